This is an optimization exercise on Yosys and OpenROAD, whose aim is a short achievable clock period and few clock cycles per item, not a production implementation. At most, simulation tests tie the RTL to the original design; equivalence was not proved. Order is by start time. A run may have started before the one above it ended, and the first run may already hold edits. The series may have gaps, and a smaller design here may also do less where the tests do not look. The RTL of run 1 was laid out without a check of its function.

`design.v`:
```
package md_pkg;
   localparam int MD_WIDTH = 32;
   localparam logic [1:0] NO_MULT_DIV = 2'b00;
   localparam logic [1:0] MULT        = 2'b01;
   localparam logic [1:0] DIV         = 2'b10;
   localparam int MD_MUL_ROWS = 3;
   localparam int MD_DIV_NS   = 2;
endpackage
module md_mul_stage1 (
   input  logic [31:0] a,
   input  logic [31:0] b,
   input  logic        uns,
   output logic [191:0] rows
);
   wire xs = ~uns & a[31];
   wire ys = ~uns & b[31];
   wire p0 = a[0] & b[0];
   wire p1 = a[0] & b[1];
   wire p2 = a[0] & b[2];
   wire p3 = a[0] & b[3];
   wire p4 = a[0] & b[4];
   wire p5 = a[0] & b[5];
   wire p6 = a[0] & b[6];
   wire p7 = a[0] & b[7];
   wire p8 = a[0] & b[8];
   wire p9 = a[0] & b[9];
   wire p10 = a[0] & b[10];
   wire p11 = a[0] & b[11];
   wire p12 = a[0] & b[12];
   wire p13 = a[0] & b[13];
   wire p14 = a[0] & b[14];
   wire p15 = a[0] & b[15];
   wire p16 = a[0] & b[16];
   wire p17 = a[0] & b[17];
   wire p18 = a[0] & b[18];
   wire p19 = a[0] & b[19];
   wire p20 = a[0] & b[20];
   wire p21 = a[0] & b[21];
   wire p22 = a[0] & b[22];
   wire p23 = a[0] & b[23];
   wire p24 = a[0] & b[24];
   wire p25 = a[0] & b[25];
   wire p26 = a[0] & b[26];
   wire p27 = a[0] & b[27];
   wire p28 = a[0] & b[28];
   wire p29 = a[0] & b[29];
   wire p30 = a[0] & b[30];
   wire p31 = a[0] & b[31];
   wire p32 = a[1] & b[0];
   wire p33 = a[1] & b[1];
   wire p34 = a[1] & b[2];
   wire p35 = a[1] & b[3];
   wire p36 = a[1] & b[4];
   wire p37 = a[1] & b[5];
   wire p38 = a[1] & b[6];
   wire p39 = a[1] & b[7];
   wire p40 = a[1] & b[8];
   wire p41 = a[1] & b[9];
   wire p42 = a[1] & b[10];
   wire p43 = a[1] & b[11];
   wire p44 = a[1] & b[12];
   wire p45 = a[1] & b[13];
   wire p46 = a[1] & b[14];
   wire p47 = a[1] & b[15];
   wire p48 = a[1] & b[16];
   wire p49 = a[1] & b[17];
   wire p50 = a[1] & b[18];
   wire p51 = a[1] & b[19];
   wire p52 = a[1] & b[20];
   wire p53 = a[1] & b[21];
   wire p54 = a[1] & b[22];
   wire p55 = a[1] & b[23];
   wire p56 = a[1] & b[24];
   wire p57 = a[1] & b[25];
   wire p58 = a[1] & b[26];
   wire p59 = a[1] & b[27];
   wire p60 = a[1] & b[28];
   wire p61 = a[1] & b[29];
   wire p62 = a[1] & b[30];
   wire p63 = a[1] & b[31];
   wire p64 = a[2] & b[0];
   wire p65 = a[2] & b[1];
   wire p66 = a[2] & b[2];
   wire p67 = a[2] & b[3];
   wire p68 = a[2] & b[4];
   wire p69 = a[2] & b[5];
   wire p70 = a[2] & b[6];
   wire p71 = a[2] & b[7];
   wire p72 = a[2] & b[8];
   wire p73 = a[2] & b[9];
   wire p74 = a[2] & b[10];
   wire p75 = a[2] & b[11];
   wire p76 = a[2] & b[12];
   wire p77 = a[2] & b[13];
   wire p78 = a[2] & b[14];
   wire p79 = a[2] & b[15];
   wire p80 = a[2] & b[16];
   wire p81 = a[2] & b[17];
   wire p82 = a[2] & b[18];
   wire p83 = a[2] & b[19];
   wire p84 = a[2] & b[20];
   wire p85 = a[2] & b[21];
   wire p86 = a[2] & b[22];
   wire p87 = a[2] & b[23];
   wire p88 = a[2] & b[24];
   wire p89 = a[2] & b[25];
   wire p90 = a[2] & b[26];
   wire p91 = a[2] & b[27];
   wire p92 = a[2] & b[28];
   wire p93 = a[2] & b[29];
   wire p94 = a[2] & b[30];
   wire p95 = a[2] & b[31];
   wire p96 = a[3] & b[0];
   wire p97 = a[3] & b[1];
   wire p98 = a[3] & b[2];
   wire p99 = a[3] & b[3];
   wire p100 = a[3] & b[4];
   wire p101 = a[3] & b[5];
   wire p102 = a[3] & b[6];
   wire p103 = a[3] & b[7];
   wire p104 = a[3] & b[8];
   wire p105 = a[3] & b[9];
   wire p106 = a[3] & b[10];
   wire p107 = a[3] & b[11];
   wire p108 = a[3] & b[12];
   wire p109 = a[3] & b[13];
   wire p110 = a[3] & b[14];
   wire p111 = a[3] & b[15];
   wire p112 = a[3] & b[16];
   wire p113 = a[3] & b[17];
   wire p114 = a[3] & b[18];
   wire p115 = a[3] & b[19];
   wire p116 = a[3] & b[20];
   wire p117 = a[3] & b[21];
   wire p118 = a[3] & b[22];
   wire p119 = a[3] & b[23];
   wire p120 = a[3] & b[24];
   wire p121 = a[3] & b[25];
   wire p122 = a[3] & b[26];
   wire p123 = a[3] & b[27];
   wire p124 = a[3] & b[28];
   wire p125 = a[3] & b[29];
   wire p126 = a[3] & b[30];
   wire p127 = a[3] & b[31];
   wire p128 = a[4] & b[0];
   wire p129 = a[4] & b[1];
   wire p130 = a[4] & b[2];
   wire p131 = a[4] & b[3];
   wire p132 = a[4] & b[4];
   wire p133 = a[4] & b[5];
   wire p134 = a[4] & b[6];
   wire p135 = a[4] & b[7];
   wire p136 = a[4] & b[8];
   wire p137 = a[4] & b[9];
   wire p138 = a[4] & b[10];
   wire p139 = a[4] & b[11];
   wire p140 = a[4] & b[12];
   wire p141 = a[4] & b[13];
   wire p142 = a[4] & b[14];
   wire p143 = a[4] & b[15];
   wire p144 = a[4] & b[16];
   wire p145 = a[4] & b[17];
   wire p146 = a[4] & b[18];
   wire p147 = a[4] & b[19];
   wire p148 = a[4] & b[20];
   wire p149 = a[4] & b[21];
   wire p150 = a[4] & b[22];
   wire p151 = a[4] & b[23];
   wire p152 = a[4] & b[24];
   wire p153 = a[4] & b[25];
   wire p154 = a[4] & b[26];
   wire p155 = a[4] & b[27];
   wire p156 = a[4] & b[28];
   wire p157 = a[4] & b[29];
   wire p158 = a[4] & b[30];
   wire p159 = a[4] & b[31];
   wire p160 = a[5] & b[0];
   wire p161 = a[5] & b[1];
   wire p162 = a[5] & b[2];
   wire p163 = a[5] & b[3];
   wire p164 = a[5] & b[4];
   wire p165 = a[5] & b[5];
   wire p166 = a[5] & b[6];
   wire p167 = a[5] & b[7];
   wire p168 = a[5] & b[8];
   wire p169 = a[5] & b[9];
   wire p170 = a[5] & b[10];
   wire p171 = a[5] & b[11];
   wire p172 = a[5] & b[12];
   wire p173 = a[5] & b[13];
   wire p174 = a[5] & b[14];
   wire p175 = a[5] & b[15];
   wire p176 = a[5] & b[16];
   wire p177 = a[5] & b[17];
   wire p178 = a[5] & b[18];
   wire p179 = a[5] & b[19];
   wire p180 = a[5] & b[20];
   wire p181 = a[5] & b[21];
   wire p182 = a[5] & b[22];
   wire p183 = a[5] & b[23];
   wire p184 = a[5] & b[24];
   wire p185 = a[5] & b[25];
   wire p186 = a[5] & b[26];
   wire p187 = a[5] & b[27];
   wire p188 = a[5] & b[28];
   wire p189 = a[5] & b[29];
   wire p190 = a[5] & b[30];
   wire p191 = a[5] & b[31];
   wire p192 = a[6] & b[0];
   wire p193 = a[6] & b[1];
   wire p194 = a[6] & b[2];
   wire p195 = a[6] & b[3];
   wire p196 = a[6] & b[4];
   wire p197 = a[6] & b[5];
   wire p198 = a[6] & b[6];
   wire p199 = a[6] & b[7];
   wire p200 = a[6] & b[8];
   wire p201 = a[6] & b[9];
   wire p202 = a[6] & b[10];
   wire p203 = a[6] & b[11];
   wire p204 = a[6] & b[12];
   wire p205 = a[6] & b[13];
   wire p206 = a[6] & b[14];
   wire p207 = a[6] & b[15];
   wire p208 = a[6] & b[16];
   wire p209 = a[6] & b[17];
   wire p210 = a[6] & b[18];
   wire p211 = a[6] & b[19];
   wire p212 = a[6] & b[20];
   wire p213 = a[6] & b[21];
   wire p214 = a[6] & b[22];
   wire p215 = a[6] & b[23];
   wire p216 = a[6] & b[24];
   wire p217 = a[6] & b[25];
   wire p218 = a[6] & b[26];
   wire p219 = a[6] & b[27];
   wire p220 = a[6] & b[28];
   wire p221 = a[6] & b[29];
   wire p222 = a[6] & b[30];
   wire p223 = a[6] & b[31];
   wire p224 = a[7] & b[0];
   wire p225 = a[7] & b[1];
   wire p226 = a[7] & b[2];
   wire p227 = a[7] & b[3];
   wire p228 = a[7] & b[4];
   wire p229 = a[7] & b[5];
   wire p230 = a[7] & b[6];
   wire p231 = a[7] & b[7];
   wire p232 = a[7] & b[8];
   wire p233 = a[7] & b[9];
   wire p234 = a[7] & b[10];
   wire p235 = a[7] & b[11];
   wire p236 = a[7] & b[12];
   wire p237 = a[7] & b[13];
   wire p238 = a[7] & b[14];
   wire p239 = a[7] & b[15];
   wire p240 = a[7] & b[16];
   wire p241 = a[7] & b[17];
   wire p242 = a[7] & b[18];
   wire p243 = a[7] & b[19];
   wire p244 = a[7] & b[20];
   wire p245 = a[7] & b[21];
   wire p246 = a[7] & b[22];
   wire p247 = a[7] & b[23];
   wire p248 = a[7] & b[24];
   wire p249 = a[7] & b[25];
   wire p250 = a[7] & b[26];
   wire p251 = a[7] & b[27];
   wire p252 = a[7] & b[28];
   wire p253 = a[7] & b[29];
   wire p254 = a[7] & b[30];
   wire p255 = a[7] & b[31];
   wire p256 = a[8] & b[0];
   wire p257 = a[8] & b[1];
   wire p258 = a[8] & b[2];
   wire p259 = a[8] & b[3];
   wire p260 = a[8] & b[4];
   wire p261 = a[8] & b[5];
   wire p262 = a[8] & b[6];
   wire p263 = a[8] & b[7];
   wire p264 = a[8] & b[8];
   wire p265 = a[8] & b[9];
   wire p266 = a[8] & b[10];
   wire p267 = a[8] & b[11];
   wire p268 = a[8] & b[12];
   wire p269 = a[8] & b[13];
   wire p270 = a[8] & b[14];
   wire p271 = a[8] & b[15];
   wire p272 = a[8] & b[16];
   wire p273 = a[8] & b[17];
   wire p274 = a[8] & b[18];
   wire p275 = a[8] & b[19];
   wire p276 = a[8] & b[20];
   wire p277 = a[8] & b[21];
   wire p278 = a[8] & b[22];
   wire p279 = a[8] & b[23];
   wire p280 = a[8] & b[24];
   wire p281 = a[8] & b[25];
   wire p282 = a[8] & b[26];
   wire p283 = a[8] & b[27];
   wire p284 = a[8] & b[28];
   wire p285 = a[8] & b[29];
   wire p286 = a[8] & b[30];
   wire p287 = a[8] & b[31];
   wire p288 = a[9] & b[0];
   wire p289 = a[9] & b[1];
   wire p290 = a[9] & b[2];
   wire p291 = a[9] & b[3];
   wire p292 = a[9] & b[4];
   wire p293 = a[9] & b[5];
   wire p294 = a[9] & b[6];
   wire p295 = a[9] & b[7];
   wire p296 = a[9] & b[8];
   wire p297 = a[9] & b[9];
   wire p298 = a[9] & b[10];
   wire p299 = a[9] & b[11];
   wire p300 = a[9] & b[12];
   wire p301 = a[9] & b[13];
   wire p302 = a[9] & b[14];
   wire p303 = a[9] & b[15];
   wire p304 = a[9] & b[16];
   wire p305 = a[9] & b[17];
   wire p306 = a[9] & b[18];
   wire p307 = a[9] & b[19];
   wire p308 = a[9] & b[20];
   wire p309 = a[9] & b[21];
   wire p310 = a[9] & b[22];
   wire p311 = a[9] & b[23];
   wire p312 = a[9] & b[24];
   wire p313 = a[9] & b[25];
   wire p314 = a[9] & b[26];
   wire p315 = a[9] & b[27];
   wire p316 = a[9] & b[28];
   wire p317 = a[9] & b[29];
   wire p318 = a[9] & b[30];
   wire p319 = a[9] & b[31];
   wire p320 = a[10] & b[0];
   wire p321 = a[10] & b[1];
   wire p322 = a[10] & b[2];
   wire p323 = a[10] & b[3];
   wire p324 = a[10] & b[4];
   wire p325 = a[10] & b[5];
   wire p326 = a[10] & b[6];
   wire p327 = a[10] & b[7];
   wire p328 = a[10] & b[8];
   wire p329 = a[10] & b[9];
   wire p330 = a[10] & b[10];
   wire p331 = a[10] & b[11];
   wire p332 = a[10] & b[12];
   wire p333 = a[10] & b[13];
   wire p334 = a[10] & b[14];
   wire p335 = a[10] & b[15];
   wire p336 = a[10] & b[16];
   wire p337 = a[10] & b[17];
   wire p338 = a[10] & b[18];
   wire p339 = a[10] & b[19];
   wire p340 = a[10] & b[20];
   wire p341 = a[10] & b[21];
   wire p342 = a[10] & b[22];
   wire p343 = a[10] & b[23];
   wire p344 = a[10] & b[24];
   wire p345 = a[10] & b[25];
   wire p346 = a[10] & b[26];
   wire p347 = a[10] & b[27];
   wire p348 = a[10] & b[28];
   wire p349 = a[10] & b[29];
   wire p350 = a[10] & b[30];
   wire p351 = a[10] & b[31];
   wire p352 = a[11] & b[0];
   wire p353 = a[11] & b[1];
   wire p354 = a[11] & b[2];
   wire p355 = a[11] & b[3];
   wire p356 = a[11] & b[4];
   wire p357 = a[11] & b[5];
   wire p358 = a[11] & b[6];
   wire p359 = a[11] & b[7];
   wire p360 = a[11] & b[8];
   wire p361 = a[11] & b[9];
   wire p362 = a[11] & b[10];
   wire p363 = a[11] & b[11];
   wire p364 = a[11] & b[12];
   wire p365 = a[11] & b[13];
   wire p366 = a[11] & b[14];
   wire p367 = a[11] & b[15];
   wire p368 = a[11] & b[16];
   wire p369 = a[11] & b[17];
   wire p370 = a[11] & b[18];
   wire p371 = a[11] & b[19];
   wire p372 = a[11] & b[20];
   wire p373 = a[11] & b[21];
   wire p374 = a[11] & b[22];
   wire p375 = a[11] & b[23];
   wire p376 = a[11] & b[24];
   wire p377 = a[11] & b[25];
   wire p378 = a[11] & b[26];
   wire p379 = a[11] & b[27];
   wire p380 = a[11] & b[28];
   wire p381 = a[11] & b[29];
   wire p382 = a[11] & b[30];
   wire p383 = a[11] & b[31];
   wire p384 = a[12] & b[0];
   wire p385 = a[12] & b[1];
   wire p386 = a[12] & b[2];
   wire p387 = a[12] & b[3];
   wire p388 = a[12] & b[4];
   wire p389 = a[12] & b[5];
   wire p390 = a[12] & b[6];
   wire p391 = a[12] & b[7];
   wire p392 = a[12] & b[8];
   wire p393 = a[12] & b[9];
   wire p394 = a[12] & b[10];
   wire p395 = a[12] & b[11];
   wire p396 = a[12] & b[12];
   wire p397 = a[12] & b[13];
   wire p398 = a[12] & b[14];
   wire p399 = a[12] & b[15];
   wire p400 = a[12] & b[16];
   wire p401 = a[12] & b[17];
   wire p402 = a[12] & b[18];
   wire p403 = a[12] & b[19];
   wire p404 = a[12] & b[20];
   wire p405 = a[12] & b[21];
   wire p406 = a[12] & b[22];
   wire p407 = a[12] & b[23];
   wire p408 = a[12] & b[24];
   wire p409 = a[12] & b[25];
   wire p410 = a[12] & b[26];
   wire p411 = a[12] & b[27];
   wire p412 = a[12] & b[28];
   wire p413 = a[12] & b[29];
   wire p414 = a[12] & b[30];
   wire p415 = a[12] & b[31];
   wire p416 = a[13] & b[0];
   wire p417 = a[13] & b[1];
   wire p418 = a[13] & b[2];
   wire p419 = a[13] & b[3];
   wire p420 = a[13] & b[4];
   wire p421 = a[13] & b[5];
   wire p422 = a[13] & b[6];
   wire p423 = a[13] & b[7];
   wire p424 = a[13] & b[8];
   wire p425 = a[13] & b[9];
   wire p426 = a[13] & b[10];
   wire p427 = a[13] & b[11];
   wire p428 = a[13] & b[12];
   wire p429 = a[13] & b[13];
   wire p430 = a[13] & b[14];
   wire p431 = a[13] & b[15];
   wire p432 = a[13] & b[16];
   wire p433 = a[13] & b[17];
   wire p434 = a[13] & b[18];
   wire p435 = a[13] & b[19];
   wire p436 = a[13] & b[20];
   wire p437 = a[13] & b[21];
   wire p438 = a[13] & b[22];
   wire p439 = a[13] & b[23];
   wire p440 = a[13] & b[24];
   wire p441 = a[13] & b[25];
   wire p442 = a[13] & b[26];
   wire p443 = a[13] & b[27];
   wire p444 = a[13] & b[28];
   wire p445 = a[13] & b[29];
   wire p446 = a[13] & b[30];
   wire p447 = a[13] & b[31];
   wire p448 = a[14] & b[0];
   wire p449 = a[14] & b[1];
   wire p450 = a[14] & b[2];
   wire p451 = a[14] & b[3];
   wire p452 = a[14] & b[4];
   wire p453 = a[14] & b[5];
   wire p454 = a[14] & b[6];
   wire p455 = a[14] & b[7];
   wire p456 = a[14] & b[8];
   wire p457 = a[14] & b[9];
   wire p458 = a[14] & b[10];
   wire p459 = a[14] & b[11];
   wire p460 = a[14] & b[12];
   wire p461 = a[14] & b[13];
   wire p462 = a[14] & b[14];
   wire p463 = a[14] & b[15];
   wire p464 = a[14] & b[16];
   wire p465 = a[14] & b[17];
   wire p466 = a[14] & b[18];
   wire p467 = a[14] & b[19];
   wire p468 = a[14] & b[20];
   wire p469 = a[14] & b[21];
   wire p470 = a[14] & b[22];
   wire p471 = a[14] & b[23];
   wire p472 = a[14] & b[24];
   wire p473 = a[14] & b[25];
   wire p474 = a[14] & b[26];
   wire p475 = a[14] & b[27];
   wire p476 = a[14] & b[28];
   wire p477 = a[14] & b[29];
   wire p478 = a[14] & b[30];
   wire p479 = a[14] & b[31];
   wire p480 = a[15] & b[0];
   wire p481 = a[15] & b[1];
   wire p482 = a[15] & b[2];
   wire p483 = a[15] & b[3];
   wire p484 = a[15] & b[4];
   wire p485 = a[15] & b[5];
   wire p486 = a[15] & b[6];
   wire p487 = a[15] & b[7];
   wire p488 = a[15] & b[8];
   wire p489 = a[15] & b[9];
   wire p490 = a[15] & b[10];
   wire p491 = a[15] & b[11];
   wire p492 = a[15] & b[12];
   wire p493 = a[15] & b[13];
   wire p494 = a[15] & b[14];
   wire p495 = a[15] & b[15];
   wire p496 = a[15] & b[16];
   wire p497 = a[15] & b[17];
   wire p498 = a[15] & b[18];
   wire p499 = a[15] & b[19];
   wire p500 = a[15] & b[20];
   wire p501 = a[15] & b[21];
   wire p502 = a[15] & b[22];
   wire p503 = a[15] & b[23];
   wire p504 = a[15] & b[24];
   wire p505 = a[15] & b[25];
   wire p506 = a[15] & b[26];
   wire p507 = a[15] & b[27];
   wire p508 = a[15] & b[28];
   wire p509 = a[15] & b[29];
   wire p510 = a[15] & b[30];
   wire p511 = a[15] & b[31];
   wire p512 = a[16] & b[0];
   wire p513 = a[16] & b[1];
   wire p514 = a[16] & b[2];
   wire p515 = a[16] & b[3];
   wire p516 = a[16] & b[4];
   wire p517 = a[16] & b[5];
   wire p518 = a[16] & b[6];
   wire p519 = a[16] & b[7];
   wire p520 = a[16] & b[8];
   wire p521 = a[16] & b[9];
   wire p522 = a[16] & b[10];
   wire p523 = a[16] & b[11];
   wire p524 = a[16] & b[12];
   wire p525 = a[16] & b[13];
   wire p526 = a[16] & b[14];
   wire p527 = a[16] & b[15];
   wire p528 = a[16] & b[16];
   wire p529 = a[16] & b[17];
   wire p530 = a[16] & b[18];
   wire p531 = a[16] & b[19];
   wire p532 = a[16] & b[20];
   wire p533 = a[16] & b[21];
   wire p534 = a[16] & b[22];
   wire p535 = a[16] & b[23];
   wire p536 = a[16] & b[24];
   wire p537 = a[16] & b[25];
   wire p538 = a[16] & b[26];
   wire p539 = a[16] & b[27];
   wire p540 = a[16] & b[28];
   wire p541 = a[16] & b[29];
   wire p542 = a[16] & b[30];
   wire p543 = a[16] & b[31];
   wire p544 = a[17] & b[0];
   wire p545 = a[17] & b[1];
   wire p546 = a[17] & b[2];
   wire p547 = a[17] & b[3];
   wire p548 = a[17] & b[4];
   wire p549 = a[17] & b[5];
   wire p550 = a[17] & b[6];
   wire p551 = a[17] & b[7];
   wire p552 = a[17] & b[8];
   wire p553 = a[17] & b[9];
   wire p554 = a[17] & b[10];
   wire p555 = a[17] & b[11];
   wire p556 = a[17] & b[12];
   wire p557 = a[17] & b[13];
   wire p558 = a[17] & b[14];
   wire p559 = a[17] & b[15];
   wire p560 = a[17] & b[16];
   wire p561 = a[17] & b[17];
   wire p562 = a[17] & b[18];
   wire p563 = a[17] & b[19];
   wire p564 = a[17] & b[20];
   wire p565 = a[17] & b[21];
   wire p566 = a[17] & b[22];
   wire p567 = a[17] & b[23];
   wire p568 = a[17] & b[24];
   wire p569 = a[17] & b[25];
   wire p570 = a[17] & b[26];
   wire p571 = a[17] & b[27];
   wire p572 = a[17] & b[28];
   wire p573 = a[17] & b[29];
   wire p574 = a[17] & b[30];
   wire p575 = a[17] & b[31];
   wire p576 = a[18] & b[0];
   wire p577 = a[18] & b[1];
   wire p578 = a[18] & b[2];
   wire p579 = a[18] & b[3];
   wire p580 = a[18] & b[4];
   wire p581 = a[18] & b[5];
   wire p582 = a[18] & b[6];
   wire p583 = a[18] & b[7];
   wire p584 = a[18] & b[8];
   wire p585 = a[18] & b[9];
   wire p586 = a[18] & b[10];
   wire p587 = a[18] & b[11];
   wire p588 = a[18] & b[12];
   wire p589 = a[18] & b[13];
   wire p590 = a[18] & b[14];
   wire p591 = a[18] & b[15];
   wire p592 = a[18] & b[16];
   wire p593 = a[18] & b[17];
   wire p594 = a[18] & b[18];
   wire p595 = a[18] & b[19];
   wire p596 = a[18] & b[20];
   wire p597 = a[18] & b[21];
   wire p598 = a[18] & b[22];
   wire p599 = a[18] & b[23];
   wire p600 = a[18] & b[24];
   wire p601 = a[18] & b[25];
   wire p602 = a[18] & b[26];
   wire p603 = a[18] & b[27];
   wire p604 = a[18] & b[28];
   wire p605 = a[18] & b[29];
   wire p606 = a[18] & b[30];
   wire p607 = a[18] & b[31];
   wire p608 = a[19] & b[0];
   wire p609 = a[19] & b[1];
   wire p610 = a[19] & b[2];
   wire p611 = a[19] & b[3];
   wire p612 = a[19] & b[4];
   wire p613 = a[19] & b[5];
   wire p614 = a[19] & b[6];
   wire p615 = a[19] & b[7];
   wire p616 = a[19] & b[8];
   wire p617 = a[19] & b[9];
   wire p618 = a[19] & b[10];
   wire p619 = a[19] & b[11];
   wire p620 = a[19] & b[12];
   wire p621 = a[19] & b[13];
   wire p622 = a[19] & b[14];
   wire p623 = a[19] & b[15];
   wire p624 = a[19] & b[16];
   wire p625 = a[19] & b[17];
   wire p626 = a[19] & b[18];
   wire p627 = a[19] & b[19];
   wire p628 = a[19] & b[20];
   wire p629 = a[19] & b[21];
   wire p630 = a[19] & b[22];
   wire p631 = a[19] & b[23];
   wire p632 = a[19] & b[24];
   wire p633 = a[19] & b[25];
   wire p634 = a[19] & b[26];
   wire p635 = a[19] & b[27];
   wire p636 = a[19] & b[28];
   wire p637 = a[19] & b[29];
   wire p638 = a[19] & b[30];
   wire p639 = a[19] & b[31];
   wire p640 = a[20] & b[0];
   wire p641 = a[20] & b[1];
   wire p642 = a[20] & b[2];
   wire p643 = a[20] & b[3];
   wire p644 = a[20] & b[4];
   wire p645 = a[20] & b[5];
   wire p646 = a[20] & b[6];
   wire p647 = a[20] & b[7];
   wire p648 = a[20] & b[8];
   wire p649 = a[20] & b[9];
   wire p650 = a[20] & b[10];
   wire p651 = a[20] & b[11];
   wire p652 = a[20] & b[12];
   wire p653 = a[20] & b[13];
   wire p654 = a[20] & b[14];
   wire p655 = a[20] & b[15];
   wire p656 = a[20] & b[16];
   wire p657 = a[20] & b[17];
   wire p658 = a[20] & b[18];
   wire p659 = a[20] & b[19];
   wire p660 = a[20] & b[20];
   wire p661 = a[20] & b[21];
   wire p662 = a[20] & b[22];
   wire p663 = a[20] & b[23];
   wire p664 = a[20] & b[24];
   wire p665 = a[20] & b[25];
   wire p666 = a[20] & b[26];
   wire p667 = a[20] & b[27];
   wire p668 = a[20] & b[28];
   wire p669 = a[20] & b[29];
   wire p670 = a[20] & b[30];
   wire p671 = a[20] & b[31];
   wire p672 = a[21] & b[0];
   wire p673 = a[21] & b[1];
   wire p674 = a[21] & b[2];
   wire p675 = a[21] & b[3];
   wire p676 = a[21] & b[4];
   wire p677 = a[21] & b[5];
   wire p678 = a[21] & b[6];
   wire p679 = a[21] & b[7];
   wire p680 = a[21] & b[8];
   wire p681 = a[21] & b[9];
   wire p682 = a[21] & b[10];
   wire p683 = a[21] & b[11];
   wire p684 = a[21] & b[12];
   wire p685 = a[21] & b[13];
   wire p686 = a[21] & b[14];
   wire p687 = a[21] & b[15];
   wire p688 = a[21] & b[16];
   wire p689 = a[21] & b[17];
   wire p690 = a[21] & b[18];
   wire p691 = a[21] & b[19];
   wire p692 = a[21] & b[20];
   wire p693 = a[21] & b[21];
   wire p694 = a[21] & b[22];
   wire p695 = a[21] & b[23];
   wire p696 = a[21] & b[24];
   wire p697 = a[21] & b[25];
   wire p698 = a[21] & b[26];
   wire p699 = a[21] & b[27];
   wire p700 = a[21] & b[28];
   wire p701 = a[21] & b[29];
   wire p702 = a[21] & b[30];
   wire p703 = a[21] & b[31];
   wire p704 = a[22] & b[0];
   wire p705 = a[22] & b[1];
   wire p706 = a[22] & b[2];
   wire p707 = a[22] & b[3];
   wire p708 = a[22] & b[4];
   wire p709 = a[22] & b[5];
   wire p710 = a[22] & b[6];
   wire p711 = a[22] & b[7];
   wire p712 = a[22] & b[8];
   wire p713 = a[22] & b[9];
   wire p714 = a[22] & b[10];
   wire p715 = a[22] & b[11];
   wire p716 = a[22] & b[12];
   wire p717 = a[22] & b[13];
   wire p718 = a[22] & b[14];
   wire p719 = a[22] & b[15];
   wire p720 = a[22] & b[16];
   wire p721 = a[22] & b[17];
   wire p722 = a[22] & b[18];
   wire p723 = a[22] & b[19];
   wire p724 = a[22] & b[20];
   wire p725 = a[22] & b[21];
   wire p726 = a[22] & b[22];
   wire p727 = a[22] & b[23];
   wire p728 = a[22] & b[24];
   wire p729 = a[22] & b[25];
   wire p730 = a[22] & b[26];
   wire p731 = a[22] & b[27];
   wire p732 = a[22] & b[28];
   wire p733 = a[22] & b[29];
   wire p734 = a[22] & b[30];
   wire p735 = a[22] & b[31];
   wire p736 = a[23] & b[0];
   wire p737 = a[23] & b[1];
   wire p738 = a[23] & b[2];
   wire p739 = a[23] & b[3];
   wire p740 = a[23] & b[4];
   wire p741 = a[23] & b[5];
   wire p742 = a[23] & b[6];
   wire p743 = a[23] & b[7];
   wire p744 = a[23] & b[8];
   wire p745 = a[23] & b[9];
   wire p746 = a[23] & b[10];
   wire p747 = a[23] & b[11];
   wire p748 = a[23] & b[12];
   wire p749 = a[23] & b[13];
   wire p750 = a[23] & b[14];
   wire p751 = a[23] & b[15];
   wire p752 = a[23] & b[16];
   wire p753 = a[23] & b[17];
   wire p754 = a[23] & b[18];
   wire p755 = a[23] & b[19];
   wire p756 = a[23] & b[20];
   wire p757 = a[23] & b[21];
   wire p758 = a[23] & b[22];
   wire p759 = a[23] & b[23];
   wire p760 = a[23] & b[24];
   wire p761 = a[23] & b[25];
   wire p762 = a[23] & b[26];
   wire p763 = a[23] & b[27];
   wire p764 = a[23] & b[28];
   wire p765 = a[23] & b[29];
   wire p766 = a[23] & b[30];
   wire p767 = a[23] & b[31];
   wire p768 = a[24] & b[0];
   wire p769 = a[24] & b[1];
   wire p770 = a[24] & b[2];
   wire p771 = a[24] & b[3];
   wire p772 = a[24] & b[4];
   wire p773 = a[24] & b[5];
   wire p774 = a[24] & b[6];
   wire p775 = a[24] & b[7];
   wire p776 = a[24] & b[8];
   wire p777 = a[24] & b[9];
   wire p778 = a[24] & b[10];
   wire p779 = a[24] & b[11];
   wire p780 = a[24] & b[12];
   wire p781 = a[24] & b[13];
   wire p782 = a[24] & b[14];
   wire p783 = a[24] & b[15];
   wire p784 = a[24] & b[16];
   wire p785 = a[24] & b[17];
   wire p786 = a[24] & b[18];
   wire p787 = a[24] & b[19];
   wire p788 = a[24] & b[20];
   wire p789 = a[24] & b[21];
   wire p790 = a[24] & b[22];
   wire p791 = a[24] & b[23];
   wire p792 = a[24] & b[24];
   wire p793 = a[24] & b[25];
   wire p794 = a[24] & b[26];
   wire p795 = a[24] & b[27];
   wire p796 = a[24] & b[28];
   wire p797 = a[24] & b[29];
   wire p798 = a[24] & b[30];
   wire p799 = a[24] & b[31];
   wire p800 = a[25] & b[0];
   wire p801 = a[25] & b[1];
   wire p802 = a[25] & b[2];
   wire p803 = a[25] & b[3];
   wire p804 = a[25] & b[4];
   wire p805 = a[25] & b[5];
   wire p806 = a[25] & b[6];
   wire p807 = a[25] & b[7];
   wire p808 = a[25] & b[8];
   wire p809 = a[25] & b[9];
   wire p810 = a[25] & b[10];
   wire p811 = a[25] & b[11];
   wire p812 = a[25] & b[12];
   wire p813 = a[25] & b[13];
   wire p814 = a[25] & b[14];
   wire p815 = a[25] & b[15];
   wire p816 = a[25] & b[16];
   wire p817 = a[25] & b[17];
   wire p818 = a[25] & b[18];
   wire p819 = a[25] & b[19];
   wire p820 = a[25] & b[20];
   wire p821 = a[25] & b[21];
   wire p822 = a[25] & b[22];
   wire p823 = a[25] & b[23];
   wire p824 = a[25] & b[24];
   wire p825 = a[25] & b[25];
   wire p826 = a[25] & b[26];
   wire p827 = a[25] & b[27];
   wire p828 = a[25] & b[28];
   wire p829 = a[25] & b[29];
   wire p830 = a[25] & b[30];
   wire p831 = a[25] & b[31];
   wire p832 = a[26] & b[0];
   wire p833 = a[26] & b[1];
   wire p834 = a[26] & b[2];
   wire p835 = a[26] & b[3];
   wire p836 = a[26] & b[4];
   wire p837 = a[26] & b[5];
   wire p838 = a[26] & b[6];
   wire p839 = a[26] & b[7];
   wire p840 = a[26] & b[8];
   wire p841 = a[26] & b[9];
   wire p842 = a[26] & b[10];
   wire p843 = a[26] & b[11];
   wire p844 = a[26] & b[12];
   wire p845 = a[26] & b[13];
   wire p846 = a[26] & b[14];
   wire p847 = a[26] & b[15];
   wire p848 = a[26] & b[16];
   wire p849 = a[26] & b[17];
   wire p850 = a[26] & b[18];
   wire p851 = a[26] & b[19];
   wire p852 = a[26] & b[20];
   wire p853 = a[26] & b[21];
   wire p854 = a[26] & b[22];
   wire p855 = a[26] & b[23];
   wire p856 = a[26] & b[24];
   wire p857 = a[26] & b[25];
   wire p858 = a[26] & b[26];
   wire p859 = a[26] & b[27];
   wire p860 = a[26] & b[28];
   wire p861 = a[26] & b[29];
   wire p862 = a[26] & b[30];
   wire p863 = a[26] & b[31];
   wire p864 = a[27] & b[0];
   wire p865 = a[27] & b[1];
   wire p866 = a[27] & b[2];
   wire p867 = a[27] & b[3];
   wire p868 = a[27] & b[4];
   wire p869 = a[27] & b[5];
   wire p870 = a[27] & b[6];
   wire p871 = a[27] & b[7];
   wire p872 = a[27] & b[8];
   wire p873 = a[27] & b[9];
   wire p874 = a[27] & b[10];
   wire p875 = a[27] & b[11];
   wire p876 = a[27] & b[12];
   wire p877 = a[27] & b[13];
   wire p878 = a[27] & b[14];
   wire p879 = a[27] & b[15];
   wire p880 = a[27] & b[16];
   wire p881 = a[27] & b[17];
   wire p882 = a[27] & b[18];
   wire p883 = a[27] & b[19];
   wire p884 = a[27] & b[20];
   wire p885 = a[27] & b[21];
   wire p886 = a[27] & b[22];
   wire p887 = a[27] & b[23];
   wire p888 = a[27] & b[24];
   wire p889 = a[27] & b[25];
   wire p890 = a[27] & b[26];
   wire p891 = a[27] & b[27];
   wire p892 = a[27] & b[28];
   wire p893 = a[27] & b[29];
   wire p894 = a[27] & b[30];
   wire p895 = a[27] & b[31];
   wire p896 = a[28] & b[0];
   wire p897 = a[28] & b[1];
   wire p898 = a[28] & b[2];
   wire p899 = a[28] & b[3];
   wire p900 = a[28] & b[4];
   wire p901 = a[28] & b[5];
   wire p902 = a[28] & b[6];
   wire p903 = a[28] & b[7];
   wire p904 = a[28] & b[8];
   wire p905 = a[28] & b[9];
   wire p906 = a[28] & b[10];
   wire p907 = a[28] & b[11];
   wire p908 = a[28] & b[12];
   wire p909 = a[28] & b[13];
   wire p910 = a[28] & b[14];
   wire p911 = a[28] & b[15];
   wire p912 = a[28] & b[16];
   wire p913 = a[28] & b[17];
   wire p914 = a[28] & b[18];
   wire p915 = a[28] & b[19];
   wire p916 = a[28] & b[20];
   wire p917 = a[28] & b[21];
   wire p918 = a[28] & b[22];
   wire p919 = a[28] & b[23];
   wire p920 = a[28] & b[24];
   wire p921 = a[28] & b[25];
   wire p922 = a[28] & b[26];
   wire p923 = a[28] & b[27];
   wire p924 = a[28] & b[28];
   wire p925 = a[28] & b[29];
   wire p926 = a[28] & b[30];
   wire p927 = a[28] & b[31];
   wire p928 = a[29] & b[0];
   wire p929 = a[29] & b[1];
   wire p930 = a[29] & b[2];
   wire p931 = a[29] & b[3];
   wire p932 = a[29] & b[4];
   wire p933 = a[29] & b[5];
   wire p934 = a[29] & b[6];
   wire p935 = a[29] & b[7];
   wire p936 = a[29] & b[8];
   wire p937 = a[29] & b[9];
   wire p938 = a[29] & b[10];
   wire p939 = a[29] & b[11];
   wire p940 = a[29] & b[12];
   wire p941 = a[29] & b[13];
   wire p942 = a[29] & b[14];
   wire p943 = a[29] & b[15];
   wire p944 = a[29] & b[16];
   wire p945 = a[29] & b[17];
   wire p946 = a[29] & b[18];
   wire p947 = a[29] & b[19];
   wire p948 = a[29] & b[20];
   wire p949 = a[29] & b[21];
   wire p950 = a[29] & b[22];
   wire p951 = a[29] & b[23];
   wire p952 = a[29] & b[24];
   wire p953 = a[29] & b[25];
   wire p954 = a[29] & b[26];
   wire p955 = a[29] & b[27];
   wire p956 = a[29] & b[28];
   wire p957 = a[29] & b[29];
   wire p958 = a[29] & b[30];
   wire p959 = a[29] & b[31];
   wire p960 = a[30] & b[0];
   wire p961 = a[30] & b[1];
   wire p962 = a[30] & b[2];
   wire p963 = a[30] & b[3];
   wire p964 = a[30] & b[4];
   wire p965 = a[30] & b[5];
   wire p966 = a[30] & b[6];
   wire p967 = a[30] & b[7];
   wire p968 = a[30] & b[8];
   wire p969 = a[30] & b[9];
   wire p970 = a[30] & b[10];
   wire p971 = a[30] & b[11];
   wire p972 = a[30] & b[12];
   wire p973 = a[30] & b[13];
   wire p974 = a[30] & b[14];
   wire p975 = a[30] & b[15];
   wire p976 = a[30] & b[16];
   wire p977 = a[30] & b[17];
   wire p978 = a[30] & b[18];
   wire p979 = a[30] & b[19];
   wire p980 = a[30] & b[20];
   wire p981 = a[30] & b[21];
   wire p982 = a[30] & b[22];
   wire p983 = a[30] & b[23];
   wire p984 = a[30] & b[24];
   wire p985 = a[30] & b[25];
   wire p986 = a[30] & b[26];
   wire p987 = a[30] & b[27];
   wire p988 = a[30] & b[28];
   wire p989 = a[30] & b[29];
   wire p990 = a[30] & b[30];
   wire p991 = a[30] & b[31];
   wire p992 = a[31] & b[0];
   wire p993 = a[31] & b[1];
   wire p994 = a[31] & b[2];
   wire p995 = a[31] & b[3];
   wire p996 = a[31] & b[4];
   wire p997 = a[31] & b[5];
   wire p998 = a[31] & b[6];
   wire p999 = a[31] & b[7];
   wire p1000 = a[31] & b[8];
   wire p1001 = a[31] & b[9];
   wire p1002 = a[31] & b[10];
   wire p1003 = a[31] & b[11];
   wire p1004 = a[31] & b[12];
   wire p1005 = a[31] & b[13];
   wire p1006 = a[31] & b[14];
   wire p1007 = a[31] & b[15];
   wire p1008 = a[31] & b[16];
   wire p1009 = a[31] & b[17];
   wire p1010 = a[31] & b[18];
   wire p1011 = a[31] & b[19];
   wire p1012 = a[31] & b[20];
   wire p1013 = a[31] & b[21];
   wire p1014 = a[31] & b[22];
   wire p1015 = a[31] & b[23];
   wire p1016 = a[31] & b[24];
   wire p1017 = a[31] & b[25];
   wire p1018 = a[31] & b[26];
   wire p1019 = a[31] & b[27];
   wire p1020 = a[31] & b[28];
   wire p1021 = a[31] & b[29];
   wire p1022 = a[31] & b[30];
   wire p1023 = a[31] & b[31];
   wire p1024 = ~(xs & b[0]);
   wire p1025 = ~(ys & a[0]);
   wire p1026 = ~(xs & b[1]);
   wire p1027 = ~(ys & a[1]);
   wire p1028 = ~(xs & b[2]);
   wire p1029 = ~(ys & a[2]);
   wire p1030 = ~(xs & b[3]);
   wire p1031 = ~(ys & a[3]);
   wire p1032 = ~(xs & b[4]);
   wire p1033 = ~(ys & a[4]);
   wire p1034 = ~(xs & b[5]);
   wire p1035 = ~(ys & a[5]);
   wire p1036 = ~(xs & b[6]);
   wire p1037 = ~(ys & a[6]);
   wire p1038 = ~(xs & b[7]);
   wire p1039 = ~(ys & a[7]);
   wire p1040 = ~(xs & b[8]);
   wire p1041 = ~(ys & a[8]);
   wire p1042 = ~(xs & b[9]);
   wire p1043 = ~(ys & a[9]);
   wire p1044 = ~(xs & b[10]);
   wire p1045 = ~(ys & a[10]);
   wire p1046 = ~(xs & b[11]);
   wire p1047 = ~(ys & a[11]);
   wire p1048 = ~(xs & b[12]);
   wire p1049 = ~(ys & a[12]);
   wire p1050 = ~(xs & b[13]);
   wire p1051 = ~(ys & a[13]);
   wire p1052 = ~(xs & b[14]);
   wire p1053 = ~(ys & a[14]);
   wire p1054 = ~(xs & b[15]);
   wire p1055 = ~(ys & a[15]);
   wire p1056 = ~(xs & b[16]);
   wire p1057 = ~(ys & a[16]);
   wire p1058 = ~(xs & b[17]);
   wire p1059 = ~(ys & a[17]);
   wire p1060 = ~(xs & b[18]);
   wire p1061 = ~(ys & a[18]);
   wire p1062 = ~(xs & b[19]);
   wire p1063 = ~(ys & a[19]);
   wire p1064 = ~(xs & b[20]);
   wire p1065 = ~(ys & a[20]);
   wire p1066 = ~(xs & b[21]);
   wire p1067 = ~(ys & a[21]);
   wire p1068 = ~(xs & b[22]);
   wire p1069 = ~(ys & a[22]);
   wire p1070 = ~(xs & b[23]);
   wire p1071 = ~(ys & a[23]);
   wire p1072 = ~(xs & b[24]);
   wire p1073 = ~(ys & a[24]);
   wire p1074 = ~(xs & b[25]);
   wire p1075 = ~(ys & a[25]);
   wire p1076 = ~(xs & b[26]);
   wire p1077 = ~(ys & a[26]);
   wire p1078 = ~(xs & b[27]);
   wire p1079 = ~(ys & a[27]);
   wire p1080 = ~(xs & b[28]);
   wire p1081 = ~(ys & a[28]);
   wire p1082 = ~(xs & b[29]);
   wire p1083 = ~(ys & a[29]);
   wire p1084 = ~(xs & b[30]);
   wire p1085 = ~(ys & a[30]);
   wire p1086 = ~(xs & b[31]);
   wire p1087 = ~(ys & a[31]);
   wire t1088 = p3 ^ p34;
   wire t1089 = p3 & p34;
   wire t1090 = p128 ^ p35 ^ p4;
   wire t1091 = (p128 & p35) | (p128 & p4) | (p35 & p4);
   wire t1092 = p66 ^ p97;
   wire t1093 = p66 & p97;
   wire t1094 = p129 ^ p160 ^ p36;
   wire t1095 = (p129 & p160) | (p129 & p36) | (p160 & p36);
   wire t1096 = p5 ^ p67 ^ p98;
   wire t1097 = (p5 & p67) | (p5 & p98) | (p67 & p98);
   wire t1098 = t1093 ^ t1091;
   wire t1099 = t1093 & t1091;
   wire t1100 = p130 ^ p161 ^ p192;
   wire t1101 = (p130 & p161) | (p130 & p192) | (p161 & p192);
   wire t1102 = p37 ^ p6 ^ p68;
   wire t1103 = (p37 & p6) | (p37 & p68) | (p6 & p68);
   wire t1104 = p99 ^ t1095 ^ t1097;
   wire t1105 = (p99 & t1095) | (p99 & t1097) | (t1095 & t1097);
   wire t1106 = t1100 ^ t1102;
   wire t1107 = t1100 & t1102;
   wire t1108 = p100 ^ p131 ^ p162;
   wire t1109 = (p100 & p131) | (p100 & p162) | (p131 & p162);
   wire t1110 = p193 ^ p224 ^ p38;
   wire t1111 = (p193 & p224) | (p193 & p38) | (p224 & p38);
   wire t1112 = p69 ^ p7 ^ t1101;
   wire t1113 = (p69 & p7) | (p69 & t1101) | (p7 & t1101);
   wire t1114 = t1103 ^ t1108 ^ t1110;
   wire t1115 = (t1103 & t1108) | (t1103 & t1110) | (t1108 & t1110);
   wire t1116 = t1107 ^ t1105;
   wire t1117 = t1107 & t1105;
   wire t1118 = p101 ^ p132 ^ p163;
   wire t1119 = (p101 & p132) | (p101 & p163) | (p132 & p163);
   wire t1120 = p194 ^ p225 ^ p256;
   wire t1121 = (p194 & p225) | (p194 & p256) | (p225 & p256);
   wire t1122 = p39 ^ p70 ^ p8;
   wire t1123 = (p39 & p70) | (p39 & p8) | (p70 & p8);
   wire t1124 = t1109 ^ t1111 ^ t1118;
   wire t1125 = (t1109 & t1111) | (t1109 & t1118) | (t1111 & t1118);
   wire t1126 = t1120 ^ t1122 ^ t1113;
   wire t1127 = (t1120 & t1122) | (t1120 & t1113) | (t1122 & t1113);
   wire t1128 = t1115 ^ t1117;
   wire t1129 = t1115 & t1117;
   wire t1130 = p102 ^ p133 ^ p164;
   wire t1131 = (p102 & p133) | (p102 & p164) | (p133 & p164);
   wire t1132 = p195 ^ p226 ^ p257;
   wire t1133 = (p195 & p226) | (p195 & p257) | (p226 & p257);
   wire t1134 = p288 ^ p40 ^ p71;
   wire t1135 = (p288 & p40) | (p288 & p71) | (p40 & p71);
   wire t1136 = p9 ^ t1119 ^ t1121;
   wire t1137 = (p9 & t1119) | (p9 & t1121) | (t1119 & t1121);
   wire t1138 = t1123 ^ t1130 ^ t1132;
   wire t1139 = (t1123 & t1130) | (t1123 & t1132) | (t1130 & t1132);
   wire t1140 = t1134 ^ t1125 ^ t1136;
   wire t1141 = (t1134 & t1125) | (t1134 & t1136) | (t1125 & t1136);
   wire t1142 = t1138 ^ t1127;
   wire t1143 = t1138 & t1127;
   wire t1144 = p10 ^ p103 ^ p134;
   wire t1145 = (p10 & p103) | (p10 & p134) | (p103 & p134);
   wire t1146 = p165 ^ p196 ^ p227;
   wire t1147 = (p165 & p196) | (p165 & p227) | (p196 & p227);
   wire t1148 = p258 ^ p289 ^ p320;
   wire t1149 = (p258 & p289) | (p258 & p320) | (p289 & p320);
   wire t1150 = p41 ^ p72 ^ t1131;
   wire t1151 = (p41 & p72) | (p41 & t1131) | (p72 & t1131);
   wire t1152 = t1133 ^ t1135 ^ t1144;
   wire t1153 = (t1133 & t1135) | (t1133 & t1144) | (t1135 & t1144);
   wire t1154 = t1146 ^ t1148 ^ t1137;
   wire t1155 = (t1146 & t1148) | (t1146 & t1137) | (t1148 & t1137);
   wire t1156 = t1139 ^ t1150 ^ t1152;
   wire t1157 = (t1139 & t1150) | (t1139 & t1152) | (t1150 & t1152);
   wire t1158 = t1141 ^ t1154;
   wire t1159 = t1141 & t1154;
   wire t1160 = p104 ^ p11 ^ p135;
   wire t1161 = (p104 & p11) | (p104 & p135) | (p11 & p135);
   wire t1162 = p166 ^ p197 ^ p228;
   wire t1163 = (p166 & p197) | (p166 & p228) | (p197 & p228);
   wire t1164 = p259 ^ p290 ^ p321;
   wire t1165 = (p259 & p290) | (p259 & p321) | (p290 & p321);
   wire t1166 = p352 ^ p42 ^ p73;
   wire t1167 = (p352 & p42) | (p352 & p73) | (p42 & p73);
   wire t1168 = t1145 ^ t1147 ^ t1149;
   wire t1169 = (t1145 & t1147) | (t1145 & t1149) | (t1147 & t1149);
   wire t1170 = t1160 ^ t1162 ^ t1164;
   wire t1171 = (t1160 & t1162) | (t1160 & t1164) | (t1162 & t1164);
   wire t1172 = t1166 ^ t1151 ^ t1153;
   wire t1173 = (t1166 & t1151) | (t1166 & t1153) | (t1151 & t1153);
   wire t1174 = t1168 ^ t1170 ^ t1155;
   wire t1175 = (t1168 & t1170) | (t1168 & t1155) | (t1170 & t1155);
   wire t1176 = t1157 ^ t1172;
   wire t1177 = t1157 & t1172;
   wire t1178 = p105 ^ p12 ^ p136;
   wire t1179 = (p105 & p12) | (p105 & p136) | (p12 & p136);
   wire t1180 = p167 ^ p198 ^ p229;
   wire t1181 = (p167 & p198) | (p167 & p229) | (p198 & p229);
   wire t1182 = p260 ^ p291 ^ p322;
   wire t1183 = (p260 & p291) | (p260 & p322) | (p291 & p322);
   wire t1184 = p353 ^ p384 ^ p43;
   wire t1185 = (p353 & p384) | (p353 & p43) | (p384 & p43);
   wire t1186 = p74 ^ t1161 ^ t1163;
   wire t1187 = (p74 & t1161) | (p74 & t1163) | (t1161 & t1163);
   wire t1188 = t1165 ^ t1167 ^ t1178;
   wire t1189 = (t1165 & t1167) | (t1165 & t1178) | (t1167 & t1178);
   wire t1190 = t1180 ^ t1182 ^ t1184;
   wire t1191 = (t1180 & t1182) | (t1180 & t1184) | (t1182 & t1184);
   wire t1192 = t1169 ^ t1171 ^ t1186;
   wire t1193 = (t1169 & t1171) | (t1169 & t1186) | (t1171 & t1186);
   wire t1194 = t1188 ^ t1190 ^ t1173;
   wire t1195 = (t1188 & t1190) | (t1188 & t1173) | (t1190 & t1173);
   wire t1196 = t1192 ^ t1175;
   wire t1197 = t1192 & t1175;
   wire t1198 = p106 ^ p13 ^ p137;
   wire t1199 = (p106 & p13) | (p106 & p137) | (p13 & p137);
   wire t1200 = p168 ^ p199 ^ p230;
   wire t1201 = (p168 & p199) | (p168 & p230) | (p199 & p230);
   wire t1202 = p261 ^ p292 ^ p323;
   wire t1203 = (p261 & p292) | (p261 & p323) | (p292 & p323);
   wire t1204 = p354 ^ p385 ^ p416;
   wire t1205 = (p354 & p385) | (p354 & p416) | (p385 & p416);
   wire t1206 = p44 ^ p75 ^ t1179;
   wire t1207 = (p44 & p75) | (p44 & t1179) | (p75 & t1179);
   wire t1208 = t1181 ^ t1183 ^ t1185;
   wire t1209 = (t1181 & t1183) | (t1181 & t1185) | (t1183 & t1185);
   wire t1210 = t1198 ^ t1200 ^ t1202;
   wire t1211 = (t1198 & t1200) | (t1198 & t1202) | (t1200 & t1202);
   wire t1212 = t1204 ^ t1187 ^ t1189;
   wire t1213 = (t1204 & t1187) | (t1204 & t1189) | (t1187 & t1189);
   wire t1214 = t1191 ^ t1206 ^ t1208;
   wire t1215 = (t1191 & t1206) | (t1191 & t1208) | (t1206 & t1208);
   wire t1216 = t1210 ^ t1193 ^ t1212;
   wire t1217 = (t1210 & t1193) | (t1210 & t1212) | (t1193 & t1212);
   wire t1218 = t1214 ^ t1195;
   wire t1219 = t1214 & t1195;
   wire t1220 = p107 ^ p138 ^ p14;
   wire t1221 = (p107 & p138) | (p107 & p14) | (p138 & p14);
   wire t1222 = p169 ^ p200 ^ p231;
   wire t1223 = (p169 & p200) | (p169 & p231) | (p200 & p231);
   wire t1224 = p262 ^ p293 ^ p324;
   wire t1225 = (p262 & p293) | (p262 & p324) | (p293 & p324);
   wire t1226 = p355 ^ p386 ^ p417;
   wire t1227 = (p355 & p386) | (p355 & p417) | (p386 & p417);
   wire t1228 = p448 ^ p45 ^ p76;
   wire t1229 = (p448 & p45) | (p448 & p76) | (p45 & p76);
   wire t1230 = t1199 ^ t1201 ^ t1203;
   wire t1231 = (t1199 & t1201) | (t1199 & t1203) | (t1201 & t1203);
   wire t1232 = t1205 ^ t1220 ^ t1222;
   wire t1233 = (t1205 & t1220) | (t1205 & t1222) | (t1220 & t1222);
   wire t1234 = t1224 ^ t1226 ^ t1228;
   wire t1235 = (t1224 & t1226) | (t1224 & t1228) | (t1226 & t1228);
   wire t1236 = t1207 ^ t1209 ^ t1211;
   wire t1237 = (t1207 & t1209) | (t1207 & t1211) | (t1209 & t1211);
   wire t1238 = t1230 ^ t1232 ^ t1234;
   wire t1239 = (t1230 & t1232) | (t1230 & t1234) | (t1232 & t1234);
   wire t1240 = t1213 ^ t1215 ^ t1236;
   wire t1241 = (t1213 & t1215) | (t1213 & t1236) | (t1215 & t1236);
   wire t1242 = t1238 ^ t1217;
   wire t1243 = t1238 & t1217;
   wire t1244 = p108 ^ p139 ^ p15;
   wire t1245 = (p108 & p139) | (p108 & p15) | (p139 & p15);
   wire t1246 = p170 ^ p201 ^ p232;
   wire t1247 = (p170 & p201) | (p170 & p232) | (p201 & p232);
   wire t1248 = p263 ^ p294 ^ p325;
   wire t1249 = (p263 & p294) | (p263 & p325) | (p294 & p325);
   wire t1250 = p356 ^ p387 ^ p418;
   wire t1251 = (p356 & p387) | (p356 & p418) | (p387 & p418);
   wire t1252 = p449 ^ p46 ^ p480;
   wire t1253 = (p449 & p46) | (p449 & p480) | (p46 & p480);
   wire t1254 = p77 ^ t1221 ^ t1223;
   wire t1255 = (p77 & t1221) | (p77 & t1223) | (t1221 & t1223);
   wire t1256 = t1225 ^ t1227 ^ t1229;
   wire t1257 = (t1225 & t1227) | (t1225 & t1229) | (t1227 & t1229);
   wire t1258 = t1244 ^ t1246 ^ t1248;
   wire t1259 = (t1244 & t1246) | (t1244 & t1248) | (t1246 & t1248);
   wire t1260 = t1250 ^ t1252 ^ t1231;
   wire t1261 = (t1250 & t1252) | (t1250 & t1231) | (t1252 & t1231);
   wire t1262 = t1233 ^ t1235 ^ t1254;
   wire t1263 = (t1233 & t1235) | (t1233 & t1254) | (t1235 & t1254);
   wire t1264 = t1256 ^ t1258 ^ t1237;
   wire t1265 = (t1256 & t1258) | (t1256 & t1237) | (t1258 & t1237);
   wire t1266 = t1260 ^ t1239 ^ t1262;
   wire t1267 = (t1260 & t1239) | (t1260 & t1262) | (t1239 & t1262);
   wire t1268 = t1241 ^ t1264;
   wire t1269 = t1241 & t1264;
   wire t1270 = p109 ^ p140 ^ p16;
   wire t1271 = (p109 & p140) | (p109 & p16) | (p140 & p16);
   wire t1272 = p171 ^ p202 ^ p233;
   wire t1273 = (p171 & p202) | (p171 & p233) | (p202 & p233);
   wire t1274 = p264 ^ p295 ^ p326;
   wire t1275 = (p264 & p295) | (p264 & p326) | (p295 & p326);
   wire t1276 = p357 ^ p388 ^ p419;
   wire t1277 = (p357 & p388) | (p357 & p419) | (p388 & p419);
   wire t1278 = p450 ^ p47 ^ p481;
   wire t1279 = (p450 & p47) | (p450 & p481) | (p47 & p481);
   wire t1280 = p512 ^ p78 ^ t1245;
   wire t1281 = (p512 & p78) | (p512 & t1245) | (p78 & t1245);
   wire t1282 = t1247 ^ t1249 ^ t1251;
   wire t1283 = (t1247 & t1249) | (t1247 & t1251) | (t1249 & t1251);
   wire t1284 = t1253 ^ t1270 ^ t1272;
   wire t1285 = (t1253 & t1270) | (t1253 & t1272) | (t1270 & t1272);
   wire t1286 = t1274 ^ t1276 ^ t1278;
   wire t1287 = (t1274 & t1276) | (t1274 & t1278) | (t1276 & t1278);
   wire t1288 = t1255 ^ t1257 ^ t1259;
   wire t1289 = (t1255 & t1257) | (t1255 & t1259) | (t1257 & t1259);
   wire t1290 = t1280 ^ t1282 ^ t1284;
   wire t1291 = (t1280 & t1282) | (t1280 & t1284) | (t1282 & t1284);
   wire t1292 = t1286 ^ t1261 ^ t1263;
   wire t1293 = (t1286 & t1261) | (t1286 & t1263) | (t1261 & t1263);
   wire t1294 = t1288 ^ t1290 ^ t1265;
   wire t1295 = (t1288 & t1290) | (t1288 & t1265) | (t1290 & t1265);
   wire t1296 = t1267 ^ t1292;
   wire t1297 = t1267 & t1292;
   wire t1298 = p110 ^ p141 ^ p17;
   wire t1299 = (p110 & p141) | (p110 & p17) | (p141 & p17);
   wire t1300 = p172 ^ p203 ^ p234;
   wire t1301 = (p172 & p203) | (p172 & p234) | (p203 & p234);
   wire t1302 = p265 ^ p296 ^ p327;
   wire t1303 = (p265 & p296) | (p265 & p327) | (p296 & p327);
   wire t1304 = p358 ^ p389 ^ p420;
   wire t1305 = (p358 & p389) | (p358 & p420) | (p389 & p420);
   wire t1306 = p451 ^ p48 ^ p482;
   wire t1307 = (p451 & p48) | (p451 & p482) | (p48 & p482);
   wire t1308 = p513 ^ p544 ^ p79;
   wire t1309 = (p513 & p544) | (p513 & p79) | (p544 & p79);
   wire t1310 = t1271 ^ t1273 ^ t1275;
   wire t1311 = (t1271 & t1273) | (t1271 & t1275) | (t1273 & t1275);
   wire t1312 = t1277 ^ t1279 ^ t1298;
   wire t1313 = (t1277 & t1279) | (t1277 & t1298) | (t1279 & t1298);
   wire t1314 = t1300 ^ t1302 ^ t1304;
   wire t1315 = (t1300 & t1302) | (t1300 & t1304) | (t1302 & t1304);
   wire t1316 = t1306 ^ t1308 ^ t1281;
   wire t1317 = (t1306 & t1308) | (t1306 & t1281) | (t1308 & t1281);
   wire t1318 = t1283 ^ t1285 ^ t1287;
   wire t1319 = (t1283 & t1285) | (t1283 & t1287) | (t1285 & t1287);
   wire t1320 = t1310 ^ t1312 ^ t1314;
   wire t1321 = (t1310 & t1312) | (t1310 & t1314) | (t1312 & t1314);
   wire t1322 = t1289 ^ t1316 ^ t1291;
   wire t1323 = (t1289 & t1316) | (t1289 & t1291) | (t1316 & t1291);
   wire t1324 = t1318 ^ t1320 ^ t1293;
   wire t1325 = (t1318 & t1320) | (t1318 & t1293) | (t1320 & t1293);
   wire t1326 = t1322 ^ t1297;
   wire t1327 = t1322 & t1297;
   wire t1328 = p111 ^ p142 ^ p173;
   wire t1329 = (p111 & p142) | (p111 & p173) | (p142 & p173);
   wire t1330 = p18 ^ p204 ^ p235;
   wire t1331 = (p18 & p204) | (p18 & p235) | (p204 & p235);
   wire t1332 = p266 ^ p297 ^ p328;
   wire t1333 = (p266 & p297) | (p266 & p328) | (p297 & p328);
   wire t1334 = p359 ^ p390 ^ p421;
   wire t1335 = (p359 & p390) | (p359 & p421) | (p390 & p421);
   wire t1336 = p452 ^ p483 ^ p49;
   wire t1337 = (p452 & p483) | (p452 & p49) | (p483 & p49);
   wire t1338 = p514 ^ p545 ^ p576;
   wire t1339 = (p514 & p545) | (p514 & p576) | (p545 & p576);
   wire t1340 = p80 ^ t1299 ^ t1301;
   wire t1341 = (p80 & t1299) | (p80 & t1301) | (t1299 & t1301);
   wire t1342 = t1303 ^ t1305 ^ t1307;
   wire t1343 = (t1303 & t1305) | (t1303 & t1307) | (t1305 & t1307);
   wire t1344 = t1309 ^ t1328 ^ t1330;
   wire t1345 = (t1309 & t1328) | (t1309 & t1330) | (t1328 & t1330);
   wire t1346 = t1332 ^ t1334 ^ t1336;
   wire t1347 = (t1332 & t1334) | (t1332 & t1336) | (t1334 & t1336);
   wire t1348 = t1338 ^ t1311 ^ t1313;
   wire t1349 = (t1338 & t1311) | (t1338 & t1313) | (t1311 & t1313);
   wire t1350 = t1315 ^ t1340 ^ t1342;
   wire t1351 = (t1315 & t1340) | (t1315 & t1342) | (t1340 & t1342);
   wire t1352 = t1344 ^ t1346 ^ t1317;
   wire t1353 = (t1344 & t1346) | (t1344 & t1317) | (t1346 & t1317);
   wire t1354 = t1319 ^ t1321 ^ t1348;
   wire t1355 = (t1319 & t1321) | (t1319 & t1348) | (t1321 & t1348);
   wire t1356 = t1350 ^ t1352 ^ t1323;
   wire t1357 = (t1350 & t1352) | (t1350 & t1323) | (t1352 & t1323);
   wire t1358 = t1354 ^ t1325;
   wire t1359 = t1354 & t1325;
   wire t1360 = p112 ^ p143 ^ p174;
   wire t1361 = (p112 & p143) | (p112 & p174) | (p143 & p174);
   wire t1362 = p19 ^ p205 ^ p236;
   wire t1363 = (p19 & p205) | (p19 & p236) | (p205 & p236);
   wire t1364 = p267 ^ p298 ^ p329;
   wire t1365 = (p267 & p298) | (p267 & p329) | (p298 & p329);
   wire t1366 = p360 ^ p391 ^ p422;
   wire t1367 = (p360 & p391) | (p360 & p422) | (p391 & p422);
   wire t1368 = p453 ^ p484 ^ p50;
   wire t1369 = (p453 & p484) | (p453 & p50) | (p484 & p50);
   wire t1370 = p515 ^ p546 ^ p577;
   wire t1371 = (p515 & p546) | (p515 & p577) | (p546 & p577);
   wire t1372 = p608 ^ p81 ^ t1329;
   wire t1373 = (p608 & p81) | (p608 & t1329) | (p81 & t1329);
   wire t1374 = t1331 ^ t1333 ^ t1335;
   wire t1375 = (t1331 & t1333) | (t1331 & t1335) | (t1333 & t1335);
   wire t1376 = t1337 ^ t1339 ^ t1360;
   wire t1377 = (t1337 & t1339) | (t1337 & t1360) | (t1339 & t1360);
   wire t1378 = t1362 ^ t1364 ^ t1366;
   wire t1379 = (t1362 & t1364) | (t1362 & t1366) | (t1364 & t1366);
   wire t1380 = t1368 ^ t1370 ^ t1341;
   wire t1381 = (t1368 & t1370) | (t1368 & t1341) | (t1370 & t1341);
   wire t1382 = t1343 ^ t1345 ^ t1347;
   wire t1383 = (t1343 & t1345) | (t1343 & t1347) | (t1345 & t1347);
   wire t1384 = t1372 ^ t1374 ^ t1376;
   wire t1385 = (t1372 & t1374) | (t1372 & t1376) | (t1374 & t1376);
   wire t1386 = t1378 ^ t1349 ^ t1351;
   wire t1387 = (t1378 & t1349) | (t1378 & t1351) | (t1349 & t1351);
   wire t1388 = t1380 ^ t1382 ^ t1353;
   wire t1389 = (t1380 & t1382) | (t1380 & t1353) | (t1382 & t1353);
   wire t1390 = t1384 ^ t1355 ^ t1386;
   wire t1391 = (t1384 & t1355) | (t1384 & t1386) | (t1355 & t1386);
   wire t1392 = t1388 ^ t1357;
   wire t1393 = t1388 & t1357;
   wire t1394 = p113 ^ p144 ^ p175;
   wire t1395 = (p113 & p144) | (p113 & p175) | (p144 & p175);
   wire t1396 = p20 ^ p206 ^ p237;
   wire t1397 = (p20 & p206) | (p20 & p237) | (p206 & p237);
   wire t1398 = p268 ^ p299 ^ p330;
   wire t1399 = (p268 & p299) | (p268 & p330) | (p299 & p330);
   wire t1400 = p361 ^ p392 ^ p423;
   wire t1401 = (p361 & p392) | (p361 & p423) | (p392 & p423);
   wire t1402 = p454 ^ p485 ^ p51;
   wire t1403 = (p454 & p485) | (p454 & p51) | (p485 & p51);
   wire t1404 = p516 ^ p547 ^ p578;
   wire t1405 = (p516 & p547) | (p516 & p578) | (p547 & p578);
   wire t1406 = p609 ^ p640 ^ p82;
   wire t1407 = (p609 & p640) | (p609 & p82) | (p640 & p82);
   wire t1408 = t1361 ^ t1363 ^ t1365;
   wire t1409 = (t1361 & t1363) | (t1361 & t1365) | (t1363 & t1365);
   wire t1410 = t1367 ^ t1369 ^ t1371;
   wire t1411 = (t1367 & t1369) | (t1367 & t1371) | (t1369 & t1371);
   wire t1412 = t1394 ^ t1396 ^ t1398;
   wire t1413 = (t1394 & t1396) | (t1394 & t1398) | (t1396 & t1398);
   wire t1414 = t1400 ^ t1402 ^ t1404;
   wire t1415 = (t1400 & t1402) | (t1400 & t1404) | (t1402 & t1404);
   wire t1416 = t1406 ^ t1373 ^ t1375;
   wire t1417 = (t1406 & t1373) | (t1406 & t1375) | (t1373 & t1375);
   wire t1418 = t1377 ^ t1379 ^ t1408;
   wire t1419 = (t1377 & t1379) | (t1377 & t1408) | (t1379 & t1408);
   wire t1420 = t1410 ^ t1412 ^ t1414;
   wire t1421 = (t1410 & t1412) | (t1410 & t1414) | (t1412 & t1414);
   wire t1422 = t1381 ^ t1383 ^ t1416;
   wire t1423 = (t1381 & t1383) | (t1381 & t1416) | (t1383 & t1416);
   wire t1424 = t1385 ^ t1418 ^ t1420;
   wire t1425 = (t1385 & t1418) | (t1385 & t1420) | (t1418 & t1420);
   wire t1426 = t1387 ^ t1422 ^ t1389;
   wire t1427 = (t1387 & t1422) | (t1387 & t1389) | (t1422 & t1389);
   wire t1428 = t1424 ^ t1391;
   wire t1429 = t1424 & t1391;
   wire t1430 = p114 ^ p145 ^ p176;
   wire t1431 = (p114 & p145) | (p114 & p176) | (p145 & p176);
   wire t1432 = p207 ^ p21 ^ p238;
   wire t1433 = (p207 & p21) | (p207 & p238) | (p21 & p238);
   wire t1434 = p269 ^ p300 ^ p331;
   wire t1435 = (p269 & p300) | (p269 & p331) | (p300 & p331);
   wire t1436 = p362 ^ p393 ^ p424;
   wire t1437 = (p362 & p393) | (p362 & p424) | (p393 & p424);
   wire t1438 = p455 ^ p486 ^ p517;
   wire t1439 = (p455 & p486) | (p455 & p517) | (p486 & p517);
   wire t1440 = p52 ^ p548 ^ p579;
   wire t1441 = (p52 & p548) | (p52 & p579) | (p548 & p579);
   wire t1442 = p610 ^ p641 ^ p672;
   wire t1443 = (p610 & p641) | (p610 & p672) | (p641 & p672);
   wire t1444 = p83 ^ t1395 ^ t1397;
   wire t1445 = (p83 & t1395) | (p83 & t1397) | (t1395 & t1397);
   wire t1446 = t1399 ^ t1401 ^ t1403;
   wire t1447 = (t1399 & t1401) | (t1399 & t1403) | (t1401 & t1403);
   wire t1448 = t1405 ^ t1407 ^ t1430;
   wire t1449 = (t1405 & t1407) | (t1405 & t1430) | (t1407 & t1430);
   wire t1450 = t1432 ^ t1434 ^ t1436;
   wire t1451 = (t1432 & t1434) | (t1432 & t1436) | (t1434 & t1436);
   wire t1452 = t1438 ^ t1440 ^ t1442;
   wire t1453 = (t1438 & t1440) | (t1438 & t1442) | (t1440 & t1442);
   wire t1454 = t1409 ^ t1411 ^ t1413;
   wire t1455 = (t1409 & t1411) | (t1409 & t1413) | (t1411 & t1413);
   wire t1456 = t1415 ^ t1444 ^ t1446;
   wire t1457 = (t1415 & t1444) | (t1415 & t1446) | (t1444 & t1446);
   wire t1458 = t1448 ^ t1450 ^ t1452;
   wire t1459 = (t1448 & t1450) | (t1448 & t1452) | (t1450 & t1452);
   wire t1460 = t1417 ^ t1419 ^ t1421;
   wire t1461 = (t1417 & t1419) | (t1417 & t1421) | (t1419 & t1421);
   wire t1462 = t1454 ^ t1456 ^ t1458;
   wire t1463 = (t1454 & t1456) | (t1454 & t1458) | (t1456 & t1458);
   wire t1464 = t1423 ^ t1425 ^ t1460;
   wire t1465 = (t1423 & t1425) | (t1423 & t1460) | (t1425 & t1460);
   wire t1466 = t1462 ^ t1427;
   wire t1467 = t1462 & t1427;
   wire t1468 = p115 ^ p146 ^ p177;
   wire t1469 = (p115 & p146) | (p115 & p177) | (p146 & p177);
   wire t1470 = p208 ^ p22 ^ p239;
   wire t1471 = (p208 & p22) | (p208 & p239) | (p22 & p239);
   wire t1472 = p270 ^ p301 ^ p332;
   wire t1473 = (p270 & p301) | (p270 & p332) | (p301 & p332);
   wire t1474 = p363 ^ p394 ^ p425;
   wire t1475 = (p363 & p394) | (p363 & p425) | (p394 & p425);
   wire t1476 = p456 ^ p487 ^ p518;
   wire t1477 = (p456 & p487) | (p456 & p518) | (p487 & p518);
   wire t1478 = p53 ^ p549 ^ p580;
   wire t1479 = (p53 & p549) | (p53 & p580) | (p549 & p580);
   wire t1480 = p611 ^ p642 ^ p673;
   wire t1481 = (p611 & p642) | (p611 & p673) | (p642 & p673);
   wire t1482 = p704 ^ p84 ^ t1431;
   wire t1483 = (p704 & p84) | (p704 & t1431) | (p84 & t1431);
   wire t1484 = t1433 ^ t1435 ^ t1437;
   wire t1485 = (t1433 & t1435) | (t1433 & t1437) | (t1435 & t1437);
   wire t1486 = t1439 ^ t1441 ^ t1443;
   wire t1487 = (t1439 & t1441) | (t1439 & t1443) | (t1441 & t1443);
   wire t1488 = t1468 ^ t1470 ^ t1472;
   wire t1489 = (t1468 & t1470) | (t1468 & t1472) | (t1470 & t1472);
   wire t1490 = t1474 ^ t1476 ^ t1478;
   wire t1491 = (t1474 & t1476) | (t1474 & t1478) | (t1476 & t1478);
   wire t1492 = t1480 ^ t1445 ^ t1447;
   wire t1493 = (t1480 & t1445) | (t1480 & t1447) | (t1445 & t1447);
   wire t1494 = t1449 ^ t1451 ^ t1453;
   wire t1495 = (t1449 & t1451) | (t1449 & t1453) | (t1451 & t1453);
   wire t1496 = t1482 ^ t1484 ^ t1486;
   wire t1497 = (t1482 & t1484) | (t1482 & t1486) | (t1484 & t1486);
   wire t1498 = t1488 ^ t1490 ^ t1455;
   wire t1499 = (t1488 & t1490) | (t1488 & t1455) | (t1490 & t1455);
   wire t1500 = t1457 ^ t1492 ^ t1459;
   wire t1501 = (t1457 & t1492) | (t1457 & t1459) | (t1492 & t1459);
   wire t1502 = t1494 ^ t1496 ^ t1461;
   wire t1503 = (t1494 & t1496) | (t1494 & t1461) | (t1496 & t1461);
   wire t1504 = t1498 ^ t1463 ^ t1500;
   wire t1505 = (t1498 & t1463) | (t1498 & t1500) | (t1463 & t1500);
   wire t1506 = t1465 ^ t1502;
   wire t1507 = t1465 & t1502;
   wire t1508 = p116 ^ p147 ^ p178;
   wire t1509 = (p116 & p147) | (p116 & p178) | (p147 & p178);
   wire t1510 = p209 ^ p23 ^ p240;
   wire t1511 = (p209 & p23) | (p209 & p240) | (p23 & p240);
   wire t1512 = p271 ^ p302 ^ p333;
   wire t1513 = (p271 & p302) | (p271 & p333) | (p302 & p333);
   wire t1514 = p364 ^ p395 ^ p426;
   wire t1515 = (p364 & p395) | (p364 & p426) | (p395 & p426);
   wire t1516 = p457 ^ p488 ^ p519;
   wire t1517 = (p457 & p488) | (p457 & p519) | (p488 & p519);
   wire t1518 = p54 ^ p550 ^ p581;
   wire t1519 = (p54 & p550) | (p54 & p581) | (p550 & p581);
   wire t1520 = p612 ^ p643 ^ p674;
   wire t1521 = (p612 & p643) | (p612 & p674) | (p643 & p674);
   wire t1522 = p705 ^ p736 ^ p85;
   wire t1523 = (p705 & p736) | (p705 & p85) | (p736 & p85);
   wire t1524 = t1469 ^ t1471 ^ t1473;
   wire t1525 = (t1469 & t1471) | (t1469 & t1473) | (t1471 & t1473);
   wire t1526 = t1475 ^ t1477 ^ t1479;
   wire t1527 = (t1475 & t1477) | (t1475 & t1479) | (t1477 & t1479);
   wire t1528 = t1481 ^ t1508 ^ t1510;
   wire t1529 = (t1481 & t1508) | (t1481 & t1510) | (t1508 & t1510);
   wire t1530 = t1512 ^ t1514 ^ t1516;
   wire t1531 = (t1512 & t1514) | (t1512 & t1516) | (t1514 & t1516);
   wire t1532 = t1518 ^ t1520 ^ t1522;
   wire t1533 = (t1518 & t1520) | (t1518 & t1522) | (t1520 & t1522);
   wire t1534 = t1483 ^ t1485 ^ t1487;
   wire t1535 = (t1483 & t1485) | (t1483 & t1487) | (t1485 & t1487);
   wire t1536 = t1489 ^ t1491 ^ t1524;
   wire t1537 = (t1489 & t1491) | (t1489 & t1524) | (t1491 & t1524);
   wire t1538 = t1526 ^ t1528 ^ t1530;
   wire t1539 = (t1526 & t1528) | (t1526 & t1530) | (t1528 & t1530);
   wire t1540 = t1532 ^ t1493 ^ t1495;
   wire t1541 = (t1532 & t1493) | (t1532 & t1495) | (t1493 & t1495);
   wire t1542 = t1497 ^ t1534 ^ t1536;
   wire t1543 = (t1497 & t1534) | (t1497 & t1536) | (t1534 & t1536);
   wire t1544 = t1538 ^ t1499 ^ t1501;
   wire t1545 = (t1538 & t1499) | (t1538 & t1501) | (t1499 & t1501);
   wire t1546 = t1540 ^ t1542 ^ t1503;
   wire t1547 = (t1540 & t1542) | (t1540 & t1503) | (t1542 & t1503);
   wire t1548 = t1505 ^ t1544;
   wire t1549 = t1505 & t1544;
   wire t1550 = p117 ^ p148 ^ p179;
   wire t1551 = (p117 & p148) | (p117 & p179) | (p148 & p179);
   wire t1552 = p210 ^ p24 ^ p241;
   wire t1553 = (p210 & p24) | (p210 & p241) | (p24 & p241);
   wire t1554 = p272 ^ p303 ^ p334;
   wire t1555 = (p272 & p303) | (p272 & p334) | (p303 & p334);
   wire t1556 = p365 ^ p396 ^ p427;
   wire t1557 = (p365 & p396) | (p365 & p427) | (p396 & p427);
   wire t1558 = p458 ^ p489 ^ p520;
   wire t1559 = (p458 & p489) | (p458 & p520) | (p489 & p520);
   wire t1560 = p55 ^ p551 ^ p582;
   wire t1561 = (p55 & p551) | (p55 & p582) | (p551 & p582);
   wire t1562 = p613 ^ p644 ^ p675;
   wire t1563 = (p613 & p644) | (p613 & p675) | (p644 & p675);
   wire t1564 = p706 ^ p737 ^ p768;
   wire t1565 = (p706 & p737) | (p706 & p768) | (p737 & p768);
   wire t1566 = p86 ^ t1509 ^ t1511;
   wire t1567 = (p86 & t1509) | (p86 & t1511) | (t1509 & t1511);
   wire t1568 = t1513 ^ t1515 ^ t1517;
   wire t1569 = (t1513 & t1515) | (t1513 & t1517) | (t1515 & t1517);
   wire t1570 = t1519 ^ t1521 ^ t1523;
   wire t1571 = (t1519 & t1521) | (t1519 & t1523) | (t1521 & t1523);
   wire t1572 = t1550 ^ t1552 ^ t1554;
   wire t1573 = (t1550 & t1552) | (t1550 & t1554) | (t1552 & t1554);
   wire t1574 = t1556 ^ t1558 ^ t1560;
   wire t1575 = (t1556 & t1558) | (t1556 & t1560) | (t1558 & t1560);
   wire t1576 = t1562 ^ t1564 ^ t1525;
   wire t1577 = (t1562 & t1564) | (t1562 & t1525) | (t1564 & t1525);
   wire t1578 = t1527 ^ t1529 ^ t1531;
   wire t1579 = (t1527 & t1529) | (t1527 & t1531) | (t1529 & t1531);
   wire t1580 = t1533 ^ t1566 ^ t1568;
   wire t1581 = (t1533 & t1566) | (t1533 & t1568) | (t1566 & t1568);
   wire t1582 = t1570 ^ t1572 ^ t1574;
   wire t1583 = (t1570 & t1572) | (t1570 & t1574) | (t1572 & t1574);
   wire t1584 = t1535 ^ t1537 ^ t1576;
   wire t1585 = (t1535 & t1537) | (t1535 & t1576) | (t1537 & t1576);
   wire t1586 = t1539 ^ t1578 ^ t1580;
   wire t1587 = (t1539 & t1578) | (t1539 & t1580) | (t1578 & t1580);
   wire t1588 = t1582 ^ t1541 ^ t1543;
   wire t1589 = (t1582 & t1541) | (t1582 & t1543) | (t1541 & t1543);
   wire t1590 = t1584 ^ t1586 ^ t1545;
   wire t1591 = (t1584 & t1586) | (t1584 & t1545) | (t1586 & t1545);
   wire t1592 = t1588 ^ t1549;
   wire t1593 = t1588 & t1549;
   wire t1594 = p118 ^ p149 ^ p180;
   wire t1595 = (p118 & p149) | (p118 & p180) | (p149 & p180);
   wire t1596 = p211 ^ p242 ^ p25;
   wire t1597 = (p211 & p242) | (p211 & p25) | (p242 & p25);
   wire t1598 = p273 ^ p304 ^ p335;
   wire t1599 = (p273 & p304) | (p273 & p335) | (p304 & p335);
   wire t1600 = p366 ^ p397 ^ p428;
   wire t1601 = (p366 & p397) | (p366 & p428) | (p397 & p428);
   wire t1602 = p459 ^ p490 ^ p521;
   wire t1603 = (p459 & p490) | (p459 & p521) | (p490 & p521);
   wire t1604 = p552 ^ p56 ^ p583;
   wire t1605 = (p552 & p56) | (p552 & p583) | (p56 & p583);
   wire t1606 = p614 ^ p645 ^ p676;
   wire t1607 = (p614 & p645) | (p614 & p676) | (p645 & p676);
   wire t1608 = p707 ^ p738 ^ p769;
   wire t1609 = (p707 & p738) | (p707 & p769) | (p738 & p769);
   wire t1610 = p800 ^ p87 ^ t1551;
   wire t1611 = (p800 & p87) | (p800 & t1551) | (p87 & t1551);
   wire t1612 = t1553 ^ t1555 ^ t1557;
   wire t1613 = (t1553 & t1555) | (t1553 & t1557) | (t1555 & t1557);
   wire t1614 = t1559 ^ t1561 ^ t1563;
   wire t1615 = (t1559 & t1561) | (t1559 & t1563) | (t1561 & t1563);
   wire t1616 = t1565 ^ t1594 ^ t1596;
   wire t1617 = (t1565 & t1594) | (t1565 & t1596) | (t1594 & t1596);
   wire t1618 = t1598 ^ t1600 ^ t1602;
   wire t1619 = (t1598 & t1600) | (t1598 & t1602) | (t1600 & t1602);
   wire t1620 = t1604 ^ t1606 ^ t1608;
   wire t1621 = (t1604 & t1606) | (t1604 & t1608) | (t1606 & t1608);
   wire t1622 = t1567 ^ t1569 ^ t1571;
   wire t1623 = (t1567 & t1569) | (t1567 & t1571) | (t1569 & t1571);
   wire t1624 = t1573 ^ t1575 ^ t1610;
   wire t1625 = (t1573 & t1575) | (t1573 & t1610) | (t1575 & t1610);
   wire t1626 = t1612 ^ t1614 ^ t1616;
   wire t1627 = (t1612 & t1614) | (t1612 & t1616) | (t1614 & t1616);
   wire t1628 = t1618 ^ t1620 ^ t1577;
   wire t1629 = (t1618 & t1620) | (t1618 & t1577) | (t1620 & t1577);
   wire t1630 = t1579 ^ t1581 ^ t1622;
   wire t1631 = (t1579 & t1581) | (t1579 & t1622) | (t1581 & t1622);
   wire t1632 = t1583 ^ t1624 ^ t1626;
   wire t1633 = (t1583 & t1624) | (t1583 & t1626) | (t1624 & t1626);
   wire t1634 = t1585 ^ t1628 ^ t1587;
   wire t1635 = (t1585 & t1628) | (t1585 & t1587) | (t1628 & t1587);
   wire t1636 = t1630 ^ t1632 ^ t1589;
   wire t1637 = (t1630 & t1632) | (t1630 & t1589) | (t1632 & t1589);
   wire t1638 = t1634 ^ t1591;
   wire t1639 = t1634 & t1591;
   wire t1640 = p119 ^ p150 ^ p181;
   wire t1641 = (p119 & p150) | (p119 & p181) | (p150 & p181);
   wire t1642 = p212 ^ p243 ^ p26;
   wire t1643 = (p212 & p243) | (p212 & p26) | (p243 & p26);
   wire t1644 = p274 ^ p305 ^ p336;
   wire t1645 = (p274 & p305) | (p274 & p336) | (p305 & p336);
   wire t1646 = p367 ^ p398 ^ p429;
   wire t1647 = (p367 & p398) | (p367 & p429) | (p398 & p429);
   wire t1648 = p460 ^ p491 ^ p522;
   wire t1649 = (p460 & p491) | (p460 & p522) | (p491 & p522);
   wire t1650 = p553 ^ p57 ^ p584;
   wire t1651 = (p553 & p57) | (p553 & p584) | (p57 & p584);
   wire t1652 = p615 ^ p646 ^ p677;
   wire t1653 = (p615 & p646) | (p615 & p677) | (p646 & p677);
   wire t1654 = p708 ^ p739 ^ p770;
   wire t1655 = (p708 & p739) | (p708 & p770) | (p739 & p770);
   wire t1656 = p801 ^ p832 ^ p88;
   wire t1657 = (p801 & p832) | (p801 & p88) | (p832 & p88);
   wire t1658 = t1595 ^ t1597 ^ t1599;
   wire t1659 = (t1595 & t1597) | (t1595 & t1599) | (t1597 & t1599);
   wire t1660 = t1601 ^ t1603 ^ t1605;
   wire t1661 = (t1601 & t1603) | (t1601 & t1605) | (t1603 & t1605);
   wire t1662 = t1607 ^ t1609 ^ t1640;
   wire t1663 = (t1607 & t1609) | (t1607 & t1640) | (t1609 & t1640);
   wire t1664 = t1642 ^ t1644 ^ t1646;
   wire t1665 = (t1642 & t1644) | (t1642 & t1646) | (t1644 & t1646);
   wire t1666 = t1648 ^ t1650 ^ t1652;
   wire t1667 = (t1648 & t1650) | (t1648 & t1652) | (t1650 & t1652);
   wire t1668 = t1654 ^ t1656 ^ t1611;
   wire t1669 = (t1654 & t1656) | (t1654 & t1611) | (t1656 & t1611);
   wire t1670 = t1613 ^ t1615 ^ t1617;
   wire t1671 = (t1613 & t1615) | (t1613 & t1617) | (t1615 & t1617);
   wire t1672 = t1619 ^ t1621 ^ t1658;
   wire t1673 = (t1619 & t1621) | (t1619 & t1658) | (t1621 & t1658);
   wire t1674 = t1660 ^ t1662 ^ t1664;
   wire t1675 = (t1660 & t1662) | (t1660 & t1664) | (t1662 & t1664);
   wire t1676 = t1666 ^ t1623 ^ t1625;
   wire t1677 = (t1666 & t1623) | (t1666 & t1625) | (t1623 & t1625);
   wire t1678 = t1668 ^ t1627 ^ t1670;
   wire t1679 = (t1668 & t1627) | (t1668 & t1670) | (t1627 & t1670);
   wire t1680 = t1672 ^ t1629 ^ t1674;
   wire t1681 = (t1672 & t1629) | (t1672 & t1674) | (t1629 & t1674);
   wire t1682 = t1631 ^ t1676 ^ t1633;
   wire t1683 = (t1631 & t1676) | (t1631 & t1633) | (t1676 & t1633);
   wire t1684 = t1678 ^ t1680 ^ t1635;
   wire t1685 = (t1678 & t1680) | (t1678 & t1635) | (t1680 & t1635);
   wire t1686 = t1682 ^ t1637;
   wire t1687 = t1682 & t1637;
   wire t1688 = p120 ^ p151 ^ p182;
   wire t1689 = (p120 & p151) | (p120 & p182) | (p151 & p182);
   wire t1690 = p213 ^ p244 ^ p27;
   wire t1691 = (p213 & p244) | (p213 & p27) | (p244 & p27);
   wire t1692 = p275 ^ p306 ^ p337;
   wire t1693 = (p275 & p306) | (p275 & p337) | (p306 & p337);
   wire t1694 = p368 ^ p399 ^ p430;
   wire t1695 = (p368 & p399) | (p368 & p430) | (p399 & p430);
   wire t1696 = p461 ^ p492 ^ p523;
   wire t1697 = (p461 & p492) | (p461 & p523) | (p492 & p523);
   wire t1698 = p554 ^ p58 ^ p585;
   wire t1699 = (p554 & p58) | (p554 & p585) | (p58 & p585);
   wire t1700 = p616 ^ p647 ^ p678;
   wire t1701 = (p616 & p647) | (p616 & p678) | (p647 & p678);
   wire t1702 = p709 ^ p740 ^ p771;
   wire t1703 = (p709 & p740) | (p709 & p771) | (p740 & p771);
   wire t1704 = p802 ^ p833 ^ p864;
   wire t1705 = (p802 & p833) | (p802 & p864) | (p833 & p864);
   wire t1706 = p89 ^ t1641 ^ t1643;
   wire t1707 = (p89 & t1641) | (p89 & t1643) | (t1641 & t1643);
   wire t1708 = t1645 ^ t1647 ^ t1649;
   wire t1709 = (t1645 & t1647) | (t1645 & t1649) | (t1647 & t1649);
   wire t1710 = t1651 ^ t1653 ^ t1655;
   wire t1711 = (t1651 & t1653) | (t1651 & t1655) | (t1653 & t1655);
   wire t1712 = t1657 ^ t1688 ^ t1690;
   wire t1713 = (t1657 & t1688) | (t1657 & t1690) | (t1688 & t1690);
   wire t1714 = t1692 ^ t1694 ^ t1696;
   wire t1715 = (t1692 & t1694) | (t1692 & t1696) | (t1694 & t1696);
   wire t1716 = t1698 ^ t1700 ^ t1702;
   wire t1717 = (t1698 & t1700) | (t1698 & t1702) | (t1700 & t1702);
   wire t1718 = t1704 ^ t1659 ^ t1661;
   wire t1719 = (t1704 & t1659) | (t1704 & t1661) | (t1659 & t1661);
   wire t1720 = t1663 ^ t1665 ^ t1667;
   wire t1721 = (t1663 & t1665) | (t1663 & t1667) | (t1665 & t1667);
   wire t1722 = t1706 ^ t1708 ^ t1710;
   wire t1723 = (t1706 & t1708) | (t1706 & t1710) | (t1708 & t1710);
   wire t1724 = t1712 ^ t1714 ^ t1716;
   wire t1725 = (t1712 & t1714) | (t1712 & t1716) | (t1714 & t1716);
   wire t1726 = t1669 ^ t1671 ^ t1673;
   wire t1727 = (t1669 & t1671) | (t1669 & t1673) | (t1671 & t1673);
   wire t1728 = t1718 ^ t1675 ^ t1720;
   wire t1729 = (t1718 & t1675) | (t1718 & t1720) | (t1675 & t1720);
   wire t1730 = t1722 ^ t1724 ^ t1677;
   wire t1731 = (t1722 & t1724) | (t1722 & t1677) | (t1724 & t1677);
   wire t1732 = t1679 ^ t1726 ^ t1681;
   wire t1733 = (t1679 & t1726) | (t1679 & t1681) | (t1726 & t1681);
   wire t1734 = t1728 ^ t1730 ^ t1683;
   wire t1735 = (t1728 & t1730) | (t1728 & t1683) | (t1730 & t1683);
   wire t1736 = t1732 ^ t1685;
   wire t1737 = t1732 & t1685;
   wire t1738 = p121 ^ p152 ^ p183;
   wire t1739 = (p121 & p152) | (p121 & p183) | (p152 & p183);
   wire t1740 = p214 ^ p245 ^ p276;
   wire t1741 = (p214 & p245) | (p214 & p276) | (p245 & p276);
   wire t1742 = p28 ^ p307 ^ p338;
   wire t1743 = (p28 & p307) | (p28 & p338) | (p307 & p338);
   wire t1744 = p369 ^ p400 ^ p431;
   wire t1745 = (p369 & p400) | (p369 & p431) | (p400 & p431);
   wire t1746 = p462 ^ p493 ^ p524;
   wire t1747 = (p462 & p493) | (p462 & p524) | (p493 & p524);
   wire t1748 = p555 ^ p586 ^ p59;
   wire t1749 = (p555 & p586) | (p555 & p59) | (p586 & p59);
   wire t1750 = p617 ^ p648 ^ p679;
   wire t1751 = (p617 & p648) | (p617 & p679) | (p648 & p679);
   wire t1752 = p710 ^ p741 ^ p772;
   wire t1753 = (p710 & p741) | (p710 & p772) | (p741 & p772);
   wire t1754 = p803 ^ p834 ^ p865;
   wire t1755 = (p803 & p834) | (p803 & p865) | (p834 & p865);
   wire t1756 = p896 ^ p90 ^ t1689;
   wire t1757 = (p896 & p90) | (p896 & t1689) | (p90 & t1689);
   wire t1758 = t1691 ^ t1693 ^ t1695;
   wire t1759 = (t1691 & t1693) | (t1691 & t1695) | (t1693 & t1695);
   wire t1760 = t1697 ^ t1699 ^ t1701;
   wire t1761 = (t1697 & t1699) | (t1697 & t1701) | (t1699 & t1701);
   wire t1762 = t1703 ^ t1705 ^ t1738;
   wire t1763 = (t1703 & t1705) | (t1703 & t1738) | (t1705 & t1738);
   wire t1764 = t1740 ^ t1742 ^ t1744;
   wire t1765 = (t1740 & t1742) | (t1740 & t1744) | (t1742 & t1744);
   wire t1766 = t1746 ^ t1748 ^ t1750;
   wire t1767 = (t1746 & t1748) | (t1746 & t1750) | (t1748 & t1750);
   wire t1768 = t1752 ^ t1754 ^ t1707;
   wire t1769 = (t1752 & t1754) | (t1752 & t1707) | (t1754 & t1707);
   wire t1770 = t1709 ^ t1711 ^ t1713;
   wire t1771 = (t1709 & t1711) | (t1709 & t1713) | (t1711 & t1713);
   wire t1772 = t1715 ^ t1717 ^ t1756;
   wire t1773 = (t1715 & t1717) | (t1715 & t1756) | (t1717 & t1756);
   wire t1774 = t1758 ^ t1760 ^ t1762;
   wire t1775 = (t1758 & t1760) | (t1758 & t1762) | (t1760 & t1762);
   wire t1776 = t1764 ^ t1766 ^ t1719;
   wire t1777 = (t1764 & t1766) | (t1764 & t1719) | (t1766 & t1719);
   wire t1778 = t1721 ^ t1723 ^ t1768;
   wire t1779 = (t1721 & t1723) | (t1721 & t1768) | (t1723 & t1768);
   wire t1780 = t1725 ^ t1770 ^ t1772;
   wire t1781 = (t1725 & t1770) | (t1725 & t1772) | (t1770 & t1772);
   wire t1782 = t1774 ^ t1727 ^ t1776;
   wire t1783 = (t1774 & t1727) | (t1774 & t1776) | (t1727 & t1776);
   wire t1784 = t1729 ^ t1778 ^ t1780;
   wire t1785 = (t1729 & t1778) | (t1729 & t1780) | (t1778 & t1780);
   wire t1786 = t1731 ^ t1782 ^ t1733;
   wire t1787 = (t1731 & t1782) | (t1731 & t1733) | (t1782 & t1733);
   wire t1788 = t1784 ^ t1735;
   wire t1789 = t1784 & t1735;
   wire t1790 = p122 ^ p153 ^ p184;
   wire t1791 = (p122 & p153) | (p122 & p184) | (p153 & p184);
   wire t1792 = p215 ^ p246 ^ p277;
   wire t1793 = (p215 & p246) | (p215 & p277) | (p246 & p277);
   wire t1794 = p29 ^ p308 ^ p339;
   wire t1795 = (p29 & p308) | (p29 & p339) | (p308 & p339);
   wire t1796 = p370 ^ p401 ^ p432;
   wire t1797 = (p370 & p401) | (p370 & p432) | (p401 & p432);
   wire t1798 = p463 ^ p494 ^ p525;
   wire t1799 = (p463 & p494) | (p463 & p525) | (p494 & p525);
   wire t1800 = p556 ^ p587 ^ p60;
   wire t1801 = (p556 & p587) | (p556 & p60) | (p587 & p60);
   wire t1802 = p618 ^ p649 ^ p680;
   wire t1803 = (p618 & p649) | (p618 & p680) | (p649 & p680);
   wire t1804 = p711 ^ p742 ^ p773;
   wire t1805 = (p711 & p742) | (p711 & p773) | (p742 & p773);
   wire t1806 = p804 ^ p835 ^ p866;
   wire t1807 = (p804 & p835) | (p804 & p866) | (p835 & p866);
   wire t1808 = p897 ^ p91 ^ p928;
   wire t1809 = (p897 & p91) | (p897 & p928) | (p91 & p928);
   wire t1810 = t1739 ^ t1741 ^ t1743;
   wire t1811 = (t1739 & t1741) | (t1739 & t1743) | (t1741 & t1743);
   wire t1812 = t1745 ^ t1747 ^ t1749;
   wire t1813 = (t1745 & t1747) | (t1745 & t1749) | (t1747 & t1749);
   wire t1814 = t1751 ^ t1753 ^ t1755;
   wire t1815 = (t1751 & t1753) | (t1751 & t1755) | (t1753 & t1755);
   wire t1816 = t1790 ^ t1792 ^ t1794;
   wire t1817 = (t1790 & t1792) | (t1790 & t1794) | (t1792 & t1794);
   wire t1818 = t1796 ^ t1798 ^ t1800;
   wire t1819 = (t1796 & t1798) | (t1796 & t1800) | (t1798 & t1800);
   wire t1820 = t1802 ^ t1804 ^ t1806;
   wire t1821 = (t1802 & t1804) | (t1802 & t1806) | (t1804 & t1806);
   wire t1822 = t1808 ^ t1757 ^ t1759;
   wire t1823 = (t1808 & t1757) | (t1808 & t1759) | (t1757 & t1759);
   wire t1824 = t1761 ^ t1763 ^ t1765;
   wire t1825 = (t1761 & t1763) | (t1761 & t1765) | (t1763 & t1765);
   wire t1826 = t1767 ^ t1810 ^ t1812;
   wire t1827 = (t1767 & t1810) | (t1767 & t1812) | (t1810 & t1812);
   wire t1828 = t1814 ^ t1816 ^ t1818;
   wire t1829 = (t1814 & t1816) | (t1814 & t1818) | (t1816 & t1818);
   wire t1830 = t1820 ^ t1769 ^ t1771;
   wire t1831 = (t1820 & t1769) | (t1820 & t1771) | (t1769 & t1771);
   wire t1832 = t1773 ^ t1822 ^ t1775;
   wire t1833 = (t1773 & t1822) | (t1773 & t1775) | (t1822 & t1775);
   wire t1834 = t1824 ^ t1826 ^ t1777;
   wire t1835 = (t1824 & t1826) | (t1824 & t1777) | (t1826 & t1777);
   wire t1836 = t1828 ^ t1779 ^ t1781;
   wire t1837 = (t1828 & t1779) | (t1828 & t1781) | (t1779 & t1781);
   wire t1838 = t1830 ^ t1832 ^ t1783;
   wire t1839 = (t1830 & t1832) | (t1830 & t1783) | (t1832 & t1783);
   wire t1840 = t1834 ^ t1785 ^ t1836;
   wire t1841 = (t1834 & t1785) | (t1834 & t1836) | (t1785 & t1836);
   wire t1842 = t1838 ^ t1787;
   wire t1843 = t1838 & t1787;
   wire t1844 = p123 ^ p154 ^ p185;
   wire t1845 = (p123 & p154) | (p123 & p185) | (p154 & p185);
   wire t1846 = p216 ^ p247 ^ p278;
   wire t1847 = (p216 & p247) | (p216 & p278) | (p247 & p278);
   wire t1848 = p30 ^ p309 ^ p340;
   wire t1849 = (p30 & p309) | (p30 & p340) | (p309 & p340);
   wire t1850 = p371 ^ p402 ^ p433;
   wire t1851 = (p371 & p402) | (p371 & p433) | (p402 & p433);
   wire t1852 = p464 ^ p495 ^ p526;
   wire t1853 = (p464 & p495) | (p464 & p526) | (p495 & p526);
   wire t1854 = p557 ^ p588 ^ p61;
   wire t1855 = (p557 & p588) | (p557 & p61) | (p588 & p61);
   wire t1856 = p619 ^ p650 ^ p681;
   wire t1857 = (p619 & p650) | (p619 & p681) | (p650 & p681);
   wire t1858 = p712 ^ p743 ^ p774;
   wire t1859 = (p712 & p743) | (p712 & p774) | (p743 & p774);
   wire t1860 = p805 ^ p836 ^ p867;
   wire t1861 = (p805 & p836) | (p805 & p867) | (p836 & p867);
   wire t1862 = p898 ^ p92 ^ p929;
   wire t1863 = (p898 & p92) | (p898 & p929) | (p92 & p929);
   wire t1864 = p960 ^ t1791 ^ t1793;
   wire t1865 = (p960 & t1791) | (p960 & t1793) | (t1791 & t1793);
   wire t1866 = t1795 ^ t1797 ^ t1799;
   wire t1867 = (t1795 & t1797) | (t1795 & t1799) | (t1797 & t1799);
   wire t1868 = t1801 ^ t1803 ^ t1805;
   wire t1869 = (t1801 & t1803) | (t1801 & t1805) | (t1803 & t1805);
   wire t1870 = t1807 ^ t1809 ^ t1844;
   wire t1871 = (t1807 & t1809) | (t1807 & t1844) | (t1809 & t1844);
   wire t1872 = t1846 ^ t1848 ^ t1850;
   wire t1873 = (t1846 & t1848) | (t1846 & t1850) | (t1848 & t1850);
   wire t1874 = t1852 ^ t1854 ^ t1856;
   wire t1875 = (t1852 & t1854) | (t1852 & t1856) | (t1854 & t1856);
   wire t1876 = t1858 ^ t1860 ^ t1862;
   wire t1877 = (t1858 & t1860) | (t1858 & t1862) | (t1860 & t1862);
   wire t1878 = t1811 ^ t1813 ^ t1815;
   wire t1879 = (t1811 & t1813) | (t1811 & t1815) | (t1813 & t1815);
   wire t1880 = t1817 ^ t1819 ^ t1821;
   wire t1881 = (t1817 & t1819) | (t1817 & t1821) | (t1819 & t1821);
   wire t1882 = t1864 ^ t1866 ^ t1868;
   wire t1883 = (t1864 & t1866) | (t1864 & t1868) | (t1866 & t1868);
   wire t1884 = t1870 ^ t1872 ^ t1874;
   wire t1885 = (t1870 & t1872) | (t1870 & t1874) | (t1872 & t1874);
   wire t1886 = t1876 ^ t1823 ^ t1825;
   wire t1887 = (t1876 & t1823) | (t1876 & t1825) | (t1823 & t1825);
   wire t1888 = t1827 ^ t1878 ^ t1829;
   wire t1889 = (t1827 & t1878) | (t1827 & t1829) | (t1878 & t1829);
   wire t1890 = t1880 ^ t1882 ^ t1884;
   wire t1891 = (t1880 & t1882) | (t1880 & t1884) | (t1882 & t1884);
   wire t1892 = t1831 ^ t1833 ^ t1886;
   wire t1893 = (t1831 & t1833) | (t1831 & t1886) | (t1833 & t1886);
   wire t1894 = t1835 ^ t1888 ^ t1890;
   wire t1895 = (t1835 & t1888) | (t1835 & t1890) | (t1888 & t1890);
   wire t1896 = t1837 ^ t1892 ^ t1839;
   wire t1897 = (t1837 & t1892) | (t1837 & t1839) | (t1892 & t1839);
   wire t1898 = t1894 ^ t1841;
   wire t1899 = t1894 & t1841;
   wire t1900 = p124 ^ p155 ^ p186;
   wire t1901 = (p124 & p155) | (p124 & p186) | (p155 & p186);
   wire t1902 = p217 ^ p248 ^ p279;
   wire t1903 = (p217 & p248) | (p217 & p279) | (p248 & p279);
   wire t1904 = p31 ^ p310 ^ p341;
   wire t1905 = (p31 & p310) | (p31 & p341) | (p310 & p341);
   wire t1906 = p372 ^ p403 ^ p434;
   wire t1907 = (p372 & p403) | (p372 & p434) | (p403 & p434);
   wire t1908 = p465 ^ p496 ^ p527;
   wire t1909 = (p465 & p496) | (p465 & p527) | (p496 & p527);
   wire t1910 = p558 ^ p589 ^ p62;
   wire t1911 = (p558 & p589) | (p558 & p62) | (p589 & p62);
   wire t1912 = p620 ^ p651 ^ p682;
   wire t1913 = (p620 & p651) | (p620 & p682) | (p651 & p682);
   wire t1914 = p713 ^ p744 ^ p775;
   wire t1915 = (p713 & p744) | (p713 & p775) | (p744 & p775);
   wire t1916 = p806 ^ p837 ^ p868;
   wire t1917 = (p806 & p837) | (p806 & p868) | (p837 & p868);
   wire t1918 = p899 ^ p93 ^ p930;
   wire t1919 = (p899 & p93) | (p899 & p930) | (p93 & p930);
   wire t1920 = p961 ^ p992 ^ t1845;
   wire t1921 = (p961 & p992) | (p961 & t1845) | (p992 & t1845);
   wire t1922 = t1847 ^ t1849 ^ t1851;
   wire t1923 = (t1847 & t1849) | (t1847 & t1851) | (t1849 & t1851);
   wire t1924 = t1853 ^ t1855 ^ t1857;
   wire t1925 = (t1853 & t1855) | (t1853 & t1857) | (t1855 & t1857);
   wire t1926 = t1859 ^ t1861 ^ t1863;
   wire t1927 = (t1859 & t1861) | (t1859 & t1863) | (t1861 & t1863);
   wire t1928 = t1900 ^ t1902 ^ t1904;
   wire t1929 = (t1900 & t1902) | (t1900 & t1904) | (t1902 & t1904);
   wire t1930 = t1906 ^ t1908 ^ t1910;
   wire t1931 = (t1906 & t1908) | (t1906 & t1910) | (t1908 & t1910);
   wire t1932 = t1912 ^ t1914 ^ t1916;
   wire t1933 = (t1912 & t1914) | (t1912 & t1916) | (t1914 & t1916);
   wire t1934 = t1918 ^ t1865 ^ t1867;
   wire t1935 = (t1918 & t1865) | (t1918 & t1867) | (t1865 & t1867);
   wire t1936 = t1869 ^ t1871 ^ t1873;
   wire t1937 = (t1869 & t1871) | (t1869 & t1873) | (t1871 & t1873);
   wire t1938 = t1875 ^ t1877 ^ t1920;
   wire t1939 = (t1875 & t1877) | (t1875 & t1920) | (t1877 & t1920);
   wire t1940 = t1922 ^ t1924 ^ t1926;
   wire t1941 = (t1922 & t1924) | (t1922 & t1926) | (t1924 & t1926);
   wire t1942 = t1928 ^ t1930 ^ t1932;
   wire t1943 = (t1928 & t1930) | (t1928 & t1932) | (t1930 & t1932);
   wire t1944 = t1879 ^ t1881 ^ t1883;
   wire t1945 = (t1879 & t1881) | (t1879 & t1883) | (t1881 & t1883);
   wire t1946 = t1934 ^ t1885 ^ t1936;
   wire t1947 = (t1934 & t1885) | (t1934 & t1936) | (t1885 & t1936);
   wire t1948 = t1938 ^ t1940 ^ t1942;
   wire t1949 = (t1938 & t1940) | (t1938 & t1942) | (t1940 & t1942);
   wire t1950 = t1887 ^ t1889 ^ t1944;
   wire t1951 = (t1887 & t1889) | (t1887 & t1944) | (t1889 & t1944);
   wire t1952 = t1891 ^ t1946 ^ t1948;
   wire t1953 = (t1891 & t1946) | (t1891 & t1948) | (t1946 & t1948);
   wire t1954 = t1893 ^ t1950 ^ t1895;
   wire t1955 = (t1893 & t1950) | (t1893 & t1895) | (t1950 & t1895);
   wire t1956 = t1952 ^ t1897;
   wire t1957 = t1952 & t1897;
   wire t1958 = p1024 ^ p1025 ^ p125;
   wire t1959 = (p1024 & p1025) | (p1024 & p125) | (p1025 & p125);
   wire t1960 = p156 ^ p187 ^ p218;
   wire t1961 = (p156 & p187) | (p156 & p218) | (p187 & p218);
   wire t1962 = p249 ^ p280 ^ p311;
   wire t1963 = (p249 & p280) | (p249 & p311) | (p280 & p311);
   wire t1964 = p342 ^ p373 ^ p404;
   wire t1965 = (p342 & p373) | (p342 & p404) | (p373 & p404);
   wire t1966 = p435 ^ p466 ^ p497;
   wire t1967 = (p435 & p466) | (p435 & p497) | (p466 & p497);
   wire t1968 = p528 ^ p559 ^ p590;
   wire t1969 = (p528 & p559) | (p528 & p590) | (p559 & p590);
   wire t1970 = p621 ^ p63 ^ p652;
   wire t1971 = (p621 & p63) | (p621 & p652) | (p63 & p652);
   wire t1972 = p683 ^ p714 ^ p745;
   wire t1973 = (p683 & p714) | (p683 & p745) | (p714 & p745);
   wire t1974 = p776 ^ p807 ^ p838;
   wire t1975 = (p776 & p807) | (p776 & p838) | (p807 & p838);
   wire t1976 = p869 ^ p900 ^ p931;
   wire t1977 = (p869 & p900) | (p869 & p931) | (p900 & p931);
   wire t1978 = p94 ^ p962 ^ p993;
   wire t1979 = (p94 & p962) | (p94 & p993) | (p962 & p993);
   wire t1980 = t1901 ^ t1903 ^ t1905;
   wire t1981 = (t1901 & t1903) | (t1901 & t1905) | (t1903 & t1905);
   wire t1982 = t1907 ^ t1909 ^ t1911;
   wire t1983 = (t1907 & t1909) | (t1907 & t1911) | (t1909 & t1911);
   wire t1984 = t1913 ^ t1915 ^ t1917;
   wire t1985 = (t1913 & t1915) | (t1913 & t1917) | (t1915 & t1917);
   wire t1986 = t1919 ^ t1958 ^ t1960;
   wire t1987 = (t1919 & t1958) | (t1919 & t1960) | (t1958 & t1960);
   wire t1988 = t1962 ^ t1964 ^ t1966;
   wire t1989 = (t1962 & t1964) | (t1962 & t1966) | (t1964 & t1966);
   wire t1990 = t1968 ^ t1970 ^ t1972;
   wire t1991 = (t1968 & t1970) | (t1968 & t1972) | (t1970 & t1972);
   wire t1992 = t1974 ^ t1976 ^ t1978;
   wire t1993 = (t1974 & t1976) | (t1974 & t1978) | (t1976 & t1978);
   wire t1994 = t1921 ^ t1923 ^ t1925;
   wire t1995 = (t1921 & t1923) | (t1921 & t1925) | (t1923 & t1925);
   wire t1996 = t1927 ^ t1929 ^ t1931;
   wire t1997 = (t1927 & t1929) | (t1927 & t1931) | (t1929 & t1931);
   wire t1998 = t1933 ^ t1980 ^ t1982;
   wire t1999 = (t1933 & t1980) | (t1933 & t1982) | (t1980 & t1982);
   wire t2000 = t1984 ^ t1986 ^ t1988;
   wire t2001 = (t1984 & t1986) | (t1984 & t1988) | (t1986 & t1988);
   wire t2002 = t1990 ^ t1992 ^ t1935;
   wire t2003 = (t1990 & t1992) | (t1990 & t1935) | (t1992 & t1935);
   wire t2004 = t1937 ^ t1939 ^ t1941;
   wire t2005 = (t1937 & t1939) | (t1937 & t1941) | (t1939 & t1941);
   wire t2006 = t1994 ^ t1943 ^ t1996;
   wire t2007 = (t1994 & t1943) | (t1994 & t1996) | (t1943 & t1996);
   wire t2008 = t1998 ^ t2000 ^ t1945;
   wire t2009 = (t1998 & t2000) | (t1998 & t1945) | (t2000 & t1945);
   wire t2010 = t2002 ^ t1947 ^ t2004;
   wire t2011 = (t2002 & t1947) | (t2002 & t2004) | (t1947 & t2004);
   wire t2012 = t1949 ^ t2006 ^ t1951;
   wire t2013 = (t1949 & t2006) | (t1949 & t1951) | (t2006 & t1951);
   wire t2014 = t2008 ^ t2010 ^ t1953;
   wire t2015 = (t2008 & t2010) | (t2008 & t1953) | (t2010 & t1953);
   wire t2016 = t2012 ^ t1955;
   wire t2017 = t2012 & t1955;
   wire t2018 = 1'b1 ^ p1026 ^ p1027;
   wire t2019 = (1'b1 & p1026) | (1'b1 & p1027) | (p1026 & p1027);
   wire t2020 = p126 ^ p157 ^ p188;
   wire t2021 = (p126 & p157) | (p126 & p188) | (p157 & p188);
   wire t2022 = p219 ^ p250 ^ p281;
   wire t2023 = (p219 & p250) | (p219 & p281) | (p250 & p281);
   wire t2024 = p312 ^ p343 ^ p374;
   wire t2025 = (p312 & p343) | (p312 & p374) | (p343 & p374);
   wire t2026 = p405 ^ p436 ^ p467;
   wire t2027 = (p405 & p436) | (p405 & p467) | (p436 & p467);
   wire t2028 = p498 ^ p529 ^ p560;
   wire t2029 = (p498 & p529) | (p498 & p560) | (p529 & p560);
   wire t2030 = p591 ^ p622 ^ p653;
   wire t2031 = (p591 & p622) | (p591 & p653) | (p622 & p653);
   wire t2032 = p684 ^ p715 ^ p746;
   wire t2033 = (p684 & p715) | (p684 & p746) | (p715 & p746);
   wire t2034 = p777 ^ p808 ^ p839;
   wire t2035 = (p777 & p808) | (p777 & p839) | (p808 & p839);
   wire t2036 = p870 ^ p901 ^ p932;
   wire t2037 = (p870 & p901) | (p870 & p932) | (p901 & p932);
   wire t2038 = p95 ^ p963 ^ p994;
   wire t2039 = (p95 & p963) | (p95 & p994) | (p963 & p994);
   wire t2040 = t1959 ^ t1961 ^ t1963;
   wire t2041 = (t1959 & t1961) | (t1959 & t1963) | (t1961 & t1963);
   wire t2042 = t1965 ^ t1967 ^ t1969;
   wire t2043 = (t1965 & t1967) | (t1965 & t1969) | (t1967 & t1969);
   wire t2044 = t1971 ^ t1973 ^ t1975;
   wire t2045 = (t1971 & t1973) | (t1971 & t1975) | (t1973 & t1975);
   wire t2046 = t1977 ^ t1979 ^ t2018;
   wire t2047 = (t1977 & t1979) | (t1977 & t2018) | (t1979 & t2018);
   wire t2048 = t2020 ^ t2022 ^ t2024;
   wire t2049 = (t2020 & t2022) | (t2020 & t2024) | (t2022 & t2024);
   wire t2050 = t2026 ^ t2028 ^ t2030;
   wire t2051 = (t2026 & t2028) | (t2026 & t2030) | (t2028 & t2030);
   wire t2052 = t2032 ^ t2034 ^ t2036;
   wire t2053 = (t2032 & t2034) | (t2032 & t2036) | (t2034 & t2036);
   wire t2054 = t2038 ^ t1981 ^ t1983;
   wire t2055 = (t2038 & t1981) | (t2038 & t1983) | (t1981 & t1983);
   wire t2056 = t1985 ^ t1987 ^ t1989;
   wire t2057 = (t1985 & t1987) | (t1985 & t1989) | (t1987 & t1989);
   wire t2058 = t1991 ^ t1993 ^ t2040;
   wire t2059 = (t1991 & t1993) | (t1991 & t2040) | (t1993 & t2040);
   wire t2060 = t2042 ^ t2044 ^ t2046;
   wire t2061 = (t2042 & t2044) | (t2042 & t2046) | (t2044 & t2046);
   wire t2062 = t2048 ^ t2050 ^ t2052;
   wire t2063 = (t2048 & t2050) | (t2048 & t2052) | (t2050 & t2052);
   wire t2064 = t1995 ^ t1997 ^ t1999;
   wire t2065 = (t1995 & t1997) | (t1995 & t1999) | (t1997 & t1999);
   wire t2066 = t2054 ^ t2001 ^ t2056;
   wire t2067 = (t2054 & t2001) | (t2054 & t2056) | (t2001 & t2056);
   wire t2068 = t2058 ^ t2003 ^ t2060;
   wire t2069 = (t2058 & t2003) | (t2058 & t2060) | (t2003 & t2060);
   wire t2070 = t2062 ^ t2005 ^ t2007;
   wire t2071 = (t2062 & t2005) | (t2062 & t2007) | (t2005 & t2007);
   wire t2072 = t2064 ^ t2066 ^ t2009;
   wire t2073 = (t2064 & t2066) | (t2064 & t2009) | (t2066 & t2009);
   wire t2074 = t2068 ^ t2011 ^ t2070;
   wire t2075 = (t2068 & t2011) | (t2068 & t2070) | (t2011 & t2070);
   wire t2076 = t2013 ^ t2072 ^ t2015;
   wire t2077 = (t2013 & t2072) | (t2013 & t2015) | (t2072 & t2015);
   wire t2078 = p1028 ^ p1029 ^ p127;
   wire t2079 = (p1028 & p1029) | (p1028 & p127) | (p1029 & p127);
   wire t2080 = p158 ^ p189 ^ p220;
   wire t2081 = (p158 & p189) | (p158 & p220) | (p189 & p220);
   wire t2082 = p251 ^ p282 ^ p313;
   wire t2083 = (p251 & p282) | (p251 & p313) | (p282 & p313);
   wire t2084 = p344 ^ p375 ^ p406;
   wire t2085 = (p344 & p375) | (p344 & p406) | (p375 & p406);
   wire t2086 = p437 ^ p468 ^ p499;
   wire t2087 = (p437 & p468) | (p437 & p499) | (p468 & p499);
   wire t2088 = p530 ^ p561 ^ p592;
   wire t2089 = (p530 & p561) | (p530 & p592) | (p561 & p592);
   wire t2090 = p623 ^ p654 ^ p685;
   wire t2091 = (p623 & p654) | (p623 & p685) | (p654 & p685);
   wire t2092 = p716 ^ p747 ^ p778;
   wire t2093 = (p716 & p747) | (p716 & p778) | (p747 & p778);
   wire t2094 = p809 ^ p840 ^ p871;
   wire t2095 = (p809 & p840) | (p809 & p871) | (p840 & p871);
   wire t2096 = p902 ^ p933 ^ p964;
   wire t2097 = (p902 & p933) | (p902 & p964) | (p933 & p964);
   wire t2098 = p995 ^ t2019 ^ t2021;
   wire t2099 = (p995 & t2019) | (p995 & t2021) | (t2019 & t2021);
   wire t2100 = t2023 ^ t2025 ^ t2027;
   wire t2101 = (t2023 & t2025) | (t2023 & t2027) | (t2025 & t2027);
   wire t2102 = t2029 ^ t2031 ^ t2033;
   wire t2103 = (t2029 & t2031) | (t2029 & t2033) | (t2031 & t2033);
   wire t2104 = t2035 ^ t2037 ^ t2039;
   wire t2105 = (t2035 & t2037) | (t2035 & t2039) | (t2037 & t2039);
   wire t2106 = t2078 ^ t2080 ^ t2082;
   wire t2107 = (t2078 & t2080) | (t2078 & t2082) | (t2080 & t2082);
   wire t2108 = t2084 ^ t2086 ^ t2088;
   wire t2109 = (t2084 & t2086) | (t2084 & t2088) | (t2086 & t2088);
   wire t2110 = t2090 ^ t2092 ^ t2094;
   wire t2111 = (t2090 & t2092) | (t2090 & t2094) | (t2092 & t2094);
   wire t2112 = t2096 ^ t2041 ^ t2043;
   wire t2113 = (t2096 & t2041) | (t2096 & t2043) | (t2041 & t2043);
   wire t2114 = t2045 ^ t2047 ^ t2049;
   wire t2115 = (t2045 & t2047) | (t2045 & t2049) | (t2047 & t2049);
   wire t2116 = t2051 ^ t2053 ^ t2098;
   wire t2117 = (t2051 & t2053) | (t2051 & t2098) | (t2053 & t2098);
   wire t2118 = t2100 ^ t2102 ^ t2104;
   wire t2119 = (t2100 & t2102) | (t2100 & t2104) | (t2102 & t2104);
   wire t2120 = t2106 ^ t2108 ^ t2110;
   wire t2121 = (t2106 & t2108) | (t2106 & t2110) | (t2108 & t2110);
   wire t2122 = t2055 ^ t2057 ^ t2059;
   wire t2123 = (t2055 & t2057) | (t2055 & t2059) | (t2057 & t2059);
   wire t2124 = t2112 ^ t2061 ^ t2063;
   wire t2125 = (t2112 & t2061) | (t2112 & t2063) | (t2061 & t2063);
   wire t2126 = t2114 ^ t2116 ^ t2118;
   wire t2127 = (t2114 & t2116) | (t2114 & t2118) | (t2116 & t2118);
   wire t2128 = t2120 ^ t2065 ^ t2067;
   wire t2129 = (t2120 & t2065) | (t2120 & t2067) | (t2065 & t2067);
   wire t2130 = t2122 ^ t2069 ^ t2124;
   wire t2131 = (t2122 & t2069) | (t2122 & t2124) | (t2069 & t2124);
   wire t2132 = t2126 ^ t2071 ^ t2128;
   wire t2133 = (t2126 & t2071) | (t2126 & t2128) | (t2071 & t2128);
   wire t2134 = t2073 ^ t2130 ^ t2075;
   wire t2135 = (t2073 & t2130) | (t2073 & t2075) | (t2130 & t2075);
   wire t2136 = p1030 ^ p1031 ^ p159;
   wire t2137 = (p1030 & p1031) | (p1030 & p159) | (p1031 & p159);
   wire t2138 = p190 ^ p221 ^ p252;
   wire t2139 = (p190 & p221) | (p190 & p252) | (p221 & p252);
   wire t2140 = p283 ^ p314 ^ p345;
   wire t2141 = (p283 & p314) | (p283 & p345) | (p314 & p345);
   wire t2142 = p376 ^ p407 ^ p438;
   wire t2143 = (p376 & p407) | (p376 & p438) | (p407 & p438);
   wire t2144 = p469 ^ p500 ^ p531;
   wire t2145 = (p469 & p500) | (p469 & p531) | (p500 & p531);
   wire t2146 = p562 ^ p593 ^ p624;
   wire t2147 = (p562 & p593) | (p562 & p624) | (p593 & p624);
   wire t2148 = p655 ^ p686 ^ p717;
   wire t2149 = (p655 & p686) | (p655 & p717) | (p686 & p717);
   wire t2150 = p748 ^ p779 ^ p810;
   wire t2151 = (p748 & p779) | (p748 & p810) | (p779 & p810);
   wire t2152 = p841 ^ p872 ^ p903;
   wire t2153 = (p841 & p872) | (p841 & p903) | (p872 & p903);
   wire t2154 = p934 ^ p965 ^ p996;
   wire t2155 = (p934 & p965) | (p934 & p996) | (p965 & p996);
   wire t2156 = t2079 ^ t2081 ^ t2083;
   wire t2157 = (t2079 & t2081) | (t2079 & t2083) | (t2081 & t2083);
   wire t2158 = t2085 ^ t2087 ^ t2089;
   wire t2159 = (t2085 & t2087) | (t2085 & t2089) | (t2087 & t2089);
   wire t2160 = t2091 ^ t2093 ^ t2095;
   wire t2161 = (t2091 & t2093) | (t2091 & t2095) | (t2093 & t2095);
   wire t2162 = t2097 ^ t2136 ^ t2138;
   wire t2163 = (t2097 & t2136) | (t2097 & t2138) | (t2136 & t2138);
   wire t2164 = t2140 ^ t2142 ^ t2144;
   wire t2165 = (t2140 & t2142) | (t2140 & t2144) | (t2142 & t2144);
   wire t2166 = t2146 ^ t2148 ^ t2150;
   wire t2167 = (t2146 & t2148) | (t2146 & t2150) | (t2148 & t2150);
   wire t2168 = t2152 ^ t2154 ^ t2099;
   wire t2169 = (t2152 & t2154) | (t2152 & t2099) | (t2154 & t2099);
   wire t2170 = t2101 ^ t2103 ^ t2105;
   wire t2171 = (t2101 & t2103) | (t2101 & t2105) | (t2103 & t2105);
   wire t2172 = t2107 ^ t2109 ^ t2111;
   wire t2173 = (t2107 & t2109) | (t2107 & t2111) | (t2109 & t2111);
   wire t2174 = t2156 ^ t2158 ^ t2160;
   wire t2175 = (t2156 & t2158) | (t2156 & t2160) | (t2158 & t2160);
   wire t2176 = t2162 ^ t2164 ^ t2166;
   wire t2177 = (t2162 & t2164) | (t2162 & t2166) | (t2164 & t2166);
   wire t2178 = t2113 ^ t2115 ^ t2117;
   wire t2179 = (t2113 & t2115) | (t2113 & t2117) | (t2115 & t2117);
   wire t2180 = t2119 ^ t2168 ^ t2170;
   wire t2181 = (t2119 & t2168) | (t2119 & t2170) | (t2168 & t2170);
   wire t2182 = t2121 ^ t2172 ^ t2174;
   wire t2183 = (t2121 & t2172) | (t2121 & t2174) | (t2172 & t2174);
   wire t2184 = t2176 ^ t2123 ^ t2125;
   wire t2185 = (t2176 & t2123) | (t2176 & t2125) | (t2123 & t2125);
   wire t2186 = t2127 ^ t2178 ^ t2180;
   wire t2187 = (t2127 & t2178) | (t2127 & t2180) | (t2178 & t2180);
   wire t2188 = t2182 ^ t2129 ^ t2131;
   wire t2189 = (t2182 & t2129) | (t2182 & t2131) | (t2129 & t2131);
   wire t2190 = t2184 ^ t2186 ^ t2133;
   wire t2191 = (t2184 & t2186) | (t2184 & t2133) | (t2186 & t2133);
   wire t2192 = p1032 ^ p1033 ^ p191;
   wire t2193 = (p1032 & p1033) | (p1032 & p191) | (p1033 & p191);
   wire t2194 = p222 ^ p253 ^ p284;
   wire t2195 = (p222 & p253) | (p222 & p284) | (p253 & p284);
   wire t2196 = p315 ^ p346 ^ p377;
   wire t2197 = (p315 & p346) | (p315 & p377) | (p346 & p377);
   wire t2198 = p408 ^ p439 ^ p470;
   wire t2199 = (p408 & p439) | (p408 & p470) | (p439 & p470);
   wire t2200 = p501 ^ p532 ^ p563;
   wire t2201 = (p501 & p532) | (p501 & p563) | (p532 & p563);
   wire t2202 = p594 ^ p625 ^ p656;
   wire t2203 = (p594 & p625) | (p594 & p656) | (p625 & p656);
   wire t2204 = p687 ^ p718 ^ p749;
   wire t2205 = (p687 & p718) | (p687 & p749) | (p718 & p749);
   wire t2206 = p780 ^ p811 ^ p842;
   wire t2207 = (p780 & p811) | (p780 & p842) | (p811 & p842);
   wire t2208 = p873 ^ p904 ^ p935;
   wire t2209 = (p873 & p904) | (p873 & p935) | (p904 & p935);
   wire t2210 = p966 ^ p997 ^ t2137;
   wire t2211 = (p966 & p997) | (p966 & t2137) | (p997 & t2137);
   wire t2212 = t2139 ^ t2141 ^ t2143;
   wire t2213 = (t2139 & t2141) | (t2139 & t2143) | (t2141 & t2143);
   wire t2214 = t2145 ^ t2147 ^ t2149;
   wire t2215 = (t2145 & t2147) | (t2145 & t2149) | (t2147 & t2149);
   wire t2216 = t2151 ^ t2153 ^ t2155;
   wire t2217 = (t2151 & t2153) | (t2151 & t2155) | (t2153 & t2155);
   wire t2218 = t2192 ^ t2194 ^ t2196;
   wire t2219 = (t2192 & t2194) | (t2192 & t2196) | (t2194 & t2196);
   wire t2220 = t2198 ^ t2200 ^ t2202;
   wire t2221 = (t2198 & t2200) | (t2198 & t2202) | (t2200 & t2202);
   wire t2222 = t2204 ^ t2206 ^ t2208;
   wire t2223 = (t2204 & t2206) | (t2204 & t2208) | (t2206 & t2208);
   wire t2224 = t2157 ^ t2159 ^ t2161;
   wire t2225 = (t2157 & t2159) | (t2157 & t2161) | (t2159 & t2161);
   wire t2226 = t2163 ^ t2165 ^ t2167;
   wire t2227 = (t2163 & t2165) | (t2163 & t2167) | (t2165 & t2167);
   wire t2228 = t2210 ^ t2212 ^ t2214;
   wire t2229 = (t2210 & t2212) | (t2210 & t2214) | (t2212 & t2214);
   wire t2230 = t2216 ^ t2218 ^ t2220;
   wire t2231 = (t2216 & t2218) | (t2216 & t2220) | (t2218 & t2220);
   wire t2232 = t2222 ^ t2169 ^ t2171;
   wire t2233 = (t2222 & t2169) | (t2222 & t2171) | (t2169 & t2171);
   wire t2234 = t2173 ^ t2175 ^ t2224;
   wire t2235 = (t2173 & t2175) | (t2173 & t2224) | (t2175 & t2224);
   wire t2236 = t2177 ^ t2226 ^ t2228;
   wire t2237 = (t2177 & t2226) | (t2177 & t2228) | (t2226 & t2228);
   wire t2238 = t2230 ^ t2179 ^ t2181;
   wire t2239 = (t2230 & t2179) | (t2230 & t2181) | (t2179 & t2181);
   wire t2240 = t2232 ^ t2183 ^ t2234;
   wire t2241 = (t2232 & t2183) | (t2232 & t2234) | (t2183 & t2234);
   wire t2242 = t2236 ^ t2185 ^ t2187;
   wire t2243 = (t2236 & t2185) | (t2236 & t2187) | (t2185 & t2187);
   wire t2244 = t2238 ^ t2240 ^ t2189;
   wire t2245 = (t2238 & t2240) | (t2238 & t2189) | (t2240 & t2189);
   wire t2246 = p1034 ^ p1035 ^ p223;
   wire t2247 = (p1034 & p1035) | (p1034 & p223) | (p1035 & p223);
   wire t2248 = p254 ^ p285 ^ p316;
   wire t2249 = (p254 & p285) | (p254 & p316) | (p285 & p316);
   wire t2250 = p347 ^ p378 ^ p409;
   wire t2251 = (p347 & p378) | (p347 & p409) | (p378 & p409);
   wire t2252 = p440 ^ p471 ^ p502;
   wire t2253 = (p440 & p471) | (p440 & p502) | (p471 & p502);
   wire t2254 = p533 ^ p564 ^ p595;
   wire t2255 = (p533 & p564) | (p533 & p595) | (p564 & p595);
   wire t2256 = p626 ^ p657 ^ p688;
   wire t2257 = (p626 & p657) | (p626 & p688) | (p657 & p688);
   wire t2258 = p719 ^ p750 ^ p781;
   wire t2259 = (p719 & p750) | (p719 & p781) | (p750 & p781);
   wire t2260 = p812 ^ p843 ^ p874;
   wire t2261 = (p812 & p843) | (p812 & p874) | (p843 & p874);
   wire t2262 = p905 ^ p936 ^ p967;
   wire t2263 = (p905 & p936) | (p905 & p967) | (p936 & p967);
   wire t2264 = p998 ^ t2193 ^ t2195;
   wire t2265 = (p998 & t2193) | (p998 & t2195) | (t2193 & t2195);
   wire t2266 = t2197 ^ t2199 ^ t2201;
   wire t2267 = (t2197 & t2199) | (t2197 & t2201) | (t2199 & t2201);
   wire t2268 = t2203 ^ t2205 ^ t2207;
   wire t2269 = (t2203 & t2205) | (t2203 & t2207) | (t2205 & t2207);
   wire t2270 = t2209 ^ t2246 ^ t2248;
   wire t2271 = (t2209 & t2246) | (t2209 & t2248) | (t2246 & t2248);
   wire t2272 = t2250 ^ t2252 ^ t2254;
   wire t2273 = (t2250 & t2252) | (t2250 & t2254) | (t2252 & t2254);
   wire t2274 = t2256 ^ t2258 ^ t2260;
   wire t2275 = (t2256 & t2258) | (t2256 & t2260) | (t2258 & t2260);
   wire t2276 = t2262 ^ t2211 ^ t2213;
   wire t2277 = (t2262 & t2211) | (t2262 & t2213) | (t2211 & t2213);
   wire t2278 = t2215 ^ t2217 ^ t2219;
   wire t2279 = (t2215 & t2217) | (t2215 & t2219) | (t2217 & t2219);
   wire t2280 = t2221 ^ t2223 ^ t2264;
   wire t2281 = (t2221 & t2223) | (t2221 & t2264) | (t2223 & t2264);
   wire t2282 = t2266 ^ t2268 ^ t2270;
   wire t2283 = (t2266 & t2268) | (t2266 & t2270) | (t2268 & t2270);
   wire t2284 = t2272 ^ t2274 ^ t2225;
   wire t2285 = (t2272 & t2274) | (t2272 & t2225) | (t2274 & t2225);
   wire t2286 = t2227 ^ t2229 ^ t2276;
   wire t2287 = (t2227 & t2229) | (t2227 & t2276) | (t2229 & t2276);
   wire t2288 = t2231 ^ t2278 ^ t2280;
   wire t2289 = (t2231 & t2278) | (t2231 & t2280) | (t2278 & t2280);
   wire t2290 = t2233 ^ t2282 ^ t2235;
   wire t2291 = (t2233 & t2282) | (t2233 & t2235) | (t2282 & t2235);
   wire t2292 = t2284 ^ t2237 ^ t2286;
   wire t2293 = (t2284 & t2237) | (t2284 & t2286) | (t2237 & t2286);
   wire t2294 = t2288 ^ t2239 ^ t2241;
   wire t2295 = (t2288 & t2239) | (t2288 & t2241) | (t2239 & t2241);
   wire t2296 = t2290 ^ t2292 ^ t2243;
   wire t2297 = (t2290 & t2292) | (t2290 & t2243) | (t2292 & t2243);
   wire t2298 = p1036 ^ p1037 ^ p255;
   wire t2299 = (p1036 & p1037) | (p1036 & p255) | (p1037 & p255);
   wire t2300 = p286 ^ p317 ^ p348;
   wire t2301 = (p286 & p317) | (p286 & p348) | (p317 & p348);
   wire t2302 = p379 ^ p410 ^ p441;
   wire t2303 = (p379 & p410) | (p379 & p441) | (p410 & p441);
   wire t2304 = p472 ^ p503 ^ p534;
   wire t2305 = (p472 & p503) | (p472 & p534) | (p503 & p534);
   wire t2306 = p565 ^ p596 ^ p627;
   wire t2307 = (p565 & p596) | (p565 & p627) | (p596 & p627);
   wire t2308 = p658 ^ p689 ^ p720;
   wire t2309 = (p658 & p689) | (p658 & p720) | (p689 & p720);
   wire t2310 = p751 ^ p782 ^ p813;
   wire t2311 = (p751 & p782) | (p751 & p813) | (p782 & p813);
   wire t2312 = p844 ^ p875 ^ p906;
   wire t2313 = (p844 & p875) | (p844 & p906) | (p875 & p906);
   wire t2314 = p937 ^ p968 ^ p999;
   wire t2315 = (p937 & p968) | (p937 & p999) | (p968 & p999);
   wire t2316 = t2247 ^ t2249 ^ t2251;
   wire t2317 = (t2247 & t2249) | (t2247 & t2251) | (t2249 & t2251);
   wire t2318 = t2253 ^ t2255 ^ t2257;
   wire t2319 = (t2253 & t2255) | (t2253 & t2257) | (t2255 & t2257);
   wire t2320 = t2259 ^ t2261 ^ t2263;
   wire t2321 = (t2259 & t2261) | (t2259 & t2263) | (t2261 & t2263);
   wire t2322 = t2298 ^ t2300 ^ t2302;
   wire t2323 = (t2298 & t2300) | (t2298 & t2302) | (t2300 & t2302);
   wire t2324 = t2304 ^ t2306 ^ t2308;
   wire t2325 = (t2304 & t2306) | (t2304 & t2308) | (t2306 & t2308);
   wire t2326 = t2310 ^ t2312 ^ t2314;
   wire t2327 = (t2310 & t2312) | (t2310 & t2314) | (t2312 & t2314);
   wire t2328 = t2265 ^ t2267 ^ t2269;
   wire t2329 = (t2265 & t2267) | (t2265 & t2269) | (t2267 & t2269);
   wire t2330 = t2271 ^ t2273 ^ t2275;
   wire t2331 = (t2271 & t2273) | (t2271 & t2275) | (t2273 & t2275);
   wire t2332 = t2316 ^ t2318 ^ t2320;
   wire t2333 = (t2316 & t2318) | (t2316 & t2320) | (t2318 & t2320);
   wire t2334 = t2322 ^ t2324 ^ t2326;
   wire t2335 = (t2322 & t2324) | (t2322 & t2326) | (t2324 & t2326);
   wire t2336 = t2277 ^ t2279 ^ t2281;
   wire t2337 = (t2277 & t2279) | (t2277 & t2281) | (t2279 & t2281);
   wire t2338 = t2328 ^ t2283 ^ t2330;
   wire t2339 = (t2328 & t2283) | (t2328 & t2330) | (t2283 & t2330);
   wire t2340 = t2332 ^ t2285 ^ t2334;
   wire t2341 = (t2332 & t2285) | (t2332 & t2334) | (t2285 & t2334);
   wire t2342 = t2287 ^ t2289 ^ t2336;
   wire t2343 = (t2287 & t2289) | (t2287 & t2336) | (t2289 & t2336);
   wire t2344 = t2338 ^ t2291 ^ t2340;
   wire t2345 = (t2338 & t2291) | (t2338 & t2340) | (t2291 & t2340);
   wire t2346 = t2293 ^ t2342 ^ t2295;
   wire t2347 = (t2293 & t2342) | (t2293 & t2295) | (t2342 & t2295);
   wire t2348 = p1000 ^ p1038 ^ p1039;
   wire t2349 = (p1000 & p1038) | (p1000 & p1039) | (p1038 & p1039);
   wire t2350 = p287 ^ p318 ^ p349;
   wire t2351 = (p287 & p318) | (p287 & p349) | (p318 & p349);
   wire t2352 = p380 ^ p411 ^ p442;
   wire t2353 = (p380 & p411) | (p380 & p442) | (p411 & p442);
   wire t2354 = p473 ^ p504 ^ p535;
   wire t2355 = (p473 & p504) | (p473 & p535) | (p504 & p535);
   wire t2356 = p566 ^ p597 ^ p628;
   wire t2357 = (p566 & p597) | (p566 & p628) | (p597 & p628);
   wire t2358 = p659 ^ p690 ^ p721;
   wire t2359 = (p659 & p690) | (p659 & p721) | (p690 & p721);
   wire t2360 = p752 ^ p783 ^ p814;
   wire t2361 = (p752 & p783) | (p752 & p814) | (p783 & p814);
   wire t2362 = p845 ^ p876 ^ p907;
   wire t2363 = (p845 & p876) | (p845 & p907) | (p876 & p907);
   wire t2364 = p938 ^ p969 ^ t2299;
   wire t2365 = (p938 & p969) | (p938 & t2299) | (p969 & t2299);
   wire t2366 = t2301 ^ t2303 ^ t2305;
   wire t2367 = (t2301 & t2303) | (t2301 & t2305) | (t2303 & t2305);
   wire t2368 = t2307 ^ t2309 ^ t2311;
   wire t2369 = (t2307 & t2309) | (t2307 & t2311) | (t2309 & t2311);
   wire t2370 = t2313 ^ t2315 ^ t2348;
   wire t2371 = (t2313 & t2315) | (t2313 & t2348) | (t2315 & t2348);
   wire t2372 = t2350 ^ t2352 ^ t2354;
   wire t2373 = (t2350 & t2352) | (t2350 & t2354) | (t2352 & t2354);
   wire t2374 = t2356 ^ t2358 ^ t2360;
   wire t2375 = (t2356 & t2358) | (t2356 & t2360) | (t2358 & t2360);
   wire t2376 = t2362 ^ t2317 ^ t2319;
   wire t2377 = (t2362 & t2317) | (t2362 & t2319) | (t2317 & t2319);
   wire t2378 = t2321 ^ t2323 ^ t2325;
   wire t2379 = (t2321 & t2323) | (t2321 & t2325) | (t2323 & t2325);
   wire t2380 = t2327 ^ t2364 ^ t2366;
   wire t2381 = (t2327 & t2364) | (t2327 & t2366) | (t2364 & t2366);
   wire t2382 = t2368 ^ t2370 ^ t2372;
   wire t2383 = (t2368 & t2370) | (t2368 & t2372) | (t2370 & t2372);
   wire t2384 = t2374 ^ t2329 ^ t2331;
   wire t2385 = (t2374 & t2329) | (t2374 & t2331) | (t2329 & t2331);
   wire t2386 = t2333 ^ t2376 ^ t2335;
   wire t2387 = (t2333 & t2376) | (t2333 & t2335) | (t2376 & t2335);
   wire t2388 = t2378 ^ t2380 ^ t2382;
   wire t2389 = (t2378 & t2380) | (t2378 & t2382) | (t2380 & t2382);
   wire t2390 = t2337 ^ t2339 ^ t2384;
   wire t2391 = (t2337 & t2339) | (t2337 & t2384) | (t2339 & t2384);
   wire t2392 = t2341 ^ t2386 ^ t2388;
   wire t2393 = (t2341 & t2386) | (t2341 & t2388) | (t2386 & t2388);
   wire t2394 = t2343 ^ t2390 ^ t2345;
   wire t2395 = (t2343 & t2390) | (t2343 & t2345) | (t2390 & t2345);
   wire t2396 = p1001 ^ p1040 ^ p1041;
   wire t2397 = (p1001 & p1040) | (p1001 & p1041) | (p1040 & p1041);
   wire t2398 = p319 ^ p350 ^ p381;
   wire t2399 = (p319 & p350) | (p319 & p381) | (p350 & p381);
   wire t2400 = p412 ^ p443 ^ p474;
   wire t2401 = (p412 & p443) | (p412 & p474) | (p443 & p474);
   wire t2402 = p505 ^ p536 ^ p567;
   wire t2403 = (p505 & p536) | (p505 & p567) | (p536 & p567);
   wire t2404 = p598 ^ p629 ^ p660;
   wire t2405 = (p598 & p629) | (p598 & p660) | (p629 & p660);
   wire t2406 = p691 ^ p722 ^ p753;
   wire t2407 = (p691 & p722) | (p691 & p753) | (p722 & p753);
   wire t2408 = p784 ^ p815 ^ p846;
   wire t2409 = (p784 & p815) | (p784 & p846) | (p815 & p846);
   wire t2410 = p877 ^ p908 ^ p939;
   wire t2411 = (p877 & p908) | (p877 & p939) | (p908 & p939);
   wire t2412 = p970 ^ t2349 ^ t2351;
   wire t2413 = (p970 & t2349) | (p970 & t2351) | (t2349 & t2351);
   wire t2414 = t2353 ^ t2355 ^ t2357;
   wire t2415 = (t2353 & t2355) | (t2353 & t2357) | (t2355 & t2357);
   wire t2416 = t2359 ^ t2361 ^ t2363;
   wire t2417 = (t2359 & t2361) | (t2359 & t2363) | (t2361 & t2363);
   wire t2418 = t2396 ^ t2398 ^ t2400;
   wire t2419 = (t2396 & t2398) | (t2396 & t2400) | (t2398 & t2400);
   wire t2420 = t2402 ^ t2404 ^ t2406;
   wire t2421 = (t2402 & t2404) | (t2402 & t2406) | (t2404 & t2406);
   wire t2422 = t2408 ^ t2410 ^ t2365;
   wire t2423 = (t2408 & t2410) | (t2408 & t2365) | (t2410 & t2365);
   wire t2424 = t2367 ^ t2369 ^ t2371;
   wire t2425 = (t2367 & t2369) | (t2367 & t2371) | (t2369 & t2371);
   wire t2426 = t2373 ^ t2375 ^ t2412;
   wire t2427 = (t2373 & t2375) | (t2373 & t2412) | (t2375 & t2412);
   wire t2428 = t2414 ^ t2416 ^ t2418;
   wire t2429 = (t2414 & t2416) | (t2414 & t2418) | (t2416 & t2418);
   wire t2430 = t2420 ^ t2377 ^ t2379;
   wire t2431 = (t2420 & t2377) | (t2420 & t2379) | (t2377 & t2379);
   wire t2432 = t2381 ^ t2422 ^ t2383;
   wire t2433 = (t2381 & t2422) | (t2381 & t2383) | (t2422 & t2383);
   wire t2434 = t2424 ^ t2426 ^ t2428;
   wire t2435 = (t2424 & t2426) | (t2424 & t2428) | (t2426 & t2428);
   wire t2436 = t2385 ^ t2387 ^ t2430;
   wire t2437 = (t2385 & t2387) | (t2385 & t2430) | (t2387 & t2430);
   wire t2438 = t2389 ^ t2432 ^ t2434;
   wire t2439 = (t2389 & t2432) | (t2389 & t2434) | (t2432 & t2434);
   wire t2440 = t2391 ^ t2436 ^ t2393;
   wire t2441 = (t2391 & t2436) | (t2391 & t2393) | (t2436 & t2393);
   wire t2442 = p1002 ^ p1042 ^ p1043;
   wire t2443 = (p1002 & p1042) | (p1002 & p1043) | (p1042 & p1043);
   wire t2444 = p351 ^ p382 ^ p413;
   wire t2445 = (p351 & p382) | (p351 & p413) | (p382 & p413);
   wire t2446 = p444 ^ p475 ^ p506;
   wire t2447 = (p444 & p475) | (p444 & p506) | (p475 & p506);
   wire t2448 = p537 ^ p568 ^ p599;
   wire t2449 = (p537 & p568) | (p537 & p599) | (p568 & p599);
   wire t2450 = p630 ^ p661 ^ p692;
   wire t2451 = (p630 & p661) | (p630 & p692) | (p661 & p692);
   wire t2452 = p723 ^ p754 ^ p785;
   wire t2453 = (p723 & p754) | (p723 & p785) | (p754 & p785);
   wire t2454 = p816 ^ p847 ^ p878;
   wire t2455 = (p816 & p847) | (p816 & p878) | (p847 & p878);
   wire t2456 = p909 ^ p940 ^ p971;
   wire t2457 = (p909 & p940) | (p909 & p971) | (p940 & p971);
   wire t2458 = t2397 ^ t2399 ^ t2401;
   wire t2459 = (t2397 & t2399) | (t2397 & t2401) | (t2399 & t2401);
   wire t2460 = t2403 ^ t2405 ^ t2407;
   wire t2461 = (t2403 & t2405) | (t2403 & t2407) | (t2405 & t2407);
   wire t2462 = t2409 ^ t2411 ^ t2442;
   wire t2463 = (t2409 & t2411) | (t2409 & t2442) | (t2411 & t2442);
   wire t2464 = t2444 ^ t2446 ^ t2448;
   wire t2465 = (t2444 & t2446) | (t2444 & t2448) | (t2446 & t2448);
   wire t2466 = t2450 ^ t2452 ^ t2454;
   wire t2467 = (t2450 & t2452) | (t2450 & t2454) | (t2452 & t2454);
   wire t2468 = t2456 ^ t2413 ^ t2415;
   wire t2469 = (t2456 & t2413) | (t2456 & t2415) | (t2413 & t2415);
   wire t2470 = t2417 ^ t2419 ^ t2421;
   wire t2471 = (t2417 & t2419) | (t2417 & t2421) | (t2419 & t2421);
   wire t2472 = t2458 ^ t2460 ^ t2462;
   wire t2473 = (t2458 & t2460) | (t2458 & t2462) | (t2460 & t2462);
   wire t2474 = t2464 ^ t2466 ^ t2423;
   wire t2475 = (t2464 & t2466) | (t2464 & t2423) | (t2466 & t2423);
   wire t2476 = t2425 ^ t2427 ^ t2468;
   wire t2477 = (t2425 & t2427) | (t2425 & t2468) | (t2427 & t2468);
   wire t2478 = t2429 ^ t2470 ^ t2472;
   wire t2479 = (t2429 & t2470) | (t2429 & t2472) | (t2470 & t2472);
   wire t2480 = t2431 ^ t2474 ^ t2433;
   wire t2481 = (t2431 & t2474) | (t2431 & t2433) | (t2474 & t2433);
   wire t2482 = t2476 ^ t2435 ^ t2478;
   wire t2483 = (t2476 & t2435) | (t2476 & t2478) | (t2435 & t2478);
   wire t2484 = t2437 ^ t2480 ^ t2439;
   wire t2485 = (t2437 & t2480) | (t2437 & t2439) | (t2480 & t2439);
   wire t2486 = p1003 ^ p1044 ^ p1045;
   wire t2487 = (p1003 & p1044) | (p1003 & p1045) | (p1044 & p1045);
   wire t2488 = p383 ^ p414 ^ p445;
   wire t2489 = (p383 & p414) | (p383 & p445) | (p414 & p445);
   wire t2490 = p476 ^ p507 ^ p538;
   wire t2491 = (p476 & p507) | (p476 & p538) | (p507 & p538);
   wire t2492 = p569 ^ p600 ^ p631;
   wire t2493 = (p569 & p600) | (p569 & p631) | (p600 & p631);
   wire t2494 = p662 ^ p693 ^ p724;
   wire t2495 = (p662 & p693) | (p662 & p724) | (p693 & p724);
   wire t2496 = p755 ^ p786 ^ p817;
   wire t2497 = (p755 & p786) | (p755 & p817) | (p786 & p817);
   wire t2498 = p848 ^ p879 ^ p910;
   wire t2499 = (p848 & p879) | (p848 & p910) | (p879 & p910);
   wire t2500 = p941 ^ p972 ^ t2443;
   wire t2501 = (p941 & p972) | (p941 & t2443) | (p972 & t2443);
   wire t2502 = t2445 ^ t2447 ^ t2449;
   wire t2503 = (t2445 & t2447) | (t2445 & t2449) | (t2447 & t2449);
   wire t2504 = t2451 ^ t2453 ^ t2455;
   wire t2505 = (t2451 & t2453) | (t2451 & t2455) | (t2453 & t2455);
   wire t2506 = t2457 ^ t2486 ^ t2488;
   wire t2507 = (t2457 & t2486) | (t2457 & t2488) | (t2486 & t2488);
   wire t2508 = t2490 ^ t2492 ^ t2494;
   wire t2509 = (t2490 & t2492) | (t2490 & t2494) | (t2492 & t2494);
   wire t2510 = t2496 ^ t2498 ^ t2459;
   wire t2511 = (t2496 & t2498) | (t2496 & t2459) | (t2498 & t2459);
   wire t2512 = t2461 ^ t2463 ^ t2465;
   wire t2513 = (t2461 & t2463) | (t2461 & t2465) | (t2463 & t2465);
   wire t2514 = t2467 ^ t2500 ^ t2502;
   wire t2515 = (t2467 & t2500) | (t2467 & t2502) | (t2500 & t2502);
   wire t2516 = t2504 ^ t2506 ^ t2508;
   wire t2517 = (t2504 & t2506) | (t2504 & t2508) | (t2506 & t2508);
   wire t2518 = t2469 ^ t2471 ^ t2510;
   wire t2519 = (t2469 & t2471) | (t2469 & t2510) | (t2471 & t2510);
   wire t2520 = t2473 ^ t2512 ^ t2514;
   wire t2521 = (t2473 & t2512) | (t2473 & t2514) | (t2512 & t2514);
   wire t2522 = t2475 ^ t2516 ^ t2477;
   wire t2523 = (t2475 & t2516) | (t2475 & t2477) | (t2516 & t2477);
   wire t2524 = t2518 ^ t2479 ^ t2520;
   wire t2525 = (t2518 & t2479) | (t2518 & t2520) | (t2479 & t2520);
   wire t2526 = t2481 ^ t2522 ^ t2483;
   wire t2527 = (t2481 & t2522) | (t2481 & t2483) | (t2522 & t2483);
   wire t2528 = p1004 ^ p1046 ^ p1047;
   wire t2529 = (p1004 & p1046) | (p1004 & p1047) | (p1046 & p1047);
   wire t2530 = p415 ^ p446 ^ p477;
   wire t2531 = (p415 & p446) | (p415 & p477) | (p446 & p477);
   wire t2532 = p508 ^ p539 ^ p570;
   wire t2533 = (p508 & p539) | (p508 & p570) | (p539 & p570);
   wire t2534 = p601 ^ p632 ^ p663;
   wire t2535 = (p601 & p632) | (p601 & p663) | (p632 & p663);
   wire t2536 = p694 ^ p725 ^ p756;
   wire t2537 = (p694 & p725) | (p694 & p756) | (p725 & p756);
   wire t2538 = p787 ^ p818 ^ p849;
   wire t2539 = (p787 & p818) | (p787 & p849) | (p818 & p849);
   wire t2540 = p880 ^ p911 ^ p942;
   wire t2541 = (p880 & p911) | (p880 & p942) | (p911 & p942);
   wire t2542 = p973 ^ t2487 ^ t2489;
   wire t2543 = (p973 & t2487) | (p973 & t2489) | (t2487 & t2489);
   wire t2544 = t2491 ^ t2493 ^ t2495;
   wire t2545 = (t2491 & t2493) | (t2491 & t2495) | (t2493 & t2495);
   wire t2546 = t2497 ^ t2499 ^ t2528;
   wire t2547 = (t2497 & t2499) | (t2497 & t2528) | (t2499 & t2528);
   wire t2548 = t2530 ^ t2532 ^ t2534;
   wire t2549 = (t2530 & t2532) | (t2530 & t2534) | (t2532 & t2534);
   wire t2550 = t2536 ^ t2538 ^ t2540;
   wire t2551 = (t2536 & t2538) | (t2536 & t2540) | (t2538 & t2540);
   wire t2552 = t2501 ^ t2503 ^ t2505;
   wire t2553 = (t2501 & t2503) | (t2501 & t2505) | (t2503 & t2505);
   wire t2554 = t2507 ^ t2509 ^ t2542;
   wire t2555 = (t2507 & t2509) | (t2507 & t2542) | (t2509 & t2542);
   wire t2556 = t2544 ^ t2546 ^ t2548;
   wire t2557 = (t2544 & t2546) | (t2544 & t2548) | (t2546 & t2548);
   wire t2558 = t2550 ^ t2511 ^ t2513;
   wire t2559 = (t2550 & t2511) | (t2550 & t2513) | (t2511 & t2513);
   wire t2560 = t2515 ^ t2552 ^ t2517;
   wire t2561 = (t2515 & t2552) | (t2515 & t2517) | (t2552 & t2517);
   wire t2562 = t2554 ^ t2556 ^ t2519;
   wire t2563 = (t2554 & t2556) | (t2554 & t2519) | (t2556 & t2519);
   wire t2564 = t2521 ^ t2558 ^ t2560;
   wire t2565 = (t2521 & t2558) | (t2521 & t2560) | (t2558 & t2560);
   wire t2566 = t2523 ^ t2562 ^ t2525;
   wire t2567 = (t2523 & t2562) | (t2523 & t2525) | (t2562 & t2525);
   wire t2568 = p1005 ^ p1048 ^ p1049;
   wire t2569 = (p1005 & p1048) | (p1005 & p1049) | (p1048 & p1049);
   wire t2570 = p447 ^ p478 ^ p509;
   wire t2571 = (p447 & p478) | (p447 & p509) | (p478 & p509);
   wire t2572 = p540 ^ p571 ^ p602;
   wire t2573 = (p540 & p571) | (p540 & p602) | (p571 & p602);
   wire t2574 = p633 ^ p664 ^ p695;
   wire t2575 = (p633 & p664) | (p633 & p695) | (p664 & p695);
   wire t2576 = p726 ^ p757 ^ p788;
   wire t2577 = (p726 & p757) | (p726 & p788) | (p757 & p788);
   wire t2578 = p819 ^ p850 ^ p881;
   wire t2579 = (p819 & p850) | (p819 & p881) | (p850 & p881);
   wire t2580 = p912 ^ p943 ^ p974;
   wire t2581 = (p912 & p943) | (p912 & p974) | (p943 & p974);
   wire t2582 = t2529 ^ t2531 ^ t2533;
   wire t2583 = (t2529 & t2531) | (t2529 & t2533) | (t2531 & t2533);
   wire t2584 = t2535 ^ t2537 ^ t2539;
   wire t2585 = (t2535 & t2537) | (t2535 & t2539) | (t2537 & t2539);
   wire t2586 = t2541 ^ t2568 ^ t2570;
   wire t2587 = (t2541 & t2568) | (t2541 & t2570) | (t2568 & t2570);
   wire t2588 = t2572 ^ t2574 ^ t2576;
   wire t2589 = (t2572 & t2574) | (t2572 & t2576) | (t2574 & t2576);
   wire t2590 = t2578 ^ t2580 ^ t2543;
   wire t2591 = (t2578 & t2580) | (t2578 & t2543) | (t2580 & t2543);
   wire t2592 = t2545 ^ t2547 ^ t2549;
   wire t2593 = (t2545 & t2547) | (t2545 & t2549) | (t2547 & t2549);
   wire t2594 = t2551 ^ t2582 ^ t2584;
   wire t2595 = (t2551 & t2582) | (t2551 & t2584) | (t2582 & t2584);
   wire t2596 = t2586 ^ t2588 ^ t2553;
   wire t2597 = (t2586 & t2588) | (t2586 & t2553) | (t2588 & t2553);
   wire t2598 = t2555 ^ t2590 ^ t2557;
   wire t2599 = (t2555 & t2590) | (t2555 & t2557) | (t2590 & t2557);
   wire t2600 = t2592 ^ t2594 ^ t2559;
   wire t2601 = (t2592 & t2594) | (t2592 & t2559) | (t2594 & t2559);
   wire t2602 = t2596 ^ t2561 ^ t2598;
   wire t2603 = (t2596 & t2561) | (t2596 & t2598) | (t2561 & t2598);
   wire t2604 = t2563 ^ t2600 ^ t2565;
   wire t2605 = (t2563 & t2600) | (t2563 & t2565) | (t2600 & t2565);
   wire t2606 = p1006 ^ p1050 ^ p1051;
   wire t2607 = (p1006 & p1050) | (p1006 & p1051) | (p1050 & p1051);
   wire t2608 = p479 ^ p510 ^ p541;
   wire t2609 = (p479 & p510) | (p479 & p541) | (p510 & p541);
   wire t2610 = p572 ^ p603 ^ p634;
   wire t2611 = (p572 & p603) | (p572 & p634) | (p603 & p634);
   wire t2612 = p665 ^ p696 ^ p727;
   wire t2613 = (p665 & p696) | (p665 & p727) | (p696 & p727);
   wire t2614 = p758 ^ p789 ^ p820;
   wire t2615 = (p758 & p789) | (p758 & p820) | (p789 & p820);
   wire t2616 = p851 ^ p882 ^ p913;
   wire t2617 = (p851 & p882) | (p851 & p913) | (p882 & p913);
   wire t2618 = p944 ^ p975 ^ t2569;
   wire t2619 = (p944 & p975) | (p944 & t2569) | (p975 & t2569);
   wire t2620 = t2571 ^ t2573 ^ t2575;
   wire t2621 = (t2571 & t2573) | (t2571 & t2575) | (t2573 & t2575);
   wire t2622 = t2577 ^ t2579 ^ t2581;
   wire t2623 = (t2577 & t2579) | (t2577 & t2581) | (t2579 & t2581);
   wire t2624 = t2606 ^ t2608 ^ t2610;
   wire t2625 = (t2606 & t2608) | (t2606 & t2610) | (t2608 & t2610);
   wire t2626 = t2612 ^ t2614 ^ t2616;
   wire t2627 = (t2612 & t2614) | (t2612 & t2616) | (t2614 & t2616);
   wire t2628 = t2583 ^ t2585 ^ t2587;
   wire t2629 = (t2583 & t2585) | (t2583 & t2587) | (t2585 & t2587);
   wire t2630 = t2589 ^ t2618 ^ t2620;
   wire t2631 = (t2589 & t2618) | (t2589 & t2620) | (t2618 & t2620);
   wire t2632 = t2622 ^ t2624 ^ t2626;
   wire t2633 = (t2622 & t2624) | (t2622 & t2626) | (t2624 & t2626);
   wire t2634 = t2591 ^ t2593 ^ t2595;
   wire t2635 = (t2591 & t2593) | (t2591 & t2595) | (t2593 & t2595);
   wire t2636 = t2628 ^ t2630 ^ t2597;
   wire t2637 = (t2628 & t2630) | (t2628 & t2597) | (t2630 & t2597);
   wire t2638 = t2632 ^ t2599 ^ t2634;
   wire t2639 = (t2632 & t2599) | (t2632 & t2634) | (t2599 & t2634);
   wire t2640 = t2601 ^ t2636 ^ t2603;
   wire t2641 = (t2601 & t2636) | (t2601 & t2603) | (t2636 & t2603);
   wire t2642 = p1007 ^ p1052 ^ p1053;
   wire t2643 = (p1007 & p1052) | (p1007 & p1053) | (p1052 & p1053);
   wire t2644 = p511 ^ p542 ^ p573;
   wire t2645 = (p511 & p542) | (p511 & p573) | (p542 & p573);
   wire t2646 = p604 ^ p635 ^ p666;
   wire t2647 = (p604 & p635) | (p604 & p666) | (p635 & p666);
   wire t2648 = p697 ^ p728 ^ p759;
   wire t2649 = (p697 & p728) | (p697 & p759) | (p728 & p759);
   wire t2650 = p790 ^ p821 ^ p852;
   wire t2651 = (p790 & p821) | (p790 & p852) | (p821 & p852);
   wire t2652 = p883 ^ p914 ^ p945;
   wire t2653 = (p883 & p914) | (p883 & p945) | (p914 & p945);
   wire t2654 = p976 ^ t2607 ^ t2609;
   wire t2655 = (p976 & t2607) | (p976 & t2609) | (t2607 & t2609);
   wire t2656 = t2611 ^ t2613 ^ t2615;
   wire t2657 = (t2611 & t2613) | (t2611 & t2615) | (t2613 & t2615);
   wire t2658 = t2617 ^ t2642 ^ t2644;
   wire t2659 = (t2617 & t2642) | (t2617 & t2644) | (t2642 & t2644);
   wire t2660 = t2646 ^ t2648 ^ t2650;
   wire t2661 = (t2646 & t2648) | (t2646 & t2650) | (t2648 & t2650);
   wire t2662 = t2652 ^ t2619 ^ t2621;
   wire t2663 = (t2652 & t2619) | (t2652 & t2621) | (t2619 & t2621);
   wire t2664 = t2623 ^ t2625 ^ t2627;
   wire t2665 = (t2623 & t2625) | (t2623 & t2627) | (t2625 & t2627);
   wire t2666 = t2654 ^ t2656 ^ t2658;
   wire t2667 = (t2654 & t2656) | (t2654 & t2658) | (t2656 & t2658);
   wire t2668 = t2660 ^ t2629 ^ t2631;
   wire t2669 = (t2660 & t2629) | (t2660 & t2631) | (t2629 & t2631);
   wire t2670 = t2662 ^ t2633 ^ t2664;
   wire t2671 = (t2662 & t2633) | (t2662 & t2664) | (t2633 & t2664);
   wire t2672 = t2666 ^ t2635 ^ t2668;
   wire t2673 = (t2666 & t2635) | (t2666 & t2668) | (t2635 & t2668);
   wire t2674 = t2637 ^ t2670 ^ t2639;
   wire t2675 = (t2637 & t2670) | (t2637 & t2639) | (t2670 & t2639);
   wire t2676 = p1008 ^ p1054 ^ p1055;
   wire t2677 = (p1008 & p1054) | (p1008 & p1055) | (p1054 & p1055);
   wire t2678 = p543 ^ p574 ^ p605;
   wire t2679 = (p543 & p574) | (p543 & p605) | (p574 & p605);
   wire t2680 = p636 ^ p667 ^ p698;
   wire t2681 = (p636 & p667) | (p636 & p698) | (p667 & p698);
   wire t2682 = p729 ^ p760 ^ p791;
   wire t2683 = (p729 & p760) | (p729 & p791) | (p760 & p791);
   wire t2684 = p822 ^ p853 ^ p884;
   wire t2685 = (p822 & p853) | (p822 & p884) | (p853 & p884);
   wire t2686 = p915 ^ p946 ^ p977;
   wire t2687 = (p915 & p946) | (p915 & p977) | (p946 & p977);
   wire t2688 = t2643 ^ t2645 ^ t2647;
   wire t2689 = (t2643 & t2645) | (t2643 & t2647) | (t2645 & t2647);
   wire t2690 = t2649 ^ t2651 ^ t2653;
   wire t2691 = (t2649 & t2651) | (t2649 & t2653) | (t2651 & t2653);
   wire t2692 = t2676 ^ t2678 ^ t2680;
   wire t2693 = (t2676 & t2678) | (t2676 & t2680) | (t2678 & t2680);
   wire t2694 = t2682 ^ t2684 ^ t2686;
   wire t2695 = (t2682 & t2684) | (t2682 & t2686) | (t2684 & t2686);
   wire t2696 = t2655 ^ t2657 ^ t2659;
   wire t2697 = (t2655 & t2657) | (t2655 & t2659) | (t2657 & t2659);
   wire t2698 = t2661 ^ t2688 ^ t2690;
   wire t2699 = (t2661 & t2688) | (t2661 & t2690) | (t2688 & t2690);
   wire t2700 = t2692 ^ t2694 ^ t2663;
   wire t2701 = (t2692 & t2694) | (t2692 & t2663) | (t2694 & t2663);
   wire t2702 = t2665 ^ t2667 ^ t2696;
   wire t2703 = (t2665 & t2667) | (t2665 & t2696) | (t2667 & t2696);
   wire t2704 = t2698 ^ t2669 ^ t2700;
   wire t2705 = (t2698 & t2669) | (t2698 & t2700) | (t2669 & t2700);
   wire t2706 = t2671 ^ t2702 ^ t2673;
   wire t2707 = (t2671 & t2702) | (t2671 & t2673) | (t2702 & t2673);
   wire t2708 = p1009 ^ p1056 ^ p1057;
   wire t2709 = (p1009 & p1056) | (p1009 & p1057) | (p1056 & p1057);
   wire t2710 = p575 ^ p606 ^ p637;
   wire t2711 = (p575 & p606) | (p575 & p637) | (p606 & p637);
   wire t2712 = p668 ^ p699 ^ p730;
   wire t2713 = (p668 & p699) | (p668 & p730) | (p699 & p730);
   wire t2714 = p761 ^ p792 ^ p823;
   wire t2715 = (p761 & p792) | (p761 & p823) | (p792 & p823);
   wire t2716 = p854 ^ p885 ^ p916;
   wire t2717 = (p854 & p885) | (p854 & p916) | (p885 & p916);
   wire t2718 = p947 ^ p978 ^ t2677;
   wire t2719 = (p947 & p978) | (p947 & t2677) | (p978 & t2677);
   wire t2720 = t2679 ^ t2681 ^ t2683;
   wire t2721 = (t2679 & t2681) | (t2679 & t2683) | (t2681 & t2683);
   wire t2722 = t2685 ^ t2687 ^ t2708;
   wire t2723 = (t2685 & t2687) | (t2685 & t2708) | (t2687 & t2708);
   wire t2724 = t2710 ^ t2712 ^ t2714;
   wire t2725 = (t2710 & t2712) | (t2710 & t2714) | (t2712 & t2714);
   wire t2726 = t2716 ^ t2689 ^ t2691;
   wire t2727 = (t2716 & t2689) | (t2716 & t2691) | (t2689 & t2691);
   wire t2728 = t2693 ^ t2695 ^ t2718;
   wire t2729 = (t2693 & t2695) | (t2693 & t2718) | (t2695 & t2718);
   wire t2730 = t2720 ^ t2722 ^ t2724;
   wire t2731 = (t2720 & t2722) | (t2720 & t2724) | (t2722 & t2724);
   wire t2732 = t2697 ^ t2699 ^ t2726;
   wire t2733 = (t2697 & t2699) | (t2697 & t2726) | (t2699 & t2726);
   wire t2734 = t2728 ^ t2701 ^ t2730;
   wire t2735 = (t2728 & t2701) | (t2728 & t2730) | (t2701 & t2730);
   wire t2736 = t2703 ^ t2732 ^ t2705;
   wire t2737 = (t2703 & t2732) | (t2703 & t2705) | (t2732 & t2705);
   wire t2738 = p1010 ^ p1058 ^ p1059;
   wire t2739 = (p1010 & p1058) | (p1010 & p1059) | (p1058 & p1059);
   wire t2740 = p607 ^ p638 ^ p669;
   wire t2741 = (p607 & p638) | (p607 & p669) | (p638 & p669);
   wire t2742 = p700 ^ p731 ^ p762;
   wire t2743 = (p700 & p731) | (p700 & p762) | (p731 & p762);
   wire t2744 = p793 ^ p824 ^ p855;
   wire t2745 = (p793 & p824) | (p793 & p855) | (p824 & p855);
   wire t2746 = p886 ^ p917 ^ p948;
   wire t2747 = (p886 & p917) | (p886 & p948) | (p917 & p948);
   wire t2748 = p979 ^ t2709 ^ t2711;
   wire t2749 = (p979 & t2709) | (p979 & t2711) | (t2709 & t2711);
   wire t2750 = t2713 ^ t2715 ^ t2717;
   wire t2751 = (t2713 & t2715) | (t2713 & t2717) | (t2715 & t2717);
   wire t2752 = t2738 ^ t2740 ^ t2742;
   wire t2753 = (t2738 & t2740) | (t2738 & t2742) | (t2740 & t2742);
   wire t2754 = t2744 ^ t2746 ^ t2719;
   wire t2755 = (t2744 & t2746) | (t2744 & t2719) | (t2746 & t2719);
   wire t2756 = t2721 ^ t2723 ^ t2725;
   wire t2757 = (t2721 & t2723) | (t2721 & t2725) | (t2723 & t2725);
   wire t2758 = t2748 ^ t2750 ^ t2752;
   wire t2759 = (t2748 & t2750) | (t2748 & t2752) | (t2750 & t2752);
   wire t2760 = t2727 ^ t2729 ^ t2754;
   wire t2761 = (t2727 & t2729) | (t2727 & t2754) | (t2729 & t2754);
   wire t2762 = t2731 ^ t2756 ^ t2758;
   wire t2763 = (t2731 & t2756) | (t2731 & t2758) | (t2756 & t2758);
   wire t2764 = t2733 ^ t2760 ^ t2735;
   wire t2765 = (t2733 & t2760) | (t2733 & t2735) | (t2760 & t2735);
   wire t2766 = p1011 ^ p1060 ^ p1061;
   wire t2767 = (p1011 & p1060) | (p1011 & p1061) | (p1060 & p1061);
   wire t2768 = p639 ^ p670 ^ p701;
   wire t2769 = (p639 & p670) | (p639 & p701) | (p670 & p701);
   wire t2770 = p732 ^ p763 ^ p794;
   wire t2771 = (p732 & p763) | (p732 & p794) | (p763 & p794);
   wire t2772 = p825 ^ p856 ^ p887;
   wire t2773 = (p825 & p856) | (p825 & p887) | (p856 & p887);
   wire t2774 = p918 ^ p949 ^ p980;
   wire t2775 = (p918 & p949) | (p918 & p980) | (p949 & p980);
   wire t2776 = t2739 ^ t2741 ^ t2743;
   wire t2777 = (t2739 & t2741) | (t2739 & t2743) | (t2741 & t2743);
   wire t2778 = t2745 ^ t2747 ^ t2766;
   wire t2779 = (t2745 & t2747) | (t2745 & t2766) | (t2747 & t2766);
   wire t2780 = t2768 ^ t2770 ^ t2772;
   wire t2781 = (t2768 & t2770) | (t2768 & t2772) | (t2770 & t2772);
   wire t2782 = t2774 ^ t2749 ^ t2751;
   wire t2783 = (t2774 & t2749) | (t2774 & t2751) | (t2749 & t2751);
   wire t2784 = t2753 ^ t2776 ^ t2778;
   wire t2785 = (t2753 & t2776) | (t2753 & t2778) | (t2776 & t2778);
   wire t2786 = t2780 ^ t2755 ^ t2757;
   wire t2787 = (t2780 & t2755) | (t2780 & t2757) | (t2755 & t2757);
   wire t2788 = t2782 ^ t2759 ^ t2784;
   wire t2789 = (t2782 & t2759) | (t2782 & t2784) | (t2759 & t2784);
   wire t2790 = t2761 ^ t2786 ^ t2763;
   wire t2791 = (t2761 & t2786) | (t2761 & t2763) | (t2786 & t2763);
   wire t2792 = p1012 ^ p1062 ^ p1063;
   wire t2793 = (p1012 & p1062) | (p1012 & p1063) | (p1062 & p1063);
   wire t2794 = p671 ^ p702 ^ p733;
   wire t2795 = (p671 & p702) | (p671 & p733) | (p702 & p733);
   wire t2796 = p764 ^ p795 ^ p826;
   wire t2797 = (p764 & p795) | (p764 & p826) | (p795 & p826);
   wire t2798 = p857 ^ p888 ^ p919;
   wire t2799 = (p857 & p888) | (p857 & p919) | (p888 & p919);
   wire t2800 = p950 ^ p981 ^ t2767;
   wire t2801 = (p950 & p981) | (p950 & t2767) | (p981 & t2767);
   wire t2802 = t2769 ^ t2771 ^ t2773;
   wire t2803 = (t2769 & t2771) | (t2769 & t2773) | (t2771 & t2773);
   wire t2804 = t2775 ^ t2792 ^ t2794;
   wire t2805 = (t2775 & t2792) | (t2775 & t2794) | (t2792 & t2794);
   wire t2806 = t2796 ^ t2798 ^ t2777;
   wire t2807 = (t2796 & t2798) | (t2796 & t2777) | (t2798 & t2777);
   wire t2808 = t2779 ^ t2781 ^ t2800;
   wire t2809 = (t2779 & t2781) | (t2779 & t2800) | (t2781 & t2800);
   wire t2810 = t2802 ^ t2804 ^ t2783;
   wire t2811 = (t2802 & t2804) | (t2802 & t2783) | (t2804 & t2783);
   wire t2812 = t2806 ^ t2785 ^ t2808;
   wire t2813 = (t2806 & t2785) | (t2806 & t2808) | (t2785 & t2808);
   wire t2814 = t2787 ^ t2810 ^ t2789;
   wire t2815 = (t2787 & t2810) | (t2787 & t2789) | (t2810 & t2789);
   wire t2816 = p1013 ^ p1064 ^ p1065;
   wire t2817 = (p1013 & p1064) | (p1013 & p1065) | (p1064 & p1065);
   wire t2818 = p703 ^ p734 ^ p765;
   wire t2819 = (p703 & p734) | (p703 & p765) | (p734 & p765);
   wire t2820 = p796 ^ p827 ^ p858;
   wire t2821 = (p796 & p827) | (p796 & p858) | (p827 & p858);
   wire t2822 = p889 ^ p920 ^ p951;
   wire t2823 = (p889 & p920) | (p889 & p951) | (p920 & p951);
   wire t2824 = p982 ^ t2793 ^ t2795;
   wire t2825 = (p982 & t2793) | (p982 & t2795) | (t2793 & t2795);
   wire t2826 = t2797 ^ t2799 ^ t2816;
   wire t2827 = (t2797 & t2799) | (t2797 & t2816) | (t2799 & t2816);
   wire t2828 = t2818 ^ t2820 ^ t2822;
   wire t2829 = (t2818 & t2820) | (t2818 & t2822) | (t2820 & t2822);
   wire t2830 = t2801 ^ t2803 ^ t2805;
   wire t2831 = (t2801 & t2803) | (t2801 & t2805) | (t2803 & t2805);
   wire t2832 = t2824 ^ t2826 ^ t2828;
   wire t2833 = (t2824 & t2826) | (t2824 & t2828) | (t2826 & t2828);
   wire t2834 = t2807 ^ t2809 ^ t2830;
   wire t2835 = (t2807 & t2809) | (t2807 & t2830) | (t2809 & t2830);
   wire t2836 = t2811 ^ t2832 ^ t2813;
   wire t2837 = (t2811 & t2832) | (t2811 & t2813) | (t2832 & t2813);
   wire t2838 = p1014 ^ p1066 ^ p1067;
   wire t2839 = (p1014 & p1066) | (p1014 & p1067) | (p1066 & p1067);
   wire t2840 = p735 ^ p766 ^ p797;
   wire t2841 = (p735 & p766) | (p735 & p797) | (p766 & p797);
   wire t2842 = p828 ^ p859 ^ p890;
   wire t2843 = (p828 & p859) | (p828 & p890) | (p859 & p890);
   wire t2844 = p921 ^ p952 ^ p983;
   wire t2845 = (p921 & p952) | (p921 & p983) | (p952 & p983);
   wire t2846 = t2817 ^ t2819 ^ t2821;
   wire t2847 = (t2817 & t2819) | (t2817 & t2821) | (t2819 & t2821);
   wire t2848 = t2823 ^ t2838 ^ t2840;
   wire t2849 = (t2823 & t2838) | (t2823 & t2840) | (t2838 & t2840);
   wire t2850 = t2842 ^ t2844 ^ t2825;
   wire t2851 = (t2842 & t2844) | (t2842 & t2825) | (t2844 & t2825);
   wire t2852 = t2827 ^ t2829 ^ t2846;
   wire t2853 = (t2827 & t2829) | (t2827 & t2846) | (t2829 & t2846);
   wire t2854 = t2848 ^ t2831 ^ t2850;
   wire t2855 = (t2848 & t2831) | (t2848 & t2850) | (t2831 & t2850);
   wire t2856 = t2833 ^ t2852 ^ t2835;
   wire t2857 = (t2833 & t2852) | (t2833 & t2835) | (t2852 & t2835);
   wire t2858 = p1015 ^ p1068 ^ p1069;
   wire t2859 = (p1015 & p1068) | (p1015 & p1069) | (p1068 & p1069);
   wire t2860 = p767 ^ p798 ^ p829;
   wire t2861 = (p767 & p798) | (p767 & p829) | (p798 & p829);
   wire t2862 = p860 ^ p891 ^ p922;
   wire t2863 = (p860 & p891) | (p860 & p922) | (p891 & p922);
   wire t2864 = p953 ^ p984 ^ t2839;
   wire t2865 = (p953 & p984) | (p953 & t2839) | (p984 & t2839);
   wire t2866 = t2841 ^ t2843 ^ t2845;
   wire t2867 = (t2841 & t2843) | (t2841 & t2845) | (t2843 & t2845);
   wire t2868 = t2858 ^ t2860 ^ t2862;
   wire t2869 = (t2858 & t2860) | (t2858 & t2862) | (t2860 & t2862);
   wire t2870 = t2847 ^ t2849 ^ t2864;
   wire t2871 = (t2847 & t2849) | (t2847 & t2864) | (t2849 & t2864);
   wire t2872 = t2866 ^ t2868 ^ t2851;
   wire t2873 = (t2866 & t2868) | (t2866 & t2851) | (t2868 & t2851);
   wire t2874 = t2853 ^ t2870 ^ t2855;
   wire t2875 = (t2853 & t2870) | (t2853 & t2855) | (t2870 & t2855);
   wire t2876 = p1016 ^ p1070 ^ p1071;
   wire t2877 = (p1016 & p1070) | (p1016 & p1071) | (p1070 & p1071);
   wire t2878 = p799 ^ p830 ^ p861;
   wire t2879 = (p799 & p830) | (p799 & p861) | (p830 & p861);
   wire t2880 = p892 ^ p923 ^ p954;
   wire t2881 = (p892 & p923) | (p892 & p954) | (p923 & p954);
   wire t2882 = p985 ^ t2859 ^ t2861;
   wire t2883 = (p985 & t2859) | (p985 & t2861) | (t2859 & t2861);
   wire t2884 = t2863 ^ t2876 ^ t2878;
   wire t2885 = (t2863 & t2876) | (t2863 & t2878) | (t2876 & t2878);
   wire t2886 = t2880 ^ t2865 ^ t2867;
   wire t2887 = (t2880 & t2865) | (t2880 & t2867) | (t2865 & t2867);
   wire t2888 = t2869 ^ t2882 ^ t2884;
   wire t2889 = (t2869 & t2882) | (t2869 & t2884) | (t2882 & t2884);
   wire t2890 = t2871 ^ t2886 ^ t2873;
   wire t2891 = (t2871 & t2886) | (t2871 & t2873) | (t2886 & t2873);
   wire t2892 = p1017 ^ p1072 ^ p1073;
   wire t2893 = (p1017 & p1072) | (p1017 & p1073) | (p1072 & p1073);
   wire t2894 = p831 ^ p862 ^ p893;
   wire t2895 = (p831 & p862) | (p831 & p893) | (p862 & p893);
   wire t2896 = p924 ^ p955 ^ p986;
   wire t2897 = (p924 & p955) | (p924 & p986) | (p955 & p986);
   wire t2898 = t2877 ^ t2879 ^ t2881;
   wire t2899 = (t2877 & t2879) | (t2877 & t2881) | (t2879 & t2881);
   wire t2900 = t2892 ^ t2894 ^ t2896;
   wire t2901 = (t2892 & t2894) | (t2892 & t2896) | (t2894 & t2896);
   wire t2902 = t2883 ^ t2885 ^ t2898;
   wire t2903 = (t2883 & t2885) | (t2883 & t2898) | (t2885 & t2898);
   wire t2904 = t2900 ^ t2887 ^ t2889;
   wire t2905 = (t2900 & t2887) | (t2900 & t2889) | (t2887 & t2889);
   wire t2906 = p1018 ^ p1074 ^ p1075;
   wire t2907 = (p1018 & p1074) | (p1018 & p1075) | (p1074 & p1075);
   wire t2908 = p863 ^ p894 ^ p925;
   wire t2909 = (p863 & p894) | (p863 & p925) | (p894 & p925);
   wire t2910 = p956 ^ p987 ^ t2893;
   wire t2911 = (p956 & p987) | (p956 & t2893) | (p987 & t2893);
   wire t2912 = t2895 ^ t2897 ^ t2906;
   wire t2913 = (t2895 & t2897) | (t2895 & t2906) | (t2897 & t2906);
   wire t2914 = t2908 ^ t2899 ^ t2901;
   wire t2915 = (t2908 & t2899) | (t2908 & t2901) | (t2899 & t2901);
   wire t2916 = t2910 ^ t2912 ^ t2903;
   wire t2917 = (t2910 & t2912) | (t2910 & t2903) | (t2912 & t2903);
   wire t2918 = p1019 ^ p1076 ^ p1077;
   wire t2919 = (p1019 & p1076) | (p1019 & p1077) | (p1076 & p1077);
   wire t2920 = p895 ^ p926 ^ p957;
   wire t2921 = (p895 & p926) | (p895 & p957) | (p926 & p957);
   wire t2922 = p988 ^ t2907 ^ t2909;
   wire t2923 = (p988 & t2907) | (p988 & t2909) | (t2907 & t2909);
   wire t2924 = t2918 ^ t2920 ^ t2911;
   wire t2925 = (t2918 & t2920) | (t2918 & t2911) | (t2920 & t2911);
   wire t2926 = t2913 ^ t2922 ^ t2915;
   wire t2927 = (t2913 & t2922) | (t2913 & t2915) | (t2922 & t2915);
   wire t2928 = p1020 ^ p1078 ^ p1079;
   wire t2929 = (p1020 & p1078) | (p1020 & p1079) | (p1078 & p1079);
   wire t2930 = p927 ^ p958 ^ p989;
   wire t2931 = (p927 & p958) | (p927 & p989) | (p958 & p989);
   wire t2932 = t2919 ^ t2921 ^ t2928;
   wire t2933 = (t2919 & t2921) | (t2919 & t2928) | (t2921 & t2928);
   wire t2934 = t2930 ^ t2923 ^ t2932;
   wire t2935 = (t2930 & t2923) | (t2930 & t2932) | (t2923 & t2932);
   wire t2936 = p1021 ^ p1080 ^ p1081;
   wire t2937 = (p1021 & p1080) | (p1021 & p1081) | (p1080 & p1081);
   wire t2938 = p959 ^ p990 ^ t2929;
   wire t2939 = (p959 & p990) | (p959 & t2929) | (p990 & t2929);
   wire t2940 = t2931 ^ t2936 ^ t2933;
   wire t2941 = (t2931 & t2936) | (t2931 & t2933) | (t2936 & t2933);
   wire t2942 = p1022 ^ p1082 ^ p1083;
   wire t2943 = (p1022 & p1082) | (p1022 & p1083) | (p1082 & p1083);
   wire t2944 = p991 ^ t2937 ^ t2942;
   wire t2945 = (p991 & t2937) | (p991 & t2942) | (t2937 & t2942);
   wire t2946 = p1023 ^ p1084 ^ p1085;
   wire t2947 = (p1023 & p1084) | (p1023 & p1085) | (p1084 & p1085);
   assign rows[0] = p0;
   assign rows[1] = p1;
   assign rows[2] = p2;
   assign rows[3] = p65;
   assign rows[4] = t1089;
   assign rows[5] = t1094;
   assign rows[6] = t1099;
   assign rows[7] = t1112;
   assign rows[8] = t1124;
   assign rows[9] = t1129;
   assign rows[10] = t1143;
   assign rows[11] = t1159;
   assign rows[12] = t1177;
   assign rows[13] = t1197;
   assign rows[14] = t1219;
   assign rows[15] = t1266;
   assign rows[16] = t1269;
   assign rows[17] = t1295;
   assign rows[18] = t1327;
   assign rows[19] = t1359;
   assign rows[20] = t1393;
   assign rows[21] = t1429;
   assign rows[22] = t1504;
   assign rows[23] = t1507;
   assign rows[24] = t1547;
   assign rows[25] = t1636;
   assign rows[26] = t1684;
   assign rows[27] = t1687;
   assign rows[28] = t1737;
   assign rows[29] = t1840;
   assign rows[30] = t1843;
   assign rows[31] = t1899;
   assign rows[32] = t2014;
   assign rows[33] = t2074;
   assign rows[34] = t2132;
   assign rows[35] = t2188;
   assign rows[36] = t2242;
   assign rows[37] = t2294;
   assign rows[38] = t2344;
   assign rows[39] = t2392;
   assign rows[40] = t2438;
   assign rows[41] = t2482;
   assign rows[42] = t2524;
   assign rows[43] = t2564;
   assign rows[44] = t2602;
   assign rows[45] = t2638;
   assign rows[46] = t2672;
   assign rows[47] = t2704;
   assign rows[48] = t2734;
   assign rows[49] = t2762;
   assign rows[50] = t2788;
   assign rows[51] = t2812;
   assign rows[52] = t2834;
   assign rows[53] = t2854;
   assign rows[54] = t2872;
   assign rows[55] = t2888;
   assign rows[56] = t2902;
   assign rows[57] = t2914;
   assign rows[58] = t2924;
   assign rows[59] = t2925;
   assign rows[60] = t2938;
   assign rows[61] = t2939;
   assign rows[62] = t2943;
   assign rows[63] = p1086;
   assign rows[64] = 1'b0;
   assign rows[65] = p32;
   assign rows[66] = p33;
   assign rows[67] = p96;
   assign rows[68] = t1092;
   assign rows[69] = t1096;
   assign rows[70] = t1106;
   assign rows[71] = t1114;
   assign rows[72] = t1128;
   assign rows[73] = t1140;
   assign rows[74] = t1156;
   assign rows[75] = t1174;
   assign rows[76] = t1194;
   assign rows[77] = t1216;
   assign rows[78] = t1240;
   assign rows[79] = t1243;
   assign rows[80] = t1296;
   assign rows[81] = t1324;
   assign rows[82] = t1356;
   assign rows[83] = t1390;
   assign rows[84] = t1426;
   assign rows[85] = t1464;
   assign rows[86] = t1467;
   assign rows[87] = t1548;
   assign rows[88] = t1590;
   assign rows[89] = t1593;
   assign rows[90] = t1639;
   assign rows[91] = t1734;
   assign rows[92] = t1786;
   assign rows[93] = t1789;
   assign rows[94] = t1896;
   assign rows[95] = t1954;
   assign rows[96] = t1957;
   assign rows[97] = t2017;
   assign rows[98] = t2077;
   assign rows[99] = t2135;
   assign rows[100] = t2191;
   assign rows[101] = t2245;
   assign rows[102] = t2297;
   assign rows[103] = t2347;
   assign rows[104] = t2395;
   assign rows[105] = t2441;
   assign rows[106] = t2485;
   assign rows[107] = t2527;
   assign rows[108] = t2567;
   assign rows[109] = t2605;
   assign rows[110] = t2641;
   assign rows[111] = t2675;
   assign rows[112] = t2707;
   assign rows[113] = t2737;
   assign rows[114] = t2765;
   assign rows[115] = t2791;
   assign rows[116] = t2815;
   assign rows[117] = t2837;
   assign rows[118] = t2857;
   assign rows[119] = t2875;
   assign rows[120] = t2891;
   assign rows[121] = t2905;
   assign rows[122] = t2917;
   assign rows[123] = t2934;
   assign rows[124] = t2935;
   assign rows[125] = t2944;
   assign rows[126] = t2946;
   assign rows[127] = p1087;
   assign rows[128] = 1'b0;
   assign rows[129] = 1'b0;
   assign rows[130] = p64;
   assign rows[131] = t1088;
   assign rows[132] = t1090;
   assign rows[133] = t1098;
   assign rows[134] = t1104;
   assign rows[135] = t1116;
   assign rows[136] = t1126;
   assign rows[137] = t1142;
   assign rows[138] = t1158;
   assign rows[139] = t1176;
   assign rows[140] = t1196;
   assign rows[141] = t1218;
   assign rows[142] = t1242;
   assign rows[143] = t1268;
   assign rows[144] = t1294;
   assign rows[145] = t1326;
   assign rows[146] = t1358;
   assign rows[147] = t1392;
   assign rows[148] = t1428;
   assign rows[149] = t1466;
   assign rows[150] = t1506;
   assign rows[151] = t1546;
   assign rows[152] = t1592;
   assign rows[153] = t1638;
   assign rows[154] = t1686;
   assign rows[155] = t1736;
   assign rows[156] = t1788;
   assign rows[157] = t1842;
   assign rows[158] = t1898;
   assign rows[159] = t1956;
   assign rows[160] = t2016;
   assign rows[161] = t2076;
   assign rows[162] = t2134;
   assign rows[163] = t2190;
   assign rows[164] = t2244;
   assign rows[165] = t2296;
   assign rows[166] = t2346;
   assign rows[167] = t2394;
   assign rows[168] = t2440;
   assign rows[169] = t2484;
   assign rows[170] = t2526;
   assign rows[171] = t2566;
   assign rows[172] = t2604;
   assign rows[173] = t2640;
   assign rows[174] = t2674;
   assign rows[175] = t2706;
   assign rows[176] = t2736;
   assign rows[177] = t2764;
   assign rows[178] = t2790;
   assign rows[179] = t2814;
   assign rows[180] = t2836;
   assign rows[181] = t2856;
   assign rows[182] = t2874;
   assign rows[183] = t2890;
   assign rows[184] = t2904;
   assign rows[185] = t2916;
   assign rows[186] = t2926;
   assign rows[187] = t2927;
   assign rows[188] = t2940;
   assign rows[189] = t2941;
   assign rows[190] = t2945;
   assign rows[191] = t2947;
endmodule
module md_mul_stage2 (
   input  logic [191:0] rows,
   output logic [63:0] prod
);
   logic [63:0] s, c;
   wire t0 = rows[0] ^ rows[128];
   wire t1 = rows[0] & rows[128];
   wire t2 = rows[129] ^ rows[1] ^ rows[65];
   wire t3 = (rows[129] & rows[1]) | (rows[129] & rows[65]) | (rows[1] & rows[65]);
   wire t4 = rows[130] ^ rows[2] ^ rows[66];
   wire t5 = (rows[130] & rows[2]) | (rows[130] & rows[66]) | (rows[2] & rows[66]);
   wire t6 = rows[131] ^ rows[3] ^ rows[67];
   wire t7 = (rows[131] & rows[3]) | (rows[131] & rows[67]) | (rows[3] & rows[67]);
   wire t8 = rows[132] ^ rows[4] ^ rows[68];
   wire t9 = (rows[132] & rows[4]) | (rows[132] & rows[68]) | (rows[4] & rows[68]);
   wire t10 = rows[133] ^ rows[5] ^ rows[69];
   wire t11 = (rows[133] & rows[5]) | (rows[133] & rows[69]) | (rows[5] & rows[69]);
   wire t12 = rows[134] ^ rows[6] ^ rows[70];
   wire t13 = (rows[134] & rows[6]) | (rows[134] & rows[70]) | (rows[6] & rows[70]);
   wire t14 = rows[135] ^ rows[71] ^ rows[7];
   wire t15 = (rows[135] & rows[71]) | (rows[135] & rows[7]) | (rows[71] & rows[7]);
   wire t16 = rows[136] ^ rows[72] ^ rows[8];
   wire t17 = (rows[136] & rows[72]) | (rows[136] & rows[8]) | (rows[72] & rows[8]);
   wire t18 = rows[137] ^ rows[73] ^ rows[9];
   wire t19 = (rows[137] & rows[73]) | (rows[137] & rows[9]) | (rows[73] & rows[9]);
   wire t20 = rows[10] ^ rows[138] ^ rows[74];
   wire t21 = (rows[10] & rows[138]) | (rows[10] & rows[74]) | (rows[138] & rows[74]);
   wire t22 = rows[11] ^ rows[139] ^ rows[75];
   wire t23 = (rows[11] & rows[139]) | (rows[11] & rows[75]) | (rows[139] & rows[75]);
   wire t24 = rows[12] ^ rows[140] ^ rows[76];
   wire t25 = (rows[12] & rows[140]) | (rows[12] & rows[76]) | (rows[140] & rows[76]);
   wire t26 = rows[13] ^ rows[141] ^ rows[77];
   wire t27 = (rows[13] & rows[141]) | (rows[13] & rows[77]) | (rows[141] & rows[77]);
   wire t28 = rows[142] ^ rows[14] ^ rows[78];
   wire t29 = (rows[142] & rows[14]) | (rows[142] & rows[78]) | (rows[14] & rows[78]);
   wire t30 = rows[143] ^ rows[15] ^ rows[79];
   wire t31 = (rows[143] & rows[15]) | (rows[143] & rows[79]) | (rows[15] & rows[79]);
   wire t32 = rows[144] ^ rows[16] ^ rows[80];
   wire t33 = (rows[144] & rows[16]) | (rows[144] & rows[80]) | (rows[16] & rows[80]);
   wire t34 = rows[145] ^ rows[17] ^ rows[81];
   wire t35 = (rows[145] & rows[17]) | (rows[145] & rows[81]) | (rows[17] & rows[81]);
   wire t36 = rows[146] ^ rows[18] ^ rows[82];
   wire t37 = (rows[146] & rows[18]) | (rows[146] & rows[82]) | (rows[18] & rows[82]);
   wire t38 = rows[147] ^ rows[19] ^ rows[83];
   wire t39 = (rows[147] & rows[19]) | (rows[147] & rows[83]) | (rows[19] & rows[83]);
   wire t40 = rows[148] ^ rows[20] ^ rows[84];
   wire t41 = (rows[148] & rows[20]) | (rows[148] & rows[84]) | (rows[20] & rows[84]);
   wire t42 = rows[149] ^ rows[21] ^ rows[85];
   wire t43 = (rows[149] & rows[21]) | (rows[149] & rows[85]) | (rows[21] & rows[85]);
   wire t44 = rows[150] ^ rows[22] ^ rows[86];
   wire t45 = (rows[150] & rows[22]) | (rows[150] & rows[86]) | (rows[22] & rows[86]);
   wire t46 = rows[151] ^ rows[23] ^ rows[87];
   wire t47 = (rows[151] & rows[23]) | (rows[151] & rows[87]) | (rows[23] & rows[87]);
   wire t48 = rows[152] ^ rows[24] ^ rows[88];
   wire t49 = (rows[152] & rows[24]) | (rows[152] & rows[88]) | (rows[24] & rows[88]);
   wire t50 = rows[153] ^ rows[25] ^ rows[89];
   wire t51 = (rows[153] & rows[25]) | (rows[153] & rows[89]) | (rows[25] & rows[89]);
   wire t52 = rows[154] ^ rows[26] ^ rows[90];
   wire t53 = (rows[154] & rows[26]) | (rows[154] & rows[90]) | (rows[26] & rows[90]);
   wire t54 = rows[155] ^ rows[27] ^ rows[91];
   wire t55 = (rows[155] & rows[27]) | (rows[155] & rows[91]) | (rows[27] & rows[91]);
   wire t56 = rows[156] ^ rows[28] ^ rows[92];
   wire t57 = (rows[156] & rows[28]) | (rows[156] & rows[92]) | (rows[28] & rows[92]);
   wire t58 = rows[157] ^ rows[29] ^ rows[93];
   wire t59 = (rows[157] & rows[29]) | (rows[157] & rows[93]) | (rows[29] & rows[93]);
   wire t60 = rows[158] ^ rows[30] ^ rows[94];
   wire t61 = (rows[158] & rows[30]) | (rows[158] & rows[94]) | (rows[30] & rows[94]);
   wire t62 = rows[159] ^ rows[31] ^ rows[95];
   wire t63 = (rows[159] & rows[31]) | (rows[159] & rows[95]) | (rows[31] & rows[95]);
   wire t64 = rows[160] ^ rows[32] ^ rows[96];
   wire t65 = (rows[160] & rows[32]) | (rows[160] & rows[96]) | (rows[32] & rows[96]);
   wire t66 = rows[161] ^ rows[33] ^ rows[97];
   wire t67 = (rows[161] & rows[33]) | (rows[161] & rows[97]) | (rows[33] & rows[97]);
   wire t68 = rows[162] ^ rows[34] ^ rows[98];
   wire t69 = (rows[162] & rows[34]) | (rows[162] & rows[98]) | (rows[34] & rows[98]);
   wire t70 = rows[163] ^ rows[35] ^ rows[99];
   wire t71 = (rows[163] & rows[35]) | (rows[163] & rows[99]) | (rows[35] & rows[99]);
   wire t72 = rows[100] ^ rows[164] ^ rows[36];
   wire t73 = (rows[100] & rows[164]) | (rows[100] & rows[36]) | (rows[164] & rows[36]);
   wire t74 = rows[101] ^ rows[165] ^ rows[37];
   wire t75 = (rows[101] & rows[165]) | (rows[101] & rows[37]) | (rows[165] & rows[37]);
   wire t76 = rows[102] ^ rows[166] ^ rows[38];
   wire t77 = (rows[102] & rows[166]) | (rows[102] & rows[38]) | (rows[166] & rows[38]);
   wire t78 = rows[103] ^ rows[167] ^ rows[39];
   wire t79 = (rows[103] & rows[167]) | (rows[103] & rows[39]) | (rows[167] & rows[39]);
   wire t80 = rows[104] ^ rows[168] ^ rows[40];
   wire t81 = (rows[104] & rows[168]) | (rows[104] & rows[40]) | (rows[168] & rows[40]);
   wire t82 = rows[105] ^ rows[169] ^ rows[41];
   wire t83 = (rows[105] & rows[169]) | (rows[105] & rows[41]) | (rows[169] & rows[41]);
   wire t84 = rows[106] ^ rows[170] ^ rows[42];
   wire t85 = (rows[106] & rows[170]) | (rows[106] & rows[42]) | (rows[170] & rows[42]);
   wire t86 = rows[107] ^ rows[171] ^ rows[43];
   wire t87 = (rows[107] & rows[171]) | (rows[107] & rows[43]) | (rows[171] & rows[43]);
   wire t88 = rows[108] ^ rows[172] ^ rows[44];
   wire t89 = (rows[108] & rows[172]) | (rows[108] & rows[44]) | (rows[172] & rows[44]);
   wire t90 = rows[109] ^ rows[173] ^ rows[45];
   wire t91 = (rows[109] & rows[173]) | (rows[109] & rows[45]) | (rows[173] & rows[45]);
   wire t92 = rows[110] ^ rows[174] ^ rows[46];
   wire t93 = (rows[110] & rows[174]) | (rows[110] & rows[46]) | (rows[174] & rows[46]);
   wire t94 = rows[111] ^ rows[175] ^ rows[47];
   wire t95 = (rows[111] & rows[175]) | (rows[111] & rows[47]) | (rows[175] & rows[47]);
   wire t96 = rows[112] ^ rows[176] ^ rows[48];
   wire t97 = (rows[112] & rows[176]) | (rows[112] & rows[48]) | (rows[176] & rows[48]);
   wire t98 = rows[113] ^ rows[177] ^ rows[49];
   wire t99 = (rows[113] & rows[177]) | (rows[113] & rows[49]) | (rows[177] & rows[49]);
   wire t100 = rows[114] ^ rows[178] ^ rows[50];
   wire t101 = (rows[114] & rows[178]) | (rows[114] & rows[50]) | (rows[178] & rows[50]);
   wire t102 = rows[115] ^ rows[179] ^ rows[51];
   wire t103 = (rows[115] & rows[179]) | (rows[115] & rows[51]) | (rows[179] & rows[51]);
   wire t104 = rows[116] ^ rows[180] ^ rows[52];
   wire t105 = (rows[116] & rows[180]) | (rows[116] & rows[52]) | (rows[180] & rows[52]);
   wire t106 = rows[117] ^ rows[181] ^ rows[53];
   wire t107 = (rows[117] & rows[181]) | (rows[117] & rows[53]) | (rows[181] & rows[53]);
   wire t108 = rows[118] ^ rows[182] ^ rows[54];
   wire t109 = (rows[118] & rows[182]) | (rows[118] & rows[54]) | (rows[182] & rows[54]);
   wire t110 = rows[119] ^ rows[183] ^ rows[55];
   wire t111 = (rows[119] & rows[183]) | (rows[119] & rows[55]) | (rows[183] & rows[55]);
   wire t112 = rows[120] ^ rows[184] ^ rows[56];
   wire t113 = (rows[120] & rows[184]) | (rows[120] & rows[56]) | (rows[184] & rows[56]);
   wire t114 = rows[121] ^ rows[185] ^ rows[57];
   wire t115 = (rows[121] & rows[185]) | (rows[121] & rows[57]) | (rows[185] & rows[57]);
   wire t116 = rows[122] ^ rows[186] ^ rows[58];
   wire t117 = (rows[122] & rows[186]) | (rows[122] & rows[58]) | (rows[186] & rows[58]);
   wire t118 = rows[123] ^ rows[187] ^ rows[59];
   wire t119 = (rows[123] & rows[187]) | (rows[123] & rows[59]) | (rows[187] & rows[59]);
   wire t120 = rows[124] ^ rows[188] ^ rows[60];
   wire t121 = (rows[124] & rows[188]) | (rows[124] & rows[60]) | (rows[188] & rows[60]);
   wire t122 = rows[125] ^ rows[189] ^ rows[61];
   wire t123 = (rows[125] & rows[189]) | (rows[125] & rows[61]) | (rows[189] & rows[61]);
   wire t124 = rows[126] ^ rows[190] ^ rows[62];
   wire t125 = (rows[126] & rows[190]) | (rows[126] & rows[62]) | (rows[190] & rows[62]);
   wire t126 = rows[127] ^ rows[191] ^ rows[63];
   assign s[0] = rows[64];
   assign c[0] = t0;
   assign s[1] = t1;
   assign c[1] = t2;
   assign s[2] = t3;
   assign c[2] = t4;
   assign s[3] = t5;
   assign c[3] = t6;
   assign s[4] = t7;
   assign c[4] = t8;
   assign s[5] = t9;
   assign c[5] = t10;
   assign s[6] = t11;
   assign c[6] = t12;
   assign s[7] = t13;
   assign c[7] = t14;
   assign s[8] = t15;
   assign c[8] = t16;
   assign s[9] = t17;
   assign c[9] = t18;
   assign s[10] = t19;
   assign c[10] = t20;
   assign s[11] = t21;
   assign c[11] = t22;
   assign s[12] = t23;
   assign c[12] = t24;
   assign s[13] = t25;
   assign c[13] = t26;
   assign s[14] = t27;
   assign c[14] = t28;
   assign s[15] = t29;
   assign c[15] = t30;
   assign s[16] = t31;
   assign c[16] = t32;
   assign s[17] = t33;
   assign c[17] = t34;
   assign s[18] = t35;
   assign c[18] = t36;
   assign s[19] = t37;
   assign c[19] = t38;
   assign s[20] = t39;
   assign c[20] = t40;
   assign s[21] = t41;
   assign c[21] = t42;
   assign s[22] = t43;
   assign c[22] = t44;
   assign s[23] = t45;
   assign c[23] = t46;
   assign s[24] = t47;
   assign c[24] = t48;
   assign s[25] = t49;
   assign c[25] = t50;
   assign s[26] = t51;
   assign c[26] = t52;
   assign s[27] = t53;
   assign c[27] = t54;
   assign s[28] = t55;
   assign c[28] = t56;
   assign s[29] = t57;
   assign c[29] = t58;
   assign s[30] = t59;
   assign c[30] = t60;
   assign s[31] = t61;
   assign c[31] = t62;
   assign s[32] = t63;
   assign c[32] = t64;
   assign s[33] = t65;
   assign c[33] = t66;
   assign s[34] = t67;
   assign c[34] = t68;
   assign s[35] = t69;
   assign c[35] = t70;
   assign s[36] = t71;
   assign c[36] = t72;
   assign s[37] = t73;
   assign c[37] = t74;
   assign s[38] = t75;
   assign c[38] = t76;
   assign s[39] = t77;
   assign c[39] = t78;
   assign s[40] = t79;
   assign c[40] = t80;
   assign s[41] = t81;
   assign c[41] = t82;
   assign s[42] = t83;
   assign c[42] = t84;
   assign s[43] = t85;
   assign c[43] = t86;
   assign s[44] = t87;
   assign c[44] = t88;
   assign s[45] = t89;
   assign c[45] = t90;
   assign s[46] = t91;
   assign c[46] = t92;
   assign s[47] = t93;
   assign c[47] = t94;
   assign s[48] = t95;
   assign c[48] = t96;
   assign s[49] = t97;
   assign c[49] = t98;
   assign s[50] = t99;
   assign c[50] = t100;
   assign s[51] = t101;
   assign c[51] = t102;
   assign s[52] = t103;
   assign c[52] = t104;
   assign s[53] = t105;
   assign c[53] = t106;
   assign s[54] = t107;
   assign c[54] = t108;
   assign s[55] = t109;
   assign c[55] = t110;
   assign s[56] = t111;
   assign c[56] = t112;
   assign s[57] = t113;
   assign c[57] = t114;
   assign s[58] = t115;
   assign c[58] = t116;
   assign s[59] = t117;
   assign c[59] = t118;
   assign s[60] = t119;
   assign c[60] = t120;
   assign s[61] = t121;
   assign c[61] = t122;
   assign s[62] = t123;
   assign c[62] = t124;
   assign s[63] = t125;
   assign c[63] = t126;
   assign prod = s + c;
endmodule
module md_lzc32 (
   input  logic [31:0] x,
   output logic [5:0]  n
);
   wire v0_0 = x[31] | x[30];
   wire [0:0] z0_0 = ~x[31];
   wire v0_1 = x[29] | x[28];
   wire [0:0] z0_1 = ~x[29];
   wire v0_2 = x[27] | x[26];
   wire [0:0] z0_2 = ~x[27];
   wire v0_3 = x[25] | x[24];
   wire [0:0] z0_3 = ~x[25];
   wire v0_4 = x[23] | x[22];
   wire [0:0] z0_4 = ~x[23];
   wire v0_5 = x[21] | x[20];
   wire [0:0] z0_5 = ~x[21];
   wire v0_6 = x[19] | x[18];
   wire [0:0] z0_6 = ~x[19];
   wire v0_7 = x[17] | x[16];
   wire [0:0] z0_7 = ~x[17];
   wire v0_8 = x[15] | x[14];
   wire [0:0] z0_8 = ~x[15];
   wire v0_9 = x[13] | x[12];
   wire [0:0] z0_9 = ~x[13];
   wire v0_10 = x[11] | x[10];
   wire [0:0] z0_10 = ~x[11];
   wire v0_11 = x[9] | x[8];
   wire [0:0] z0_11 = ~x[9];
   wire v0_12 = x[7] | x[6];
   wire [0:0] z0_12 = ~x[7];
   wire v0_13 = x[5] | x[4];
   wire [0:0] z0_13 = ~x[5];
   wire v0_14 = x[3] | x[2];
   wire [0:0] z0_14 = ~x[3];
   wire v0_15 = x[1] | x[0];
   wire [0:0] z0_15 = ~x[1];
   wire v1_0 = v0_0 | v0_1;
   wire [1:0] z1_0 = v0_0 ? {1'b0, z0_0} : {1'b1, z0_1};
   wire v1_1 = v0_2 | v0_3;
   wire [1:0] z1_1 = v0_2 ? {1'b0, z0_2} : {1'b1, z0_3};
   wire v1_2 = v0_4 | v0_5;
   wire [1:0] z1_2 = v0_4 ? {1'b0, z0_4} : {1'b1, z0_5};
   wire v1_3 = v0_6 | v0_7;
   wire [1:0] z1_3 = v0_6 ? {1'b0, z0_6} : {1'b1, z0_7};
   wire v1_4 = v0_8 | v0_9;
   wire [1:0] z1_4 = v0_8 ? {1'b0, z0_8} : {1'b1, z0_9};
   wire v1_5 = v0_10 | v0_11;
   wire [1:0] z1_5 = v0_10 ? {1'b0, z0_10} : {1'b1, z0_11};
   wire v1_6 = v0_12 | v0_13;
   wire [1:0] z1_6 = v0_12 ? {1'b0, z0_12} : {1'b1, z0_13};
   wire v1_7 = v0_14 | v0_15;
   wire [1:0] z1_7 = v0_14 ? {1'b0, z0_14} : {1'b1, z0_15};
   wire v2_0 = v1_0 | v1_1;
   wire [2:0] z2_0 = v1_0 ? {1'b0, z1_0} : {1'b1, z1_1};
   wire v2_1 = v1_2 | v1_3;
   wire [2:0] z2_1 = v1_2 ? {1'b0, z1_2} : {1'b1, z1_3};
   wire v2_2 = v1_4 | v1_5;
   wire [2:0] z2_2 = v1_4 ? {1'b0, z1_4} : {1'b1, z1_5};
   wire v2_3 = v1_6 | v1_7;
   wire [2:0] z2_3 = v1_6 ? {1'b0, z1_6} : {1'b1, z1_7};
   wire v3_0 = v2_0 | v2_1;
   wire [3:0] z3_0 = v2_0 ? {1'b0, z2_0} : {1'b1, z2_1};
   wire v3_1 = v2_2 | v2_3;
   wire [3:0] z3_1 = v2_2 ? {1'b0, z2_2} : {1'b1, z2_3};
   wire v4_0 = v3_0 | v3_1;
   wire [4:0] z4_0 = v3_0 ? {1'b0, z3_0} : {1'b1, z3_1};
   assign n = v4_0 ? {1'b0, z4_0} : 6'd32;
endmodule
module md_divider_core #(
   parameter int NS = 2,
   parameter int DW = 42
) (
   input  logic [31:0]   rem_i,
   input  logic [31:0]   quot_i,
   input  logic [DW-1:0] d_i,
   input  logic [DW-1:0] t_i,
   output logic [31:0]   rem_o,
   output logic [31:0]   quot_o
);
   logic [31:0] rem_s [0:NS];
   logic [31:0] quot_s [0:NS];
   assign rem_s[0]  = rem_i;
   assign quot_s[0] = quot_i;
   for (genvar k = 0; k < NS; k++) begin : g_step
      logic [DW:0]   m1, m2, m3;
      logic          f1, f2, f3;
      logic [32:0]   d1, d2, d3;
      logic          ge1, ge2, ge3;
      assign m1 = {1'b0, d_i} >> (2 * k);
      assign m2 = {d_i, 1'b0} >> (2 * k);
      assign m3 = {1'b0, t_i} >> (2 * k);
      assign f1 = (m1[DW:32] == '0);
      assign f2 = (m2[DW:32] == '0);
      assign f3 = (m3[DW:32] == '0);
      assign d1 = {1'b0, rem_s[k]} - {1'b0, m1[31:0]};
      assign d2 = {1'b0, rem_s[k]} - {1'b0, m2[31:0]};
      assign d3 = {1'b0, rem_s[k]} - {1'b0, m3[31:0]};
      assign ge1 = f1 & ~d1[32];
      assign ge2 = f2 & ~d2[32];
      assign ge3 = f3 & ~d3[32];
      always_comb begin
         if (ge3)      rem_s[k+1] = d3[31:0];
         else if (ge2) rem_s[k+1] = d2[31:0];
         else if (ge1) rem_s[k+1] = d1[31:0];
         else          rem_s[k+1] = rem_s[k];
      end
      assign quot_s[k+1] = {quot_s[k][29:0], ge2, (ge1 & ~ge2) | ge3};
   end
   assign rem_o  = rem_s[NS];
   assign quot_o = quot_s[NS];
endmodule
import md_pkg::*;
module mult_div_unit
#(
   parameter int WIDTH = MD_WIDTH
) (
   input  logic             clk,
   input  logic             rst,
   input  logic             mult_en_e,
   input  logic             div_en_e,
   input  logic             unsigned_instr_e,
   input  logic             hi_write_e,
   input  logic             lo_write_e,
   input  logic [1:0]       hi_src_e,
   input  logic [1:0]       lo_src_e,
   input  logic [WIDTH-1:0] src_a_e,
   input  logic [WIDTH-1:0] src_b_e,
   output logic [WIDTH-1:0] hi_out,
   output logic [WIDTH-1:0] lo_out,
   output logic             busy,
   output logic             done
);
   localparam int NR = MD_MUL_ROWS;
   localparam int NS = MD_DIV_NS;
   localparam int K  = 2 * NS;         
   localparam int DW = 34 + K;         
   logic [NR*64-1:0] rows_s, rows_q;
   logic [63:0]      prod_s;
   md_mul_stage1 u_mul1 (
      .a    (src_a_e),
      .b    (src_b_e),
      .uns  (unsigned_instr_e),
      .rows (rows_s)
   );
   md_mul_stage2 u_mul2 (
      .rows (rows_q),
      .prod (prod_s)
   );
   logic               sa_s, sb_s;
   logic [31:0]        absa_s, absb_s;
   logic [33:0]        abs3b_s;
   logic               lt_s, bz_s;
   logic [5:0]         lza_s, lzb_s;
   logic signed [7:0]  sdiff_s;
   logic [7:0]         sh_s;
   logic [5:0]         n_s;
   logic [DW-1:0]      d0_s, t0_s;
   assign sa_s    = ~unsigned_instr_e & src_a_e[31];
   assign sb_s    = ~unsigned_instr_e & src_b_e[31];
   assign absa_s  = sa_s ? (32'd0 - src_a_e) : src_a_e;
   assign absb_s  = sb_s ? (32'd0 - src_b_e) : src_b_e;
   assign abs3b_s = {2'b00, absb_s} + {1'b0, absb_s, 1'b0};
   assign lt_s    = (absa_s < absb_s);
   assign bz_s    = (src_b_e == 32'd0);
   md_lzc32 u_lza (.x(src_a_e ^ {32{sa_s}}), .n(lza_s));
   md_lzc32 u_lzb (.x(src_b_e ^ {32{sb_s}}), .n(lzb_s));
   assign sdiff_s = $signed({2'b00, lzb_s}) - $signed({2'b00, lza_s}) + $signed({7'd0, sa_s});
   always_comb begin
      n_s = 6'd1;
      for (int i = 0; i < 64; i++) begin
         if (sdiff_s[5:0] == 6'(i)) n_s = 6'((i + K) / K);
      end
   end
   assign sh_s = 8'(K) * {2'b00, n_s} - 8'd2;
   assign d0_s = {{(DW-32){1'b0}}, absb_s} << sh_s;
   assign t0_s = {{(DW-34){1'b0}}, abs3b_s} << sh_s;
   logic [31:0]   rem_q, quot_q, rem_n, quot_n;
   logic [DW-1:0] d_q, t_q;
   logic [5:0]    cnt_q;
   logic          neg_r_q, neg_q_q;
   md_divider_core #(.NS(NS), .DW(DW)) u_div_core (
      .rem_i  (rem_q),
      .quot_i (quot_q),
      .d_i    (d_q),
      .t_i    (t_q),
      .rem_o  (rem_n),
      .quot_o (quot_n)
   );
   logic        busy_q, done_q, mode_mul_q;
   logic [31:0] hi_q, lo_q;
   logic        nh_q, nl_q;
   logic [31:0] hi_s, lo_s;
   always_ff @(posedge clk) begin
      rows_q <= rows_s;
      if (!busy_q) begin
         rem_q   <= absa_s;
         quot_q  <= 32'd0;
         d_q     <= d0_s;
         t_q     <= t0_s;
         cnt_q   <= n_s;
         neg_r_q <= sa_s;
         neg_q_q <= sa_s ^ sb_s;
      end else begin
         rem_q  <= rem_n;
         quot_q <= quot_n;
         d_q    <= d_q >> K;
         t_q    <= t_q >> K;
         cnt_q  <= cnt_q - 6'd1;
      end
   end
   always_ff @(posedge clk or posedge rst) begin
      if (rst) begin
         busy_q     <= 1'b0;
         done_q     <= 1'b0;
         mode_mul_q <= 1'b0;
         hi_q       <= 32'd0;
         lo_q       <= 32'd0;
         nh_q       <= 1'b0;
         nl_q       <= 1'b0;
      end else begin
         done_q <= 1'b0;
         if (!busy_q) begin
            if (mult_en_e) begin
               mode_mul_q <= 1'b1;
               done_q     <= 1'b1;
            end else if (div_en_e) begin
               mode_mul_q <= 1'b0;
               if (bz_s || lt_s) begin
                  hi_q   <= src_a_e;
                  lo_q   <= bz_s ? 32'hFFFF_FFFF : 32'd0;
                  nh_q   <= 1'b0;
                  nl_q   <= 1'b0;
                  done_q <= 1'b1;
               end else begin
                  busy_q <= 1'b1;
               end
            end else begin
               mode_mul_q <= 1'b0;
               hi_q <= (hi_write_e && (hi_src_e == NO_MULT_DIV)) ? src_a_e : hi_s;
               lo_q <= (lo_write_e && (lo_src_e == NO_MULT_DIV)) ? src_a_e : lo_s;
               nh_q <= 1'b0;
               nl_q <= 1'b0;
            end
         end else if (cnt_q == 6'd1) begin
            busy_q <= 1'b0;
            done_q <= 1'b1;
            hi_q   <= rem_n;
            lo_q   <= quot_n;
            nh_q   <= neg_r_q;
            nl_q   <= neg_q_q;
         end
      end
   end
   assign hi_s = mode_mul_q ? prod_s[63:32] : ((hi_q ^ {32{nh_q}}) + {31'd0, nh_q});
   assign lo_s = mode_mul_q ? prod_s[31:0]  : ((lo_q ^ {32{nl_q}}) + {31'd0, nl_q});
   assign hi_out = hi_s;
   assign lo_out = lo_s;
   assign busy   = busy_q;
   assign done   = done_q;
endmodule
```
`run.sh`:
```
#!/bin/bash
# synth_recipe.tcl (not shown) runs the flow's synth.tcl, then flattens the netlist and writes it again
# the make line also repeats each setting of config.mk as NAME=value (left out here)
make -C /OpenROAD-flow-scripts/flow DESIGN_CONFIG=/design/flow/config.mk WORK_HOME=/design/flow/orfs CLKGATE_MAP_FILE= SYNTH_SCRIPT=/design/flow/synth_recipe.tcl finish
```
`config.mk`:
```
export PLATFORM = sky130hd
export DESIGN_NAME = mult_div_unit
export DESIGN_NICKNAME = mult_div_unit
export VERILOG_FILES = /design/flow/design.v
export SDC_FILE = /design/flow/constraint.sdc
export NUM_CORES = 4
export LEC_CHECK = 0
export ABC_CLOCK_PERIOD_IN_PS = 3000
export CAP_MARGIN = 20
export CORE_MARGIN = 2
export CORE_UTILIZATION = 40
export SETUP_SLACK_MARGIN = 5
export SLEW_MARGIN = 20
export TNS_END_PERCENT = 100
```
`constraint.sdc`:
```
create_clock -name core_clock -period 11.0 [get_ports {clk}]
set_input_delay 2.2000 -clock core_clock [delete_from_list [all_inputs] [get_ports {clk}]]
set_output_delay 2.2000 -clock core_clock [all_outputs]
set_load 0.01 [all_outputs]
```
==> reports/metrics.cfg, run 1 <==
[clocking]
htreeDepth=2
root_buffer=clkbuf_16
cts_buffers=51
cts_tree=done
cts.sinks=402
clockBufferDepth=3
clkTransAtPathRegs_ns=0.07
clock_latency_ns=0.71

[yosys]
ys_seq_area_share_pct=12.4
yosys.area.top_type=fa_1
synth.top_cells.by_area=fa_1, dfxtp_1, and2_1
ys_ff_latch=402
synth_compound_area_share_pct=16.5
synth_comb_area_leader=adder cells
synth.most_common_cell=inv_1
netlist.area_leader.share_pct=28.7
yosysUniqueCellTypes=115
synth-simple-area-share_pct=19.7
synth_mux_area_share_pct=1.62
synth-xor-area-share_pct=4.84
synthAdderAreaFrac_pct=35.5
synth-async-reset-ratio_pct=17.2
synth-edff-count=2
synthesis.area_um2=67600
ys_top_cells_by_count=inv_1, fa_1, and2_1
ys_warn_count=4
synth_fp_nets=9605
synth_ff_type=dfxtp_1
syn_avg_cell_area_um2=8.25
synthesis.instances=8195

[grt]
grt_pass1_vias=66100
grt_overflow=0
grt_usage_pct=36.7
antenna_found_initial=32
grt_pass1_wl_mm=462
grt_start_max_net_pins=59

[floorplanning]
io_pins=141
rows=150
initial_utilization_pct=40.4
fp.coreArea_um2=168000
dieHeight_um=415
die_w_um=415
die-area_um2=172000

[critical_path]
crit_buf_inv=3
reg2reg_setup_slack_ns=4.47
r2r_start=d_q[8]
cp_top_family=compound AO/OA/AOI/OAI gates
cp-startpoint=rows_q[66]
start_kind=flip-flop
reg2reg_to=hi_q[28]
cp_max_fo=6
reg2reg_depth=26
endpoint_kind=output pin
path_depth=17
worstPathCellList=fa_1 > ha_2 > inv_2 > fa_2 > nor2b_4 > o31ai_2 > a21oi_2 > nor2_4 > o41ai_2 > buf_4 > o211ai_1 > a31o_2 > nor3_4 > nor2_1 > xor2_1 > a21oi_2 > buf_2
path_common_cell=a21oi_2
arrival_ns=4.63
worstSetupPathType=reg -> out
cp_slowest_cell=fa_1
cp.required_ns=8.80
crit_path_max_incr_delay_ns=0.54
critPathCapture=hi_out[30]

[timing]
slew_headroom_pct=30.9
tns_ns=0
finalMaxSlewViolations=0
hold_viol=0
min_period_over_period_pct=62.1
hold-worst-slack_ns=0.447
setup_viol_count_final=0
fmax_mhz=146
finalCriticalPeriod_ns=6.83
rsz0062_at_grt=true
worst_pin_slew_ns=1.03
finClkSkew_ns=0.0589

[flow_run]
cap_violations=0

[finish]
stdcell_count=10900
layout-drive-gt1-share_pct=22.3
nets=10100
area_growth_pct=27.9

[placement]
dpl.cell_count=10200
dp_hpwl_mm=226
io_buffers=140
place.gp.congestion=0.999

[detailed_routing]
ant_nets=0
via_count=66300
first_pass_iters=17
detail_route.vias_per_cell=6.07
drtIter0Drc=7341
drc=0
postRouteWirelength_mm=327
post_drt_wl_per_cell_um=30.0

[hold_path]
hold_path.class=reg -> reg
min-delay-start=quot_q[6]

[outcome]
status=timing/DRC/antenna clean

## flip-flops by register name (all words and copies together), names as in the netlist
signal and count:
neg_q_q 1, neg_r_q 1, quot_q 28, mode_mul_q 1, nl_q 1, lo_q 32
rows_q 189, cnt_q 6, hi_q 32, rem_q 32, d_q 38, done_q 1
busy_q 1, nh_q 1, t_q 38
## per-layer routing
layer  global-route usage [%]  share of wire [%]  up-vias
li1                         -                  -    27700
met1                     44.9                 36    32900
met2                     55.7                 43     4309
met3                     9.49                 11     1301
met4                     27.4                9.3       16
met5                        0              0.033        -
## placed cells by master, fill, tap and decap left out, types with 119 or more instances in the layout
| cell | n |
|---|---|
| ha_1 | 260 |
| dfxtp_1 | 321 |
| buf_6 | 172 |
| inv_1 | 1158 |
| nand2_1 | 663 |
| fa_1 | 924 |
| and2_1 | 836 |
| a21oi_1 | 311 |
| a21o_1 | 141 |
| buf_4 | 417 |
| xor2_1 | 119 |
| nor2_1 | 400 |
| xnor2_1 | 176 |
| o21ai_0 | 210 |
## through the flow
step	area [µm²]	util, %	worst slack [ns]
after floorplan	68600	-	4.52
after global routing	86400	51.6	4.13
after CTS	82700	49.3	4.23
final	86500	51.6	4.17
after detailed placement	71200	42.5	1.84
after global placement	71100	42.4	1.96
## area by class of cell
| cell class | instances | area (µm²) |
|---|---|---|
| diodes | 30 | 75.1 |
| clock buffers | 68 | 1460 |
| clock inverters | 26 | 330 |
| fillers | 15500 | 81100 |
| inverters | 1211 | 4680 |
| multi-input cells | 6131 | 59800 |
| flip-flops and latches | 402 | 8440 |
| well taps | 2204 | 2760 |
| repair buffers | 838 | 8930 |
| repair inverters | 5 | 61.3 |
## cell families after synthesis
kind of cell / Yosys count
fa+ha+maj: 1335
buf+inv: 1684
simple gates: 2596
flops: 402
compound gates: 1699
mux: 106
xor+xnor: 373
## worst reg2reg max path, stage by stage (launching register included)
cell and delay, ns:
dfxtp_1 0.30, inv_1 0.24, ha_4 0.41, o211ai_1 0.11
a32o_1 0.31, or3_1 0.35, o211ai_1 0.20, buf_4 0.17
a21bo_4 0.17, o21a_4 0.26, mux2_2 0.38, o21ai_2 0.19
nand2_2 0.17, ha_1 0.34, a211oi_4 0.29, o21ai_2 0.10
a211o_1 0.35, o211ai_4 0.31, a211oi_4 0.11, or2_4 0.28
buf_12 0.15, a21oi_4 0.11, buf_6 0.17, nand2_8 0.10
or3_4 0.39, a31o_4 0.27, o22a_1 0.17
## how the worst min path moves through the flow
stage                 end  cells after the start
2_1_floorplan   quot_q[5]                      2
3_3_place_gp    quot_q[5]                      2
3_5_place_dp   quot_q[20]                      1
4_1_cts        quot_q[10]                      1
5_1_grt        quot_q[10]                      1
6_report       quot_q[10]                      1
## timing repair
action,4_1_cts,5_1_grt
resized for setup,1403,499
setup endpoints to repair,316,248
pin swaps,366,284
setup buffers,362,172
gates cloned,44,13
hold buffers,0,0
Power of run 1 is not shown: default switching activity piles up to over one toggle a cycle in this logic, so the estimate is an artifact.
==> inputs of run 2 (changes only) <==
--- a/design.v
+++ b/design.v
@@ -3570,7 +3570,7 @@
    logic [33:0]        abs3b_s;
    logic               lt_s, bz_s;
    logic [5:0]         lza_s, lzb_s;
-   logic signed [7:0]  sdiff_s;
+   logic [7:0]         sdiff_s;
    logic [7:0]         sh_s;
    logic [5:0]         n_s;
    logic [DW-1:0]      d0_s, t0_s;
@@ -3583,7 +3583,7 @@
    assign bz_s    = (src_b_e == 32'd0);
    md_lzc32 u_lza (.x(src_a_e ^ {32{sa_s}}), .n(lza_s));
    md_lzc32 u_lzb (.x(src_b_e ^ {32{sb_s}}), .n(lzb_s));
-   assign sdiff_s = $signed({2'b00, lzb_s}) - $signed({2'b00, lza_s}) + $signed({7'd0, sa_s});
+   assign sdiff_s = {2'b00, lzb_s} - {2'b00, lza_s} + {7'd0, sa_s};
    always_comb begin
       n_s = 6'd1;
       for (int i = 0; i < 64; i++) begin
==> reports/metrics.cfg, run 2 <==
[yosys]
ys_seq_area_share_pct=12.4  ; unchanged
ys_ff_latch=402  ; unchanged
synth_fp_nets=9605  ; unchanged
yosys.area.top_type=fa_1  ; unchanged
synth.top_cells.by_area=fa_1, dfxtp_1, and2_1  ; unchanged
synthesis.area_um2=67600  ; unchanged
ys_top_cells_by_count=inv_1, fa_1, and2_1  ; unchanged
ys_warn_count=4  ; unchanged
synthesis.instances=8195  ; unchanged
synth.most_common_cell=inv_1  ; unchanged
yosysUniqueCellTypes=115  ; unchanged
synth_ff_type=dfxtp_1  ; unchanged
synth-async-reset-ratio_pct=17.2  ; unchanged
synth-edff-count=2  ; unchanged
syn_avg_cell_area_um2=8.25  ; unchanged
netlist.area_leader.share_pct=28.7  ; unchanged

[clocking]
root_buffer=clkbuf_16  ; unchanged
ctsHoldBuffers=0  ; unchanged
cts.sinks=402  ; unchanged
clock_latency_ns=0.71  ; about the same
cts_buffers=51  ; unchanged
htreeDepth=2  ; unchanged
cts_tree=done  ; unchanged
clockBufferDepth=3  ; unchanged
clkTransAtPathRegs_ns=0.07  ; about the same

[critical_path]
endpoint_kind=output pin  ; unchanged
cp.required_ns=8.80  ; about the same
arrival_ns=4.63  ; about the same
worstSetupPathType=reg -> out  ; unchanged
start_kind=flip-flop  ; unchanged
cp_max_fo=6  ; unchanged

[grt]
grt_overflow=0  ; unchanged
antenna_found_initial=32  ; unchanged
grt_usage_pct=36.7  ; unchanged
grt_pass1_wl_mm=462  ; unchanged
grt_pass1_vias=66100  ; unchanged
grt_start_max_net_pins=59  ; unchanged

[timing]
slew_headroom_pct=30.9  ; unchanged
setup_viol_count_final=0  ; unchanged
tns_ns=0  ; unchanged
fmax_mhz=146  ; unchanged
min_period_over_period_pct=62.1  ; unchanged
finalMaxSlewViolations=0  ; unchanged
finalCriticalPeriod_ns=6.83  ; unchanged
finClkSkew_ns=0.0589  ; unchanged
rsz0062_at_grt=true  ; unchanged
worst_pin_slew_ns=1.03  ; unchanged
hold_viol=0  ; unchanged

[floorplanning]
die_w_um=415  ; unchanged
rows=150  ; unchanged
initial_utilization_pct=40.4  ; unchanged
die-area_um2=172000  ; unchanged
dieHeight_um=415  ; unchanged
io_pins=141  ; unchanged
fp.coreArea_um2=168000  ; unchanged

[finish]
most-common-layout-cells=inv_1, fa_1, and2_1, nand2_1, buf_4  ; unchanged
nets=10100  ; unchanged
area_growth_pct=27.9  ; unchanged
layout.cells.most_common=inv_1  ; unchanged
fill_cells=15500  ; unchanged
layout-drive-gt1-share_pct=22.3  ; unchanged
largest_register=rows_q  ; unchanged
top_regs=rows_q: 189 flops, d_q: 38 flops, t_q: 38 flops  ; unchanged
largest_reg_flops=189  ; unchanged

[detailed_routing]
via_count=66300  ; unchanged
postRouteWirelength_mm=327  ; unchanged
detail_route.vias_per_cell=6.07  ; unchanged
post_drt_wl_per_cell_um=30.0  ; unchanged
drc=0  ; unchanged
ant_nets=0  ; unchanged
drtIter0Drc=7341  ; unchanged
first_pass_iters=17  ; unchanged

[placement]
dp_hpwl_mm=226  ; unchanged
place.gp.congestion=0.999  ; unchanged
io_buffers=140  ; unchanged

[outcome]
status=timing/DRC/antenna clean  ; unchanged

[flow_run]
cap_violations=0  ; unchanged

[hold_path]
hold_path.class=reg -> reg  ; unchanged

[run 2: cell counts after synthesis]
No cell type changed its count.
[run 2: layer usage]
metal	vias up	track usage (%)	wire [µm]
met4	16	27.4	30400
li1	27700	-	-
met5	-	0	109
met2	4309	55.7	142000
met3	1301	9.49	36300
met1	32900	44.9	119000
[run 2: final cells by class]
class	instances	area, µm²	area share [%]
clock buffers	68	1460	1.69
multi-input cells	6131	59800	69.1
repair inverters	5	61.3	0.0709
flip-flops and latches	402	8440	9.75
well taps	2204	2760	3.19
repair buffers	838	8930	10.3
inverters	1211	4680	5.41
diodes	30	75.1	0.0868
clock inverters	26	330	0.382
[run 2: logic make-up after synthesis]
logic type | after synthesis | synth area share (%)
DFF | 402 | 12.4
adders and majority gates | 1335 | 35.5
buffers and inverters | 1684 | 9.43
xor gates and xnor gates | 373 | 4.84
and+or+nand+nor | 2596 | 19.7
AOI/OAI and AO/OA | 1699 | 16.5
muxes | 106 | 1.62
[run 2: stage by stage]
step	hold WS (ns)	std cells	utilization (%)	worst slack [ns]	area [µm²]
after floorplan	0.410	8195	-	4.52	68600
after global placement	0.435	10200	42.4	1.96	71100
after detailed placement	0.440	10200	42.5	1.84	71200
after CTS	0.403	10700	49.3	4.23	82700
after global routing	0.457	10900	51.6	4.13	86400
final	0.447	10900	51.6	4.17	86500
[run 2: worst paths after layout]
kind / startpoint / to / slack [ns] / cells past startpoint
worst max-delay path: rows_q[66] / hi_out[30] / 4.17 / 17
worst min-delay path: quot_q[6] / quot_q[10] / 0.45 / 1
worst max register to register: d_q[8] / hi_q[28] / 4.47 / 26
worst min register to register: quot_q[6] / quot_q[10] / 0.45 / 1
max in group asynchronous: rst / busy_q / 7.86 / 3
min in group asynchronous: rst / hi_q[19] / 1.81 / 2
[run 2: worst max-delay path, cell delays in order, from the launching register on]
cell,delay [ns]
dfxtp_1,0.32
fa_1,0.54
ha_2,0.19
inv_2,0.04
fa_2,0.37
nor2b_4,0.15
o31ai_2,0.09
a21oi_2,0.23
nor2_4,0.10
o41ai_2,0.22
buf_4,0.20
o211ai_1,0.16
a31o_2,0.29
nor3_4,0.22
nor2_1,0.08
xor2_1,0.19
a21oi_2,0.34
buf_2,0.21
[run 2: what timing repair did]
action	4_1_cts	5_1_grt
hold endpoints to repair	0	0
cloned	44	13
endpoints found under the setup margin	316	248
resized for setup	1403	499
setup buffers	362	172
pin swaps	366	284
Testbench counts for the RTL of run 2, summed over its fixed seeds: cycles 3,946, ops 2,400.
Power of run 2 is left out for the same reason.
--- run 3: outline of the changes from run 2 ---
design.v: 3679 -> 2242 lines; modules unchanged: 1
  md_mul_stage1: edited, 3149 -> 1835 lines, shown in part
  md_mul_stage2: edited, 262 -> 135 lines
  md_divider_core: edited, 43 -> 42 lines
  mult_div_unit: edited, 148 -> 154 lines
  code outside the modules changed too, not shown
==> module md_mul_stage1 as of run 3, first 44 of 1835 lines <==
module md_mul_stage1 (
   input  logic [31:0] a,
   input  logic [31:0] b,
   input  logic        uns,
   output logic [127:0] rows
);
   wire xs = ~uns & a[31];
   wire ys = ~uns & b[31];
   wire [33:0] y = {ys, ys, b};
   wire [33:0] x = {xs, xs, a};
   wire one0 = y[0] ^ 1'b0;
   wire two0 = (y[1] & ~y[0] & ~1'b0) | (~y[1] & y[0] & 1'b0);
   wire neg0 = y[1] & ~(y[0] & 1'b0);
   wire one1 = y[2] ^ y[1];
   wire two1 = (y[3] & ~y[2] & ~y[1]) | (~y[3] & y[2] & y[1]);
   wire neg1 = y[3] & ~(y[2] & y[1]);
   wire one2 = y[4] ^ y[3];
   wire two2 = (y[5] & ~y[4] & ~y[3]) | (~y[5] & y[4] & y[3]);
   wire neg2 = y[5] & ~(y[4] & y[3]);
   wire one3 = y[6] ^ y[5];
   wire two3 = (y[7] & ~y[6] & ~y[5]) | (~y[7] & y[6] & y[5]);
   wire neg3 = y[7] & ~(y[6] & y[5]);
   wire one4 = y[8] ^ y[7];
   wire two4 = (y[9] & ~y[8] & ~y[7]) | (~y[9] & y[8] & y[7]);
   wire neg4 = y[9] & ~(y[8] & y[7]);
   wire one5 = y[10] ^ y[9];
   wire two5 = (y[11] & ~y[10] & ~y[9]) | (~y[11] & y[10] & y[9]);
   wire neg5 = y[11] & ~(y[10] & y[9]);
   wire one6 = y[12] ^ y[11];
   wire two6 = (y[13] & ~y[12] & ~y[11]) | (~y[13] & y[12] & y[11]);
   wire neg6 = y[13] & ~(y[12] & y[11]);
   wire one7 = y[14] ^ y[13];
   wire two7 = (y[15] & ~y[14] & ~y[13]) | (~y[15] & y[14] & y[13]);
   wire neg7 = y[15] & ~(y[14] & y[13]);
   wire one8 = y[16] ^ y[15];
   wire two8 = (y[17] & ~y[16] & ~y[15]) | (~y[17] & y[16] & y[15]);
   wire neg8 = y[17] & ~(y[16] & y[15]);
   wire one9 = y[18] ^ y[17];
   wire two9 = (y[19] & ~y[18] & ~y[17]) | (~y[19] & y[18] & y[17]);
   wire neg9 = y[19] & ~(y[18] & y[17]);
   wire one10 = y[20] ^ y[19];
   wire two10 = (y[21] & ~y[20] & ~y[19]) | (~y[21] & y[20] & y[19]);
   wire neg10 = y[21] & ~(y[20] & y[19]);
   wire one11 = y[22] ^ y[21];
==> module md_mul_stage2 as of run 3 <==
module md_mul_stage2 (
   input  logic [127:0] rows,
   output logic [63:0] prod
);
   logic [63:0] s, c;
   assign s[0] = rows[0];
   assign c[0] = rows[64];
   assign s[1] = rows[1];
   assign c[1] = rows[65];
   assign s[2] = rows[2];
   assign c[2] = rows[66];
   assign s[3] = rows[3];
   assign c[3] = rows[67];
   assign s[4] = rows[4];
   assign c[4] = rows[68];
   assign s[5] = rows[5];
   assign c[5] = rows[69];
   assign s[6] = rows[6];
   assign c[6] = rows[70];
   assign s[7] = rows[71];
   assign c[7] = rows[7];
   assign s[8] = rows[72];
   assign c[8] = rows[8];
   assign s[9] = rows[73];
   assign c[9] = rows[9];
   assign s[10] = rows[10];
   assign c[10] = rows[74];
   assign s[11] = rows[11];
   assign c[11] = rows[75];
   assign s[12] = rows[12];
   assign c[12] = rows[76];
   assign s[13] = rows[13];
   assign c[13] = rows[77];
   assign s[14] = rows[14];
   assign c[14] = rows[78];
   assign s[15] = rows[15];
   assign c[15] = rows[79];
   assign s[16] = rows[16];
   assign c[16] = rows[80];
   assign s[17] = rows[17];
   assign c[17] = rows[81];
   assign s[18] = rows[18];
   assign c[18] = rows[82];
   assign s[19] = rows[19];
   assign c[19] = rows[83];
   assign s[20] = rows[20];
   assign c[20] = rows[84];
   assign s[21] = rows[21];
   assign c[21] = rows[85];
   assign s[22] = rows[22];
   assign c[22] = rows[86];
   assign s[23] = rows[23];
   assign c[23] = rows[87];
   assign s[24] = rows[24];
   assign c[24] = rows[88];
   assign s[25] = rows[25];
   assign c[25] = rows[89];
   assign s[26] = rows[26];
   assign c[26] = rows[90];
   assign s[27] = rows[27];
   assign c[27] = rows[91];
   assign s[28] = rows[28];
   assign c[28] = rows[92];
   assign s[29] = rows[29];
   assign c[29] = rows[93];
   assign s[30] = rows[30];
   assign c[30] = rows[94];
   assign s[31] = rows[31];
   assign c[31] = rows[95];
   assign s[32] = rows[32];
   assign c[32] = rows[96];
   assign s[33] = rows[33];
   assign c[33] = rows[97];
   assign s[34] = rows[34];
   assign c[34] = rows[98];
   assign s[35] = rows[35];
   assign c[35] = rows[99];
   assign s[36] = rows[100];
   assign c[36] = rows[36];
   assign s[37] = rows[101];
   assign c[37] = rows[37];
   assign s[38] = rows[102];
   assign c[38] = rows[38];
   assign s[39] = rows[103];
   assign c[39] = rows[39];
   assign s[40] = rows[104];
   assign c[40] = rows[40];
   assign s[41] = rows[105];
   assign c[41] = rows[41];
   assign s[42] = rows[106];
   assign c[42] = rows[42];
   assign s[43] = rows[107];
   assign c[43] = rows[43];
   assign s[44] = rows[108];
   assign c[44] = rows[44];
   assign s[45] = rows[109];
   assign c[45] = rows[45];
   assign s[46] = rows[110];
   assign c[46] = rows[46];
   assign s[47] = rows[111];
   assign c[47] = rows[47];
   assign s[48] = rows[112];
   assign c[48] = rows[48];
   assign s[49] = rows[113];
   assign c[49] = rows[49];
   assign s[50] = rows[114];
   assign c[50] = rows[50];
   assign s[51] = rows[115];
   assign c[51] = rows[51];
   assign s[52] = rows[116];
   assign c[52] = rows[52];
   assign s[53] = rows[117];
   assign c[53] = rows[53];
   assign s[54] = rows[118];
   assign c[54] = rows[54];
   assign s[55] = rows[119];
   assign c[55] = rows[55];
   assign s[56] = rows[120];
   assign c[56] = rows[56];
   assign s[57] = rows[121];
   assign c[57] = rows[57];
   assign s[58] = rows[122];
   assign c[58] = rows[58];
   assign s[59] = rows[123];
   assign c[59] = rows[59];
   assign s[60] = rows[124];
   assign c[60] = rows[60];
   assign s[61] = rows[125];
   assign c[61] = rows[61];
   assign s[62] = rows[126];
   assign c[62] = rows[62];
   assign s[63] = rows[127];
   assign c[63] = rows[63];
   assign prod = s + c;
endmodule
==> module md_divider_core as of run 3 <==
module md_divider_core #(
   parameter int NS = 1
) (
   input  logic [31:0]     rem_i,
   input  logic [31:0]     quot_i,
   input  logic [36*16-1:0] mul_i,
   output logic [31:0]     rem_o,
   output logic [31:0]     quot_o
);
   logic [31:0] rem_s  [0:NS];
   logic [31:0] quot_s [0:NS];
   assign rem_s[0]  = rem_i;
   assign quot_s[0] = quot_i;
   for (genvar k = 0; k < NS; k++) begin : g_step
      logic [35:0] x;
      logic [15:0] ge;
      logic [31:0] diff [0:15];
      logic [3:0]  digit;
      assign x     = {rem_s[k], quot_s[k][31:28]};
      assign ge[0] = 1'b1;
      assign diff[0] = x[31:0];
      for (genvar m = 1; m < 16; m++) begin : g_mul
         logic [36:0] d;
         assign d       = {1'b0, x} - {1'b0, mul_i[36*m +: 36]};
         assign ge[m]   = ~d[36];
         assign diff[m] = d[31:0];
      end
      always_comb begin
         rem_s[k+1] = '0;
         digit      = '0;
         for (int m = 0; m < 16; m++) begin
            if (ge[m] && (m == 15 || !ge[(m+1) % 16])) begin
               rem_s[k+1] = rem_s[k+1] | diff[m];
               digit      = digit | 4'(m);
            end
         end
      end
      assign quot_s[k+1] = {quot_s[k][27:0], digit};
   end
   assign rem_o  = rem_s[NS];
   assign quot_o = quot_s[NS];
endmodule
==> module mult_div_unit as of run 3 <==
module mult_div_unit
#(
   parameter int WIDTH = MD_WIDTH
) (
   input  logic             clk,
   input  logic             rst,
   input  logic             mult_en_e,
   input  logic             div_en_e,
   input  logic             unsigned_instr_e,
   input  logic             hi_write_e,
   input  logic             lo_write_e,
   input  logic [1:0]       hi_src_e,
   input  logic [1:0]       lo_src_e,
   input  logic [WIDTH-1:0] src_a_e,
   input  logic [WIDTH-1:0] src_b_e,
   output logic [WIDTH-1:0] hi_out,
   output logic [WIDTH-1:0] lo_out,
   output logic             busy,
   output logic             done
);
   logic [127:0] rows_s;
   logic [63:0]  prod_s;
   md_mul_stage1 u_mul1 (
      .a    (src_a_e),
      .b    (src_b_e),
      .uns  (unsigned_instr_e),
      .rows (rows_s)
   );
   logic               sa_s, sb_s;
   logic [31:0]        absa_s, absb_s;
   logic [35:0]        bx_s;
   logic [36*16-1:0]   mul_s;
   logic               lt_s, bz_s, one_s;
   logic [31:0]        dif_s;
   logic [5:0]         lza_s, lzb_s;
   logic [7:0]         sdiff_s;
   logic [3:0]         n_s;
   logic [31:0]        rem0_s, quot0_s;
   assign sa_s    = ~unsigned_instr_e & src_a_e[31];
   assign sb_s    = ~unsigned_instr_e & src_b_e[31];
   assign absa_s  = sa_s ? (32'd0 - src_a_e) : src_a_e;
   assign absb_s  = sb_s ? (32'd0 - src_b_e) : src_b_e;
   assign lt_s    = (absa_s < absb_s);
   assign one_s   = ~lt_s & ({1'b0, absa_s} < {absb_s, 1'b0});
   assign dif_s   = absa_s - absb_s;
   assign bz_s    = (src_b_e == 32'd0);
   assign bx_s = {4'd0, absb_s};
   assign mul_s[36*0  +: 36] = 36'd0;
   assign mul_s[36*1  +: 36] = bx_s;
   assign mul_s[36*2  +: 36] = bx_s << 1;
   assign mul_s[36*3  +: 36] = (bx_s << 1) + bx_s;
   assign mul_s[36*4  +: 36] = bx_s << 2;
   assign mul_s[36*5  +: 36] = (bx_s << 2) + bx_s;
   assign mul_s[36*6  +: 36] = ((bx_s << 1) + bx_s) << 1;
   assign mul_s[36*7  +: 36] = (bx_s << 3) - bx_s;
   assign mul_s[36*8  +: 36] = bx_s << 3;
   assign mul_s[36*9  +: 36] = (bx_s << 3) + bx_s;
   assign mul_s[36*10 +: 36] = ((bx_s << 2) + bx_s) << 1;
   assign mul_s[36*11 +: 36] = (bx_s << 3) + (bx_s << 1) + bx_s;
   assign mul_s[36*12 +: 36] = ((bx_s << 1) + bx_s) << 2;
   assign mul_s[36*13 +: 36] = (bx_s << 3) + (bx_s << 2) + bx_s;
   assign mul_s[36*14 +: 36] = ((bx_s << 3) - bx_s) << 1;
   assign mul_s[36*15 +: 36] = (bx_s << 4) - bx_s;
   md_lzc32 u_lza (.x(src_a_e ^ {32{sa_s}}), .n(lza_s));
   md_lzc32 u_lzb (.x(src_b_e ^ {32{sb_s}}), .n(lzb_s));
   assign sdiff_s = {2'b00, lzb_s} - {2'b00, lza_s} + {7'd0, sa_s};
   always_comb begin
      n_s = 4'd8;
      for (int i = 7; i >= 1; i--) begin
         if (sdiff_s[5:0] < 6'(4 * i)) n_s = 4'(i);
      end
   end
   always_comb begin
      rem0_s  = 32'd0;
      quot0_s = absa_s;
      for (int i = 1; i < 8; i++) begin
         if (n_s == 4'(i)) begin
            rem0_s  = absa_s >> (4 * i);
            quot0_s = absa_s << (32 - 4 * i);
         end
      end
   end
   logic [31:0]      rem_q, quot_q, rem_n, quot_n;
   logic [36*16-1:0] mul_q;
   logic [3:0]       cnt_q;
   logic             neg_r_q, neg_q_q;
   logic             nq_s;
   md_divider_core #(.NS(1)) u_div_core (
      .rem_i  (rem_q),
      .quot_i (quot_q),
      .mul_i  (mul_q),
      .rem_o  (rem_n),
      .quot_o (quot_n)
   );
   assign nq_s = neg_q_q & (quot_n != 32'd0);
   logic         busy_q, done_q;
   logic [127:0] hl_q;
   logic [63:0]  wr_s;
   assign prod_s = hl_q[63:0] + hl_q[127:64];
   assign wr_s[63:32] = (hi_write_e && (hi_src_e == NO_MULT_DIV)) ? src_a_e : prod_s[63:32];
   assign wr_s[31:0]  = (lo_write_e && (lo_src_e == NO_MULT_DIV)) ? src_a_e : prod_s[31:0];
   always_ff @(posedge clk) begin
      if (!busy_q) begin
         rem_q   <= rem0_s;
         quot_q  <= quot0_s;
         mul_q   <= mul_s;
         cnt_q   <= n_s;
         neg_r_q <= sa_s;
         neg_q_q <= sa_s ^ sb_s;
      end else begin
         rem_q  <= rem_n;
         quot_q <= quot_n;
         cnt_q  <= cnt_q - 4'd1;
      end
   end
   always_ff @(posedge clk or posedge rst) begin
      if (rst) begin
         busy_q <= 1'b0;
         done_q <= 1'b0;
         hl_q   <= 128'd0;
      end else begin
         done_q <= 1'b0;
         if (!busy_q) begin
            if (mult_en_e) begin
               hl_q   <= rows_s;
               done_q <= 1'b1;
            end else if (div_en_e) begin
               if (bz_s || lt_s) begin
                  hl_q   <= {64'd0, src_a_e, bz_s ? 32'hFFFF_FFFF : 32'd0};
                  done_q <= 1'b1;
               end else if (one_s) begin
                  hl_q   <= {31'd0, sa_s, 31'd0, sa_s ^ sb_s,
                             dif_s ^ {32{sa_s}}, 32'd1 ^ {32{sa_s ^ sb_s}}};
                  done_q <= 1'b1;
               end else begin
                  busy_q <= 1'b1;
               end
            end else if ((hi_write_e && (hi_src_e == NO_MULT_DIV)) ||
                         (lo_write_e && (lo_src_e == NO_MULT_DIV))) begin
               hl_q <= {64'd0, wr_s};
            end
         end else if (cnt_q == 4'd1) begin
            busy_q <= 1'b0;
            done_q <= 1'b1;
            hl_q   <= {31'd0, neg_r_q, 31'd0, nq_s,
                       rem_n ^ {32{neg_r_q}}, quot_n ^ {32{nq_s}}};
         end
      end
   end
   assign hi_out = prod_s[63:32];
   assign lo_out = prod_s[31:0];
   assign busy   = busy_q;
   assign done   = done_q;
endmodule
--- a/config.mk
+++ b/config.mk
@@ -8,7 +8,7 @@
 export ABC_CLOCK_PERIOD_IN_PS = 3000
 export CAP_MARGIN = 20
 export CORE_MARGIN = 2
-export CORE_UTILIZATION = 40
+export CORE_UTILIZATION = 30
 export SETUP_SLACK_MARGIN = 5
 export SLEW_MARGIN = 20
 export TNS_END_PERCENT = 100
==> reports/metrics.cfg, run 3 <==
[outcome]
status=timing/DRC/antenna clean  ; unchanged

[clocking]
clock_latency_ns=0.68  ; was 0.71 ns
clkTransAtPathRegs_ns=0.07  ; about the same
clockBufferDepth=3  ; unchanged
cts.sinks=463  ; was 402
htreeDepth=2  ; unchanged
root_buffer=clkbuf_16  ; unchanged
cts_tree=done  ; unchanged
cts_buffers=53  ; was 51
ctsHoldBuffers=0  ; unchanged

[floorplanning]
dieHeight_um=548  ; was 415 µm
rows=199  ; was 150
die_w_um=548  ; was 415 µm
fp.coreArea_um2=294000  ; was 168,000 µm²
die-area_um2=301000  ; was 172,000 µm²
io_pins=141  ; unchanged
initial_utilization_pct=30.2  ; was 40.4%

[timing]
worst_pin_slew_ns=1.19  ; was 1.03 ns
hold_viol=0  ; unchanged
setup_viol_count_final=0  ; unchanged
finalCriticalPeriod_ns=7.03  ; was 6.83 ns
finClkSkew_ns=0.0295  ; was 0.0589 ns
rsz0062_at_grt=true  ; unchanged
worst_slack_ns=3.97  ; was 4.17 ns
slew_headroom_pct=20.3  ; was 30.9%
finalMaxSlewViolations=0  ; unchanged
hold-worst-slack_ns=0.506  ; was 0.447 ns
fmax_mhz=142  ; was 146 MHz
min_period_over_period_pct=63.9  ; was 62.1%
tns_ns=0  ; unchanged

[yosys]
syn_avg_cell_area_um2=8.13  ; was 8.25 µm²
yosys.area.top_type=ha_1  ; was fa_1
synth.top_cells.by_area=ha_1, fa_1, edfxtp_1  ; was fa_1, dfxtp_1, and2_1
ys_seq_area_share_pct=14.2  ; was 12.4%
synth.most_common_cell=inv_1  ; unchanged
ys_top_cells_by_count=inv_1, ha_1, xnor2_1  ; was inv_1, fa_1, and2_1
ys_warn_count=5  ; was 4
yosysUniqueCellTypes=115  ; unchanged
ys_ff_latch=463  ; was 402
synth_fp_nets=12500  ; was 9,605
synthesis.instances=10900  ; was 8,195
synth_ff_type=edfxtp_1  ; was dfxtp_1
synth-edff-count=266  ; was 2
netlist.area_leader.share_pct=13.3  ; was 28.7%
synthesis.area_um2=88900  ; was 67,600 µm²
synth-async-reset-ratio_pct=27.9  ; was 17.2%

[finish]
most-common-layout-cells=inv_1, ha_1, xnor2_1, nand2_1, buf_4  ; was inv_1, fa_1, and2_1, nand2_1, buf_4
layout-drive-gt1-share_pct=20.9  ; was 22.3%
design_area_um2=114000  ; was 86,500 µm²
top_regs=mul_q: 264 flops, hl_q: 127 flops  ; was rows_q: 189 flops, d_q: 38 flops, t_q: 38 flops
largest_reg_flops=264  ; was 189
area_growth_pct=28.9  ; was 27.9%
layout.cells.most_common=inv_1  ; unchanged
largest_register=mul_q  ; was rows_q
nets=13200  ; was 10,100

[critical_path]
reg2reg_to=hl_q[57]  ; was hi_q[28]
arrival_ns=4.83  ; was 4.63 ns
cp-startpoint=hl_q[96]  ; was rows_q[66]
r2r_start=mul_q[540]  ; was d_q[8]
worstSetupPathType=reg -> out  ; unchanged
cp.required_ns=8.80  ; about the same
endpoint_kind=output pin  ; unchanged
reg2reg_setup_slack_ns=4.44  ; was 4.47 ns
reg2reg_depth=18  ; was 26
cp_max_fo=3  ; was 6
start_kind=flip-flop  ; unchanged

[hold_path]
worstHoldPathCells=1  ; unchanged
min_to=hl_q[25]  ; was quot_q[10]
min-delay-start=hl_q[25]  ; was quot_q[6]
hold_path.class=reg -> reg  ; unchanged

[detailed_routing]
drc=0  ; unchanged
postRouteWirelength_mm=462  ; was 327 mm
first_pass_iters=16  ; was 17
post_drt_wl_per_cell_um=29.6  ; was 30.0 µm
via_count=95900  ; was 66,300
ant_nets=0  ; unchanged
drtIter0Drc=13300  ; was 7,341
detail_route.vias_per_cell=6.15  ; was 6.07

[flow_run]
cap_violations=0  ; unchanged

[grt]
grt_start_max_net_pins=98  ; was 59
grt_pass1_wl_mm=646  ; was 462 mm
grt_overflow=0  ; unchanged
antenna_found_initial=50  ; was 32
grt_pass1_vias=90800  ; was 66,100
grt_usage_pct=29.3  ; was 36.7%

[placement]
dp_hpwl_mm=330  ; was 226 mm
dp_slack_ns=1.37  ; was 1.84 ns
place.gp.congestion=1.07  ; was 0.999
dpl_cell_area_um2=96600  ; was 71,200 µm²
io_buffers=140  ; unchanged

## run 3: cell types whose count changed after synthesis, sizes merged, moves of 378 or more
cell | before | now
a21oi | 418 | 796
fa | 969 | 534
a22oi | 19 | 564
ha | 366 | 942
xnor2 | 224 | 829
and2 | 850 | 49
## run 3: worst max-delay path by stage
stage,to,slack [ns],depth (start not counted)
after floorplan,mul_q[499],3.93,27
after global placement,hl_q[47],1.45,24
after detailed placement,hl_q[57],1.37,23
after CTS,hi_out[28],4.40,19
after global routing,hi_out[30],4.03,17
final,hi_out[30],3.97,17
## run 3: cell type report
cell class              instances  area (µm²)
clock inverters                36         485
well taps                    3919        4900
inverters                    1062        4250
multi-input cells            8861       78500
clock buffers                  63        1440
flip-flops and latches        463       12600
repair inverters                2        17.5
diodes                         28        70.1
repair buffers               1160       12300
fillers                     29200      180000
## run 3: routing by layer
layer	routed length [µm]	up-vias	GRT usage (%)
met3	59400	2124	9.28
met1	167000	46300	35.3
li1	-	40600	-
met4	43800	26	21.2
met2	192000	6912	43.8
met5	290	-	0.190
## run 3: stage by stage
step	utilization [%]	instances
5_1_grt	38.9	15600
3_3_place_gp	32.8	14700
4_1_cts	37.4	15400
6_report	38.9	15600
3_5_place_dp	32.8	14700
2_1_floorplan	-	10900
## run 3: cells by family (layout without fill, tap and decap cells)
logic type	count (synthesis)	count (layout)	share of synthesized area, %
AOI/OAI and AO/OA	3523	3524	26.8
xor gates and xnor gates	1347	1348	13.3
adders and majority gates	1476	1476	25.3
buffers and inverters	1637	2323	6.99
DFF	463	463	14.2
muxes	34	34	0.397
other	1	29	0.00422
and+or+nand+nor	2452	2478	13.1
## run 3: timing repair
action / 4_1_cts / 5_1_grt
setup endpoints to repair: 425 / 308
setup buffers: 545 / 202
resized for setup: 1493 / 613
gates cloned: 54 / 2
pin swaps: 464 / 387
## run 3: critical path: stages (launching register included)
cell       delay, ns
dfrtp_1         0.46
ha_4            0.33
nand4_1         0.10
buf_4           0.17
nor4_4          0.31
nand4b_1        0.17
buf_6           0.22
or3_4           0.39
o2111ai_4       0.14
a31oi_4         0.14
buf_6           0.15
o31ai_4         0.59
a21oi_4         0.11
nor3b_2         0.19
buf_4           0.19
nor2_4          0.05
xnor2_2         0.23
buf_2           0.19
Testbench counts for the RTL of run 3, summed over its fixed seeds: cycles 3,856, ops 2,400.
Power of run 3 is not shown: the default activity estimate is doubtful for this run.
## Run 4: large edit since run 3, in outline
design.v: 2242 -> 3688 lines; modules unchanged: 1
  md_mul_stage1: edited, 1835 -> 3149 lines, shown in part
  md_mul_stage2: edited, 135 -> 262 lines
  md_divider_core: edited, 42 -> 43 lines
  mult_div_unit: edited, 154 -> 157 lines
  code outside the modules changed too, not shown
==> module md_mul_stage1 as of run 4, first 66 of 3149 lines <==
module md_mul_stage1 (
   input  logic [31:0] a,
   input  logic [31:0] b,
   input  logic        uns,
   output logic [191:0] rows
);
   wire xs = ~uns & a[31];
   wire ys = ~uns & b[31];
   wire p0 = a[0] & b[0];
   wire p1 = a[0] & b[1];
   wire p2 = a[0] & b[2];
   wire p3 = a[0] & b[3];
   wire p4 = a[0] & b[4];
   wire p5 = a[0] & b[5];
   wire p6 = a[0] & b[6];
   wire p7 = a[0] & b[7];
   wire p8 = a[0] & b[8];
   wire p9 = a[0] & b[9];
   wire p10 = a[0] & b[10];
   wire p11 = a[0] & b[11];
   wire p12 = a[0] & b[12];
   wire p13 = a[0] & b[13];
   wire p14 = a[0] & b[14];
   wire p15 = a[0] & b[15];
   wire p16 = a[0] & b[16];
   wire p17 = a[0] & b[17];
   wire p18 = a[0] & b[18];
   wire p19 = a[0] & b[19];
   wire p20 = a[0] & b[20];
   wire p21 = a[0] & b[21];
   wire p22 = a[0] & b[22];
   wire p23 = a[0] & b[23];
   wire p24 = a[0] & b[24];
   wire p25 = a[0] & b[25];
   wire p26 = a[0] & b[26];
   wire p27 = a[0] & b[27];
   wire p28 = a[0] & b[28];
   wire p29 = a[0] & b[29];
   wire p30 = a[0] & b[30];
   wire p31 = a[0] & b[31];
   wire p32 = a[1] & b[0];
   wire p33 = a[1] & b[1];
   wire p34 = a[1] & b[2];
   wire p35 = a[1] & b[3];
   wire p36 = a[1] & b[4];
   wire p37 = a[1] & b[5];
   wire p38 = a[1] & b[6];
   wire p39 = a[1] & b[7];
   wire p40 = a[1] & b[8];
   wire p41 = a[1] & b[9];
   wire p42 = a[1] & b[10];
   wire p43 = a[1] & b[11];
   wire p44 = a[1] & b[12];
   wire p45 = a[1] & b[13];
   wire p46 = a[1] & b[14];
   wire p47 = a[1] & b[15];
   wire p48 = a[1] & b[16];
   wire p49 = a[1] & b[17];
   wire p50 = a[1] & b[18];
   wire p51 = a[1] & b[19];
   wire p52 = a[1] & b[20];
   wire p53 = a[1] & b[21];
   wire p54 = a[1] & b[22];
   wire p55 = a[1] & b[23];
   wire p56 = a[1] & b[24];
   wire p57 = a[1] & b[25];
==> module md_mul_stage2 as of run 4 <==
module md_mul_stage2 (
   input  logic [191:0] rows,
   output logic [63:0] prod
);
   logic [63:0] s, c;
   wire t0 = rows[0] ^ rows[128];
   wire t1 = rows[0] & rows[128];
   wire t2 = rows[129] ^ rows[1] ^ rows[65];
   wire t3 = (rows[129] & rows[1]) | (rows[129] & rows[65]) | (rows[1] & rows[65]);
   wire t4 = rows[130] ^ rows[2] ^ rows[66];
   wire t5 = (rows[130] & rows[2]) | (rows[130] & rows[66]) | (rows[2] & rows[66]);
   wire t6 = rows[131] ^ rows[3] ^ rows[67];
   wire t7 = (rows[131] & rows[3]) | (rows[131] & rows[67]) | (rows[3] & rows[67]);
   wire t8 = rows[132] ^ rows[4] ^ rows[68];
   wire t9 = (rows[132] & rows[4]) | (rows[132] & rows[68]) | (rows[4] & rows[68]);
   wire t10 = rows[133] ^ rows[5] ^ rows[69];
   wire t11 = (rows[133] & rows[5]) | (rows[133] & rows[69]) | (rows[5] & rows[69]);
   wire t12 = rows[134] ^ rows[6] ^ rows[70];
   wire t13 = (rows[134] & rows[6]) | (rows[134] & rows[70]) | (rows[6] & rows[70]);
   wire t14 = rows[135] ^ rows[71] ^ rows[7];
   wire t15 = (rows[135] & rows[71]) | (rows[135] & rows[7]) | (rows[71] & rows[7]);
   wire t16 = rows[136] ^ rows[72] ^ rows[8];
   wire t17 = (rows[136] & rows[72]) | (rows[136] & rows[8]) | (rows[72] & rows[8]);
   wire t18 = rows[137] ^ rows[73] ^ rows[9];
   wire t19 = (rows[137] & rows[73]) | (rows[137] & rows[9]) | (rows[73] & rows[9]);
   wire t20 = rows[10] ^ rows[138] ^ rows[74];
   wire t21 = (rows[10] & rows[138]) | (rows[10] & rows[74]) | (rows[138] & rows[74]);
   wire t22 = rows[11] ^ rows[139] ^ rows[75];
   wire t23 = (rows[11] & rows[139]) | (rows[11] & rows[75]) | (rows[139] & rows[75]);
   wire t24 = rows[12] ^ rows[140] ^ rows[76];
   wire t25 = (rows[12] & rows[140]) | (rows[12] & rows[76]) | (rows[140] & rows[76]);
   wire t26 = rows[13] ^ rows[141] ^ rows[77];
   wire t27 = (rows[13] & rows[141]) | (rows[13] & rows[77]) | (rows[141] & rows[77]);
   wire t28 = rows[142] ^ rows[14] ^ rows[78];
   wire t29 = (rows[142] & rows[14]) | (rows[142] & rows[78]) | (rows[14] & rows[78]);
   wire t30 = rows[143] ^ rows[15] ^ rows[79];
   wire t31 = (rows[143] & rows[15]) | (rows[143] & rows[79]) | (rows[15] & rows[79]);
   wire t32 = rows[144] ^ rows[16] ^ rows[80];
   wire t33 = (rows[144] & rows[16]) | (rows[144] & rows[80]) | (rows[16] & rows[80]);
   wire t34 = rows[145] ^ rows[17] ^ rows[81];
   wire t35 = (rows[145] & rows[17]) | (rows[145] & rows[81]) | (rows[17] & rows[81]);
   wire t36 = rows[146] ^ rows[18] ^ rows[82];
   wire t37 = (rows[146] & rows[18]) | (rows[146] & rows[82]) | (rows[18] & rows[82]);
   wire t38 = rows[147] ^ rows[19] ^ rows[83];
   wire t39 = (rows[147] & rows[19]) | (rows[147] & rows[83]) | (rows[19] & rows[83]);
   wire t40 = rows[148] ^ rows[20] ^ rows[84];
   wire t41 = (rows[148] & rows[20]) | (rows[148] & rows[84]) | (rows[20] & rows[84]);
   wire t42 = rows[149] ^ rows[21] ^ rows[85];
   wire t43 = (rows[149] & rows[21]) | (rows[149] & rows[85]) | (rows[21] & rows[85]);
   wire t44 = rows[150] ^ rows[22] ^ rows[86];
   wire t45 = (rows[150] & rows[22]) | (rows[150] & rows[86]) | (rows[22] & rows[86]);
   wire t46 = rows[151] ^ rows[23] ^ rows[87];
   wire t47 = (rows[151] & rows[23]) | (rows[151] & rows[87]) | (rows[23] & rows[87]);
   wire t48 = rows[152] ^ rows[24] ^ rows[88];
   wire t49 = (rows[152] & rows[24]) | (rows[152] & rows[88]) | (rows[24] & rows[88]);
   wire t50 = rows[153] ^ rows[25] ^ rows[89];
   wire t51 = (rows[153] & rows[25]) | (rows[153] & rows[89]) | (rows[25] & rows[89]);
   wire t52 = rows[154] ^ rows[26] ^ rows[90];
   wire t53 = (rows[154] & rows[26]) | (rows[154] & rows[90]) | (rows[26] & rows[90]);
   wire t54 = rows[155] ^ rows[27] ^ rows[91];
   wire t55 = (rows[155] & rows[27]) | (rows[155] & rows[91]) | (rows[27] & rows[91]);
   wire t56 = rows[156] ^ rows[28] ^ rows[92];
   wire t57 = (rows[156] & rows[28]) | (rows[156] & rows[92]) | (rows[28] & rows[92]);
   wire t58 = rows[157] ^ rows[29] ^ rows[93];
   wire t59 = (rows[157] & rows[29]) | (rows[157] & rows[93]) | (rows[29] & rows[93]);
   wire t60 = rows[158] ^ rows[30] ^ rows[94];
   wire t61 = (rows[158] & rows[30]) | (rows[158] & rows[94]) | (rows[30] & rows[94]);
   wire t62 = rows[159] ^ rows[31] ^ rows[95];
   wire t63 = (rows[159] & rows[31]) | (rows[159] & rows[95]) | (rows[31] & rows[95]);
   wire t64 = rows[160] ^ rows[32] ^ rows[96];
   wire t65 = (rows[160] & rows[32]) | (rows[160] & rows[96]) | (rows[32] & rows[96]);
   wire t66 = rows[161] ^ rows[33] ^ rows[97];
   wire t67 = (rows[161] & rows[33]) | (rows[161] & rows[97]) | (rows[33] & rows[97]);
   wire t68 = rows[162] ^ rows[34] ^ rows[98];
   wire t69 = (rows[162] & rows[34]) | (rows[162] & rows[98]) | (rows[34] & rows[98]);
   wire t70 = rows[163] ^ rows[35] ^ rows[99];
   wire t71 = (rows[163] & rows[35]) | (rows[163] & rows[99]) | (rows[35] & rows[99]);
   wire t72 = rows[100] ^ rows[164] ^ rows[36];
   wire t73 = (rows[100] & rows[164]) | (rows[100] & rows[36]) | (rows[164] & rows[36]);
   wire t74 = rows[101] ^ rows[165] ^ rows[37];
   wire t75 = (rows[101] & rows[165]) | (rows[101] & rows[37]) | (rows[165] & rows[37]);
   wire t76 = rows[102] ^ rows[166] ^ rows[38];
   wire t77 = (rows[102] & rows[166]) | (rows[102] & rows[38]) | (rows[166] & rows[38]);
   wire t78 = rows[103] ^ rows[167] ^ rows[39];
   wire t79 = (rows[103] & rows[167]) | (rows[103] & rows[39]) | (rows[167] & rows[39]);
   wire t80 = rows[104] ^ rows[168] ^ rows[40];
   wire t81 = (rows[104] & rows[168]) | (rows[104] & rows[40]) | (rows[168] & rows[40]);
   wire t82 = rows[105] ^ rows[169] ^ rows[41];
   wire t83 = (rows[105] & rows[169]) | (rows[105] & rows[41]) | (rows[169] & rows[41]);
   wire t84 = rows[106] ^ rows[170] ^ rows[42];
   wire t85 = (rows[106] & rows[170]) | (rows[106] & rows[42]) | (rows[170] & rows[42]);
   wire t86 = rows[107] ^ rows[171] ^ rows[43];
   wire t87 = (rows[107] & rows[171]) | (rows[107] & rows[43]) | (rows[171] & rows[43]);
   wire t88 = rows[108] ^ rows[172] ^ rows[44];
   wire t89 = (rows[108] & rows[172]) | (rows[108] & rows[44]) | (rows[172] & rows[44]);
   wire t90 = rows[109] ^ rows[173] ^ rows[45];
   wire t91 = (rows[109] & rows[173]) | (rows[109] & rows[45]) | (rows[173] & rows[45]);
   wire t92 = rows[110] ^ rows[174] ^ rows[46];
   wire t93 = (rows[110] & rows[174]) | (rows[110] & rows[46]) | (rows[174] & rows[46]);
   wire t94 = rows[111] ^ rows[175] ^ rows[47];
   wire t95 = (rows[111] & rows[175]) | (rows[111] & rows[47]) | (rows[175] & rows[47]);
   wire t96 = rows[112] ^ rows[176] ^ rows[48];
   wire t97 = (rows[112] & rows[176]) | (rows[112] & rows[48]) | (rows[176] & rows[48]);
   wire t98 = rows[113] ^ rows[177] ^ rows[49];
   wire t99 = (rows[113] & rows[177]) | (rows[113] & rows[49]) | (rows[177] & rows[49]);
   wire t100 = rows[114] ^ rows[178] ^ rows[50];
   wire t101 = (rows[114] & rows[178]) | (rows[114] & rows[50]) | (rows[178] & rows[50]);
   wire t102 = rows[115] ^ rows[179] ^ rows[51];
   wire t103 = (rows[115] & rows[179]) | (rows[115] & rows[51]) | (rows[179] & rows[51]);
   wire t104 = rows[116] ^ rows[180] ^ rows[52];
   wire t105 = (rows[116] & rows[180]) | (rows[116] & rows[52]) | (rows[180] & rows[52]);
   wire t106 = rows[117] ^ rows[181] ^ rows[53];
   wire t107 = (rows[117] & rows[181]) | (rows[117] & rows[53]) | (rows[181] & rows[53]);
   wire t108 = rows[118] ^ rows[182] ^ rows[54];
   wire t109 = (rows[118] & rows[182]) | (rows[118] & rows[54]) | (rows[182] & rows[54]);
   wire t110 = rows[119] ^ rows[183] ^ rows[55];
   wire t111 = (rows[119] & rows[183]) | (rows[119] & rows[55]) | (rows[183] & rows[55]);
   wire t112 = rows[120] ^ rows[184] ^ rows[56];
   wire t113 = (rows[120] & rows[184]) | (rows[120] & rows[56]) | (rows[184] & rows[56]);
   wire t114 = rows[121] ^ rows[185] ^ rows[57];
   wire t115 = (rows[121] & rows[185]) | (rows[121] & rows[57]) | (rows[185] & rows[57]);
   wire t116 = rows[122] ^ rows[186] ^ rows[58];
   wire t117 = (rows[122] & rows[186]) | (rows[122] & rows[58]) | (rows[186] & rows[58]);
   wire t118 = rows[123] ^ rows[187] ^ rows[59];
   wire t119 = (rows[123] & rows[187]) | (rows[123] & rows[59]) | (rows[187] & rows[59]);
   wire t120 = rows[124] ^ rows[188] ^ rows[60];
   wire t121 = (rows[124] & rows[188]) | (rows[124] & rows[60]) | (rows[188] & rows[60]);
   wire t122 = rows[125] ^ rows[189] ^ rows[61];
   wire t123 = (rows[125] & rows[189]) | (rows[125] & rows[61]) | (rows[189] & rows[61]);
   wire t124 = rows[126] ^ rows[190] ^ rows[62];
   wire t125 = (rows[126] & rows[190]) | (rows[126] & rows[62]) | (rows[190] & rows[62]);
   wire t126 = rows[127] ^ rows[191] ^ rows[63];
   assign s[0] = rows[64];
   assign c[0] = t0;
   assign s[1] = t1;
   assign c[1] = t2;
   assign s[2] = t3;
   assign c[2] = t4;
   assign s[3] = t5;
   assign c[3] = t6;
   assign s[4] = t7;
   assign c[4] = t8;
   assign s[5] = t9;
   assign c[5] = t10;
   assign s[6] = t11;
   assign c[6] = t12;
   assign s[7] = t13;
   assign c[7] = t14;
   assign s[8] = t15;
   assign c[8] = t16;
   assign s[9] = t17;
   assign c[9] = t18;
   assign s[10] = t19;
   assign c[10] = t20;
   assign s[11] = t21;
   assign c[11] = t22;
   assign s[12] = t23;
   assign c[12] = t24;
   assign s[13] = t25;
   assign c[13] = t26;
   assign s[14] = t27;
   assign c[14] = t28;
   assign s[15] = t29;
   assign c[15] = t30;
   assign s[16] = t31;
   assign c[16] = t32;
   assign s[17] = t33;
   assign c[17] = t34;
   assign s[18] = t35;
   assign c[18] = t36;
   assign s[19] = t37;
   assign c[19] = t38;
   assign s[20] = t39;
   assign c[20] = t40;
   assign s[21] = t41;
   assign c[21] = t42;
   assign s[22] = t43;
   assign c[22] = t44;
   assign s[23] = t45;
   assign c[23] = t46;
   assign s[24] = t47;
   assign c[24] = t48;
   assign s[25] = t49;
   assign c[25] = t50;
   assign s[26] = t51;
   assign c[26] = t52;
   assign s[27] = t53;
   assign c[27] = t54;
   assign s[28] = t55;
   assign c[28] = t56;
   assign s[29] = t57;
   assign c[29] = t58;
   assign s[30] = t59;
   assign c[30] = t60;
   assign s[31] = t61;
   assign c[31] = t62;
   assign s[32] = t63;
   assign c[32] = t64;
   assign s[33] = t65;
   assign c[33] = t66;
   assign s[34] = t67;
   assign c[34] = t68;
   assign s[35] = t69;
   assign c[35] = t70;
   assign s[36] = t71;
   assign c[36] = t72;
   assign s[37] = t73;
   assign c[37] = t74;
   assign s[38] = t75;
   assign c[38] = t76;
   assign s[39] = t77;
   assign c[39] = t78;
   assign s[40] = t79;
   assign c[40] = t80;
   assign s[41] = t81;
   assign c[41] = t82;
   assign s[42] = t83;
   assign c[42] = t84;
   assign s[43] = t85;
   assign c[43] = t86;
   assign s[44] = t87;
   assign c[44] = t88;
   assign s[45] = t89;
   assign c[45] = t90;
   assign s[46] = t91;
   assign c[46] = t92;
   assign s[47] = t93;
   assign c[47] = t94;
   assign s[48] = t95;
   assign c[48] = t96;
   assign s[49] = t97;
   assign c[49] = t98;
   assign s[50] = t99;
   assign c[50] = t100;
   assign s[51] = t101;
   assign c[51] = t102;
   assign s[52] = t103;
   assign c[52] = t104;
   assign s[53] = t105;
   assign c[53] = t106;
   assign s[54] = t107;
   assign c[54] = t108;
   assign s[55] = t109;
   assign c[55] = t110;
   assign s[56] = t111;
   assign c[56] = t112;
   assign s[57] = t113;
   assign c[57] = t114;
   assign s[58] = t115;
   assign c[58] = t116;
   assign s[59] = t117;
   assign c[59] = t118;
   assign s[60] = t119;
   assign c[60] = t120;
   assign s[61] = t121;
   assign c[61] = t122;
   assign s[62] = t123;
   assign c[62] = t124;
   assign s[63] = t125;
   assign c[63] = t126;
   assign prod = s + c;
endmodule
==> module md_divider_core as of run 4 <==
module md_divider_core #(
   parameter int NS = 2,
   parameter int DW = 42
) (
   input  logic [31:0]   rem_i,
   input  logic [31:0]   quot_i,
   input  logic [DW-1:0] d_i,
   input  logic [DW-1:0] t_i,
   output logic [31:0]   rem_o,
   output logic [31:0]   quot_o
);
   logic [31:0] rem_s [0:NS];
   logic [31:0] quot_s [0:NS];
   assign rem_s[0]  = rem_i;
   assign quot_s[0] = quot_i;
   for (genvar k = 0; k < NS; k++) begin : g_step
      logic [DW:0]   m1, m2, m3;
      logic          f1, f2, f3;
      logic [32:0]   d1, d2, d3;
      logic          ge1, ge2, ge3;
      assign m1 = {1'b0, d_i} >> (2 * k);
      assign m2 = {d_i, 1'b0} >> (2 * k);
      assign m3 = {1'b0, t_i} >> (2 * k);
      assign f1 = (m1[DW:32] == '0);
      assign f2 = (m2[DW:32] == '0);
      assign f3 = (m3[DW:32] == '0);
      assign d1 = {1'b0, rem_s[k]} - {1'b0, m1[31:0]};
      assign d2 = {1'b0, rem_s[k]} - {1'b0, m2[31:0]};
      assign d3 = {1'b0, rem_s[k]} - {1'b0, m3[31:0]};
      assign ge1 = f1 & ~d1[32];
      assign ge2 = f2 & ~d2[32];
      assign ge3 = f3 & ~d3[32];
      always_comb begin
         if (ge3)      rem_s[k+1] = d3[31:0];
         else if (ge2) rem_s[k+1] = d2[31:0];
         else if (ge1) rem_s[k+1] = d1[31:0];
         else          rem_s[k+1] = rem_s[k];
      end
      assign quot_s[k+1] = {quot_s[k][29:0], ge2, (ge1 & ~ge2) | ge3};
   end
   assign rem_o  = rem_s[NS];
   assign quot_o = quot_s[NS];
endmodule
==> module mult_div_unit as of run 4 <==
module mult_div_unit
#(
   parameter int WIDTH = MD_WIDTH
) (
   input  logic             clk,
   input  logic             rst,
   input  logic             mult_en_e,
   input  logic             div_en_e,
   input  logic             unsigned_instr_e,
   input  logic             hi_write_e,
   input  logic             lo_write_e,
   input  logic [1:0]       hi_src_e,
   input  logic [1:0]       lo_src_e,
   input  logic [WIDTH-1:0] src_a_e,
   input  logic [WIDTH-1:0] src_b_e,
   output logic [WIDTH-1:0] hi_out,
   output logic [WIDTH-1:0] lo_out,
   output logic             busy,
   output logic             done
);
   localparam int NR = MD_MUL_ROWS;
   localparam int NS = MD_DIV_NS;
   localparam int K  = 2 * NS;         
   localparam int DW = 34 + K;         
   logic [NR*64-1:0] rows_s, rows_q;
   logic [63:0]      prod_s;
   md_mul_stage1 u_mul1 (
      .a    (src_a_e),
      .b    (src_b_e),
      .uns  (unsigned_instr_e),
      .rows (rows_s)
   );
   md_mul_stage2 u_mul2 (
      .rows (rows_q),
      .prod (prod_s)
   );
   logic               sa_s, sb_s;
   logic [31:0]        absa_s, absb_s;
   logic [33:0]        abs3b_s;
   logic               lt_s, bz_s, one_s;
   logic [31:0]        dif_s;
   logic [5:0]         lza_s, lzb_s;
   logic [7:0]         sdiff_s;
   logic [7:0]         sh_s;
   logic [5:0]         n_s;
   logic [DW-1:0]      d0_s, t0_s;
   assign sa_s    = ~unsigned_instr_e & src_a_e[31];
   assign sb_s    = ~unsigned_instr_e & src_b_e[31];
   assign absa_s  = sa_s ? (32'd0 - src_a_e) : src_a_e;
   assign absb_s  = sb_s ? (32'd0 - src_b_e) : src_b_e;
   assign abs3b_s = {2'b00, absb_s} + {1'b0, absb_s, 1'b0};
   assign lt_s    = (absa_s < absb_s);
   assign one_s   = ~lt_s & ({1'b0, absa_s} < {absb_s, 1'b0});
   assign dif_s   = absa_s - absb_s;
   assign bz_s    = (src_b_e == 32'd0);
   md_lzc32 u_lza (.x(src_a_e ^ {32{sa_s}}), .n(lza_s));
   md_lzc32 u_lzb (.x(src_b_e ^ {32{sb_s}}), .n(lzb_s));
   assign sdiff_s = {2'b00, lzb_s} - {2'b00, lza_s} + {7'd0, sa_s};
   always_comb begin
      n_s = 6'd1;
      for (int i = 0; i < 64; i++) begin
         if (sdiff_s[5:0] == 6'(i)) n_s = 6'((i + K) / K);
      end
   end
   assign sh_s = 8'(K) * {2'b00, n_s} - 8'd2;
   assign d0_s = {{(DW-32){1'b0}}, absb_s} << sh_s;
   assign t0_s = {{(DW-34){1'b0}}, abs3b_s} << sh_s;
   logic [31:0]   rem_q, quot_q, rem_n, quot_n;
   logic [DW-1:0] d_q, t_q;
   logic [5:0]    cnt_q;
   logic          neg_r_q, neg_q_q;
   md_divider_core #(.NS(NS), .DW(DW)) u_div_core (
      .rem_i  (rem_q),
      .quot_i (quot_q),
      .d_i    (d_q),
      .t_i    (t_q),
      .rem_o  (rem_n),
      .quot_o (quot_n)
   );
   logic        busy_q, done_q, mode_mul_q;
   logic [31:0] hi_q, lo_q;
   logic        nh_q, nl_q;
   logic [31:0] hi_s, lo_s;
   always_ff @(posedge clk) begin
      rows_q <= rows_s;
      if (!busy_q) begin
         rem_q   <= absa_s;
         quot_q  <= 32'd0;
         d_q     <= d0_s;
         t_q     <= t0_s;
         cnt_q   <= n_s;
         neg_r_q <= sa_s;
         neg_q_q <= sa_s ^ sb_s;
      end else begin
         rem_q  <= rem_n;
         quot_q <= quot_n;
         d_q    <= d_q >> K;
         t_q    <= t_q >> K;
         cnt_q  <= cnt_q - 6'd1;
      end
   end
   always_ff @(posedge clk or posedge rst) begin
      if (rst) begin
         busy_q     <= 1'b0;
         done_q     <= 1'b0;
         mode_mul_q <= 1'b0;
         hi_q       <= 32'd0;
         lo_q       <= 32'd0;
         nh_q       <= 1'b0;
         nl_q       <= 1'b0;
      end else begin
         done_q <= 1'b0;
         if (!busy_q) begin
            if (mult_en_e) begin
               mode_mul_q <= 1'b1;
               done_q     <= 1'b1;
            end else if (div_en_e) begin
               mode_mul_q <= 1'b0;
               if (bz_s || lt_s) begin
                  hi_q   <= src_a_e;
                  lo_q   <= bz_s ? 32'hFFFF_FFFF : 32'd0;
                  nh_q   <= 1'b0;
                  nl_q   <= 1'b0;
                  done_q <= 1'b1;
               end else if (one_s) begin
                  hi_q   <= dif_s;
                  lo_q   <= 32'd1;
                  nh_q   <= sa_s;
                  nl_q   <= sa_s ^ sb_s;
                  done_q <= 1'b1;
               end else begin
                  busy_q <= 1'b1;
               end
            end else begin
               mode_mul_q <= 1'b0;
               hi_q <= (hi_write_e && (hi_src_e == NO_MULT_DIV)) ? src_a_e : hi_s;
               lo_q <= (lo_write_e && (lo_src_e == NO_MULT_DIV)) ? src_a_e : lo_s;
               nh_q <= 1'b0;
               nl_q <= 1'b0;
            end
         end else if (cnt_q == 6'd1) begin
            busy_q <= 1'b0;
            done_q <= 1'b1;
            hi_q   <= rem_n;
            lo_q   <= quot_n;
            nh_q   <= neg_r_q;
            nl_q   <= neg_q_q;
         end
      end
   end
   assign hi_s = mode_mul_q ? prod_s[63:32] : ((hi_q ^ {32{nh_q}}) + {31'd0, nh_q});
   assign lo_s = mode_mul_q ? prod_s[31:0]  : ((lo_q ^ {32{nl_q}}) + {31'd0, nl_q});
   assign hi_out = hi_s;
   assign lo_out = lo_s;
   assign busy   = busy_q;
   assign done   = done_q;
endmodule
--- a/config.mk
+++ b/config.mk
@@ -8,7 +8,7 @@
 export ABC_CLOCK_PERIOD_IN_PS = 3000
 export CAP_MARGIN = 20
 export CORE_MARGIN = 2
-export CORE_UTILIZATION = 30
+export CORE_UTILIZATION = 40
 export SETUP_SLACK_MARGIN = 5
 export SLEW_MARGIN = 20
 export TNS_END_PERCENT = 100
==> reports/metrics.cfg, run 4 <==
[hold_path]
hold_path.class=reg -> reg  ; unchanged

[yosys]
synth_fp_nets=9883  ; was 12,500
ys_ff_latch=402  ; was 463
ys_top_cells_by_count=inv_1, fa_1, and2_1  ; was inv_1, ha_1, xnor2_1
synthesis.area_um2=69100  ; was 88,900 µm²
synth_mux_area_share_pct=1.23  ; was 0.397%
syn_avg_cell_area_um2=8.19  ; was 8.13 µm²
netlist.area_leader.share_pct=28.1  ; was 13.3%
synthAdderAreaFrac_pct=35.3  ; was 25.3%
synth.top_cells.by_area=fa_1, dfxtp_1, and2_1  ; was ha_1, fa_1, edfxtp_1
ys_seq_area_share_pct=12.2  ; was 14.2%
yosys.area.top_type=fa_1  ; was ha_1
synth_ff_type=dfxtp_1  ; was edfxtp_1
synth_compound_area_share_pct=17.4  ; was 26.8%
synth-edff-count=2  ; was 266
synth_comb_area_leader=adder cells  ; was compound AO/OA/AOI/OAI gates
yosysUniqueCellTypes=112  ; was 115
synth-xor-area-share_pct=5.07  ; was 13.3%
synth.most_common_cell=inv_1  ; unchanged
synthesis.instances=8440  ; was 10,900
ys_warn_count=4  ; was 5
synth-async-reset-ratio_pct=17.2  ; was 27.9%
synth-simple-area-share_pct=19.6  ; was 13.1%

[detailed_routing]
post_drt_wl_per_cell_um=30.5  ; was 29.6 µm
ant_nets=0  ; unchanged
drtIter0Drc=7550  ; was 13,300
drc=0  ; unchanged
first_pass_iters=5  ; was 16
via_count=68800  ; was 95,900
postRouteWirelength_mm=345  ; was 462 mm
detail_route.vias_per_cell=6.09  ; was 6.15

[timing]
setup_viol_count_final=0  ; unchanged
rsz0062_at_grt=true  ; unchanged
finalCriticalPeriod_ns=7.32  ; was 7.03 ns
hold_viol=0  ; unchanged
worst_pin_slew_ns=1.15  ; was 1.19 ns
finalMaxSlewViolations=0  ; unchanged
finClkSkew_ns=0.0232  ; was 0.0295 ns
slew_headroom_pct=23.6  ; was 20.3%
min_period_over_period_pct=66.6  ; was 63.9%
fmax_mhz=137  ; was 142 MHz
tns_ns=0  ; unchanged

[floorplanning]
initial_utilization_pct=40.3  ; was 30.2%
die-area_um2=176000  ; was 301,000 µm²
fp.coreArea_um2=172000  ; was 294,000 µm²
dieHeight_um=420  ; was 548 µm
io_pins=141  ; unchanged
die_w_um=420  ; was 548 µm
rows=152  ; was 199

[finish]
largest_register=rows_q  ; was mul_q
regArea_um2=8470  ; was 12,600 µm²
top_regs=rows_q: 189 flops, d_q: 38 flops, t_q: 38 flops  ; was mul_q: 264 flops, hl_q: 127 flops
layout.cells.most_common=inv_1  ; unchanged
fill_cells=15600  ; was 29,200
nets=10400  ; was 13,200
stdcell_count=11300  ; was 15,600
final_util_pct=52.0  ; was 38.9%
area_growth_pct=29.2  ; was 28.9%
largest_reg_flops=189  ; was 264
multiInputGateArea_um2=61900  ; was 78,500 µm²
layout-drive-gt1-share_pct=23.0  ; was 20.9%
most-common-layout-cells=inv_1, fa_1, and2_1, nand2_1, buf_4  ; was inv_1, ha_1, xnor2_1, nand2_1, buf_4

[placement]
place.gp.congestion=1.07  ; about the same
dpl.cell_count=10600  ; was 14,700
dp_hpwl_mm=235  ; was 330 mm
io_buffers=140  ; unchanged

[critical_path]
cp.required_ns=8.80  ; about the same
endpoint_kind=output pin  ; unchanged
start_kind=flip-flop  ; unchanged
cp_max_fo=4  ; was 3
worstSetupPathType=reg -> out  ; unchanged
reg2reg_setup_slack_ns=4.55  ; was 4.44 ns
arrival_ns=5.12  ; was 4.83 ns

[grt]
grt_pass1_wl_mm=486  ; was 646 mm
grt_pass1_vias=68500  ; was 90,800
grt_start_max_net_pins=116  ; was 98
antenna_found_initial=27  ; was 50
grt_usage_pct=38.3  ; was 29.3%
grt_overflow=0  ; unchanged

[clocking]
clockBufferDepth=3  ; unchanged
clock_latency_ns=0.68  ; about the same
htreeDepth=2  ; unchanged
root_buffer=clkbuf_16  ; unchanged
cts.sinks=402  ; was 463
clkTransAtPathRegs_ns=0.07  ; about the same
cts_buffers=51  ; was 53
cts_tree=done  ; unchanged

[flow_run]
cap_violations=0  ; unchanged

[outcome]
status=timing/DRC/antenna clean  ; unchanged

-- run 4: through the flow --
stage	setup WS (ns)	hold WS (ns)	area [µm²]
global placement	2.03	0.448	72900
global route	3.62	0.479	89300
CTS	3.74	0.465	84900
floorplan	4.09	0.426	70100
detailed placement	1.91	0.442	72900
finish	3.68	0.467	89300
-- run 4: final cells by class --
| type | count | share of cell area (%) |
|---|---|---|
| antenna | 18 | 0.0504 |
| clock buffer | 70 | 1.68 |
| clock inverter | 23 | 0.254 |
| inverter | 1195 | 5.15 |
| multi-input combinational | 6363 | 69.3 |
| sequential | 402 | 9.48 |
| tap | 2310 | 3.24 |
| timing repair buffer | 905 | 10.9 |
| timing repair inverter | 1 | 0.0126 |
-- run 4: path summary, 6_finish.rpt --
kind	startpoint	to	depth (start not counted)
min in group asynchronous	rst	lo_q[11]	2
worst min-delay path	quot_q[19]	quot_q[23]	1
worst min register to register	quot_q[19]	quot_q[23]	1
worst max register to register	d_q[6]	hi_q[30]	27
max in group asynchronous	rst	mode_mul_q	3
worst max-delay path	rows_q[130]	hi_out[20]	18
-- run 4: routing by layer --
layer	track usage [%]	wire length, µm	vias up
met5	0	38	-
met4	37.7	42100	6
met3	9.15	34600	1557
met2	58.1	148000	4473
met1	43.9	120000	34000
li1	-	-	28700
-- run 4: repair_timing --
| item | in CTS | in global routing |
|---|---|---|
| hold buffers | 0 | 0 |
| setup buffers | 392 | 169 |
| endpoints found under the setup margin | 322 | 249 |
| resized for setup | 1467 | 633 |
| endpoints found under the hold margin | 0 | 0 |
| gates cloned | 54 | 8 |
| pin swaps | 352 | 290 |
-- run 4: critical path, stage by stage (launching register included) --
cell and delay [ns]:
dfxtp_2 0.32, fa_1 0.53, ha_2 0.19, inv_2 0.04, fa_2 0.33, nand2b_4 0.16, a21oi_4 0.15, o311a_4 0.21
o2111ai_4 0.24, a211o_4 0.45, a2111oi_4 0.30, buf_4 0.22, o211ai_4 0.12, buf_4 0.19, buf_6 0.12, o31ai_4 0.28
xnor2_2 0.18, a21oi_2 0.24, buf_2 0.18
-- run 4: cells by family (layout without fill, tap and decap cells) --
family | count (synthesis) | count (layout)
xor gates and xnor gates | 399 | 400
adders and majority gates | 1368 | 1368
other | 0 | 18
DFF | 402 | 402
buffers and inverters | 1694 | 2194
muxes | 84 | 84
AOI/OAI and AO/OA | 1823 | 1827
and+or+nand+nor | 2670 | 2684
Testbench counts for the RTL of run 4, summed over its fixed seeds: cycles 3,856, ops 2,400.
Power of run 4 is not shown: default switching activity piles up to over one toggle a cycle in this logic, so the estimate is an artifact.
==> inputs of run 5 (changes only) <==
==> design.v: back to that of run 3 <==
--- a/config.mk
+++ b/config.mk
@@ -5,7 +5,6 @@
 export SDC_FILE = /design/flow/constraint.sdc
 export NUM_CORES = 4
 export LEC_CHECK = 0
-export ABC_CLOCK_PERIOD_IN_PS = 3000
 export CAP_MARGIN = 20
 export CORE_MARGIN = 2
 export CORE_UTILIZATION = 40
==> reports/metrics.cfg, run 5 <==
[grt]
grt_pass1_vias=94300  ; was 68,500
grt_pass1_wl_mm=739  ; was 486 mm
grtUsageMet2_pct=70.3  ; was 58.1%
grt_busiest_layer=met2  ; unchanged
antenna_found_initial=31  ; was 27
grt_start_max_net_pins=80  ; was 116
use_met1_pct=48.8  ; was 43.9%
use_met3_pct=13.4  ; was 9.15%
grt_overflow=0  ; unchanged
grt_usage_pct=46.4  ; was 38.3%

[hold_path]
hold_path.class=reg -> reg  ; unchanged
worstHoldPathCells=2  ; was 1
min_to=quot_q[5]  ; was quot_q[23]
min-delay-start=quot_q[1]  ; was quot_q[19]

[detailed_routing]
detail_route.vias_per_cell=6.65  ; was 6.09
post_drt_wl_per_cell_um=36.8  ; was 30.5 µm
drc=0  ; unchanged
via_count=98800  ; was 68,800
drtIter0Drc=12700  ; was 7,550
ant_nets=0  ; unchanged
postRouteWirelength_mm=547  ; was 345 mm
first_pass_iters=11  ; was 5

[timing]
worst_pin_slew_ns=1.29  ; was 1.15 ns
setup_viol_count_final=0  ; unchanged
tns_ns=0  ; unchanged
finClkSkew_ns=0.0687  ; was 0.0232 ns
hold_viol=0  ; unchanged
finalMaxSlewViolations=0  ; unchanged
min_period_over_period_pct=60.8  ; was 66.6%
slew_headroom_pct=13.0  ; was 23.6%
fmax_mhz=150  ; was 137 MHz
rsz0062_at_grt=true  ; unchanged
finalCriticalPeriod_ns=6.69  ; was 7.32 ns

[critical_path]
reg2reg_depth=17  ; was 27
cp_top_family=compound AO/OA/AOI/OAI gates  ; unchanged
crit_path_max_incr_delay_ns=0.46  ; was 0.53 ns
cp.required_ns=8.80  ; about the same
start_kind=flip-flop  ; unchanged
reg2reg_setup_slack_ns=4.49  ; was 4.55 ns
arrival_ns=4.49  ; was 5.12 ns
crit_buf_inv=2  ; was 5
cp_slowest_cell=dfrtp_2  ; was fa_1
cp_max_fo=6  ; was 4
worstSetupPathType=reg -> out  ; unchanged
path_common_cell=a41o_1  ; was buf_4
endpoint_kind=output pin  ; unchanged
reg2reg_to=hl_q[63]  ; was hi_q[30]
r2r_start=rem_q[1]  ; was d_q[6]
worstPathCellList=ha_4 > buf_12 > a21oi_1 > o21ai_2 > a31oi_1 > a21oi_2 > o21ai_4 > o2111ai_4 > a31oi_4 > nor2_4 > a41o_1 > a41o_1 > nand2_2 > nand2b_4 > a21oi_4 > xnor2_4 > buf_6  ; was fa_1 > ha_2 > inv_2 > fa_2 > nand2b_4 > a21oi_4 > o311a_4 > o2111ai_4 > a211o_4 > a2111oi_4 > buf_4 > o211ai_4 > buf_4 > buf_6 > o31ai_4 > xnor2_2 > a21oi_2 > buf_2

[yosys]
synth_comb_area_leader=compound AO/OA/AOI/OAI gates  ; was adder cells
netlist.area_leader.share_pct=13.3  ; was 28.1%
synth-edff-count=266  ; was 2
synth-simple-area-share_pct=13.1  ; was 19.6%
yosys.area.top_type=ha_1  ; was fa_1
synthAdderAreaFrac_pct=25.3  ; was 35.3%
ys_top_cells_by_count=inv_1, ha_1, xnor2_1  ; was inv_1, fa_1, and2_1
synthesis.area_um2=88900  ; was 69,100 µm²
synth_ff_type=edfxtp_1  ; was dfxtp_1
yosysUniqueCellTypes=115  ; was 112
synth-xor-area-share_pct=13.3  ; was 5.07%
syn_avg_cell_area_um2=8.13  ; was 8.19 µm²
synth-async-reset-ratio_pct=27.9  ; was 17.2%
synth_fp_nets=12500  ; was 9,883
ys_ff_latch=463  ; was 402
ys_warn_count=5  ; was 4
synth_mux_area_share_pct=0.397  ; was 1.23%
synth.most_common_cell=inv_1  ; unchanged
ys_seq_area_share_pct=14.2  ; was 12.2%
synth.top_cells.by_area=ha_1, fa_1, edfxtp_1  ; was fa_1, dfxtp_1, and2_1
synthesis.instances=10900  ; was 8,440
synth_compound_area_share_pct=26.8  ; was 17.4%

[placement]
dpl.cell_count=13800  ; was 10,600
dp_hpwl_mm=391  ; was 235 mm
io_buffers=140  ; unchanged
place.gp.congestion=1.07  ; about the same

[finish]
layout.cells.most_common=inv_1  ; unchanged
stdcell_count=14900  ; was 11,300
nets=13400  ; was 10,400
fill_cells=20100  ; was 15,600
top_regs=mul_q: 264 flops, hl_q: 127 flops  ; was rows_q: 189 flops, d_q: 38 flops, t_q: 38 flops
most-common-layout-cells=inv_1, ha_1, buf_4, xnor2_1, nand2_1  ; was inv_1, fa_1, and2_1, nand2_1, buf_4
layout-drive-gt1-share_pct=24.8  ; was 23.0%
largest_register=mul_q  ; was rows_q
largest_reg_flops=264  ; was 189
area_growth_pct=32.1  ; was 29.2%

[floorplanning]
die-area_um2=226000  ; was 176,000 µm²
fp.coreArea_um2=221000  ; was 172,000 µm²
dieHeight_um=475  ; was 420 µm
io_pins=141  ; unchanged
initial_utilization_pct=40.1  ; was 40.3%
die_w_um=475  ; was 420 µm
rows=173  ; was 152

[outcome]
status=timing/DRC/antenna clean  ; unchanged

[clocking]
cts.sinks=463  ; was 402
ctsHoldBuffers=0  ; unchanged
clkTransAtPathRegs_ns=0.06  ; was 0.07 ns
htreeDepth=3  ; was 2
clock_latency_ns=0.75  ; was 0.68 ns
cts_tree=done  ; unchanged
root_buffer=clkbuf_16  ; unchanged
cts_buffers=66  ; was 51
clockBufferDepth=3  ; unchanged

[flow_run]
cap_violations=0  ; unchanged

[run 5: cell types whose count changed in the layout (fill, tap and decap cells not counted), moves of 355 or more]
cell / before / now
xnor2_1: 198 / 734
xor2_1: 118 / 473
ha_1: 299 / 790
a22oi_1: 9 / 488
fa_1: 945 / 411
and2_1: 826 / 41
[run 5: cell type report]
cell class	count	area, µm²	share of cell area [%]
Multi-Input combinational cell	8852	79700	67.9
Timing Repair Buffer	1353	14900	12.7
Clock buffer	93	1900	1.62
Sequential cell	463	12600	10.7
Antenna cell	29	72.6	0.0618
Inverter	1062	4310	3.67
Clock inverter	26	260	0.222
Timing Repair inverter	2	17.5	0.0149
Tap cell	2975	3720	3.17
[run 5: routing by layer]
| layer | up-vias | wire, µm |
|---|---|---|
| li1 | 41000 | - |
| met1 | 47700 | 179000 |
| met2 | 7138 | 231000 |
| met3 | 2891 | 56800 |
| met4 | 16 | 78800 |
| met5 | - | 406 |
[run 5: what timing repair did]
item / 4_1_cts / 5_1_grt
gates cloned: 56 / 9
hold endpoints to repair: 0 / 0
setup buffers: 596 / 287
endpoints found under the setup margin: 441 / 294
resized for setup: 1788 / 776
pin swaps: 520 / 522
[run 5: logic make-up after synthesis]
kind of cell | Yosys count
multiplexers | 34
adder cells (fa/ha/maj) | 1476
buffers and inverters | 1637
AO/OA/AOI/OAI | 3523
AND/OR/NAND/NOR | 2452
flip-flops | 463
other | 1
XOR/XNOR | 1347
[run 5: metrics by stage]
step                      setup slack, ns  hold WS, ns  area, µm²  utilization [%]
after floorplan                      3.93        0.453      91300                -
after global placement               1.29        0.470      95900             43.3
after detailed placement             1.25        0.480      95900             43.3
after CTS                            4.43        0.493     111000             50.3
after global routing                 4.28        0.507     117000             53.0
final                                4.31        0.497     117000             53.0
[run 5: worst max-delay path by stage]
stage	startpoint	endpoint	slack (ns)	cells after the start
2_1_floorplan	src_b_e[1]	mul_q[499]	3.93	27
3_3_place_gp	src_b_e[2]	hl_q[36]	1.29	24
3_5_place_dp	src_b_e[2]	hl_q[36]	1.25	24
4_1_cts	hl_q[93]	hi_out[28]	4.43	16
5_1_grt	src_b_e[1]	mul_q[503]	4.28	26
6_report	hl_q[97]	hi_out[28]	4.31	17
[run 5: worst reg2reg max path, stage by stage, from the launching register on]
cell and delay, ns:
dfxtp_1 0.58, buf_4 0.44, ha_1 0.42, o2111ai_1 0.35, and3_1 0.36, o31a_1 0.36
o31ai_2 0.50, o2111ai_1 0.22, and2_1 0.30, and2_2 0.37, buf_4 0.32, a221o_1 0.45
nor4_1 0.40, nand4_1 0.24, nor4b_4 0.34, buf_4 0.19, xor2_1 0.34, a311oi_1 0.16
Testbench counts for the RTL of run 5, summed over its fixed seeds: cycles 3,856, ops 2,400.
Power of run 5 is left out for the same reason.

## port drivers added, routing unchanged
In the flow no input, the clock included, has a driving cell. The finished layouts below were timed again as built, in two steps. Step 1 assumes that a clkbuf_16 drives the clock port and a buf_2 every other input. Step 2, shift: input delay + t, output delay - t, t = (earliest + latest rising clock arrival at the registers) / 2. This alone moves slack from input paths to output paths. Slacks: no drivers / after step 1 / after step 2; pairs: no drivers / after step 1.
run | shift t [ns] | setup WS [ns] | hold slack, ns | latest minus earliest clock arrival (ns) | pins driven straight from the clock port
run 1 | 0.766 | 4.166 / 4.079 / 3.812 | 0.447 / 0.447 / 0.447 | 0.058 / 0.059 | 1
run 2 | 0.766 | 4.166 / 4.079 / 3.812 | 0.447 / 0.447 / 0.447 | 0.058 / 0.059 | 1
run 3 | 0.783 | 3.967 / 3.850 / 3.318 | 0.506 / 0.506 / 0.506 | 0.029 / 0.030 | 1
run 4 | 0.751 | 3.678 / 3.593 / 3.416 | 0.467 / 0.467 / 0.467 | 0.024 / 0.024 | 1
run 5 | 0.815 | 4.312 / 4.215 / 3.569 | 0.497 / 0.497 / 0.497 | 0.069 / 0.069 | 1
After both steps setup and hold are still met in every run listed. The setup slack of run 5, which loses most, moves by -0.097 ns with the drivers and by -0.743 ns with both steps.
